Source: an optimization exercise on an open RTL-to-GDS flow (aim: small area). Production flows keep margins and buffers that such runs may drop. Where RTL was checked, it was by simulation tests only, not by an equivalence proof against the original. Runs are listed by start time; runs that overlapped did not see each other's results, and the first one shown may already differ from the original design. Some runs may be left out. An edit can pass the tests and still lose a function that they never use. The RTL of runs 1, 2, 10 and 13 was laid out without a check of its function. Power is estimated from default activity; no workload was simulated.

### design/flow/constraint.sdc
create_clock -name core_clock -period 4.0 [get_ports {ap_clk}]
set_input_delay 0.8000 -clock core_clock [delete_from_list [all_inputs] [get_ports {ap_clk}]]
set_output_delay 0.8000 -clock core_clock [all_outputs]
set_load 0.01 [all_outputs]
### design/flow/config.mk
export PLATFORM = sky130hd
export DESIGN_NAME = tcp_stats_monitor
export DESIGN_NICKNAME = tcp_stats_monitor
export VERILOG_FILES = /design/flow/design.v
export SDC_FILE = /design/flow/constraint.sdc
export NUM_CORES = 4
export LEC_CHECK = 0
export CAP_MARGIN = 20
export CORE_MARGIN = 2
export CORE_UTILIZATION = 40
export SLEW_MARGIN = 20
### design/flow/design.v
`timescale 1ns/1ps
module tcp_stats_monitor (
  input  logic        ap_clk,
  input  logic        ap_rst_n,
  input  logic        ap_start,
  input  logic [63:0] cnt_preset,
  input  logic        rx_tvalid,
  input  logic        rx_tready,
  input  logic [7:0]  rx_tkeep,
  input  logic        rx_tlast,
  input  logic        tx_tvalid,
  input  logic        tx_tready,
  input  logic [7:0]  tx_tkeep,
  input  logic        tx_tlast,
  input  logic        tx_status_tvalid,
  input  logic        tx_status_tready,
  input  logic [63:0] tx_status_tdata,
  input  logic        open_status_tvalid,
  input  logic        open_status_tready,
  input  logic [23:0] open_status_tdata,
  input  logic        close_tvalid,
  input  logic        close_tready,
  output logic        ap_done,
  output logic        ap_idle,
  output logic [41:0] rx_bytes,
  output logic [41:0] tx_bytes,
  output logic [31:0] rx_pkts,
  output logic [31:0] tx_pkts,
  output logic [31:0] sts_total,
  output logic [31:0] sts_good,
  output logic [31:0] open_total,
  output logic [31:0] open_good,
  output logic [63:0] exec_cycles
);
  logic       start_prev;
  logic       rx_fire, tx_fire;
  logic [3:0] rx_cnt, tx_cnt;
  assign rx_fire = rx_tvalid & rx_tready & ap_rst_n;
  assign tx_fire = tx_tvalid & tx_tready & ap_rst_n;
  assign rx_cnt  = 4'($countones(rx_tkeep));
  assign tx_cnt  = 4'($countones(tx_tkeep));
  logic       s1_start, s1_close, s1_rxp, s1_txp, s1_sts, s1_stsg, s1_open, s1_openg;
  logic [3:0] s1_rxb, s1_txb;
  always_ff @(posedge ap_clk) begin
    start_prev <= ap_start & ap_rst_n;
    s1_start   <= ap_start & ~start_prev & ap_rst_n;
    s1_close   <= close_tvalid & close_tready & ap_rst_n;
    s1_rxb     <= rx_fire ? rx_cnt : 4'd0;
    s1_rxp     <= rx_fire & rx_tlast;
    s1_txb     <= tx_fire ? tx_cnt : 4'd0;
    s1_txp     <= tx_fire & tx_tlast;
    s1_sts     <= tx_status_tvalid & tx_status_tready & ap_rst_n;
    s1_stsg    <= tx_status_tvalid & tx_status_tready & ap_rst_n
                  & ~tx_status_tdata[63] & ~tx_status_tdata[62];
    s1_open    <= open_status_tvalid & open_status_tready & ap_rst_n;
    s1_openg   <= open_status_tvalid & open_status_tready & ap_rst_n & open_status_tdata[16];
  end
  logic       s2_start, s2_close, s2_rxp, s2_txp, s2_sts, s2_stsg, s2_open, s2_openg;
  logic [3:0] s2_rxb, s2_txb;
  logic       rst_q;   
  always_ff @(posedge ap_clk) begin
    rst_q    <= ~ap_rst_n;
    s2_start <= s1_start;
    s2_close <= s1_close;
    s2_rxb   <= s1_rxb;
    s2_rxp   <= s1_rxp;
    s2_txb   <= s1_txb;
    s2_txp   <= s1_txp;
    s2_sts   <= s1_sts;
    s2_stsg  <= s1_stsg;
    s2_open  <= s1_open;
    s2_openg <= s1_openg;
  end
  logic live;    
  logic clear;   
  logic keep;    
  logic [63:0] pre;   
  assign live  = ap_rst_n & ~rst_q;
  assign clear = live & s2_start;
  assign keep  = ap_rst_n & ~clear;
  assign pre   = cnt_preset & {64{clear}};
  logic close_now;
  logic running;
  assign close_now = live & s2_close;
  always_ff @(posedge ap_clk) begin
    ap_done <= close_now;
    running <= ~close_now & (clear | (running & ap_rst_n));
  end
  assign ap_idle = ~running;
  logic [41:0] rx_bytes_d, tx_bytes_d;
  logic [31:0] rx_pkts_d, tx_pkts_d, sts_total_d, sts_good_d, open_total_d, open_good_d;
  logic [63:0] exec_cycles_d;
  stat_add #(.W(42), .IW(4)) u_rxb (.q(rx_bytes),   .pre(pre[41:0]), .keep, .inc(s2_rxb & {4{live}}), .d(rx_bytes_d));
  stat_add #(.W(42), .IW(4)) u_txb (.q(tx_bytes),   .pre(pre[41:0]), .keep, .inc(s2_txb & {4{live}}), .d(tx_bytes_d));
  stat_add #(.W(32), .IW(1)) u_rxp (.q(rx_pkts),    .pre(pre[31:0]), .keep, .inc(s2_rxp & live),   .d(rx_pkts_d));
  stat_add #(.W(32), .IW(1)) u_txp (.q(tx_pkts),    .pre(pre[31:0]), .keep, .inc(s2_txp & live),   .d(tx_pkts_d));
  stat_add #(.W(32), .IW(1)) u_st  (.q(sts_total),  .pre(pre[31:0]), .keep, .inc(s2_sts & live),   .d(sts_total_d));
  stat_add #(.W(32), .IW(1)) u_sg  (.q(sts_good),   .pre(pre[31:0]), .keep, .inc(s2_stsg & live),  .d(sts_good_d));
  stat_add #(.W(32), .IW(1)) u_ot  (.q(open_total), .pre(pre[31:0]), .keep, .inc(s2_open & live),  .d(open_total_d));
  stat_add #(.W(32), .IW(1)) u_og  (.q(open_good),  .pre(pre[31:0]), .keep, .inc(s2_openg & live), .d(open_good_d));
  stat_add #(.W(64), .IW(1)) u_ex  (.q(exec_cycles), .pre(pre),    .keep, .inc(running & keep),  .d(exec_cycles_d));
  always_ff @(posedge ap_clk) begin
    rx_bytes    <= rx_bytes_d;
    tx_bytes    <= tx_bytes_d;
    rx_pkts     <= rx_pkts_d;
    tx_pkts     <= tx_pkts_d;
    sts_total   <= sts_total_d;
    sts_good    <= sts_good_d;
    open_total  <= open_total_d;
    open_good   <= open_good_d;
    exec_cycles <= exec_cycles_d;
  end
endmodule
module stat_add #(
  parameter int W  = 32,
  parameter int IW = 1
) (
  input  logic [W-1:0]  q,
  input  logic [W-1:0]  pre,
  input  logic          keep,
  input  logic [IW-1:0] inc,
  output logic [W-1:0]  d
);
  logic [W-1:0] base;
  logic [W:IW]  c;   
  assign base = (q & {W{keep}}) | pre;
  assign {c[IW], d[IW-1:0]} = {1'b0, base[IW-1:0]} + {1'b0, inc};
  localparam int B = 4;   
  localparam int S = 4;   
  localparam int NB = (W - IW + B - 1) / B;
  localparam int NS = (NB + S - 1) / S;
  logic [NB-1:0] pb;         
  logic [NB:0]   cb;         
  logic [NS-1:0] ps;         
  logic [NS:0]   cs;         
  for (genvar k = 0; k < NB; k++) begin : g_pb
    localparam int LO = IW + k * B;
    localparam int HI = (LO + B - 1 < W - 1) ? LO + B - 1 : W - 1;
    assign pb[k] = &base[HI:LO];
  end
  for (genvar m = 0; m < NS; m++) begin : g_ps
    localparam int LO = m * S;
    localparam int HI = (LO + S - 1 < NB - 1) ? LO + S - 1 : NB - 1;
    assign ps[m] = &pb[HI:LO];
  end
  assign cs[0] = c[IW];
  for (genvar m = 0; m < NS; m++) begin : g_cs
    assign cs[m+1] = cs[m] & ps[m];
  end
  for (genvar k = 0; k < NB; k++) begin : g_cb
    if (k % S == 0) begin : g_first
      assign cb[k] = cs[k / S];
    end else begin : g_next
      assign cb[k] = cb[k-1] & pb[k-1];
    end
  end
  for (genvar i = IW; i < W; i++) begin : g_bit
    if ((i - IW) % B == 0) begin : g_first
      if (i > IW) begin : g_c
        assign c[i] = cb[(i - IW) / B];
      end
    end else begin : g_next
      assign c[i] = c[i-1] & base[i-1];
    end
    assign d[i] = base[i] ^ c[i];
  end
endmodule
### design/flow/run.sh
#!/bin/bash
# synth_recipe.tcl (not shown) runs the flow's synth.tcl, then flattens the netlist and writes it again
# the make line also repeats each setting of config.mk as NAME=value (left out here)
make -C /OpenROAD-flow-scripts/flow DESIGN_CONFIG=/design/flow/config.mk WORK_HOME=/design/flow/orfs CLKGATE_MAP_FILE= SYNTH_SCRIPT=/design/flow/synth_recipe.tcl finish
==> impl_metrics.json, run 1 <==
{
  "outcome": "finished clean",
  "detailedRoute.firstPassIterationCount": 5,
  "design_area_mm2": 0.0249,
  "numPortBuffers": 439,
  "grt_antenna_before_repair": 6,
  "floorplan.rows": 78,
  "cts_root_buffer": "sky130_fd_sc_hd__clkbuf_16",
  "netlist_instances": 1987,
  "worst_clock_skew_ps": 18.6,
  "cts_hold_buf": 0,
  "power.static_leakage_nw": 11.4,
  "async_reset_ff_share_pct": 0,
  "worst_max_slew_margin_expressed_relative_to_the_limit_pct": 46.9,
  "route.vias.total": 16200,
  "path_clk_slew_ps": 60,
  "power.density_cell_area_mw_per_mm2": 359,
  "maxClockFrequency_mhz": 272,
  "vias_per_cell": 5.27,
  "floorplan.die_area_mm2": 0.0475,
  "avgRoutedWirePerCell_um": 20.5,
  "route.final.wire_length_um": 62800,
  "worstSetupStartpointType": "input pin",
  "timing_hold_violations_final": 0,
  "hold_ws_ps": 324,
  "floorplan.die.height_um": 218,
  "gp_routability_congestion": 0.879,
  "layout-drive-gt1-share_pct": 7.13,
  "timing.final.setup_violations": 0,
  "final.fill_count": 4080,
  "number_of_inserted_diodes": 0,
  "hold_class": "flop to flop",
  "cp-end-kind": "flop",
  "drc_errors": 0,
  "insertion_delay_ps": 570,
  "layout.cells.most_common": "sky130_fd_sc_hd__clkdlybuf4s50_1",
  "critical-path-slowest-cell": "sky130_fd_sc_hd__clkdlybuf4s50_1",
  "final_min_period_over_clock_period_pct": 92.1,
  "postCtsSetupBuffers": 0,
  "worst_path_largest_cell_delay_ps": 460,
  "grt_setup_unrepaired": "false",
  "cp_max_fo": 4,
  "cts_inserted_buffers": 44,
  "ys.warnings.count": 1,
  "yosys.cell_types.count": 68,
  "highest_count_cells_in_the_layout_ignoring_fill_and_taps": "sky130_fd_sc_hd__clkdlybuf4s50_1, sky130_fd_sc_hd__dfxtp_1, sky130_fd_sc_hd__nand2_1",
  "timing.max_cap.violations": 0,
  "path_cells": "clkdlybuf4s50_1 -> and2_1 -> a21o_1 -> ha_1 -> inv_1 -> fa_1 -> nor2b_1 -> o21ai_0 -> a2bb2oi_1 -> and4_2 -> nor4b_1 -> ha_1 -> ha_1 -> ha_1 -> xor2_1",
  "syn-mean-instance-area_um2": 9.21,
  "clock_sinks": 376,
  "cts-resized-gates": 0,
  "detailedRoute.firstIterationViolations": 1108,
  "nets_finish": 2887,
  "ys_seq_elements": 376,
  "pin_count_of_the_biggest_net_entering_global_routing": 152,
  "worst_path_most_repeated_cell": "sky130_fd_sc_hd__ha_1",
  "syn_area_mm2": 0.0183,
  "synth_edf_count": 0,
  "vdd.ir_drop.worst_mv": 0.327,
  "place_worst_setup_slack_ps": -238,
  "multi_input_area_mm2": 0.00998,
  "die_w_um": 218,
  "grt_pass1_wl_um": 92900,
  "final_antenna_net_count": 0,
  "required_time_of_the_critical_path_ps": 4490,
  "finalMaxSlewViolations": 0,
  "htree_levels": 2,
  "final.setup.tns_ps": 0,
  "yosysSeqAreaShare_pct": 41.1,
  "clockBufferDepth": 3,
  "detailed_place_hpwl_um": 48400,
  "ports": 525,
  "first_global_vias": 15600,
  "postLayoutSetupSlackWorst_ps": 318,
  "cts_tree": "done",
  "timing.final.crit_period_ps": 3680,
  "place_area_mm2": 0.0235,
  "postSynth.topFlopCell": "sky130_fd_sc_hd__dfxtp_1",
  "initial_core_utilization_pct": 40.4,
  "placeableCoreArea_mm2": 0.0453,
  "flow.area_growth_from_synthesis_pct": 36.2,
  "worst-slew-pin-transition_ps": 797,
  "sequential_cell_area_mm2": 0.00753,
  "grt.total_usage_pct": 25.7,
  "timing_worst_setup_path_type": "input pin to flop",
  "cp.arrival_ps": 4180,
  "grt_remaining_overflow": 0
}
critical path, delay by kind of cell:
family,cells,cell delay [ps]
AO/OA/AOI/OAI,3,560
AND/OR/NAND/NOR,4,1000
adder cells (fa/ha/maj),5,1130
buffers and inverters,2,520
XOR/XNOR,1,140
Yosys cell counts, types with 16 or more instances:
library cell	number	area, um^2
sky130_fd_sc_hd__and4_1	17	149
sky130_fd_sc_hd__a22o_1	16	140
sky130_fd_sc_hd__dfxtp_1	376	7530
sky130_fd_sc_hd__buf_2	44	220
sky130_fd_sc_hd__nand4_1	27	169
sky130_fd_sc_hd__nor2_1	77	289
sky130_fd_sc_hd__nand2_1	336	1260
sky130_fd_sc_hd__a31oi_1	25	156
sky130_fd_sc_hd__xnor2_1	16	140
sky130_fd_sc_hd__nand3_1	53	265
sky130_fd_sc_hd__xor2_1	74	648
sky130_fd_sc_hd__nor3_1	16	80.1
sky130_fd_sc_hd__a21oi_1	310	1550
sky130_fd_sc_hd__and2_1	37	231
sky130_fd_sc_hd__ha_1	262	3280
sky130_fd_sc_hd__clkbuf_1	29	109
sky130_fd_sc_hd__inv_1	49	184
sky130_fd_sc_hd__and3_1	19	119
sky130_fd_sc_hd__buf_1	16	60.1
sky130_fd_sc_hd__a21o_1	24	180
path summary, 6_finish.rpt:
| check | from | to | slack (ps) | depth (start not counted) |
|---|---|---|---|---|
| max | cnt_preset[0] | tx_bytes[27] | 320 | 15 |
| min | s1_open | s2_open | 320 | 0 |
| max reg2reg | s2_start | tx_bytes[27] | 330 | 15 |
| min reg2reg | s1_open | s2_open | 320 | 0 |
through the flow:
stage	instances	power (mW)	utilization, %
after floorplan	1987	4.44	-
after global placement	2986	4.92	51.8
final	3067	8.94	55.1
after CTS	3067	9.05	55.1
after global routing	3067	9.30	55.1
after detailed placement	2986	4.95	51.8
flip-flops by register name (all words and copies together), names as in the netlist, 4 cells and up:
name / cells
s2_rxb: 4
s2_txb: 4
rx_pkts: 32
s1_txb: 4
open_good: 32
tx_pkts: 32
sts_good: 32
tx_bytes: 42
sts_total: 32
open_total: 32
rx_bytes: 42
exec_cycles: 64
s1_rxb: 4
kinds of logic (layout without fill, tap and decap cells):
kind of cell               count (synthesis)  after routing  synth area share [%]
and+or+nand+nor                          654            654                  17.4
adders and majority gates                272            272                  19.0
AOI/OAI and AO/OA                        430            430                  13.5
muxes                                      5              5                 0.273
xor gates and xnor gates                  90             90                  4.31
buffers and inverters                    160            640                  4.41
DFF                                      376            376                  41.1
routing by layer:
metal	part of all wire, %	vias to the layer above	GRT usage, %
met4	3.5	10	10.0
met1	41	7618	31.1
met2	48	550	44.0
li1	-	7865	-
met5	0.088	-	0
met3	7.0	116	6.00
area by class of cell:
cell class	instances	share of cell area (%)
Clock buffer	69	5.28
Clock inverter	12	0.592
Inverter	51	0.798
Multi-Input combinational cell	1451	40.0
Sequential cell	376	30.2
Tap cell	600	3.01
Timing Repair Buffer	508	20.1
power breakdown:
part	switching (mW)	internal [mW]
registers	0.0924	3.87
clock network	1.63	2.45
logic	0.473	0.425
==> inputs of run 2 (changes only) <==
==> design/flow/flow/run.sh (new file) <==
#!/bin/bash
# standard layout, with the port buffers made of the smallest buffer cell
cp standard.sh standard_sh_copy.log
export BUFFER_PORTS_ARGS="-buffer_cell sky130_fd_sc_hd__buf_1"
bash standard.sh > standard.log 2>&1
==> design/flow/standard.sh (new file) <==
#!/bin/bash
# synth_recipe.tcl (not shown) runs the flow's synth.tcl, then flattens the netlist and writes it again
# the make line also repeats each setting of config.mk as NAME=value (left out here)
make -C /OpenROAD-flow-scripts/flow DESIGN_CONFIG=/design/flow/config.mk WORK_HOME=/design/flow/orfs CLKGATE_MAP_FILE= SYNTH_SCRIPT=/design/flow/synth_recipe.tcl "${@:-finish}"
--- a/design/flow/config.mk
+++ b/design/flow/config.mk
@@ -6,4 +6,5 @@
 export NUM_CORES = 4
 export LEC_CHECK = 0
+export ABC_AREA = 1
 export CAP_MARGIN = 20
 export CORE_MARGIN = 2
removed: design/flow/run.sh
==> impl_metrics.json, run 2 <==
{
  "outcome": "finished clean",
  "power.static_leakage_nw": 12.0,
  "finalMaxSlewViolations": 0,
  "flow.area_growth_from_synthesis_pct": 25.1,
  "timing.final.setup_violations": 0,
  "synthXorXnorAreaFrac_pct": 4.72,
  "cp-end-kind": "flop",
  "registers.top_by_ff_count": "exec_cycles",
  "vdd.ir_drop.worst_mv": 0.324,
  "timing.reg2reg.setup_slack_ps": 430,
  "post_synth_and_or_nand_nor_area_fraction_pct": 23.5,
  "synth_adder_area_share_pct": 20.8,
  "mux_contribution_to_synthesized_area_pct": 0,
  "drc_errors": 0,
  "detailedRoute.firstPassIterationCount": 5,
  "post-synth-top-count-cell": "sky130_fd_sc_hd__nand2_1",
  "grt_setup_unrepaired": "false",
  "layout.cells.most_common": "sky130_fd_sc_hd__nand2_1",
  "postSynth.topFlopCell": "sky130_fd_sc_hd__dfxtp_1",
  "ys_seq_elements": 376,
  "detailedRoute.firstIterationViolations": 651,
  "hold_class": "flop to flop",
  "avgRoutedWirePerCell_um": 17.6,
  "worst_clock_skew_ps": 15.0,
  "power.density_cell_area_mw_per_mm2": 400,
  "timing_hold_violations_final": 0,
  "final_min_period_over_clock_period_pct": 89.1,
  "syn_area_mm2": 0.0167,
  "htree_levels": 2,
  "cts_tree": "done",
  "synth_comb_area_leader": "simple AND/OR/NAND/NOR gates",
  "synth-compound-area-share_pct": 1.50,
  "die_w_um": 208,
  "layout-drive-gt1-share_pct": 8.19,
  "grt_pass1_wl_um": 80200,
  "first_global_vias": 14300,
  "largest_register_ffs": 64,
  "cts_root_buffer": "sky130_fd_sc_hd__clkbuf_16",
  "clockBufferDepth": 3,
  "clock_sinks": 376,
  "syn-mean-instance-area_um2": 8.76,
  "netlist.top_cell.by_area": "sky130_fd_sc_hd__dfxtp_1",
  "nets_finish": 2896,
  "synth_top_cells_by_area": "sky130_fd_sc_hd__dfxtp_1, sky130_fd_sc_hd__ha_1, sky130_fd_sc_hd__nand2_1, sky130_fd_sc_hd__xor2_1, sky130_fd_sc_hd__inv_1",
  "vias_per_cell": 4.79,
  "worst-slew-pin-transition_ps": 841,
  "ports": 525,
  "pin_count_of_the_biggest_net_entering_global_routing": 161,
  "placeableCoreArea_mm2": 0.0410,
  "cts_inserted_buffers": 43,
  "hold_ws_ps": 324,
  "postCtsSetupBuffers": 0,
  "setup.worst_path.end": "tx_bytes[39]",
  "final.fill_count": 3896,
  "synth_edf_count": 0,
  "cp.arrival_ps": 4060,
  "worst_r2r_startpoint": "s2_start",
  "floorplan.die_area_mm2": 0.0434,
  "most_frequent_cells_after_synthesis": "sky130_fd_sc_hd__nand2_1, sky130_fd_sc_hd__dfxtp_1, sky130_fd_sc_hd__ha_1",
  "route.final.wire_length_um": 52600,
  "yosys.cell_types.count": 34,
  "grt_remaining_overflow": 0,
  "ys.warnings.count": 1,
  "insertion_delay_ps": 560,
  "timing_worst_setup_path_type": "flop to flop",
  "number_of_inserted_diodes": 0,
  "numPortBuffers": 439,
  "grt_antenna_before_repair": 0,
  "path_clk_slew_ps": 60,
  "worstSetupStartpointType": "flop",
  "synth.top_cell.area_share_pct": 45.1,
  "worst_max_slew_margin_expressed_relative_to_the_limit_pct": 43.9,
  "worstRegToRegCells": 18,
  "netlist_instances": 1907,
  "grt.total_usage_pct": 24.0,
  "initial_core_utilization_pct": 40.7,
  "cts_hold_buf": 0,
  "detailed_place_hpwl_um": 41300,
  "floorplan.die.height_um": 208,
  "crit_path_start": "s2_start",
  "cp_max_fo": 6,
  "async_reset_ff_share_pct": 0,
  "floorplan.rows": 74,
  "highest_count_cells_in_the_layout_ignoring_fill_and_taps": "sky130_fd_sc_hd__nand2_1, sky130_fd_sc_hd__buf_1, sky130_fd_sc_hd__dfxtp_1",
  "worst_reg2reg_endpoint": "tx_bytes[39]",
  "route.vias.total": 14400,
  "required_time_of_the_critical_path_ps": 4500,
  "final_antenna_net_count": 0,
  "gp_routability_congestion": 0.864,
  "timing.max_cap.violations": 0,
  "holdPathStages": 0,
  "yosysSeqAreaShare_pct": 45.1,
  "largest_registers": "exec_cycles: 64 flops, rx_bytes: 42 flops, tx_bytes: 42 flops",
  "timing.final.crit_period_ps": 3570,
  "cts-resized-gates": 0,
  "maxClockFrequency_mhz": 281,
  "finish.utilization_pct": 51.0
}
run 2: area by class of cell:
class / instances / area, um^2 / area share [%]
inverters: 122 / 470 / 2.25
well taps: 532 / 666 / 3.18
flip-flops and latches: 376 / 7530 / 36.0
clock inverters: 5 / 56.3 / 0.269
repair buffers: 537 / 2450 / 11.7
clock buffers: 66 / 1280 / 6.15
multi-input cells: 1361 / 8450 / 40.4
run 2: worst min path at each step:
stage	start	endpoint
4_1_cts	s1_stsg	s2_stsg
5_1_grt	s1_close	s2_close
2_1_floorplan	s1_close	s2_close
6_report	s1_sts	s2_sts
3_5_place_dp	s1_stsg	s2_stsg
3_3_place_gp	s1_rxb[2]	s2_rxb[2]
run 2: power breakdown:
part	switching [mW]	internal, mW
Combinational	0.399	0.205
Clock	1.55	2.26
Sequential	0.0678	3.88
run 2: cells by family after synthesis:
| group | Yosys count |
|---|---|
| AO/OA/AOI/OAI | 38 |
| XOR/XNOR | 90 |
| adder cells (fa/ha/maj) | 272 |
| buffers and inverters | 170 |
| flip-flops | 376 |
| AND/OR/NAND/NOR | 961 |
run 2: worst max-delay path, cell delays in order (launching register included):
cell and delay (ps):
sky130_fd_sc_hd__dfxtp_1 420, sky130_fd_sc_hd__nand3_4 150, sky130_fd_sc_hd__clkinv_4 120, sky130_fd_sc_hd__nand2_1 140, sky130_fd_sc_hd__nand2_1 110, sky130_fd_sc_hd__ha_1 170
sky130_fd_sc_hd__inv_1 70, sky130_fd_sc_hd__fa_1 460, sky130_fd_sc_hd__o21ai_1 240, sky130_fd_sc_hd__nand2_1 100, sky130_fd_sc_hd__nor2_2 160, sky130_fd_sc_hd__nand3_1 260
sky130_fd_sc_hd__nor2_2 230, sky130_fd_sc_hd__nand4_1 170, sky130_fd_sc_hd__inv_1 100, sky130_fd_sc_hd__ha_1 150, sky130_fd_sc_hd__ha_1 150, sky130_fd_sc_hd__ha_1 160
sky130_fd_sc_hd__xor2_1 130
run 2: metal layers:
metal	GRT usage, %	wire length, um	part of all wire (%)
met3	5.90	3840	7.3
met2	39.9	24300	46
met1	30.2	22800	43
met4	8.19	1670	3.2
met5	0	0	0
run 2: per-stage QoR:
stage | setup slack (ps) | instance area [um^2] | setup TNS (ps) | instances | power, mW
after global placement | -11.6 | 19600 | -12.0 | 2928 | 4.61
after CTS | 363 | 20900 | 0 | 2999 | 8.46
after floorplan | 12.9 | 16700 | 0 | 1907 | 4.36
after detailed placement | -131 | 19600 | -761 | 2928 | 4.63
after global routing | 67.8 | 20900 | 0 | 2999 | 8.69
final | 435 | 20900 | 0 | 2999 | 8.36
==> inputs of run 3 (changes only) <==
--- a/design/flow/design.v
+++ b/design/flow/design.v
@@ -38,6 +38,12 @@
   assign rx_fire = rx_tvalid & rx_tready & ap_rst_n;
   assign tx_fire = tx_tvalid & tx_tready & ap_rst_n;
-  assign rx_cnt  = 4'($countones(rx_tkeep));
-  assign tx_cnt  = 4'($countones(tx_tkeep));
+  always_comb begin
+    rx_cnt = 4'd0;
+    tx_cnt = 4'd0;
+    for (int i = 0; i < 8; i++) begin
+      rx_cnt = rx_cnt + {3'd0, rx_tkeep[i]};
+      tx_cnt = tx_cnt + {3'd0, tx_tkeep[i]};
+    end
+  end
   logic       s1_start, s1_close, s1_rxp, s1_txp, s1_sts, s1_stsg, s1_open, s1_openg;
   logic [3:0] s1_rxb, s1_txb;
==> impl_metrics.json, run 3 <==
{
  "most_frequent_cells_after_synthesis": "sky130_fd_sc_hd__nand2_1, sky130_fd_sc_hd__dfxtp_1, sky130_fd_sc_hd__ha_1",
  "worstRegToRegCells": 20,
  "cts_tree": "done",
  "grt_remaining_overflow": 0,
  "min_delay_worst_endpoint": "s2_txp",
  "floorplan.die_area_mm2": 0.0433,
  "placed_cells": 2928,
  "route.final.wire_length_um": 51600,
  "synth_top_cells_by_area": "sky130_fd_sc_hd__dfxtp_1, sky130_fd_sc_hd__ha_1, sky130_fd_sc_hd__nand2_1, sky130_fd_sc_hd__xor2_1, sky130_fd_sc_hd__inv_1",
  "cell_internal_pwr_mw": 6.45,
  "drc_errors": 0,
  "combinationalPowerShare_pct": 7.1,
  "timing.final.setup_violations": 0,
  "post-layout-total-power_mw": 8.49,
  "cts-resized-gates": 0,
  "async_reset_ff_share_pct": 0,
  "synth.top_cell.area_share_pct": 45.2,
  "power.static_leakage_nw": 12.1,
  "worstSetupStartpointType": "input pin",
  "syn_area_mm2": 0.0166,
  "postCtsSetupBuffers": 0,
  "final_min_period_over_clock_period_pct": 86.9,
  "clockBufferDepth": 3,
  "ports": 525,
  "nets_finish": 2897,
  "timing.max_cap.violations": 0,
  "crit_path_start": "ap_rst_n",
  "grt_pass1_wl_um": 78700,
  "die_w_um": 208,
  "cts_inserted_buffers": 44,
  "placeableCoreArea_mm2": 0.0409,
  "netlist.top_cell.by_area": "sky130_fd_sc_hd__dfxtp_1",
  "layout-drive-gt1-share_pct": 7.90,
  "clock_power_share_pct": 46.4,
  "power.sequential.fraction_pct": 46.4,
  "first_global_vias": 14200,
  "timing_worst_setup_path_type": "input pin to flop",
  "timing.final.crit_period_ps": 3480,
  "maxClockFrequency_mhz": 288,
  "worst_max_slew_margin_expressed_relative_to_the_limit_pct": 42.4,
  "timing_hold_violations_final": 0,
  "yosys.cell_types.count": 32,
  "floorplan.die.height_um": 208,
  "synth_edf_count": 0,
  "path_clk_slew_ps": 60,
  "required_time_of_the_critical_path_ps": 4500,
  "cp_max_fo": 79,
  "cp-end-kind": "flop",
  "outcome": "finished clean",
  "flow.area_growth_from_synthesis_pct": 25.6,
  "yosysSeqAreaShare_pct": 45.2,
  "holdPathStages": 0,
  "power.density_cell_area_mw_per_mm2": 406,
  "worst_clock_skew_ps": 14.6,
  "worst-slew-pin-transition_ps": 864,
  "grt_setup_unrepaired": "false",
  "cts_root_buffer": "sky130_fd_sc_hd__clkbuf_16",
  "floorplan.rows": 74,
  "number_of_inserted_diodes": 0,
  "worst_r2r_startpoint": "rst_q",
  "vdd.ir_drop.worst_mv": 0.329,
  "switching_share_pct": 24.0,
  "detailedRoute.firstPassIterationCount": 5,
  "timing.reg2reg.setup_slack_ps": 560,
  "grt.total_usage_pct": 23.5,
  "timing.hold.worst.start": "s1_txp",
  "cp.arrival_ps": 3970,
  "worst_reg2reg_endpoint": "tx_pkts[31]",
  "layout.cells.most_common": "sky130_fd_sc_hd__nand2_1",
  "postSynth.topFlopCell": "sky130_fd_sc_hd__dfxtp_1",
  "post_layout_nonfiller_instances": 3000,
  "route.vias.total": 14200,
  "registers.top_by_ff_count": "exec_cycles",
  "vias_per_cell": 4.73,
  "cts_hold_buf": 0,
  "largest_register_ffs": 64,
  "detailed_place_hpwl_um": 40000,
  "gp_routability_congestion": 0.879,
  "final_antenna_net_count": 0,
  "pin_count_of_the_biggest_net_entering_global_routing": 167,
  "numPortBuffers": 439,
  "highest_count_cells_in_the_layout_ignoring_fill_and_taps": "sky130_fd_sc_hd__nand2_1, sky130_fd_sc_hd__buf_1, sky130_fd_sc_hd__dfxtp_1",
  "post-synth-top-count-cell": "sky130_fd_sc_hd__nand2_1",
  "ys_seq_elements": 376,
  "netlist_instances": 1906,
  "final.fill_count": 3956,
  "ys.warnings.count": 1,
  "insertion_delay_ps": 570,
  "avgRoutedWirePerCell_um": 17.2,
  "hold_class": "flop to flop",
  "detailedRoute.firstIterationViolations": 755,
  "final.setup.tns_ps": 0,
  "grt_antenna_before_repair": 0,
  "finalMaxSlewViolations": 0,
  "clock_sinks": 376,
  "power.net_switching_mw": 2.04,
  "largest_registers": "exec_cycles: 64 flops, rx_bytes: 42 flops, tx_bytes: 42 flops",
  "htree_levels": 2,
  "syn-mean-instance-area_um2": 8.73,
  "initial_core_utilization_pct": 40.7
}
-- run 3: cell types whose count changed after synthesis, moves of 3 or more --
cell	delta
sky130_fd_sc_hd__nor3_1	+7
sky130_fd_sc_hd__inv_2	-5
sky130_fd_sc_hd__nand2_1	+15
sky130_fd_sc_hd__nor3_2	-4
sky130_fd_sc_hd__nor2_1	+3
sky130_fd_sc_hd__nand2_2	-5
-- run 3: critical path, cell delays in order --
cell and delay (ps):
sky130_fd_sc_hd__clkbuf_2 160, sky130_fd_sc_hd__nand3_4 130, sky130_fd_sc_hd__nand2_2 100, sky130_fd_sc_hd__inv_8 100
sky130_fd_sc_hd__buf_12 240, sky130_fd_sc_hd__buf_12 350, sky130_fd_sc_hd__nand2_1 90, sky130_fd_sc_hd__nand2_1 100
sky130_fd_sc_hd__nand3_1 80, sky130_fd_sc_hd__nor2_1 110, sky130_fd_sc_hd__buf_4 150, sky130_fd_sc_hd__nand3_1 120
sky130_fd_sc_hd__nor2_1 260, sky130_fd_sc_hd__buf_4 220, sky130_fd_sc_hd__nand2_1 140, sky130_fd_sc_hd__nor3_1 170
sky130_fd_sc_hd__buf_4 170, sky130_fd_sc_hd__ha_1 170, sky130_fd_sc_hd__ha_1 160, sky130_fd_sc_hd__xor2_1 120
-- run 3: routing by layer --
layer | track usage [%] | part of all wire (%)
met3 | 6.04 | 6.9
met5 | 0 | 0
met1 | 29.9 | 44
met4 | 9.15 | 3.8
met2 | 38.0 | 45
-- run 3: worst max-delay path by stage --
stage	endpoint	slack [ps]	depth (start not counted)
floorplan	rx_bytes[34]	20	23
global placement	tx_pkts[31]	-30	20
detailed placement	tx_pkts[31]	-40	20
CTS	tx_pkts[31]	540	20
global route	tx_pkts[31]	230	19
finish	tx_pkts[31]	520	20
-- run 3: final cells by class --
type	instances	area, um^2	area share (%)
clock buffers	62	1300	6.22
clock inverters	10	105	0.503
inverters	117	448	2.14
multi-input cells	1366	8420	40.3
flip-flops and latches	376	7530	36.0
well taps	532	666	3.18
repair buffers	537	2430	11.6
-- run 3: stage by stage --
| stage | setup WS [ps] | util [%] | area [um^2] | hold slack (ps) |
|---|---|---|---|---|
| final | 523 | 51.1 | 20900 | 325 |
| after global routing | 225 | 51.1 | 20900 | 333 |
| after CTS | 542 | 51.1 | 20900 | 325 |
| after detailed placement | -39.4 | 47.6 | 19500 | 312 |
| after global placement | -33.7 | 47.6 | 19500 | 310 |
| after floorplan | 20.9 | - | 16700 | 310 |
-- run 3: power groups by stage --
| stage | clock network [mW] | registers [mW] | logic [mW] |
|---|---|---|---|
| after global routing | 4.19 | 3.95 | 0.682 |
| after CTS | 4.04 | 3.94 | 0.613 |
| after global placement | 0 | 4.02 | 0.591 |
| final | 3.94 | 3.94 | 0.606 |
| after detailed placement | 0 | 4.02 | 0.607 |
| after floorplan | 0 | 4.07 | 0.294 |
-- run 3: logic make-up (layout without fill, tap and decap cells) --
kind of cell,count (synthesis),in the layout,share of synthesized area (%)
simple gates,971,971,23.6
flops,376,376,45.2
fa+ha+maj,272,272,20.9
buf+inv,164,726,4.17
xor+xnor,90,90,4.74
compound gates,33,33,1.35
==> inputs of run 4 (changes only) <==
--- a/design/flow/config.mk
+++ b/design/flow/config.mk
@@ -10,3 +10,4 @@
 export CORE_MARGIN = 2
 export CORE_UTILIZATION = 40
+export GPL_TIMING_DRIVEN = 0
 export SLEW_MARGIN = 20
==> impl_metrics.json, run 4 <==
{
  "timing.critical_path.buf_inv": 3,
  "route.final.wire_length_um": 54800,
  "power.density_cell_area_mw_per_mm2": 416,
  "yosysSeqAreaShare_pct": 45.2,
  "placeableCoreArea_mm2": 0.0409,
  "maxClockFrequency_mhz": 269,
  "postLayoutSetupSlackWorst_ps": 281,
  "cp_max_fo": 19,
  "postSynth.topFlopCell": "sky130_fd_sc_hd__dfxtp_1",
  "ys_seq_elements": 376,
  "clock_sinks": 376,
  "detailedRoute.firstIterationViolations": 650,
  "cp.arrival_ps": 4200,
  "clockBufferDepth": 3,
  "ports": 525,
  "layout-drive-gt1-share_pct": 6.63,
  "die_w_um": 208,
  "timing_hold_violations_final": 0,
  "critPathTopFamily": "simple AND/OR/NAND/NOR gates",
  "insertion_delay_ps": 560,
  "route.vias.total": 14300,
  "detailedRoute.firstPassIterationCount": 4,
  "nets_finish": 2850,
  "largest_register_ffs": 64,
  "cp-end-kind": "flop",
  "ys.warnings.count": 1,
  "registers.top_by_ff_count": "exec_cycles",
  "synth_edf_count": 0,
  "floorplan.die.height_um": 208,
  "finalMaxSlewViolations": 0,
  "worst_clock_skew_ps": 14.1,
  "netlist_instances": 1906,
  "required_time_of_the_critical_path_ps": 4490,
  "grt_pass1_wl_um": 83000,
  "path_clk_slew_ps": 60,
  "place_worst_setup_slack_ps": -2280,
  "avgRoutedWirePerCell_um": 18.5,
  "cts_tree": "done",
  "post-synth-top-count-cell": "sky130_fd_sc_hd__nand2_1",
  "floorplan.die_area_mm2": 0.0433,
  "htree_levels": 2,
  "async_reset_ff_share_pct": 0,
  "multi_input_area_mm2": 0.00853,
  "place_area_mm2": 0.0190,
  "timing.final.setup_violations": 0,
  "synth.top_cell.area_share_pct": 45.2,
  "timing.final.crit_period_ps": 3720,
  "critical-path-slowest-cell": "sky130_fd_sc_hd__nor2_1",
  "worstSetupStartpointType": "input pin",
  "most_frequent_cells_after_synthesis": "sky130_fd_sc_hd__nand2_1, sky130_fd_sc_hd__dfxtp_1, sky130_fd_sc_hd__ha_1",
  "timing_worst_setup_path_type": "input pin to flop",
  "power.static_leakage_nw": 11.9,
  "vias_per_cell": 4.85,
  "worst-slew-pin-transition_ps": 602,
  "yosys.cell_types.count": 32,
  "grt_remaining_overflow": 0,
  "grt_antenna_before_repair": 0,
  "number_of_inserted_diodes": 0,
  "final.fill_count": 4032,
  "floorplan.rows": 74,
  "final_min_period_over_clock_period_pct": 93.0,
  "grt_setup_unrepaired": "false",
  "initial_core_utilization_pct": 40.7,
  "first_global_vias": 14300,
  "syn-mean-instance-area_um2": 8.73,
  "netlist.top_cell.by_area": "sky130_fd_sc_hd__dfxtp_1",
  "outcome": "finished clean",
  "timing.max_cap.violations": 0,
  "numPortBuffers": 439,
  "design_area_mm2": 0.0207,
  "flow.area_growth_from_synthesis_pct": 24.1,
  "synth_top_cells_by_area": "sky130_fd_sc_hd__dfxtp_1, sky130_fd_sc_hd__ha_1, sky130_fd_sc_hd__nand2_1, sky130_fd_sc_hd__xor2_1, sky130_fd_sc_hd__inv_1",
  "largest_registers": "exec_cycles: 64 flops, rx_bytes: 42 flops, tx_bytes: 42 flops",
  "path_cells": "clkbuf_4 -> buf_6 -> nand2_1 -> clkbuf_2 -> nor2_1 -> ha_1 -> nand2_1 -> nor2_1 -> nand3_1 -> nor2_2 -> nand2_1 -> nor2_1 -> ha_1 -> ha_1 -> ha_1 -> xor2_1",
  "layout.cells.most_common": "sky130_fd_sc_hd__nand2_1",
  "hold_class": "flop to flop",
  "worst_max_slew_margin_expressed_relative_to_the_limit_pct": 59.7,
  "grt.total_usage_pct": 25.1,
  "worst_path_most_repeated_cell": "sky130_fd_sc_hd__ha_1",
  "pin_count_of_the_biggest_net_entering_global_routing": 20,
  "worst_path_largest_cell_delay_ps": 440,
  "sequential_cell_area_mm2": 0.00753,
  "detailed_place_hpwl_um": 43100,
  "final_antenna_net_count": 0,
  "syn_area_mm2": 0.0166,
  "drc_errors": 0,
  "highest_count_cells_in_the_layout_ignoring_fill_and_taps": "sky130_fd_sc_hd__nand2_1, sky130_fd_sc_hd__buf_1, sky130_fd_sc_hd__dfxtp_1",
  "vdd.ir_drop.worst_mv": 0.332,
  "timing.reg2reg.setup_slack_ps": 290,
  "cts_inserted_buffers": 43,
  "gp_routability_congestion": 0.857,
  "cts_root_buffer": "sky130_fd_sc_hd__clkbuf_16"
}
==> run 4: worst register-to-register path: stages (launching register included) <==
cell	delay, ps
sky130_fd_sc_hd__dfxtp_1	360
sky130_fd_sc_hd__inv_2	70
sky130_fd_sc_hd__nand3_4	120
sky130_fd_sc_hd__nand2_4	100
sky130_fd_sc_hd__inv_2	120
sky130_fd_sc_hd__buf_8	170
sky130_fd_sc_hd__buf_12	150
sky130_fd_sc_hd__nand2_1	60
sky130_fd_sc_hd__nand2_1	60
sky130_fd_sc_hd__ha_1	170
sky130_fd_sc_hd__inv_1	60
sky130_fd_sc_hd__fa_1	480
sky130_fd_sc_hd__o21ai_2	210
sky130_fd_sc_hd__nand2_1	120
sky130_fd_sc_hd__nor2_4	190
sky130_fd_sc_hd__nand3_4	130
sky130_fd_sc_hd__nor2_4	140
sky130_fd_sc_hd__nand4_1	210
sky130_fd_sc_hd__inv_1	120
sky130_fd_sc_hd__ha_1	150
sky130_fd_sc_hd__ha_1	160
sky130_fd_sc_hd__ha_1	160
sky130_fd_sc_hd__xor2_1	120
==> run 4: layout make-up <==
class / instances / area share, %
sequential: 376 / 36.5
tap: 532 / 3.22
buffer: 42 / 1.38
clock inverter: 11 / 0.642
timing repair buffer: 449 / 8.51
multi-input combinational: 1366 / 41.3
clock buffer: 67 / 6.34
inverter: 117 / 2.19
==> run 4: path summary, 6_finish.rpt <==
path              startpoint              to  cells past startpoint
hold reg to reg     s1_start        s2_start                      0
setup reg to reg       rst_q    rx_bytes[39]                     22
hold / removal      s1_start        s2_start                      0
setup / recovery    ap_rst_n  open_total[28]                     16
==> run 4: cells by family (layout without fill, tap and decap cells) <==
group	Yosys count	in the layout	share of synthesized area [%]
AO/OA/AOI/OAI	33	33	1.35
XOR/XNOR	90	90	4.74
adder cells (fa/ha/maj)	272	272	20.9
buffers and inverters	164	686	4.17
flip-flops	376	376	45.2
AND/OR/NAND/NOR	971	971	23.6
==> run 4: metal layers <==
metal	part of all wire [%]	routed length (um)	GRT usage [%]	vias up
li1	-	-	-	7108
met1	43	23800	31.8	6668
met2	45	24700	40.6	445
met3	6.6	3610	5.62	121
met4	5.0	2730	12.3	0
met5	0	0	0	-
==> run 4: per-stage QoR <==
stage                     utilization [%]  power, mW  setup TNS [ps]  hold WS (ps)  instances
after detailed placement             46.3       4.64         -378020           312       2877
final                                50.5       8.59               0           324       2960
after floorplan                         -       4.36               0           310       1906
after global placement               46.3       4.62         -358330           310       2877
after CTS                            50.3       8.69               0           322       2959
after global routing                 50.5       8.92               0           329       2960
==> run 4: what timing repair did <==
action,in CTS,in global routing
pin swaps,3,3
setup buffers,7,2
hold buffers,0,0
gates resized for setup,38,11
setup endpoints to repair,261,42
gates cloned,0,1
==> run 4: report_power, final <==
group          switching (mW)  total [mW]  internal (mW)
clock                    1.59        4.02           2.44
combinational           0.424       0.629          0.205
sequential             0.0665        3.94           3.88
total                    2.08        8.59           6.52
==> inputs of run 5 (changes only) <==
--- a/design/flow/config.mk
+++ b/design/flow/config.mk
@@ -10,4 +10,7 @@
 export CORE_MARGIN = 2
 export CORE_UTILIZATION = 40
+export CTS_BUF_LIST = sky130_fd_sc_hd__clkbuf_8
+export CTS_CLUSTER_DIAMETER = 60
+export CTS_CLUSTER_SIZE = 18
 export GPL_TIMING_DRIVEN = 0
 export SLEW_MARGIN = 20
==> impl_metrics.json, run 5 <==
{
  "holdPathStages": 0,
  "clockBufferDepth": 3,
  "async_reset_ff_share_pct": 0,
  "ports": 525,
  "htree_levels": 2,
  "cts_tree": "done",
  "registers.top_by_ff_count": "exec_cycles",
  "largest_registers": "exec_cycles: 64 flops, rx_bytes: 42 flops, tx_bytes: 42 flops",
  "layout.cells.most_common": "sky130_fd_sc_hd__nand2_1",
  "design_area_mm2": 0.0200,
  "final_min_period_over_clock_period_pct": 95.5,
  "cts_root_buffer": "sky130_fd_sc_hd__clkbuf_8",
  "initial_core_utilization_pct": 40.7,
  "number_of_inserted_diodes": 0,
  "highest_count_cells_in_the_layout_ignoring_fill_and_taps": "sky130_fd_sc_hd__nand2_1, sky130_fd_sc_hd__buf_1, sky130_fd_sc_hd__dfxtp_1",
  "critical-path-slowest-cell": "sky130_fd_sc_hd__nor3_1",
  "timing.final.setup_violations": 0,
  "syn-mean-instance-area_um2": 8.73,
  "final.fill_count": 4101,
  "hold_class": "flop to flop",
  "power.density_cell_area_mw_per_mm2": 357,
  "grt_antenna_before_repair": 0,
  "grt_setup_unrepaired": "false",
  "ys_seq_elements": 376,
  "path_clk_slew_ps": 100,
  "cp.arrival_ps": 4370,
  "cp-end-kind": "flop",
  "path_cells": "clkbuf_4 -> buf_4 -> nand2_1 -> clkbuf_1 -> nor2_1 -> ha_1 -> nand2_1 -> nor2_2 -> nand3_1 -> nor2_2 -> nand2_1 -> nor3_1 -> ha_1 -> ha_1 -> xor2_1",
  "die_w_um": 208,
  "detailed_place_hpwl_um": 43100,
  "flow.area_growth_from_synthesis_pct": 20.3,
  "numPortBuffers": 439,
  "worst_path_largest_cell_delay_ps": 440,
  "cts_inserted_buffers": 37,
  "required_time_of_the_critical_path_ps": 4550,
  "power.static_leakage_nw": 11.5,
  "grt_busiest_layer": "met2",
  "yosys.cell_types.count": 32,
  "timing.critical_path.buf_inv": 3,
  "worst-path-stages": 15,
  "worstRegToRegCells": 20,
  "worst_max_slew_margin_expressed_relative_to_the_limit_pct": 59.0,
  "grt_pass1_wl_um": 82700,
  "outcome": "finished clean",
  "grtUsageMet1_pct": 31.7,
  "drc_errors": 0,
  "syn_area_mm2": 0.0166,
  "ys.warnings.count": 1,
  "use_met3_pct": 5.68,
  "timing.max_cap.violations": 0,
  "clock_sinks": 376,
  "worst_clock_skew_ps": 21.6,
  "most_frequent_cells_after_synthesis": "sky130_fd_sc_hd__nand2_1, sky130_fd_sc_hd__dfxtp_1, sky130_fd_sc_hd__ha_1",
  "yosysSeqAreaShare_pct": 45.2,
  "critPathTopFamily": "simple AND/OR/NAND/NOR gates",
  "cts_hold_buf": 0,
  "post-synth-top-count-cell": "sky130_fd_sc_hd__nand2_1",
  "post-layout-total-power_mw": 7.16,
  "vdd.ir_drop.worst_mv": 0.201,
  "worst-slew-pin-transition_ps": 616,
  "final_antenna_net_count": 0,
  "timing.final.crit_period_ps": 3820,
  "finalMaxSlewViolations": 0,
  "synth.top_cell.area_share_pct": 45.2,
  "placeableCoreArea_mm2": 0.0409,
  "gp_routability_congestion": 0.857,
  "route.vias.total": 14300,
  "worstSetupStartpointType": "input pin",
  "cp_max_fo": 19,
  "synth_top_cells_by_area": "sky130_fd_sc_hd__dfxtp_1, sky130_fd_sc_hd__ha_1, sky130_fd_sc_hd__nand2_1, sky130_fd_sc_hd__xor2_1, sky130_fd_sc_hd__inv_1",
  "route.final.wire_length_um": 54400,
  "floorplan.die_area_mm2": 0.0433,
  "largest_register_ffs": 64,
  "netlist_instances": 1906,
  "detailedRoute.firstPassIterationCount": 5,
  "vias_per_cell": 4.84,
  "floorplan.die.height_um": 208,
  "detailedRoute.firstIterationViolations": 733,
  "insertion_delay_ps": 610,
  "netlist.top_cell.by_area": "sky130_fd_sc_hd__dfxtp_1",
  "floorplan.rows": 74,
  "pin_count_of_the_biggest_net_entering_global_routing": 20,
  "layout-drive-gt1-share_pct": 7.02,
  "timing_worst_setup_path_type": "input pin to flop",
  "timing_hold_violations_final": 0,
  "globalRouteMet2Util_pct": 40.7,
  "grt_remaining_overflow": 0,
  "place_area_mm2": 0.0190,
  "grt.total_usage_pct": 25.1,
  "first_global_vias": 14200,
  "avgRoutedWirePerCell_um": 18.4,
  "synth_edf_count": 0,
  "postSynth.topFlopCell": "sky130_fd_sc_hd__dfxtp_1",
  "maxClockFrequency_mhz": 262,
  "nets_finish": 2853
}
[run 5: cell counts after synthesis]
No cell type changed its count.
[run 5: path summary, 6_finish.rpt]
check / slack [ps] / to / start
setup / recovery: 180 / sts_good[31] / ap_rst_n
hold / removal: 330 / s2_start / s1_start
setup reg to reg: 190 / sts_good[31] / rst_q
hold reg to reg: 330 / s2_start / s1_start
[run 5: repair_timing]
action	4_1_cts	5_1_grt
gates cloned	0	0
setup buffers	5	13
pin swaps	3	6
resized for setup	39	19
setup endpoints to repair	252	48
[run 5: kinds of logic (layout without fill, tap and decap cells)]
| logic type | after synthesis | in the layout | synth area share, % |
|---|---|---|---|
| compound gates | 33 | 33 | 1.35 |
| xor+xnor | 90 | 90 | 4.74 |
| fa+ha+maj | 272 | 272 | 20.9 |
| buf+inv | 164 | 678 | 4.17 |
| flops | 376 | 376 | 45.2 |
| simple gates | 971 | 971 | 23.6 |
[run 5: final cells by class]
cell class	instances	area (um^2)	area share, %
Tap cell	532	666	3.32
Buffer	43	287	1.43
Multi-Input combinational cell	1366	8550	42.7
Clock inverter	24	246	1.23
Inverter	117	449	2.24
Clock buffer	37	509	2.54
Timing Repair Buffer	457	1790	8.94
Sequential cell	376	7530	37.6
[run 5: where the power goes]
group          internal, mW  switching (mW)  leakage (nW)
combinational         0.209           0.424          8.12
clock                  1.07            1.52         0.378
sequential             3.87          0.0664          3.05
[run 5: metrics by stage]
| stage | hold slack (ps) | TNS [ps] | util (%) | std cells | worst slack [ps] |
|---|---|---|---|---|---|
| after floorplan | 310 | 0 | - | 1906 | 20.9 |
| after global placement | 310 | -358330 | 46.3 | 2877 | -2200 |
| after detailed placement | 312 | -378020 | 46.3 | 2877 | -2280 |
| after CTS | 292 | 0 | 48.6 | 2941 | 3.84 |
| after global routing | 327 | 0 | 48.9 | 2952 | 8.79 |
| final | 334 | 0 | 48.9 | 2952 | 179 |
[run 5: metal layers]
layer,vias to the layer above,share of wire [%]
met5,-,0
met4,0,4.6
met3,107,7.2
met2,458,45
met1,6631,43
li1,7099,-
==> inputs of run 6 (changes only) <==
--- a/design/flow/config.mk
+++ b/design/flow/config.mk
@@ -10,7 +10,7 @@
 export CORE_MARGIN = 2
 export CORE_UTILIZATION = 40
-export CTS_BUF_LIST = sky130_fd_sc_hd__clkbuf_8
-export CTS_CLUSTER_DIAMETER = 60
-export CTS_CLUSTER_SIZE = 18
+export CTS_BUF_LIST = sky130_fd_sc_hd__clkbuf_16
+export CTS_CLUSTER_DIAMETER = 100
+export CTS_CLUSTER_SIZE = 30
 export GPL_TIMING_DRIVEN = 0
 export SLEW_MARGIN = 20
==> impl_metrics.json, run 6 <==
{
  "worstSetupStartpointType": "input pin",
  "path_clk_slew_ps": 110,
  "vias_per_cell": 4.83,
  "grt_antenna_before_repair": 0,
  "netlist_instances": 1906,
  "ys_seq_elements": 376,
  "route.vias.total": 14000,
  "detailedRoute.firstIterationViolations": 704,
  "floorplan.die_area_mm2": 0.0433,
  "timing.final.crit_period_ps": 3730,
  "final_antenna_net_count": 0,
  "timing.max_cap.violations": 0,
  "largest_registers": "exec_cycles: 64 flops, rx_bytes: 42 flops, tx_bytes: 42 flops",
  "power.density_cell_area_mw_per_mm2": 340,
  "ports": 525,
  "post-synth-top-count-cell": "sky130_fd_sc_hd__nand2_1",
  "numPortBuffers": 439,
  "final.fill_count": 4102,
  "required_time_of_the_critical_path_ps": 4470,
  "synth_edf_count": 0,
  "placed_cells": 2877,
  "netlist.top_cell.by_area": "sky130_fd_sc_hd__dfxtp_1",
  "floorplan.rows": 74,
  "cts_inserted_buffers": 17,
  "insertion_delay_ps": 540,
  "layout.cells.most_common": "sky130_fd_sc_hd__nand2_1",
  "syn-mean-instance-area_um2": 8.73,
  "maxClockFrequency_mhz": 268,
  "grt.total_usage_pct": 24.6,
  "detailedRoute.firstPassIterationCount": 5,
  "power.sequential.fraction_pct": 58.8,
  "htree_levels": 1,
  "gp_routability_congestion": 0.857,
  "ys.warnings.count": 1,
  "layout-drive-gt1-share_pct": 5.10,
  "final_min_period_over_clock_period_pct": 93.3,
  "finish.utilization_pct": 48.2,
  "floorplan.die.height_um": 208,
  "cts_root_buffer": "sky130_fd_sc_hd__clkbuf_16",
  "synth_top_cells_by_area": "sky130_fd_sc_hd__dfxtp_1, sky130_fd_sc_hd__ha_1, sky130_fd_sc_hd__nand2_1, sky130_fd_sc_hd__xor2_1, sky130_fd_sc_hd__inv_1",
  "largest_register_ffs": 64,
  "postSynth.topFlopCell": "sky130_fd_sc_hd__dfxtp_1",
  "yosys.cell_types.count": 32,
  "grt_pass1_wl_um": 81700,
  "worst_clock_skew_ps": 33.0,
  "avgRoutedWirePerCell_um": 18.5,
  "grt_setup_unrepaired": "false",
  "worst-slew-pin-transition_ps": 611,
  "first_global_vias": 14000,
  "clock_power_share_pct": 31.9,
  "clockBufferDepth": 3,
  "hold_class": "flop to flop",
  "postLayoutSetupSlackWorst_ps": 268,
  "detailed_place_hpwl_um": 43100,
  "cell_internal_pwr_mw": 4.95,
  "post_layout_nonfiller_instances": 2906,
  "pin_count_of_the_biggest_net_entering_global_routing": 31,
  "vdd.ir_drop.worst_mv": 0.280,
  "async_reset_ff_share_pct": 0,
  "most_frequent_cells_after_synthesis": "sky130_fd_sc_hd__nand2_1, sky130_fd_sc_hd__dfxtp_1, sky130_fd_sc_hd__ha_1",
  "clock_sinks": 376,
  "timing.final.setup_violations": 0,
  "die_w_um": 208,
  "yosysSeqAreaShare_pct": 45.2,
  "syn_area_mm2": 0.0166,
  "place_worst_setup_slack_ps": -2280,
  "outcome": "finished clean",
  "finalMaxSlewViolations": 0,
  "drc_errors": 0,
  "combinationalPowerShare_pct": 9.3,
  "route.final.wire_length_um": 53700,
  "nets_finish": 2824,
  "initial_core_utilization_pct": 40.7,
  "power.net_switching_mw": 1.76,
  "highest_count_cells_in_the_layout_ignoring_fill_and_taps": "sky130_fd_sc_hd__nand2_1, sky130_fd_sc_hd__buf_1, sky130_fd_sc_hd__dfxtp_1",
  "grt_remaining_overflow": 0,
  "cp-end-kind": "flop",
  "power.static_leakage_nw": 11.4,
  "cts_tree": "done",
  "worst_max_slew_margin_expressed_relative_to_the_limit_pct": 59.2,
  "switching_share_pct": 26.2,
  "registers.top_by_ff_count": "exec_cycles",
  "placeableCoreArea_mm2": 0.0409,
  "synth.top_cell.area_share_pct": 45.2,
  "timing_worst_setup_path_type": "input pin to flop",
  "flow.area_growth_from_synthesis_pct": 18.6,
  "timing_hold_violations_final": 0,
  "cp.arrival_ps": 4200,
  "cp_max_fo": 19
}
run 6: cell count changes in the layout (fill, tap and decap cells not counted), sizes merged:
| cell | before | now |
|---|---|---|
| bufinv | 2 | 1 |
| clkbuf | 43 | 22 |
| clkinv | 7 | 4 |
| clkinvlp | 5 | 0 |
| diode | 0 | 1 |
| buf | 494 | 486 |
| inv | 127 | 118 |
run 6: cell type report:
type / count / area [um^2] / share of cell area, %
flip-flops and latches: 376 / 7530 / 38.2
well taps: 532 / 666 / 3.37
clock inverters: 6 / 86.3 / 0.437
multi-input cells: 1366 / 8550 / 43.3
inverters: 117 / 454 / 2.30
plain buffers: 43 / 295 / 1.50
diodes: 1 / 2.50 / 0.0127
clock buffers: 17 / 425 / 2.16
repair buffers: 448 / 1730 / 8.76
run 6: final timing paths:
| kind | slack, ps | cells after the start | end | start |
|---|---|---|---|---|
| setup / recovery | 270 | 15 | open_good[31] | ap_rst_n |
| hold / removal | 290 | 0 | s2_txb[3] | s1_txb[3] |
| setup reg to reg | 300 | 19 | open_good[31] | rst_q |
| hold reg to reg | 290 | 0 | s2_txb[3] | s1_txb[3] |
run 6: cells by family (layout without fill, tap and decap cells):
logic type,after synthesis,count (layout),share of synthesized area [%]
xor gates and xnor gates,90,90,4.74
adders and majority gates,272,272,20.9
DFF,376,376,45.2
other,0,1,0
buffers and inverters,164,631,4.17
AOI/OAI and AO/OA,33,33,1.35
and+or+nand+nor,971,971,23.6
run 6: routing by layer:
metal / GRT usage, % / share of wire, % / vias up
li1: - / - / 7012
met1: 31.5 / 43 / 6526
met2: 40.4 / 46 / 429
met3: 5.37 / 7.0 / 81
met4: 9.24 / 4.3 / 0
met5: 0.334 / 0 / -
run 6: what timing repair did:
action / 4_1_cts / 5_1_grt
setup buffers: 3 / 6
resized for setup: 41 / 13
setup endpoints to repair: 264 / 36
pin swaps: 2 / 7
hold buffers: 0 / 0
run 6: worst max-delay path, stage by stage:
cell and delay [ps]:
sky130_fd_sc_hd__buf_2 200, sky130_fd_sc_hd__buf_6 240, sky130_fd_sc_hd__nand2_1 180, sky130_fd_sc_hd__clkbuf_1 260, sky130_fd_sc_hd__nor2_1 150, sky130_fd_sc_hd__ha_1 180
sky130_fd_sc_hd__nand2_1 60, sky130_fd_sc_hd__nor2_1 420, sky130_fd_sc_hd__nand3_1 250, sky130_fd_sc_hd__nor2_2 300, sky130_fd_sc_hd__nand2_1 170, sky130_fd_sc_hd__nor3_1 430
sky130_fd_sc_hd__ha_1 240, sky130_fd_sc_hd__ha_1 160, sky130_fd_sc_hd__xor2_1 130
run 6: metrics by stage:
stage / hold WS [ps] / area, um^2 / TNS [ps] / power [mW]
2_1_floorplan: 310 / 16700 / 0 / 4.36
3_3_place_gp: 310 / 19000 / -358330 / 4.62
3_5_place_dp: 312 / 19000 / -378020 / 4.64
4_1_cts: 290 / 19600 / 0 / 6.80
5_1_grt: 287 / 19700 / 0 / 6.99
6_report: 291 / 19700 / 0 / 6.70
run 6: power by group through the flow:
stage,registers (mW),logic (mW),clock network (mW)
floorplan,4.07,0.294,0
global placement,4.02,0.607,0
detailed placement,4.02,0.622,0
CTS,3.94,0.631,2.23
global route,3.95,0.705,2.33
finish,3.94,0.626,2.14
==> inputs of run 7 (changes only) <==
--- a/design/flow/config.mk
+++ b/design/flow/config.mk
@@ -9,8 +9,9 @@
 export CAP_MARGIN = 20
 export CORE_MARGIN = 2
-export CORE_UTILIZATION = 40
+export CORE_UTILIZATION = 65
 export CTS_BUF_LIST = sky130_fd_sc_hd__clkbuf_16
-export CTS_CLUSTER_DIAMETER = 100
-export CTS_CLUSTER_SIZE = 30
+export CTS_CLUSTER_DIAMETER = 70
+export CTS_CLUSTER_SIZE = 24
 export GPL_TIMING_DRIVEN = 0
+export PLACE_DENSITY = 0.75
 export SLEW_MARGIN = 20
==> impl_metrics.json, run 7 <==
{
  "final_min_period_over_clock_period_pct": 96.6,
  "outcome": "finished clean",
  "use_met3_pct": 8.66,
  "insertion_delay_ps": 540,
  "crit_path_start": "ap_rst_n",
  "cts_inserted_buffers": 21,
  "async_reset_ff_share_pct": 0,
  "worstSetupStartpointType": "input pin",
  "floorplan.die_area_mm2": 0.0269,
  "timing_worst_setup_path_type": "input pin to flop",
  "vias_per_cell": 5.41,
  "path_clk_slew_ps": 90,
  "clock_sinks": 376,
  "vdd.ir_drop.worst_mv": 0.339,
  "cell_internal_pwr_mw": 5.19,
  "worst-slew-pin-transition_ps": 551,
  "required_time_of_the_critical_path_ps": 4460,
  "holdPathStages": 0,
  "timing.max_cap.violations": 0,
  "setup.worst_path.end": "tx_bytes[39]",
  "numPortBuffers": 439,
  "route.vias.total": 14700,
  "timing.hold.worst.start": "s1_open",
  "timing_hold_violations_final": 0,
  "post-synth-top-count-cell": "sky130_fd_sc_hd__nand2_1",
  "netlist.top_cell.by_area": "sky130_fd_sc_hd__dfxtp_1",
  "combinationalPowerShare_pct": 9.0,
  "post-layout-total-power_mw": 6.97,
  "final.fill_count": 1892,
  "path_cells": "clkbuf_4 -> nand3_4 -> nand2_4 -> inv_2 -> buf_8 -> buf_12 -> nand2_1 -> nand2_1 -> ha_1 -> inv_1 -> fa_1 -> o21ai_2 -> nand2_1 -> nor2_4 -> nand3_2 -> nor2_2 -> nand4_1 -> inv_1 -> ha_1 -> ha_1 -> ha_1 -> xor2_1",
  "worst_path_largest_cell_delay_ps": 470,
  "netlist_instances": 1906,
  "timing.reg2reg.setup_slack_ps": 190,
  "timing.final.setup_violations": 0,
  "final_antenna_net_count": 0,
  "post_layout_nonfiller_instances": 2712,
  "drc_errors": 0,
  "ports": 525,
  "grt_antenna_before_repair": 1,
  "worst_r2r_startpoint": "s2_start",
  "flow.area_growth_from_synthesis_pct": 17.4,
  "finish.utilization_pct": 77.6,
  "cp_max_fo": 11,
  "finalMaxSlewViolations": 0,
  "ys.warnings.count": 1,
  "globalRouteMet2Util_pct": 61.3,
  "place_area_mm2": 0.0187,
  "power.static_leakage_nw": 11.5,
  "yosys.cell_types.count": 32,
  "synth_top_cells_by_area": "sky130_fd_sc_hd__dfxtp_1, sky130_fd_sc_hd__ha_1, sky130_fd_sc_hd__nand2_1, sky130_fd_sc_hd__xor2_1, sky130_fd_sc_hd__inv_1",
  "design_area_mm2": 0.0195,
  "detailed_place_hpwl_um": 38700,
  "cts_root_buffer": "sky130_fd_sc_hd__clkbuf_16",
  "power.net_switching_mw": 1.78,
  "layout.cells.most_common": "sky130_fd_sc_hd__nand2_1",
  "grtUsageMet1_pct": 42.0,
  "nets_finish": 2826,
  "first_global_vias": 14300,
  "syn_area_mm2": 0.0166,
  "die_w_um": 164,
  "maxClockFrequency_mhz": 259,
  "timing.final.crit_period_ps": 3860,
  "registers.top_by_ff_count": "exec_cycles",
  "pin_count_of_the_biggest_net_entering_global_routing": 25,
  "worst_path_most_repeated_cell": "sky130_fd_sc_hd__ha_1",
  "ys_seq_elements": 376,
  "cp-end-kind": "flop",
  "placeableCoreArea_mm2": 0.0252,
  "grt_remaining_overflow": 0,
  "worst_reg2reg_endpoint": "tx_bytes[39]",
  "detailedRoute.firstIterationViolations": 1027,
  "avgRoutedWirePerCell_um": 18.5,
  "gp_routability_congestion": 0.925,
  "power.sequential.fraction_pct": 56.5,
  "critical-path-slowest-cell": "sky130_fd_sc_hd__fa_1",
  "cts_hold_buf": 0,
  "postSynth.topFlopCell": "sky130_fd_sc_hd__dfxtp_1",
  "grt.total_usage_pct": 36.1,
  "route.final.wire_length_um": 50200,
  "initial_core_utilization_pct": 66.1,
  "synth.top_cell.area_share_pct": 45.2,
  "largest_registers": "exec_cycles: 64 flops, rx_bytes: 42 flops, tx_bytes: 42 flops",
  "syn-mean-instance-area_um2": 8.73,
  "cp.arrival_ps": 4320,
  "yosysSeqAreaShare_pct": 45.2,
  "hold_class": "flop to flop",
  "grt_busiest_layer": "met2",
  "worstRegToRegCells": 21,
  "floorplan.die.height_um": 164,
  "worst_clock_skew_ps": 15.8,
  "clock_power_share_pct": 34.5,
  "synth_edf_count": 0,
  "htree_levels": 1,
  "cts_tree": "done",
  "detailedRoute.firstPassIterationCount": 7,
  "power.density_cell_area_mw_per_mm2": 356,
  "layout-drive-gt1-share_pct": 4.83,
  "switching_share_pct": 25.5,
  "clockBufferDepth": 3,
  "grt_setup_unrepaired": "false",
  "worst_max_slew_margin_expressed_relative_to_the_limit_pct": 63.3,
  "placed_cells": 2675,
  "largest_register_ffs": 64,
  "highest_count_cells_in_the_layout_ignoring_fill_and_taps": "sky130_fd_sc_hd__nand2_1, sky130_fd_sc_hd__buf_1, sky130_fd_sc_hd__dfxtp_1",
  "floorplan.rows": 58,
  "most_frequent_cells_after_synthesis": "sky130_fd_sc_hd__nand2_1, sky130_fd_sc_hd__dfxtp_1, sky130_fd_sc_hd__ha_1",
  "grt_pass1_wl_um": 74800
}
-- run 7: worst min path at each step --
stage,end,slack (ps)
floorplan,s2_close,310
global placement,s2_rxb[3],310
finish,s2_open,320
CTS,s2_open,320
global route,s2_open,330
detailed placement,s2_rxb[3],310
-- run 7: kinds of logic (layout without fill, tap and decap cells) --
logic type	count (synthesis)	count (layout)	share of synthesized area (%)
other	0	1	0
buffers and inverters	164	639	4.17
and+or+nand+nor	971	971	23.6
DFF	376	376	45.2
AOI/OAI and AO/OA	33	33	1.35
adders and majority gates	272	272	20.9
xor gates and xnor gates	90	90	4.74
-- run 7: power by group through the flow --
| stage | Sequential (mW) | Combinational (mW) | Clock (mW) |
|---|---|---|---|
| 2_1_floorplan | 4.07 | 0.294 | 0 |
| 3_3_place_gp | 4.01 | 0.591 | 0 |
| 3_5_place_dp | 4.02 | 0.611 | 0 |
| 4_1_cts | 3.93 | 0.622 | 2.41 |
| 5_1_grt | 3.95 | 0.699 | 2.54 |
| 6_report | 3.94 | 0.628 | 2.40 |
-- run 7: area by class of cell --
class / count / area [um^2] / share of cell area [%]
clock inverters: 12 / 129 / 0.659
multi-input cells: 1366 / 8490 / 43.4
inverters: 117 / 444 / 2.27
well taps: 330 / 413 / 2.11
repair buffers: 446 / 1730 / 8.85
plain buffers: 43 / 288 / 1.47
clock buffers: 21 / 526 / 2.69
flip-flops and latches: 376 / 7530 / 38.5
diodes: 1 / 2.50 / 0.0128
-- run 7: per-stage QoR --
step,setup TNS [ps],worst slack [ps],hold slack (ps)
2_1_floorplan,0,20.9,310
3_3_place_gp,-287600,-1940,310
3_5_place_dp,-318270,-2140,312
4_1_cts,0,25.3,323
5_1_grt,0,16.6,327
6_report,0,138,321
-- run 7: timing repair --
action,4_1_cts,5_1_grt
cloned,1,0
setup endpoints to repair,258,30
pin swaps,1,4
gates resized for setup,18,16
setup buffers,1,5
-- run 7: metal layers --
metal / vias up / part of all wire, %
met5: - / 0
met4: 0 / 5.8
met3: 148 / 9.6
met2: 682 / 46
met1: 6795 / 38
li1: 7041 / -
-- run 7: worst max-delay path, delay by kind of cell --
| family | cells | cell delay [ps] |
|---|---|---|
| compound gates | 1 | 230 |
| buf+inv | 6 | 760 |
| fa+ha+maj | 5 | 1150 |
| xor+xnor | 1 | 180 |
| simple gates | 9 | 1170 |
==> inputs of run 8 (changes only) <==
--- a/design/flow/design.v
+++ b/design/flow/design.v
@@ -64,32 +64,24 @@
   logic       s2_start, s2_close, s2_rxp, s2_txp, s2_sts, s2_stsg, s2_open, s2_openg;
   logic [3:0] s2_rxb, s2_txb;
-  logic       rst_q;   
   always_ff @(posedge ap_clk) begin
-    rst_q    <= ~ap_rst_n;
-    s2_start <= s1_start;
-    s2_close <= s1_close;
-    s2_rxb   <= s1_rxb;
-    s2_rxp   <= s1_rxp;
-    s2_txb   <= s1_txb;
-    s2_txp   <= s1_txp;
-    s2_sts   <= s1_sts;
-    s2_stsg  <= s1_stsg;
-    s2_open  <= s1_open;
-    s2_openg <= s1_openg;
+    s2_start <= s1_start & ap_rst_n;
+    s2_close <= s1_close & ap_rst_n;
+    s2_rxb   <= s1_rxb & {4{ap_rst_n}};
+    s2_rxp   <= s1_rxp & ap_rst_n;
+    s2_txb   <= s1_txb & {4{ap_rst_n}};
+    s2_txp   <= s1_txp & ap_rst_n;
+    s2_sts   <= s1_sts & ap_rst_n;
+    s2_stsg  <= s1_stsg & ap_rst_n;
+    s2_open  <= s1_open & ap_rst_n;
+    s2_openg <= s1_openg & ap_rst_n;
   end
-  logic live;    
-  logic clear;   
-  logic keep;    
+  logic keep;         
   logic [63:0] pre;   
-  assign live  = ap_rst_n & ~rst_q;
-  assign clear = live & s2_start;
-  assign keep  = ap_rst_n & ~clear;
-  assign pre   = cnt_preset & {64{clear}};
-  logic close_now;
   logic running;
-  assign close_now = live & s2_close;
+  assign keep = ap_rst_n & ~s2_start;
+  assign pre  = cnt_preset & {64{s2_start & ap_rst_n}};
   always_ff @(posedge ap_clk) begin
-    ap_done <= close_now;
-    running <= ~close_now & (clear | (running & ap_rst_n));
+    ap_done <= s2_close & ap_rst_n;
+    running <= ap_rst_n & ~s2_close & (s2_start | running);
   end
   assign ap_idle = ~running;
@@ -97,13 +89,13 @@
   logic [31:0] rx_pkts_d, tx_pkts_d, sts_total_d, sts_good_d, open_total_d, open_good_d;
   logic [63:0] exec_cycles_d;
-  stat_add #(.W(42), .IW(4)) u_rxb (.q(rx_bytes),   .pre(pre[41:0]), .keep, .inc(s2_rxb & {4{live}}), .d(rx_bytes_d));
-  stat_add #(.W(42), .IW(4)) u_txb (.q(tx_bytes),   .pre(pre[41:0]), .keep, .inc(s2_txb & {4{live}}), .d(tx_bytes_d));
-  stat_add #(.W(32), .IW(1)) u_rxp (.q(rx_pkts),    .pre(pre[31:0]), .keep, .inc(s2_rxp & live),   .d(rx_pkts_d));
-  stat_add #(.W(32), .IW(1)) u_txp (.q(tx_pkts),    .pre(pre[31:0]), .keep, .inc(s2_txp & live),   .d(tx_pkts_d));
-  stat_add #(.W(32), .IW(1)) u_st  (.q(sts_total),  .pre(pre[31:0]), .keep, .inc(s2_sts & live),   .d(sts_total_d));
-  stat_add #(.W(32), .IW(1)) u_sg  (.q(sts_good),   .pre(pre[31:0]), .keep, .inc(s2_stsg & live),  .d(sts_good_d));
-  stat_add #(.W(32), .IW(1)) u_ot  (.q(open_total), .pre(pre[31:0]), .keep, .inc(s2_open & live),  .d(open_total_d));
-  stat_add #(.W(32), .IW(1)) u_og  (.q(open_good),  .pre(pre[31:0]), .keep, .inc(s2_openg & live), .d(open_good_d));
-  stat_add #(.W(64), .IW(1)) u_ex  (.q(exec_cycles), .pre(pre),    .keep, .inc(running & keep),  .d(exec_cycles_d));
+  stat_add #(.W(42), .IW(4)) u_rxb (.q(rx_bytes),    .pre(pre[41:0]), .keep, .rst_n(ap_rst_n), .inc(s2_rxb),   .d(rx_bytes_d));
+  stat_add #(.W(42), .IW(4)) u_txb (.q(tx_bytes),    .pre(pre[41:0]), .keep, .rst_n(ap_rst_n), .inc(s2_txb),   .d(tx_bytes_d));
+  stat_add #(.W(32), .IW(1)) u_rxp (.q(rx_pkts),     .pre(pre[31:0]), .keep, .rst_n(ap_rst_n), .inc(s2_rxp),   .d(rx_pkts_d));
+  stat_add #(.W(32), .IW(1)) u_txp (.q(tx_pkts),     .pre(pre[31:0]), .keep, .rst_n(ap_rst_n), .inc(s2_txp),   .d(tx_pkts_d));
+  stat_add #(.W(32), .IW(1)) u_st  (.q(sts_total),   .pre(pre[31:0]), .keep, .rst_n(ap_rst_n), .inc(s2_sts),   .d(sts_total_d));
+  stat_add #(.W(32), .IW(1)) u_sg  (.q(sts_good),    .pre(pre[31:0]), .keep, .rst_n(ap_rst_n), .inc(s2_stsg),  .d(sts_good_d));
+  stat_add #(.W(32), .IW(1)) u_ot  (.q(open_total),  .pre(pre[31:0]), .keep, .rst_n(ap_rst_n), .inc(s2_open),  .d(open_total_d));
+  stat_add #(.W(32), .IW(1)) u_og  (.q(open_good),   .pre(pre[31:0]), .keep, .rst_n(ap_rst_n), .inc(s2_openg), .d(open_good_d));
+  stat_add #(.W(64), .IW(1)) u_ex  (.q(exec_cycles), .pre(pre),       .keep, .rst_n(ap_rst_n), .inc(running & ~s2_start), .d(exec_cycles_d));
   always_ff @(posedge ap_clk) begin
     rx_bytes    <= rx_bytes_d;
@@ -125,4 +117,5 @@
   input  logic [W-1:0]  pre,
   input  logic          keep,
+  input  logic          rst_n,   
   input  logic [IW-1:0] inc,
   output logic [W-1:0]  d
@@ -131,5 +124,7 @@
   logic [W:IW]  c;   
   assign base = (q & {W{keep}}) | pre;
-  assign {c[IW], d[IW-1:0]} = {1'b0, base[IW-1:0]} + {1'b0, inc};
+  logic [IW-1:0] low;
+  assign {c[IW], low} = {1'b0, base[IW-1:0]} + {1'b0, inc};
+  assign d[IW-1:0] = low & {IW{rst_n}};
   localparam int B = 4;   
   localparam int S = 4;   
--- a/design/flow/config.mk
+++ b/design/flow/config.mk
@@ -11,6 +11,6 @@
 export CORE_UTILIZATION = 65
 export CTS_BUF_LIST = sky130_fd_sc_hd__clkbuf_16
-export CTS_CLUSTER_DIAMETER = 70
-export CTS_CLUSTER_SIZE = 24
+export CTS_CLUSTER_DIAMETER = 100
+export CTS_CLUSTER_SIZE = 30
 export GPL_TIMING_DRIVEN = 0
 export PLACE_DENSITY = 0.75
==> impl_metrics.json, run 8 <==
{
  "yosys.cell_types.count": 29,
  "numPortBuffers": 438,
  "worst-slew-pin-transition_ps": 534,
  "timing.max_cap.violations": 0,
  "ports": 525,
  "layout.cells.most_common": "sky130_fd_sc_hd__nand2_1",
  "clockBufferDepth": 3,
  "detailedRoute.firstIterationViolations": 1093,
  "die_w_um": 166,
  "route.vias.total": 14800,
  "worstSetupStartpointType": "input pin",
  "hold_ws_ps": 390,
  "most_frequent_cells_after_synthesis": "sky130_fd_sc_hd__nand2_1, sky130_fd_sc_hd__dfxtp_1, sky130_fd_sc_hd__ha_1",
  "netlist_instances": 1945,
  "largest_registers": "exec_cycles: 64 flops, rx_bytes: 42 flops, tx_bytes: 42 flops",
  "timing_worst_setup_path_type": "input pin to flop",
  "switching_share_pct": 25.8,
  "worstRegToRegCells": 21,
  "insertion_delay_ps": 530,
  "detailed_place_hpwl_um": 40400,
  "largest_register_ffs": 64,
  "cp_max_fo": 28,
  "finish.utilization_pct": 75.9,
  "power.sequential.fraction_pct": 59.9,
  "cts_root_buffer": "sky130_fd_sc_hd__clkbuf_16",
  "cts_hold_buf": 0,
  "placeableCoreArea_mm2": 0.0259,
  "timing.reg2reg.setup_slack_ps": 290,
  "cell_internal_pwr_mw": 4.85,
  "holdPathStages": 1,
  "path_clk_slew_ps": 120,
  "cp-end-kind": "flop",
  "syn_area_mm2": 0.0170,
  "power.density_cell_area_mw_per_mm2": 332,
  "crit_path_start": "ap_rst_n",
  "place_worst_setup_slack_ps": -1130,
  "htree_levels": 1,
  "finalMaxSlewViolations": 0,
  "highest_count_cells_in_the_layout_ignoring_fill_and_taps": "sky130_fd_sc_hd__nand2_1, sky130_fd_sc_hd__buf_1, sky130_fd_sc_hd__dfxtp_1",
  "combinationalPowerShare_pct": 9.9,
  "timing_hold_violations_final": 0,
  "place_area_mm2": 0.0191,
  "worst_r2r_startpoint": "s2_start",
  "grt_setup_unrepaired": "false",
  "first_global_vias": 14000,
  "placed_cells": 2718,
  "flow.area_growth_from_synthesis_pct": 15.5,
  "vdd.ir_drop.worst_mv": 0.402,
  "final_min_period_over_clock_period_pct": 93.5,
  "hold_class": "flop to flop",
  "route.final.wire_length_um": 51200,
  "worst_max_slew_margin_expressed_relative_to_the_limit_pct": 64.4,
  "grt.total_usage_pct": 35.8,
  "post_layout_nonfiller_instances": 2743,
  "grt_pass1_wl_um": 76500,
  "clock_power_share_pct": 30.3,
  "pin_count_of_the_biggest_net_entering_global_routing": 31,
  "async_reset_ff_share_pct": 0,
  "cts_tree": "done",
  "outcome": "finished clean",
  "postSynth.topFlopCell": "sky130_fd_sc_hd__dfxtp_1",
  "required_time_of_the_critical_path_ps": 4450,
  "drc_errors": 0,
  "post-synth-top-count-cell": "sky130_fd_sc_hd__nand2_1",
  "ys.warnings.count": 1,
  "avgRoutedWirePerCell_um": 18.7,
  "clock_sinks": 375,
  "floorplan.die_area_mm2": 0.0275,
  "timing.hold.worst.start": "start_prev",
  "layout-drive-gt1-share_pct": 5.45,
  "final_antenna_net_count": 0,
  "syn-mean-instance-area_um2": 8.75,
  "final.fill_count": 1981,
  "yosysSeqAreaShare_pct": 44.1,
  "nets_finish": 2860,
  "initial_core_utilization_pct": 65.7,
  "registers.top_by_ff_count": "exec_cycles",
  "vias_per_cell": 5.39,
  "floorplan.rows": 59,
  "synth_top_cells_by_area": "sky130_fd_sc_hd__dfxtp_1, sky130_fd_sc_hd__ha_1, sky130_fd_sc_hd__nand2_1, sky130_fd_sc_hd__xor2_1, sky130_fd_sc_hd__inv_1",
  "grt_remaining_overflow": 0,
  "power.net_switching_mw": 1.69,
  "netlist.top_cell.by_area": "sky130_fd_sc_hd__dfxtp_1",
  "design_area_mm2": 0.0197,
  "grt_antenna_before_repair": 3,
  "worst_clock_skew_ps": 24.5,
  "gp_routability_congestion": 0.909,
  "synth_edf_count": 0,
  "timing.final.crit_period_ps": 3740,
  "cp.arrival_ps": 4190,
  "floorplan.die.height_um": 166,
  "cts_inserted_buffers": 16,
  "timing.final.setup_violations": 0,
  "postLayoutSetupSlackWorst_ps": 261,
  "maxClockFrequency_mhz": 267,
  "detailedRoute.firstPassIterationCount": 6,
  "synth.top_cell.area_share_pct": 44.1,
  "power.static_leakage_nw": 11.6,
  "ys_seq_elements": 375
}
## run 8: cell count changes after synthesis, moves of 7 or more
cell and change:
sky130_fd_sc_hd__buf_6 +7, sky130_fd_sc_hd__inv_1 +7, sky130_fd_sc_hd__nand2_1 +30, sky130_fd_sc_hd__nand2_2 -10, sky130_fd_sc_hd__nand3_1 -8, sky130_fd_sc_hd__nand3_2 +24, sky130_fd_sc_hd__nor2_1 -14, sky130_fd_sc_hd__nor2_2 +8
## run 8: cell families (layout without fill, tap and decap cells)
logic type,after synthesis,count (layout),synth area share [%]
buffers and inverters,181,641,4.94
AOI/OAI and AO/OA,28,28,1.21
DFF,375,375,44.1
and+or+nand+nor,999,999,24.7
other,0,3,0
xor gates and xnor gates,90,90,4.63
adders and majority gates,272,272,20.4
## run 8: final timing paths
kind,endpoint
setup reg to reg,tx_bytes[39]
setup / recovery,tx_bytes[39]
hold reg to reg,s1_start
hold / removal,s1_start
## run 8: timing repair
action	CTS	global route
endpoints found under the setup margin	81	27
pin swaps	2	3
hold endpoints to repair	0	0
resized for setup	15	7
setup buffers	0	10
## run 8: metrics by stage
step	TNS (ps)	total power, mW
detailed placement	-98880	4.63
global placement	-91670	4.60
global route	0	6.74
finish	0	6.53
CTS	0	6.53
floorplan	0	4.35
## run 8: worst max-delay path, cell delays in order
cell                       delay, ps
sky130_fd_sc_hd__buf_4           150
sky130_fd_sc_hd__inv_2            60
sky130_fd_sc_hd__nor2_4          190
sky130_fd_sc_hd__buf_12          140
sky130_fd_sc_hd__buf_12          190
sky130_fd_sc_hd__nand2_1          80
sky130_fd_sc_hd__nand2_1          60
sky130_fd_sc_hd__ha_1            130
sky130_fd_sc_hd__inv_1            60
sky130_fd_sc_hd__fa_1            430
sky130_fd_sc_hd__nand3b_1        190
sky130_fd_sc_hd__nand2_2         140
sky130_fd_sc_hd__nand3_2         110
sky130_fd_sc_hd__nor2_4          140
sky130_fd_sc_hd__nand4_1         240
sky130_fd_sc_hd__nor2_4          230
sky130_fd_sc_hd__nand3_1         130
sky130_fd_sc_hd__inv_1            80
sky130_fd_sc_hd__ha_1            140
sky130_fd_sc_hd__ha_1            150
sky130_fd_sc_hd__ha_1            170
sky130_fd_sc_hd__xor2_1          160
## run 8: power groups by stage
stage | sequential (mW) | combinational [mW] | clock, mW
2_1_floorplan | 4.04 | 0.317 | 0
3_3_place_gp | 3.99 | 0.613 | 0
3_5_place_dp | 3.99 | 0.634 | 0
4_1_cts | 3.91 | 0.640 | 1.98
5_1_grt | 3.92 | 0.715 | 2.10
6_report | 3.91 | 0.644 | 1.98
## run 8: cell type report
class                      instances  area (um^2)  share of cell area [%]
tap                              335          419                    2.13
multi-input combinational       1389         8700                    44.3
clock buffer                      17          425                    2.16
buffer                            50          384                    1.95
antenna                            3         7.51                  0.0382
clock inverter                     1         16.3                  0.0828
timing repair buffer             448         1720                    8.75
inverter                         125          474                    2.41
sequential                       375         7510                    38.2
## run 8: routing by layer
metal / part of all wire [%] / GRT usage, % / wire length (um) / vias up
met2: 49 / 63.8 / 24900 / 588
met3: 7.9 / 7.70 / 4060 / 139
met1: 38 / 40.6 / 19300 / 6937
met4: 5.8 / 17.7 / 2950 / 0
met5: 0 / 0 / 0 / -
li1: - / - / - / 7125
==> inputs of run 9 (changes only) <==
==> design/flow/design.v: back to that of run 3 <==
==> impl_metrics.json, run 9 <==
{
  "path_clk_slew_ps": 110,
  "syn-mean-instance-area_um2": 8.73,
  "place_worst_setup_slack_ps": -2140,
  "ys_seq_elements": 376,
  "grt_remaining_overflow": 0,
  "die_w_um": 164,
  "route.final.wire_length_um": 49500,
  "multi_input_area_mm2": 0.00850,
  "avgRoutedWirePerCell_um": 18.4,
  "sequential_cell_area_mm2": 0.00753,
  "post_layout_nonfiller_instances": 2696,
  "vdd.ir_drop.worst_mv": 0.381,
  "timing.final.crit_period_ps": 3830,
  "largest_register_ffs": 64,
  "final.setup.tns_ps": 0,
  "highest_count_cells_in_the_layout_ignoring_fill_and_taps": "sky130_fd_sc_hd__nand2_1, sky130_fd_sc_hd__buf_1, sky130_fd_sc_hd__dfxtp_1",
  "worst-slew-pin-transition_ps": 571,
  "gp_routability_congestion": 0.925,
  "grt.total_usage_pct": 35.7,
  "cp-end-kind": "flop",
  "required_time_of_the_critical_path_ps": 4450,
  "cts_root_buffer": "sky130_fd_sc_hd__clkbuf_16",
  "post-synth-top-count-cell": "sky130_fd_sc_hd__nand2_1",
  "worstSetupStartpointType": "input pin",
  "placed_cells": 2675,
  "detailedRoute.firstIterationViolations": 1024,
  "cp_max_fo": 14,
  "insertion_delay_ps": 530,
  "netlist_instances": 1906,
  "timing_worst_setup_path_type": "input pin to flop",
  "maxClockFrequency_mhz": 261,
  "syn_area_mm2": 0.0166,
  "finish.utilization_pct": 76.8,
  "pin_count_of_the_biggest_net_entering_global_routing": 31,
  "initial_core_utilization_pct": 66.1,
  "ys.warnings.count": 1,
  "hold_class": "flop to flop",
  "route.vias.total": 14500,
  "layout.cells.most_common": "sky130_fd_sc_hd__nand2_1",
  "cts_tree": "done",
  "registers.top_by_ff_count": "exec_cycles",
  "clockBufferDepth": 3,
  "final_antenna_net_count": 0,
  "detailed_place_hpwl_um": 38700,
  "postLayoutSetupSlackWorst_ps": 171,
  "synth_edf_count": 0,
  "drc_errors": 0,
  "layout-drive-gt1-share_pct": 4.36,
  "clock_sinks": 376,
  "largest_registers": "exec_cycles: 64 flops, rx_bytes: 42 flops, tx_bytes: 42 flops",
  "final_min_period_over_clock_period_pct": 95.7,
  "placeableCoreArea_mm2": 0.0252,
  "synth.top_cell.area_share_pct": 45.2,
  "postSynth.topFlopCell": "sky130_fd_sc_hd__dfxtp_1",
  "worst_max_slew_margin_expressed_relative_to_the_limit_pct": 61.9,
  "synth_top_cells_by_area": "sky130_fd_sc_hd__dfxtp_1, sky130_fd_sc_hd__ha_1, sky130_fd_sc_hd__nand2_1, sky130_fd_sc_hd__xor2_1, sky130_fd_sc_hd__inv_1",
  "outcome": "finished clean",
  "nets_finish": 2819,
  "timing.max_cap.violations": 0,
  "floorplan.die.height_um": 164,
  "timing_hold_violations_final": 0,
  "ports": 525,
  "post-layout-total-power_mw": 6.58,
  "flow.area_growth_from_synthesis_pct": 16.3,
  "floorplan.rows": 58,
  "grt_antenna_before_repair": 1,
  "most_frequent_cells_after_synthesis": "sky130_fd_sc_hd__nand2_1, sky130_fd_sc_hd__dfxtp_1, sky130_fd_sc_hd__ha_1",
  "timing.final.setup_violations": 0,
  "finalMaxSlewViolations": 0,
  "vias_per_cell": 5.38,
  "yosysSeqAreaShare_pct": 45.2,
  "grt_pass1_wl_um": 73600,
  "netlist.top_cell.by_area": "sky130_fd_sc_hd__dfxtp_1",
  "cts_inserted_buffers": 16,
  "power.static_leakage_nw": 11.4,
  "numPortBuffers": 439,
  "detailedRoute.firstPassIterationCount": 5,
  "floorplan.die_area_mm2": 0.0269,
  "cp.arrival_ps": 4280,
  "first_global_vias": 14100,
  "final.fill_count": 1941,
  "power.density_cell_area_mw_per_mm2": 340,
  "worst_clock_skew_ps": 16.8,
  "htree_levels": 1,
  "yosys.cell_types.count": 32,
  "async_reset_ff_share_pct": 0
}
[run 9: path summary, 6_finish.rpt]
check,start,cells past startpoint,to,slack [ps]
worst max-delay path,ap_rst_n,22,tx_bytes[39],170
worst min-delay path,s1_txb[0],0,s2_txb[0],330
worst max register to register,s2_start,21,tx_bytes[39],230
worst min register to register,s1_txb[0],0,s2_txb[0],330
[run 9: final cells by class]
type	count	area share (%)
clock buffers	17	2.20
well taps	330	2.13
multi-input cells	1366	43.9
inverters	117	2.28
flip-flops and latches	376	38.9
diodes	1	0.0129
clock inverters	2	0.213
plain buffers	43	1.47
repair buffers	444	8.85
[run 9: power by group]
group | switching [mW] | internal (mW)
sequential | 0.0649 | 3.87
combinational | 0.418 | 0.205
clock | 1.18 | 0.844
[run 9: per-stage QoR]
stage / area (um^2) / hold slack, ps
floorplan: 16700 / 310
global placement: 18700 / 310
detailed placement: 18700 / 312
CTS: 19300 / 329
global route: 19300 / 334
finish: 19300 / 332
[run 9: cells by family after synthesis]
kind of cell               Yosys count  synth area share [%]
AOI/OAI and AO/OA                   33                  1.35
adders and majority gates          272                  20.9
buffers and inverters              164                  4.17
DFF                                376                  45.2
xor gates and xnor gates            90                  4.74
and+or+nand+nor                    971                  23.6
[run 9: what timing repair did]
item,4_1_cts,5_1_grt
resized for setup,18,15
cloned,1,0
pin swaps,1,4
setup endpoints to repair,255,28
hold buffers,0,0
setup buffers,0,4
[run 9: worst max-delay path, cell delays in order]
cell                      delay [ps]
sky130_fd_sc_hd__buf_2           180
sky130_fd_sc_hd__nand3_4         150
sky130_fd_sc_hd__nand2_4         110
sky130_fd_sc_hd__inv_2           120
sky130_fd_sc_hd__buf_8           160
sky130_fd_sc_hd__buf_12          180
sky130_fd_sc_hd__nand2_1          70
sky130_fd_sc_hd__nand2_1          60
sky130_fd_sc_hd__ha_1            160
sky130_fd_sc_hd__inv_1            60
sky130_fd_sc_hd__fa_1            470
sky130_fd_sc_hd__o21ai_2         220
sky130_fd_sc_hd__nand2_1         140
sky130_fd_sc_hd__nor2_4          170
sky130_fd_sc_hd__nand3_2         160
sky130_fd_sc_hd__nor2_4          140
sky130_fd_sc_hd__nand4_1         150
sky130_fd_sc_hd__inv_1           100
sky130_fd_sc_hd__ha_1            160
sky130_fd_sc_hd__ha_1            170
sky130_fd_sc_hd__ha_1            170
sky130_fd_sc_hd__xor2_1          170
[run 9: per-layer routing]
metal  global-route usage (%)  vias up  part of all wire, %
li1                         -     7016                    -
met1                     41.4     6706                   39
met2                     61.0      628                   46
met3                     8.31      155                  9.1
met4                     19.3        0                  6.2
met5                        0        -                    0
==> inputs of run 10 (changes only) <==
--- a/design/flow/design.v
+++ b/design/flow/design.v
@@ -64,32 +64,24 @@
   logic       s2_start, s2_close, s2_rxp, s2_txp, s2_sts, s2_stsg, s2_open, s2_openg;
   logic [3:0] s2_rxb, s2_txb;
-  logic       rst_q;   
   always_ff @(posedge ap_clk) begin
-    rst_q    <= ~ap_rst_n;
-    s2_start <= s1_start;
-    s2_close <= s1_close;
-    s2_rxb   <= s1_rxb;
-    s2_rxp   <= s1_rxp;
-    s2_txb   <= s1_txb;
-    s2_txp   <= s1_txp;
-    s2_sts   <= s1_sts;
-    s2_stsg  <= s1_stsg;
-    s2_open  <= s1_open;
-    s2_openg <= s1_openg;
+    s2_start <= s1_start & ap_rst_n;
+    s2_close <= s1_close & ap_rst_n;
+    s2_rxb   <= s1_rxb & {4{ap_rst_n}};
+    s2_rxp   <= s1_rxp & ap_rst_n;
+    s2_txb   <= s1_txb & {4{ap_rst_n}};
+    s2_txp   <= s1_txp & ap_rst_n;
+    s2_sts   <= s1_sts & ap_rst_n;
+    s2_stsg  <= s1_stsg & ap_rst_n;
+    s2_open  <= s1_open & ap_rst_n;
+    s2_openg <= s1_openg & ap_rst_n;
   end
-  logic live;    
-  logic clear;   
-  logic keep;    
+  logic keep;         
   logic [63:0] pre;   
-  assign live  = ap_rst_n & ~rst_q;
-  assign clear = live & s2_start;
-  assign keep  = ap_rst_n & ~clear;
-  assign pre   = cnt_preset & {64{clear}};
-  logic close_now;
   logic running;
-  assign close_now = live & s2_close;
+  assign keep = ap_rst_n & ~s2_start;
+  assign pre  = cnt_preset & {64{s2_start & ap_rst_n}};
   always_ff @(posedge ap_clk) begin
-    ap_done <= close_now;
-    running <= ~close_now & (clear | (running & ap_rst_n));
+    ap_done <= s2_close & ap_rst_n;
+    running <= ap_rst_n & ~s2_close & (s2_start | running);
   end
   assign ap_idle = ~running;
@@ -97,13 +89,13 @@
   logic [31:0] rx_pkts_d, tx_pkts_d, sts_total_d, sts_good_d, open_total_d, open_good_d;
   logic [63:0] exec_cycles_d;
-  stat_add #(.W(42), .IW(4)) u_rxb (.q(rx_bytes),   .pre(pre[41:0]), .keep, .inc(s2_rxb & {4{live}}), .d(rx_bytes_d));
-  stat_add #(.W(42), .IW(4)) u_txb (.q(tx_bytes),   .pre(pre[41:0]), .keep, .inc(s2_txb & {4{live}}), .d(tx_bytes_d));
-  stat_add #(.W(32), .IW(1)) u_rxp (.q(rx_pkts),    .pre(pre[31:0]), .keep, .inc(s2_rxp & live),   .d(rx_pkts_d));
-  stat_add #(.W(32), .IW(1)) u_txp (.q(tx_pkts),    .pre(pre[31:0]), .keep, .inc(s2_txp & live),   .d(tx_pkts_d));
-  stat_add #(.W(32), .IW(1)) u_st  (.q(sts_total),  .pre(pre[31:0]), .keep, .inc(s2_sts & live),   .d(sts_total_d));
-  stat_add #(.W(32), .IW(1)) u_sg  (.q(sts_good),   .pre(pre[31:0]), .keep, .inc(s2_stsg & live),  .d(sts_good_d));
-  stat_add #(.W(32), .IW(1)) u_ot  (.q(open_total), .pre(pre[31:0]), .keep, .inc(s2_open & live),  .d(open_total_d));
-  stat_add #(.W(32), .IW(1)) u_og  (.q(open_good),  .pre(pre[31:0]), .keep, .inc(s2_openg & live), .d(open_good_d));
-  stat_add #(.W(64), .IW(1)) u_ex  (.q(exec_cycles), .pre(pre),    .keep, .inc(running & keep),  .d(exec_cycles_d));
+  stat_add #(.W(42), .IW(4)) u_rxb (.q(rx_bytes),    .pre(pre[41:0]), .keep, .rst_n(ap_rst_n), .inc(s2_rxb),   .d(rx_bytes_d));
+  stat_add #(.W(42), .IW(4)) u_txb (.q(tx_bytes),    .pre(pre[41:0]), .keep, .rst_n(ap_rst_n), .inc(s2_txb),   .d(tx_bytes_d));
+  stat_add #(.W(32), .IW(1)) u_rxp (.q(rx_pkts),     .pre(pre[31:0]), .keep, .rst_n(ap_rst_n), .inc(s2_rxp),   .d(rx_pkts_d));
+  stat_add #(.W(32), .IW(1)) u_txp (.q(tx_pkts),     .pre(pre[31:0]), .keep, .rst_n(ap_rst_n), .inc(s2_txp),   .d(tx_pkts_d));
+  stat_add #(.W(32), .IW(1)) u_st  (.q(sts_total),   .pre(pre[31:0]), .keep, .rst_n(ap_rst_n), .inc(s2_sts),   .d(sts_total_d));
+  stat_add #(.W(32), .IW(1)) u_sg  (.q(sts_good),    .pre(pre[31:0]), .keep, .rst_n(ap_rst_n), .inc(s2_stsg),  .d(sts_good_d));
+  stat_add #(.W(32), .IW(1)) u_ot  (.q(open_total),  .pre(pre[31:0]), .keep, .rst_n(ap_rst_n), .inc(s2_open),  .d(open_total_d));
+  stat_add #(.W(32), .IW(1)) u_og  (.q(open_good),   .pre(pre[31:0]), .keep, .rst_n(ap_rst_n), .inc(s2_openg), .d(open_good_d));
+  stat_add #(.W(64), .IW(1)) u_ex  (.q(exec_cycles), .pre(pre),       .keep, .rst_n(ap_rst_n), .inc(running & ~s2_start), .d(exec_cycles_d));
   always_ff @(posedge ap_clk) begin
     rx_bytes    <= rx_bytes_d;
@@ -125,4 +117,5 @@
   input  logic [W-1:0]  pre,
   input  logic          keep,
+  input  logic          rst_n,   
   input  logic [IW-1:0] inc,
   output logic [W-1:0]  d
@@ -131,7 +124,9 @@
   logic [W:IW]  c;   
   assign base = (q & {W{keep}}) | pre;
-  assign {c[IW], d[IW-1:0]} = {1'b0, base[IW-1:0]} + {1'b0, inc};
+  logic [IW-1:0] low;
+  assign {c[IW], low} = {1'b0, base[IW-1:0]} + {1'b0, inc};
+  assign d[IW-1:0] = low & {IW{rst_n}};
   localparam int B = 4;   
-  localparam int S = 4;   
+  localparam int S = 2;   
   localparam int NB = (W - IW + B - 1) / B;
   localparam int NS = (NB + S - 1) / S;
==> impl_metrics.json, run 10 <==
{
  "outcome": "finished clean",
  "min_delay_worst_endpoint": "s1_start",
  "most_frequent_cells_after_synthesis": "sky130_fd_sc_hd__nand2_1, sky130_fd_sc_hd__dfxtp_1, sky130_fd_sc_hd__ha_1",
  "clockBufferDepth": 3,
  "worst_path_largest_cell_delay_ps": 370,
  "critical-path-slowest-cell": "sky130_fd_sc_hd__fa_2",
  "cts_inserted_buffers": 16,
  "grt_pass1_wl_um": 75700,
  "path_cells": "buf_4 -> inv_2 -> nor2_8 -> buf_8 -> buf_12 -> buf_12 -> nand2_1 -> nand2_1 -> ha_1 -> inv_1 -> fa_2 -> nand3b_1 -> nand2_2 -> nand3_2 -> nor2_4 -> nand4_1 -> nor2_2 -> nand4_1 -> inv_1 -> ha_1 -> ha_1 -> ha_1 -> xor2_1",
  "floorplan.rows": 58,
  "path_clk_slew_ps": 110,
  "grt.total_usage_pct": 36.8,
  "required_time_of_the_critical_path_ps": 4460,
  "post_layout_nonfiller_instances": 2712,
  "detailedRoute.firstIterationViolations": 1186,
  "worstRegToRegCells": 21,
  "post-synth-top-count-cell": "sky130_fd_sc_hd__nand2_1",
  "cp_max_fo": 14,
  "place_worst_setup_slack_ps": -1110,
  "cp-end-kind": "flop",
  "worst_path_most_repeated_cell": "sky130_fd_sc_hd__ha_1",
  "numPortBuffers": 438,
  "synth_edf_count": 0,
  "worst_max_slew_margin_expressed_relative_to_the_limit_pct": 59.1,
  "grt_antenna_before_repair": 0,
  "highest_count_cells_in_the_layout_ignoring_fill_and_taps": "sky130_fd_sc_hd__nand2_1, sky130_fd_sc_hd__buf_1, sky130_fd_sc_hd__dfxtp_1",
  "synth.top_cell.area_share_pct": 44.5,
  "clock_sinks": 375,
  "detailed_place_hpwl_um": 41200,
  "netlist_instances": 1921,
  "route.vias.total": 14900,
  "timing.final.setup_violations": 0,
  "finalMaxSlewViolations": 0,
  "timing_worst_setup_path_type": "input pin to flop",
  "insertion_delay_ps": 530,
  "vdd.ir_drop.worst_mv": 0.396,
  "cts_tree": "done",
  "cp.arrival_ps": 4280,
  "registers.top_by_ff_count": "exec_cycles",
  "postSynth.topFlopCell": "sky130_fd_sc_hd__dfxtp_1",
  "timing.max_cap.violations": 0,
  "ys.warnings.count": 1,
  "detailedRoute.firstPassIterationCount": 7,
  "grt_remaining_overflow": 0,
  "timing.final.crit_period_ps": 3820,
  "hold_class": "flop to flop",
  "power.static_leakage_nw": 11.5,
  "drc_errors": 0,
  "worst_clock_skew_ps": 24.6,
  "netlist.top_cell.by_area": "sky130_fd_sc_hd__dfxtp_1",
  "htree_levels": 1,
  "flow.area_growth_from_synthesis_pct": 16.0,
  "async_reset_ff_share_pct": 0,
  "floorplan.die.height_um": 165,
  "pin_count_of_the_biggest_net_entering_global_routing": 31,
  "timing.reg2reg.setup_slack_ps": 210,
  "placeableCoreArea_mm2": 0.0253,
  "timing_hold_violations_final": 0,
  "vias_per_cell": 5.49,
  "avgRoutedWirePerCell_um": 19.2,
  "worstSetupStartpointType": "input pin",
  "placed_cells": 2689,
  "maxClockFrequency_mhz": 262,
  "syn-mean-instance-area_um2": 8.78,
  "ys_seq_elements": 375,
  "route.final.wire_length_um": 52100,
  "syn_area_mm2": 0.0169,
  "cts_root_buffer": "sky130_fd_sc_hd__clkbuf_16",
  "worst-slew-pin-transition_ps": 612,
  "final_min_period_over_clock_period_pct": 95.4,
  "post-layout-total-power_mw": 6.53,
  "worst_reg2reg_endpoint": "tx_bytes[39]",
  "yosys.cell_types.count": 31,
  "initial_core_utilization_pct": 66.6,
  "nets_finish": 2837,
  "floorplan.die_area_mm2": 0.0273,
  "largest_registers": "exec_cycles: 64 flops, rx_bytes: 42 flops, tx_bytes: 42 flops",
  "power.density_cell_area_mw_per_mm2": 334,
  "yosysSeqAreaShare_pct": 44.5,
  "synth_top_cells_by_area": "sky130_fd_sc_hd__dfxtp_1, sky130_fd_sc_hd__ha_1, sky130_fd_sc_hd__nand2_1, sky130_fd_sc_hd__xor2_1, sky130_fd_sc_hd__inv_1",
  "largest_register_ffs": 64,
  "final_antenna_net_count": 0,
  "gp_routability_congestion": 0.907,
  "die_w_um": 165,
  "postLayoutSetupSlackWorst_ps": 183,
  "ports": 525,
  "timing.hold.worst.start": "start_prev",
  "first_global_vias": 14000,
  "hold_ws_ps": 399,
  "number_of_inserted_diodes": 0,
  "holdPathStages": 1,
  "layout.cells.most_common": "sky130_fd_sc_hd__nand2_1",
  "layout-drive-gt1-share_pct": 5.12,
  "worst_r2r_startpoint": "s2_start"
}
==> run 10: changes by cell type after synthesis, sizes merged, moves of 6 or more <==
| cell | before | now |
|---|---|---|
| nor4 | 2 | 9 |
| buf | 41 | 49 |
| nand3 | 62 | 72 |
| nor2 | 94 | 75 |
| nand4 | 33 | 39 |
==> run 10: kinds of logic after synthesis <==
group / count (synthesis) / share of synthesized area, %
buffers and inverters: 170 / 4.61
AND/OR/NAND/NOR: 980 / 24.3
flip-flops: 375 / 44.5
AO/OA/AOI/OAI: 34 / 1.30
XOR/XNOR: 90 / 4.67
adder cells (fa/ha/maj): 272 / 20.6
==> run 10: per-stage QoR <==
step / area [um^2] / utilization, % / setup TNS (ps)
global route: 19600 / 77.3 / -22.1
floorplan: 16900 / - / 0
finish: 19600 / 77.3 / 0
detailed placement: 18900 / 74.8 / -87200
global placement: 18900 / 74.8 / -74580
CTS: 19400 / 76.8 / 0
==> run 10: cell type report <==
cell class,instances,area (um^2)
Buffer,50,372
Clock buffer,17,425
Clock inverter,1,16.3
Fill cell,1986,5760
Inverter,116,438
Multi-Input combinational cell,1376,8660
Sequential cell,375,7510
Tap cell,330,413
Timing Repair Buffer,447,1740
==> run 10: metal layers <==
metal / up-vias / wire, um / share of wire, % / track usage, %
met4: 0 / 3560 / 6.8 / 21.7
met1: 6976 / 18900 / 36 / 41.2
met5: - / 0 / 0 / 0
met3: 173 / 5210 / 10 / 9.24
li1: 7081 / - / - / -
met2: 665 / 24400 / 47 / 63.6
==> run 10: worst max path at each step <==
stage	start	endpoint	slack, ps	cells after the start
after floorplan	ap_rst_n	tx_bytes[38]	3	24
after global placement	ap_rst_n	tx_bytes[39]	-1050	25
after detailed placement	ap_rst_n	tx_bytes[39]	-1110	25
after CTS	ap_rst_n	tx_bytes[39]	8	23
after global routing	ap_rst_n	rx_bytes[39]	-20	24
final	ap_rst_n	tx_bytes[39]	180	23
==> run 10: power by group <==
group	leakage [nW]	internal, mW	total [mW]	switching [mW]
Clock	0.217	0.782	1.96	1.18
Combinational	8.24	0.214	0.656	0.442
Sequential	3.04	3.85	3.91	0.0609
Total	11.5	4.85	6.53	1.68
==> run 10: what timing repair did <==
item | in CTS | in global routing
endpoints found under the setup margin | 70 | 34
pin swaps | 2 | 8
setup buffers | 0 | 8
hold buffers | 0 | 0
cloned | 1 | 0
gates resized for setup | 13 | 17
==> run 10: critical path, delay by kind of cell <==
kind / cells / cell delay (ps)
fa+ha+maj: 5 / 990
simple gates: 10 / 1450
xor+xnor: 1 / 130
buf+inv: 7 / 890
==> inputs of run 11 (changes only) <==
==> design/flow/design.v: back to that of run 3 <==
==> design/flow/flow/run.sh (replaced) <==
#!/bin/bash
# standard layout, with the port buffers made of the smallest buffer cell and
# gates on paths with positive slack downsized after global routing
cp standard.sh standard_sh_copy.log
export BUFFER_PORTS_ARGS="-buffer_cell sky130_fd_sc_hd__buf_1"
bash standard.sh RECOVER_POWER=100 finish > standard.log 2>&1
==> impl_metrics.json, run 11 <==
{
  "synth.top_cell.area_share_pct": 45.2,
  "path_cells": "buf_2 -> nand3_4 -> nand2_4 -> inv_2 -> buf_8 -> buf_12 -> nand2_1 -> nand2_1 -> ha_1 -> inv_1 -> fa_1 -> o21ai_2 -> nand2_1 -> nor2_4 -> nand3_2 -> nor2_4 -> nand4_1 -> inv_1 -> ha_1 -> ha_1 -> ha_1 -> xor2_1",
  "power.static_leakage_nw": 11.4,
  "power.net_switching_mw": 1.67,
  "htree_levels": 1,
  "flow.area_growth_from_synthesis_pct": 16.3,
  "hold_class": "flop to flop",
  "floorplan.die.height_um": 164,
  "synth_top_cells_by_area": "sky130_fd_sc_hd__dfxtp_1, sky130_fd_sc_hd__ha_1, sky130_fd_sc_hd__nand2_1, sky130_fd_sc_hd__xor2_1, sky130_fd_sc_hd__inv_1",
  "cts_root_buffer": "sky130_fd_sc_hd__clkbuf_16",
  "timing.hold.worst.start": "s1_txb[0]",
  "ys.warnings.count": 1,
  "route.final.wire_length_um": 49500,
  "cp_max_fo": 14,
  "pin_count_of_the_biggest_net_entering_global_routing": 31,
  "drc_errors": 0,
  "timing.max_cap.violations": 0,
  "clock_power_share_pct": 30.8,
  "yosysSeqAreaShare_pct": 45.2,
  "async_reset_ff_share_pct": 0,
  "cp.arrival_ps": 4260,
  "detailedRoute.firstPassIterationCount": 5,
  "timing.critical_path.buf_inv": 6,
  "detailedRoute.firstIterationViolations": 1013,
  "outcome": "finished clean",
  "path_clk_slew_ps": 110,
  "floorplan.die_area_mm2": 0.0269,
  "power.density_cell_area_mw_per_mm2": 341,
  "worstSetupStartpointType": "input pin",
  "worst_path_most_repeated_cell": "sky130_fd_sc_hd__ha_1",
  "required_time_of_the_critical_path_ps": 4450,
  "vias_per_cell": 5.39,
  "grt_antenna_before_repair": 1,
  "detailed_place_hpwl_um": 38700,
  "worst_reg2reg_endpoint": "tx_bytes[39]",
  "final_antenna_net_count": 0,
  "finish.utilization_pct": 76.8,
  "layout-drive-gt1-share_pct": 4.31,
  "ports": 525,
  "postSynth.topFlopCell": "sky130_fd_sc_hd__dfxtp_1",
  "largest_registers": "exec_cycles: 64 flops, rx_bytes: 42 flops, tx_bytes: 42 flops",
  "worstRegToRegCells": 21,
  "cell_internal_pwr_mw": 4.92,
  "combinationalPowerShare_pct": 9.5,
  "critical-path-slowest-cell": "sky130_fd_sc_hd__fa_1",
  "route.vias.total": 14500,
  "first_global_vias": 14100,
  "grt_remaining_overflow": 0,
  "finalMaxSlewViolations": 0,
  "numPortBuffers": 439,
  "cts_inserted_buffers": 16,
  "worst_r2r_startpoint": "s2_start",
  "netlist_instances": 1906,
  "floorplan.rows": 58,
  "post-synth-top-count-cell": "sky130_fd_sc_hd__nand2_1",
  "worst-slew-pin-transition_ps": 571,
  "grt.total_usage_pct": 35.7,
  "layout.cells.most_common": "sky130_fd_sc_hd__nand2_1",
  "holdPathStages": 0,
  "netlist.top_cell.by_area": "sky130_fd_sc_hd__dfxtp_1",
  "final_min_period_over_clock_period_pct": 95.2,
  "worst_path_largest_cell_delay_ps": 470,
  "insertion_delay_ps": 530,
  "clock_sinks": 376,
  "initial_core_utilization_pct": 66.1,
  "clockBufferDepth": 3,
  "most_frequent_cells_after_synthesis": "sky130_fd_sc_hd__nand2_1, sky130_fd_sc_hd__dfxtp_1, sky130_fd_sc_hd__ha_1",
  "post-layout-total-power_mw": 6.59,
  "ys_seq_elements": 376,
  "worst_clock_skew_ps": 19.1,
  "timing_hold_violations_final": 0,
  "critPathTopFamily": "simple AND/OR/NAND/NOR gates",
  "nets_finish": 2819,
  "worst_max_slew_margin_expressed_relative_to_the_limit_pct": 61.9,
  "place_area_mm2": 0.0187,
  "synth_edf_count": 0,
  "cts_hold_buf": 0,
  "vdd.ir_drop.worst_mv": 0.381,
  "maxClockFrequency_mhz": 263,
  "highest_count_cells_in_the_layout_ignoring_fill_and_taps": "sky130_fd_sc_hd__nand2_1, sky130_fd_sc_hd__buf_1, sky130_fd_sc_hd__dfxtp_1",
  "placeableCoreArea_mm2": 0.0252,
  "timing.final.crit_period_ps": 3810,
  "avgRoutedWirePerCell_um": 18.4,
  "gp_routability_congestion": 0.925,
  "grt_pass1_wl_um": 73600,
  "syn_area_mm2": 0.0166,
  "design_area_mm2": 0.0193,
  "power.sequential.fraction_pct": 59.8,
  "syn-mean-instance-area_um2": 8.73,
  "registers.top_by_ff_count": "exec_cycles",
  "timing.final.setup_violations": 0,
  "cts_tree": "done",
  "switching_share_pct": 25.3,
  "final.fill_count": 1941,
  "yosys.cell_types.count": 32,
  "die_w_um": 164,
  "timing_worst_setup_path_type": "input pin to flop",
  "largest_register_ffs": 64,
  "cp-end-kind": "flop",
  "timing.reg2reg.setup_slack_ps": 250,
  "min_delay_worst_endpoint": "s2_txb[0]"
}
-- run 11: cell count changes in the layout (fill, tap and decap cells not counted), sizes merged, moves of 2 or more --
| cell | previous run | this run |
|---|---|---|
| nor2 | 75 | 94 |
| buf | 491 | 474 |
| nand3 | 72 | 62 |
| clkbuf | 22 | 29 |
| nor4 | 9 | 2 |
| nand4 | 39 | 33 |
| a21oi | 12 | 8 |
| a22o | 11 | 15 |
| nand3b | 4 | 0 |
| a211oi | 3 | 0 |
| and2 | 2 | 0 |
| xnor2 | 0 | 2 |
| xor2 | 90 | 88 |
-- run 11: kinds of logic after synthesis --
kind of cell	Yosys count	synth area share [%]
flops	376	45.2
fa+ha+maj	272	20.9
compound gates	33	1.35
xor+xnor	90	4.74
buf+inv	164	4.17
simple gates	971	23.6
-- run 11: through the flow --
stage / std cells / setup WS, ps / TNS (ps) / hold WS [ps]
floorplan: 1906 / 20.9 / 0 / 310
global route: 2696 / -5.09 / -5.09 / 334
detailed placement: 2675 / -2140 / -318270 / 312
global placement: 2675 / -1940 / -287600 / 310
CTS: 2691 / 17.0 / 0 / 329
finish: 2696 / 193 / 0 / 331
-- run 11: cell type report --
| cell class | instances | area (um^2) | share of cell area [%] |
|---|---|---|---|
| Timing Repair Buffer | 444 | 1710 | 8.85 |
| Sequential cell | 376 | 7530 | 38.9 |
| Tap cell | 330 | 413 | 2.13 |
| Buffer | 43 | 284 | 1.47 |
| Clock buffer | 17 | 425 | 2.20 |
| Antenna cell | 1 | 2.50 | 0.0129 |
| Multi-Input combinational cell | 1366 | 8500 | 43.9 |
| Inverter | 117 | 442 | 2.28 |
| Clock inverter | 2 | 41.3 | 0.213 |
-- run 11: worst max path at each step --
stage | start | end | slack (ps) | depth (start not counted)
2_1_floorplan | ap_rst_n | rx_bytes[34] | 20 | 23
3_3_place_gp | ap_rst_n | tx_bytes[27] | -1940 | 19
3_5_place_dp | ap_rst_n | tx_bytes[27] | -2140 | 19
4_1_cts | ap_rst_n | tx_bytes[39] | 20 | 20
5_1_grt | ap_rst_n | tx_bytes[39] | -5 | 22
6_report | ap_rst_n | tx_bytes[39] | 190 | 22
-- run 11: timing repair --
| action | in CTS | in global routing |
|---|---|---|
| pin swaps | 1 | 4 |
| setup buffers | 0 | 4 |
| gates cloned | 1 | 0 |
| gates resized for setup | 18 | 15 |
| setup endpoints to repair | 255 | 28 |
-- run 11: power by group through the flow --
stage                     registers [mW]  clock network (mW)  logic (mW)
after floorplan                     4.07                   0       0.294
after global placement              4.01                   0       0.591
after detailed placement            4.02                   0       0.611
after CTS                           3.93                2.04       0.621
after global routing                3.95                2.16       0.695
final                               3.94                2.03       0.623
-- run 11: routing by layer --
| layer | GRT usage, % | part of all wire (%) | up-vias |
|---|---|---|---|
| met3 | 8.31 | 9.2 | 154 |
| li1 | - | - | 7014 |
| met2 | 61.0 | 46 | 617 |
| met1 | 41.4 | 39 | 6736 |
| met5 | 0 | 0 | - |
| met4 | 19.3 | 6.3 | 0 |
==> inputs of run 12 (changes only) <==
==> design/flow/flow/run.sh (replaced) <==
#!/bin/bash
# standard layout, with the port buffers made of the smallest buffer cell and
# gates on paths with positive slack downsized (to any footprint) after global routing
cp standard.sh standard_sh_copy.log
export BUFFER_PORTS_ARGS="-buffer_cell sky130_fd_sc_hd__buf_1"
bash standard.sh RECOVER_POWER=100 MATCH_CELL_FOOTPRINT=0 finish > standard.log 2>&1
==> impl_metrics.json, run 12 <==
{
  "outcome": "finished clean",
  "grt_setup_unrepaired": "false",
  "largest_registers": "exec_cycles: 64 flops, rx_bytes: 42 flops, tx_bytes: 42 flops",
  "floorplan.die_area_mm2": 0.0269,
  "postLayoutSetupSlackWorst_ps": 171,
  "final_min_period_over_clock_period_pct": 95.7,
  "place_area_mm2": 0.0187,
  "hold_class": "flop to flop",
  "post-layout-total-power_mw": 6.59,
  "timing.final.setup_violations": 0,
  "ys.warnings.count": 1,
  "worst_r2r_startpoint": "s2_start",
  "worst-slew-pin-transition_ps": 570,
  "synth.top_cell.area_share_pct": 45.2,
  "critical-path-slowest-cell": "sky130_fd_sc_hd__nor2_1",
  "postSynth.topFlopCell": "sky130_fd_sc_hd__dfxtp_1",
  "finish.utilization_pct": 76.9,
  "worst_clock_skew_ps": 19.0,
  "insertion_delay_ps": 530,
  "maxClockFrequency_mhz": 261,
  "netlist_instances": 1906,
  "worstSetupStartpointType": "input pin",
  "grt_pass1_wl_um": 73700,
  "timing_hold_violations_final": 0,
  "route.vias.total": 14500,
  "clock_sinks": 376,
  "synth-compound-area-share_pct": 1.35,
  "first_global_vias": 14100,
  "avgRoutedWirePerCell_um": 18.4,
  "ys_seq_elements": 376,
  "pin_count_of_the_biggest_net_entering_global_routing": 31,
  "async_reset_ff_share_pct": 0,
  "netlist.top_cell.by_area": "sky130_fd_sc_hd__dfxtp_1",
  "worst_path_largest_cell_delay_ps": 370,
  "grt.total_usage_pct": 35.7,
  "highest_count_cells_in_the_layout_ignoring_fill_and_taps": "sky130_fd_sc_hd__nand2_1, sky130_fd_sc_hd__buf_1, sky130_fd_sc_hd__dfxtp_1",
  "cts_inserted_buffers": 16,
  "floorplan.rows": 58,
  "vias_per_cell": 5.38,
  "floorplan.die.height_um": 164,
  "numPortBuffers": 439,
  "syn-mean-instance-area_um2": 8.73,
  "final.setup.tns_ps": 0,
  "mux_contribution_to_synthesized_area_pct": 0,
  "timing.hold.worst.start": "s1_txb[0]",
  "layout-drive-gt1-share_pct": 4.39,
  "post_layout_nonfiller_instances": 2699,
  "layout.cells.most_common": "sky130_fd_sc_hd__nand2_1",
  "most_frequent_cells_after_synthesis": "sky130_fd_sc_hd__nand2_1, sky130_fd_sc_hd__dfxtp_1, sky130_fd_sc_hd__ha_1",
  "synthXorXnorAreaFrac_pct": 4.74,
  "clockBufferDepth": 3,
  "htree_levels": 1,
  "grt_remaining_overflow": 0,
  "finalMaxSlewViolations": 0,
  "placeableCoreArea_mm2": 0.0252,
  "cp_max_fo": 14,
  "gp_routability_congestion": 0.925,
  "worst_max_slew_margin_expressed_relative_to_the_limit_pct": 62.0,
  "drc_errors": 0,
  "post-synth-top-count-cell": "sky130_fd_sc_hd__nand2_1",
  "synth_top_cells_by_area": "sky130_fd_sc_hd__dfxtp_1, sky130_fd_sc_hd__ha_1, sky130_fd_sc_hd__nand2_1, sky130_fd_sc_hd__xor2_1, sky130_fd_sc_hd__inv_1",
  "grt_antenna_before_repair": 1,
  "nets_finish": 2822,
  "cts_tree": "done",
  "cp-end-kind": "flop",
  "path_clk_slew_ps": 110,
  "synth_adder_area_share_pct": 20.9,
  "detailedRoute.firstPassIterationCount": 5,
  "synth_comb_area_leader": "simple AND/OR/NAND/NOR gates",
  "path_cells": "buf_2 -> nand3_4 -> nand2_4 -> inv_2 -> buf_8 -> buf_12 -> buf_6 -> nand2_1 -> nand2_1 -> ha_1 -> nand2_1 -> nor2_1 -> nand3_1 -> nor2_1 -> nand2_1 -> nor2_1 -> ha_1 -> ha_1 -> ha_1 -> xor2_1",
  "timing_worst_setup_path_type": "input pin to flop",
  "crit_path_start": "ap_rst_n",
  "required_time_of_the_critical_path_ps": 4450,
  "yosysSeqAreaShare_pct": 45.2,
  "route.final.wire_length_um": 49700,
  "cts_root_buffer": "sky130_fd_sc_hd__clkbuf_16",
  "final.fill_count": 1935,
  "timing.final.crit_period_ps": 3830,
  "detailedRoute.firstIterationViolations": 1033,
  "timing.critical_path.buf_inv": 5,
  "largest_register_ffs": 64,
  "timing.max_cap.violations": 0,
  "critPathTopFamily": "simple AND/OR/NAND/NOR gates",
  "hold_ws_ps": 332,
  "ports": 525,
  "registers.top_by_ff_count": "exec_cycles",
  "place_worst_setup_slack_ps": -2140,
  "power.density_cell_area_mw_per_mm2": 340,
  "final_antenna_net_count": 0,
  "power.static_leakage_nw": 11.4,
  "die_w_um": 164,
  "placed_cells": 2675,
  "detailed_place_hpwl_um": 38700,
  "initial_core_utilization_pct": 66.1,
  "post_synth_and_or_nand_nor_area_fraction_pct": 23.6,
  "cp.arrival_ps": 4280,
  "flow.area_growth_from_synthesis_pct": 16.3,
  "yosys.cell_types.count": 32,
  "vdd.ir_drop.worst_mv": 0.382,
  "design_area_mm2": 0.0194,
  "syn_area_mm2": 0.0166,
  "synth_edf_count": 0
}
==> run 12: cell count changes in the layout (fill, tap and decap cells not counted), sizes merged <==
cell,delta
clkbuf,+3
bufbuf,-1
buf,+1
==> run 12: timing repair <==
action / CTS / global route
resized for setup: 22 / 14
hold buffers: 0 / 0
pin swaps: 1 / 4
gates cloned: 1 / 0
setup buffers: 1 / 6
endpoints found under the setup margin: 255 / 31
endpoints found under the hold margin: 0 / 0
==> run 12: worst register-to-register path: cells and delay by family (launching register included) <==
| kind | cells | cell delay, ps |
|---|---|---|
| simple gates | 10 | 1900 |
| fa+ha+maj | 4 | 660 |
| buf+inv | 4 | 620 |
| flops | 1 | 380 |
| xor+xnor | 1 | 150 |
==> run 12: path summary, 6_finish.rpt <==
path,cells past startpoint,to,slack [ps]
max,20,open_total[28],170
min,0,s2_txb[0],330
max reg2reg,19,open_total[28],220
min reg2reg,0,s2_txb[0],330
==> run 12: logic make-up after synthesis <==
logic type | Yosys count
and+or+nand+nor | 971
buffers and inverters | 164
AOI/OAI and AO/OA | 33
adders and majority gates | 272
xor gates and xnor gates | 90
DFF | 376
==> run 12: metal layers <==
metal | track usage, % | vias up | wire (um)
met1 | 41.5 | 6710 | 19000
met2 | 60.9 | 636 | 22900
li1 | - | 7021 | -
met4 | 19.4 | 0 | 3060
met5 | 0 | - | 0
met3 | 8.48 | 150 | 4740
==> run 12: final cells by class <==
cell class	count	area (um^2)	area share, %
repair buffers	447	1720	8.90
multi-input cells	1366	8500	43.9
plain buffers	43	284	1.47
flip-flops and latches	376	7530	38.9
diodes	1	2.50	0.0129
inverters	117	442	2.28
clock inverters	2	41.3	0.213
well taps	330	413	2.13
clock buffers	17	425	2.20
==> run 12: power breakdown <==
| group | internal [mW] | leakage [nW] | switching [mW] |
|---|---|---|---|
| sequential | 3.87 | 3.05 | 0.0652 |
| combinational | 0.204 | 8.08 | 0.419 |
| clock | 0.845 | 0.230 | 1.19 |
| total | 4.92 | 11.4 | 1.67 |
==> inputs of run 13 (changes only) <==
--- a/design/flow/design.v
+++ b/design/flow/design.v
@@ -64,32 +64,24 @@
   logic       s2_start, s2_close, s2_rxp, s2_txp, s2_sts, s2_stsg, s2_open, s2_openg;
   logic [3:0] s2_rxb, s2_txb;
-  logic       rst_q;   
   always_ff @(posedge ap_clk) begin
-    rst_q    <= ~ap_rst_n;
-    s2_start <= s1_start;
-    s2_close <= s1_close;
-    s2_rxb   <= s1_rxb;
-    s2_rxp   <= s1_rxp;
-    s2_txb   <= s1_txb;
-    s2_txp   <= s1_txp;
-    s2_sts   <= s1_sts;
-    s2_stsg  <= s1_stsg;
-    s2_open  <= s1_open;
-    s2_openg <= s1_openg;
+    s2_start <= s1_start & ap_rst_n;
+    s2_close <= s1_close & ap_rst_n;
+    s2_rxb   <= s1_rxb & {4{ap_rst_n}};
+    s2_rxp   <= s1_rxp & ap_rst_n;
+    s2_txb   <= s1_txb & {4{ap_rst_n}};
+    s2_txp   <= s1_txp & ap_rst_n;
+    s2_sts   <= s1_sts & ap_rst_n;
+    s2_stsg  <= s1_stsg & ap_rst_n;
+    s2_open  <= s1_open & ap_rst_n;
+    s2_openg <= s1_openg & ap_rst_n;
   end
-  logic live;    
-  logic clear;   
-  logic keep;    
+  logic keep;         
   logic [63:0] pre;   
-  assign live  = ap_rst_n & ~rst_q;
-  assign clear = live & s2_start;
-  assign keep  = ap_rst_n & ~clear;
-  assign pre   = cnt_preset & {64{clear}};
-  logic close_now;
   logic running;
-  assign close_now = live & s2_close;
+  assign keep = ap_rst_n & ~s2_start;
+  assign pre  = cnt_preset & {64{s2_start & ap_rst_n}};
   always_ff @(posedge ap_clk) begin
-    ap_done <= close_now;
-    running <= ~close_now & (clear | (running & ap_rst_n));
+    ap_done <= s2_close & ap_rst_n;
+    running <= ap_rst_n & ~s2_close & (s2_start | running);
   end
   assign ap_idle = ~running;
@@ -97,13 +89,13 @@
   logic [31:0] rx_pkts_d, tx_pkts_d, sts_total_d, sts_good_d, open_total_d, open_good_d;
   logic [63:0] exec_cycles_d;
-  stat_add #(.W(42), .IW(4)) u_rxb (.q(rx_bytes),   .pre(pre[41:0]), .keep, .inc(s2_rxb & {4{live}}), .d(rx_bytes_d));
-  stat_add #(.W(42), .IW(4)) u_txb (.q(tx_bytes),   .pre(pre[41:0]), .keep, .inc(s2_txb & {4{live}}), .d(tx_bytes_d));
-  stat_add #(.W(32), .IW(1)) u_rxp (.q(rx_pkts),    .pre(pre[31:0]), .keep, .inc(s2_rxp & live),   .d(rx_pkts_d));
-  stat_add #(.W(32), .IW(1)) u_txp (.q(tx_pkts),    .pre(pre[31:0]), .keep, .inc(s2_txp & live),   .d(tx_pkts_d));
-  stat_add #(.W(32), .IW(1)) u_st  (.q(sts_total),  .pre(pre[31:0]), .keep, .inc(s2_sts & live),   .d(sts_total_d));
-  stat_add #(.W(32), .IW(1)) u_sg  (.q(sts_good),   .pre(pre[31:0]), .keep, .inc(s2_stsg & live),  .d(sts_good_d));
-  stat_add #(.W(32), .IW(1)) u_ot  (.q(open_total), .pre(pre[31:0]), .keep, .inc(s2_open & live),  .d(open_total_d));
-  stat_add #(.W(32), .IW(1)) u_og  (.q(open_good),  .pre(pre[31:0]), .keep, .inc(s2_openg & live), .d(open_good_d));
-  stat_add #(.W(64), .IW(1)) u_ex  (.q(exec_cycles), .pre(pre),    .keep, .inc(running & keep),  .d(exec_cycles_d));
+  stat_add #(.W(42), .IW(4)) u_rxb (.q(rx_bytes),    .pre(pre[41:0]), .keep, .rst_n(ap_rst_n), .inc(s2_rxb),   .d(rx_bytes_d));
+  stat_add #(.W(42), .IW(4)) u_txb (.q(tx_bytes),    .pre(pre[41:0]), .keep, .rst_n(ap_rst_n), .inc(s2_txb),   .d(tx_bytes_d));
+  stat_add #(.W(32), .IW(1)) u_rxp (.q(rx_pkts),     .pre(pre[31:0]), .keep, .rst_n(ap_rst_n), .inc(s2_rxp),   .d(rx_pkts_d));
+  stat_add #(.W(32), .IW(1)) u_txp (.q(tx_pkts),     .pre(pre[31:0]), .keep, .rst_n(ap_rst_n), .inc(s2_txp),   .d(tx_pkts_d));
+  stat_add #(.W(32), .IW(1)) u_st  (.q(sts_total),   .pre(pre[31:0]), .keep, .rst_n(ap_rst_n), .inc(s2_sts),   .d(sts_total_d));
+  stat_add #(.W(32), .IW(1)) u_sg  (.q(sts_good),    .pre(pre[31:0]), .keep, .rst_n(ap_rst_n), .inc(s2_stsg),  .d(sts_good_d));
+  stat_add #(.W(32), .IW(1)) u_ot  (.q(open_total),  .pre(pre[31:0]), .keep, .rst_n(ap_rst_n), .inc(s2_open),  .d(open_total_d));
+  stat_add #(.W(32), .IW(1)) u_og  (.q(open_good),   .pre(pre[31:0]), .keep, .rst_n(ap_rst_n), .inc(s2_openg), .d(open_good_d));
+  stat_add #(.W(64), .IW(1)) u_ex  (.q(exec_cycles), .pre(pre),       .keep, .rst_n(ap_rst_n), .inc(running & ~s2_start), .d(exec_cycles_d));
   always_ff @(posedge ap_clk) begin
     rx_bytes    <= rx_bytes_d;
@@ -125,4 +117,5 @@
   input  logic [W-1:0]  pre,
   input  logic          keep,
+  input  logic          rst_n,   
   input  logic [IW-1:0] inc,
   output logic [W-1:0]  d
@@ -131,6 +124,8 @@
   logic [W:IW]  c;   
   assign base = (q & {W{keep}}) | pre;
-  assign {c[IW], d[IW-1:0]} = {1'b0, base[IW-1:0]} + {1'b0, inc};
-  localparam int B = 4;   
+  logic [IW-1:0] low;
+  assign {c[IW], low} = {1'b0, base[IW-1:0]} + {1'b0, inc};
+  assign d[IW-1:0] = low & {IW{rst_n}};
+  localparam int B = 8;   
   localparam int S = 4;   
   localparam int NB = (W - IW + B - 1) / B;
@@ -143,5 +138,5 @@
     localparam int LO = IW + k * B;
     localparam int HI = (LO + B - 1 < W - 1) ? LO + B - 1 : W - 1;
-    assign pb[k] = &base[HI:LO];
+    assign pb[k] = (keep & (&q[HI:LO])) | (&pre[HI:LO]);
   end
   for (genvar m = 0; m < NS; m++) begin : g_ps
==> design/flow/flow/run.sh (replaced) <==
#!/bin/bash
# standard layout, with the port buffers made of the smallest buffer cell
cp standard.sh standard_sh_copy.log
export BUFFER_PORTS_ARGS="-buffer_cell sky130_fd_sc_hd__buf_1"
bash standard.sh > standard.log 2>&1
==> impl_metrics.json, run 13 <==
{
  "outcome": "finished clean",
  "nets_finish": 2866,
  "registers.top_by_ff_count": "exec_cycles",
  "cp.arrival_ps": 4320,
  "final_min_period_over_clock_period_pct": 97.3,
  "cts_inserted_buffers": 16,
  "timing.final.crit_period_ps": 3890,
  "netlist_instances": 1901,
  "grtUsageMet1_pct": 47.2,
  "use_met3_pct": 8.24,
  "grt_busiest_layer": "met2",
  "async_reset_ff_share_pct": 0,
  "critPathTopFamily": "adder cells",
  "postLayoutSetupSlackWorst_ps": 107,
  "die_w_um": 166,
  "syn-mean-instance-area_um2": 8.93,
  "power.static_leakage_nw": 11.2,
  "timing.critical_path.buf_inv": 6,
  "timing.max_cap.violations": 0,
  "synth_top_cells_by_area": "sky130_fd_sc_hd__dfxtp_1, sky130_fd_sc_hd__ha_1, sky130_fd_sc_hd__nand2_1, sky130_fd_sc_hd__inv_1, sky130_fd_sc_hd__o21ai_0",
  "clockBufferDepth": 3,
  "route.final.wire_length_um": 58100,
  "ys_seq_elements": 375,
  "cts_tree": "done",
  "cp_max_fo": 9,
  "grt_antenna_before_repair": 1,
  "required_time_of_the_critical_path_ps": 4430,
  "floorplan.die.height_um": 166,
  "yosys.cell_types.count": 40,
  "insertion_delay_ps": 540,
  "worst_path_most_repeated_cell": "sky130_fd_sc_hd__ha_1",
  "avgRoutedWirePerCell_um": 21.5,
  "most_frequent_cells_after_synthesis": "sky130_fd_sc_hd__nand2_1, sky130_fd_sc_hd__dfxtp_1, sky130_fd_sc_hd__ha_1",
  "htree_levels": 1,
  "detailedRoute.firstPassIterationCount": 5,
  "timing.final.setup_violations": 0,
  "place_worst_setup_slack_ps": -1380,
  "detailedRoute.firstIterationViolations": 1656,
  "route.vias.total": 15500,
  "grt_remaining_overflow": 0,
  "vias_per_cell": 5.73,
  "path_cells": "buf_16 -> nand2_8 -> inv_8 -> buf_12 -> buf_12 -> nand2_2 -> nand2_1 -> ha_1 -> inv_1 -> o31ai_4 -> a21boi_4 -> buf_6 -> and2_1 -> ha_1 -> ha_1 -> ha_1 -> ha_1 -> ha_1 -> ha_1 -> ha_1 -> xor2_1",
  "grt_setup_unrepaired": "true",
  "flow.area_growth_from_synthesis_pct": 16.9,
  "grt.total_usage_pct": 40.5,
  "cts_root_buffer": "sky130_fd_sc_hd__clkbuf_16",
  "final.fill_count": 1966,
  "layout-drive-gt1-share_pct": 4.77,
  "clock_sinks": 375,
  "postSynth.topFlopCell": "sky130_fd_sc_hd__dfxtp_1",
  "floorplan.rows": 59,
  "worst_clock_skew_ps": 19.9,
  "first_global_vias": 14700,
  "worst-slew-pin-transition_ps": 952,
  "floorplan.die_area_mm2": 0.0274,
  "power.density_cell_area_mw_per_mm2": 333,
  "worst_path_largest_cell_delay_ps": 280,
  "post-synth-top-count-cell": "sky130_fd_sc_hd__nand2_1",
  "syn_area_mm2": 0.0170,
  "ys.warnings.count": 1,
  "cts_hold_buf": 0,
  "synth.top_cell.area_share_pct": 44.2,
  "critical-path-slowest-cell": "sky130_fd_sc_hd__ha_1",
  "vdd.ir_drop.worst_mv": 0.297,
  "highest_count_cells_in_the_layout_ignoring_fill_and_taps": "sky130_fd_sc_hd__nand2_1, sky130_fd_sc_hd__buf_1, sky130_fd_sc_hd__dfxtp_1",
  "initial_core_utilization_pct": 65.7,
  "synth_edf_count": 0,
  "detailed_place_hpwl_um": 44600,
  "largest_register_ffs": 64,
  "pin_count_of_the_biggest_net_entering_global_routing": 31,
  "placeableCoreArea_mm2": 0.0258,
  "grt_pass1_wl_um": 84800,
  "timing_hold_violations_final": 0,
  "gp_routability_congestion": 0.929,
  "globalRouteMet2Util_pct": 69.0,
  "final.setup.tns_ps": 0,
  "timing_worst_setup_path_type": "input pin to flop",
  "maxClockFrequency_mhz": 257,
  "worst_max_slew_margin_expressed_relative_to_the_limit_pct": 36.6,
  "drc_errors": 0,
  "layout.cells.most_common": "sky130_fd_sc_hd__nand2_1",
  "finalMaxSlewViolations": 0,
  "worstSetupStartpointType": "input pin",
  "hold_class": "flop to flop",
  "yosysSeqAreaShare_pct": 44.2,
  "path_clk_slew_ps": 110,
  "final_antenna_net_count": 0,
  "ports": 525,
  "largest_registers": "exec_cycles: 64 flops, rx_bytes: 42 flops, tx_bytes: 42 flops",
  "numPortBuffers": 438,
  "netlist.top_cell.by_area": "sky130_fd_sc_hd__dfxtp_1",
  "number_of_inserted_diodes": 0,
  "cp-end-kind": "flop"
}
==> run 13: logic make-up (layout without fill, tap and decap cells) <==
group           Yosys count  count (layout)  share of synthesized area (%)
flops                   375             375                           44.2
fa+ha+maj               314             314                           23.6
xor+xnor                 44              44                           2.27
simple gates            784             784                           19.2
compound gates          132             132                           4.61
buf+inv                 252             722                           6.10
==> run 13: final timing paths <==
| check | startpoint | end | slack [ps] | cells after the start |
|---|---|---|---|---|
| worst max-delay path | ap_rst_n | rx_bytes[27] | 110 | 21 |
| worst min-delay path | start_prev | s1_start | 400 | 1 |
| worst max register to register | s2_start | rx_bytes[27] | 120 | 21 |
| worst min register to register | start_prev | s1_start | 400 | 1 |
==> run 13: metrics by stage <==
step | power, mW | utilization (%) | hold WS, ps | cells | area [um^2]
after global routing | 6.80 | 76.8 | 404 | 2706 | 19800
after detailed placement | 4.67 | 73.8 | 386 | 2674 | 19100
after global placement | 4.64 | 73.8 | 373 | 2674 | 19100
final | 6.60 | 76.8 | 396 | 2706 | 19800
after CTS | 6.57 | 76.3 | 401 | 2697 | 19700
after floorplan | 4.34 | - | 368 | 1901 | 17000
==> run 13: power by group <==
group | internal, mW | leakage [nW] | total, mW | switching, mW
clock network | 0.782 | 0.223 | 1.98 | 1.19
registers | 3.85 | 3.04 | 3.93 | 0.0843
logic | 0.217 | 7.96 | 0.693 | 0.476
total | 4.85 | 11.2 | 6.60 | 1.75
==> run 13: worst register-to-register path, stage by stage, from the launching register on <==
cell and delay (ps):
sky130_fd_sc_hd__dfxtp_4 390, sky130_fd_sc_hd__buf_12 160, sky130_fd_sc_hd__nor2_4 120, sky130_fd_sc_hd__buf_12 150, sky130_fd_sc_hd__buf_8 190, sky130_fd_sc_hd__nand2_1 70
sky130_fd_sc_hd__nand2_1 60, sky130_fd_sc_hd__ha_1 160, sky130_fd_sc_hd__inv_1 60, sky130_fd_sc_hd__fa_2 370, sky130_fd_sc_hd__o31ai_4 230, sky130_fd_sc_hd__a21boi_4 380
sky130_fd_sc_hd__buf_6 170, sky130_fd_sc_hd__and2_1 120, sky130_fd_sc_hd__ha_1 150, sky130_fd_sc_hd__ha_1 150, sky130_fd_sc_hd__ha_1 150, sky130_fd_sc_hd__ha_1 150
sky130_fd_sc_hd__ha_1 160, sky130_fd_sc_hd__ha_1 160, sky130_fd_sc_hd__ha_1 160, sky130_fd_sc_hd__xor2_1 130
==> run 13: what timing repair did <==
item,4_1_cts,5_1_grt
setup buffers,4,10
pin swaps,3,4
resized for setup,39,19
endpoints found under the setup margin,47,15
gates cloned,0,0
==> run 13: area by class of cell <==
class / instances / area [um^2] / share of cell area [%]
plain buffers: 48 / 389 / 1.96
inverters: 202 / 769 / 3.88
clock inverters: 3 / 21.3 / 0.107
repair buffers: 452 / 1750 / 8.83
multi-input cells: 1274 / 8560 / 43.1
clock buffers: 17 / 425 / 2.14
flip-flops and latches: 375 / 7510 / 37.8
well taps: 335 / 419 / 2.11
==> run 13: routing by layer <==
layer / routed length (um) / share of wire (%)
met3: 5700 / 9.8
met5: 0 / 0
met4: 4170 / 7.2
met1: 21000 / 36
met2: 27200 / 47
==> inputs of run 14 (changes only) <==
==> design/flow/design.v: back to that of run 3 <==
--- a/design/flow/config.mk
+++ b/design/flow/config.mk
@@ -10,7 +10,7 @@
 export CORE_MARGIN = 2
 export CORE_UTILIZATION = 65
-export CTS_BUF_LIST = sky130_fd_sc_hd__clkbuf_16
-export CTS_CLUSTER_DIAMETER = 100
-export CTS_CLUSTER_SIZE = 30
+export CTS_BUF_LIST = sky130_fd_sc_hd__clkbuf_8
+export CTS_CLUSTER_DIAMETER = 50
+export CTS_CLUSTER_SIZE = 20
 export GPL_TIMING_DRIVEN = 0
 export PLACE_DENSITY = 0.75
==> impl_metrics.json, run 14 <==
{
  "outcome": "finished clean",
  "maxClockFrequency_mhz": 262,
  "path_clk_slew_ps": 110,
  "vias_per_cell": 5.39,
  "post_layout_nonfiller_instances": 2741,
  "registers.top_by_ff_count": "exec_cycles",
  "flow.area_growth_from_synthesis_pct": 18.1,
  "detailed_place_hpwl_um": 38700,
  "yosysSeqAreaShare_pct": 45.2,
  "timing.final.setup_violations": 0,
  "die_w_um": 164,
  "met3RoutedLength_um": 4550,
  "floorplan.die.height_um": 164,
  "highest_count_cells_in_the_layout_ignoring_fill_and_taps": "sky130_fd_sc_hd__nand2_1, sky130_fd_sc_hd__buf_1, sky130_fd_sc_hd__dfxtp_1",
  "cp_max_fo": 19,
  "async_reset_ff_share_pct": 0,
  "cp.arrival_ps": 4300,
  "cts_inserted_buffers": 36,
  "grt_pass1_wl_um": 74900,
  "numPortBuffers": 439,
  "netlist_instances": 1906,
  "nets_finish": 2840,
  "avgRoutedWirePerCell_um": 18.4,
  "clockBufferDepth": 3,
  "place_area_mm2": 0.0187,
  "floorplan.die_area_mm2": 0.0269,
  "worst_clock_skew_ps": 27.2,
  "syn-mean-instance-area_um2": 8.73,
  "clock_sinks": 376,
  "design_area_mm2": 0.0197,
  "layout-drive-gt1-share_pct": 6.06,
  "timing_worst_setup_path_type": "input pin to flop",
  "synth_top_cells_by_area": "sky130_fd_sc_hd__dfxtp_1, sky130_fd_sc_hd__ha_1, sky130_fd_sc_hd__nand2_1, sky130_fd_sc_hd__xor2_1, sky130_fd_sc_hd__inv_1",
  "timing_hold_violations_final": 0,
  "ports": 525,
  "grt_setup_unrepaired": "false",
  "netlist.top_cell.by_area": "sky130_fd_sc_hd__dfxtp_1",
  "ys_seq_elements": 376,
  "grt.total_usage_pct": 36.4,
  "detailedRoute.firstIterationViolations": 1095,
  "largest_registers": "exec_cycles: 64 flops, rx_bytes: 42 flops, tx_bytes: 42 flops",
  "power.density_cell_area_mw_per_mm2": 361,
  "grt_antenna_before_repair": 1,
  "synth.top_cell.area_share_pct": 45.2,
  "required_time_of_the_critical_path_ps": 4490,
  "placeableCoreArea_mm2": 0.0252,
  "timing.max_cap.violations": 0,
  "gp_routability_congestion": 0.925,
  "largest_register_ffs": 64,
  "worst_max_slew_margin_expressed_relative_to_the_limit_pct": 62.6,
  "placed_cells": 2675,
  "route.final.wire_length_um": 50400,
  "final_min_period_over_clock_period_pct": 95.4,
  "final.fill_count": 1876,
  "syn_area_mm2": 0.0166,
  "synth_edf_count": 0,
  "cts_root_buffer": "sky130_fd_sc_hd__clkbuf_8",
  "ys.warnings.count": 1,
  "post-synth-top-count-cell": "sky130_fd_sc_hd__nand2_1",
  "postSynth.topFlopCell": "sky130_fd_sc_hd__dfxtp_1",
  "cts_tree": "done",
  "worst-slew-pin-transition_ps": 561,
  "hold_class": "flop to flop",
  "htree_levels": 2,
  "final_antenna_net_count": 0,
  "post-layout-total-power_mw": 7.10,
  "cts_hold_buf": 0,
  "power.static_leakage_nw": 11.5,
  "most_frequent_cells_after_synthesis": "sky130_fd_sc_hd__nand2_1, sky130_fd_sc_hd__dfxtp_1, sky130_fd_sc_hd__ha_1",
  "yosys.cell_types.count": 32,
  "maxUsedRoutingLayer": "met4",
  "cp-end-kind": "flop",
  "finalMaxSlewViolations": 0,
  "route.vias.total": 14800,
  "detailedRoute.firstPassIterationCount": 7,
  "pin_count_of_the_biggest_net_entering_global_routing": 20,
  "floorplan.rows": 58,
  "vdd.ir_drop.worst_mv": 0.346,
  "insertion_delay_ps": 570,
  "grt_remaining_overflow": 0,
  "first_global_vias": 14300,
  "timing.final.crit_period_ps": 3820,
  "worstSetupStartpointType": "input pin",
  "met2RoutedLength_um": 23300,
  "layout.cells.most_common": "sky130_fd_sc_hd__nand2_1",
  "initial_core_utilization_pct": 66.1,
  "drc_errors": 0,
  "m1_wire_length_um": 19400
}
run 14: cell types whose count changed after synthesis, sizes merged, moves of 21 or more:
cell | previous run | this run
inv | 197 | 116
ha | 304 | 262
nor2 | 58 | 94
xor2 | 43 | 88
nand3 | 41 | 62
nand2 | 607 | 767
o21ai | 81 | 8
run 14: metrics by stage:
step	hold WS (ps)	setup TNS, ps	worst slack (ps)	util, %
final	332	0	185	78.0
after global routing	342	0	1.39	78.0
after CTS	332	0	16.4	77.7
after detailed placement	312	-318270	-2140	74.3
after global placement	310	-287600	-1940	74.3
after floorplan	310	0	20.9	-
run 14: worst paths after layout:
path | slack, ps | cells past startpoint | to | start
worst max-delay path | 180 | 20 | tx_bytes[39] | ap_rst_n
worst min register to register | 330 | 0 | s2_rxb[3] | s1_rxb[3]
worst max register to register | 220 | 22 | tx_bytes[39] | rst_q
worst min-delay path | 330 | 0 | s2_rxb[3] | s1_rxb[3]
run 14: timing repair:
action,4_1_cts,5_1_grt
setup buffers,0,5
pin swaps,1,4
endpoints found under the setup margin,250,40
gates cloned,1,0
gates resized for setup,17,16
run 14: per-layer routing:
metal,global-route usage [%],vias up
met4,21.4,0
met1,41.7,6862
met5,0,-
li1,-,7080
met2,61.3,665
met3,9.52,160
run 14: where the power goes:
group / internal, mW / switching, mW
clock: 1.10 / 1.44
sequential: 3.87 / 0.0649
combinational: 0.207 / 0.420
run 14: layout make-up:
cell class / instances / area [um^2] / share of cell area, %
antenna: 1 / 2.50 / 0.0127
clock buffer: 39 / 537 / 2.73
multi-input combinational: 1366 / 8490 / 43.2
sequential: 376 / 7530 / 38.3
tap: 330 / 413 / 2.10
inverter: 117 / 444 / 2.26
buffer: 43 / 284 / 1.45
timing repair buffer: 445 / 1720 / 8.75
clock inverter: 24 / 230 / 1.17
run 14: cells by family (layout without fill, tap and decap cells):
family / count (synthesis) / count (layout) / synth area share, %
other cells: 0 / 1 / 0
compound gates: 33 / 33 / 1.35
xor+xnor: 90 / 90 / 4.74
fa+ha+maj: 272 / 272 / 20.9
simple gates: 971 / 971 / 23.6
flops: 376 / 376 / 45.2
buf+inv: 164 / 668 / 4.17
run 14: worst max-delay path, stage by stage:
cell and delay, ps:
sky130_fd_sc_hd__buf_2 220, sky130_fd_sc_hd__nand3_4 200, sky130_fd_sc_hd__inv_6 170, sky130_fd_sc_hd__buf_12 200, sky130_fd_sc_hd__nand2_4 120, sky130_fd_sc_hd__nand2_1 100, sky130_fd_sc_hd__ha_1 150, sky130_fd_sc_hd__inv_1 60
sky130_fd_sc_hd__fa_1 470, sky130_fd_sc_hd__o21ai_2 230, sky130_fd_sc_hd__nand2_1 110, sky130_fd_sc_hd__nor2_2 240, sky130_fd_sc_hd__nand3_4 150, sky130_fd_sc_hd__nor2_4 140, sky130_fd_sc_hd__nand4_1 150, sky130_fd_sc_hd__inv_1 100
sky130_fd_sc_hd__ha_1 160, sky130_fd_sc_hd__ha_1 180, sky130_fd_sc_hd__ha_1 170, sky130_fd_sc_hd__xor2_1 170
==> inputs of run 15 (changes only) <==
==> design/flow/flow/run.sh (replaced) <==
#!/bin/bash
# standard layout, with the port buffers made of the smallest buffer cell
cp standard.sh standard_sh_copy.log
export BUFFER_PORTS_ARGS="-buffer_cell sky130_fd_sc_hd__buf_1"
bash standard.sh REMOVE_ABC_BUFFERS=1 finish > standard.log 2>&1
--- a/design/flow/config.mk
+++ b/design/flow/config.mk
@@ -10,7 +10,7 @@
 export CORE_MARGIN = 2
 export CORE_UTILIZATION = 65
-export CTS_BUF_LIST = sky130_fd_sc_hd__clkbuf_8
-export CTS_CLUSTER_DIAMETER = 50
-export CTS_CLUSTER_SIZE = 20
+export CTS_BUF_LIST = sky130_fd_sc_hd__clkbuf_16
+export CTS_CLUSTER_DIAMETER = 100
+export CTS_CLUSTER_SIZE = 30
 export GPL_TIMING_DRIVEN = 0
 export PLACE_DENSITY = 0.75
==> impl_metrics.json, run 15 <==
{
  "vias_per_cell": 5.26,
  "final_antenna_net_count": 0,
  "floorplan.die.height_um": 164,
  "power.density_cell_area_mw_per_mm2": 337,
  "grt_remaining_overflow": 0,
  "worstRegToRegCells": 19,
  "placed_cells": 2631,
  "worst_r2r_startpoint": "rst_q",
  "cts_tree": "done",
  "worst_max_slew_margin_expressed_relative_to_the_limit_pct": 61.7,
  "synth.top_cell.area_share_pct": 45.2,
  "async_reset_ff_share_pct": 0,
  "avgRoutedWirePerCell_um": 17.3,
  "cp-end-kind": "flop",
  "multi_input_area_mm2": 0.00849,
  "cts_hold_buf": 0,
  "finalMaxSlewViolations": 0,
  "registers.top_by_ff_count": "exec_cycles",
  "die_w_um": 164,
  "drc_errors": 0,
  "floorplan.die_area_mm2": 0.0269,
  "syn_area_mm2": 0.0166,
  "route.vias.total": 14000,
  "path_clk_slew_ps": 110,
  "flow.area_growth_from_synthesis_pct": 15.9,
  "power.static_leakage_nw": 11.3,
  "grt_setup_unrepaired": "false",
  "initial_core_utilization_pct": 66.1,
  "worst_reg2reg_endpoint": "tx_bytes[39]",
  "final_min_period_over_clock_period_pct": 94.6,
  "htree_levels": 1,
  "largest_registers": "exec_cycles: 64 flops, rx_bytes: 42 flops, tx_bytes: 42 flops",
  "nets_finish": 2790,
  "yosysSeqAreaShare_pct": 45.2,
  "detailedRoute.firstIterationViolations": 906,
  "gp_routability_congestion": 0.879,
  "detailedRoute.firstPassIterationCount": 5,
  "ys_seq_elements": 376,
  "pin_count_of_the_biggest_net_entering_global_routing": 134,
  "timing_hold_violations_final": 0,
  "place_area_mm2": 0.0185,
  "hold_class": "flop to flop",
  "ys.warnings.count": 1,
  "cp_max_fo": 16,
  "postSynth.topFlopCell": "sky130_fd_sc_hd__dfxtp_1",
  "first_global_vias": 13500,
  "worst_clock_skew_ps": 21.8,
  "detailed_place_hpwl_um": 34100,
  "holdPathStages": 0,
  "maxClockFrequency_mhz": 264,
  "timing_worst_setup_path_type": "flop to flop",
  "timing.final.crit_period_ps": 3790,
  "cts_inserted_buffers": 16,
  "post-layout-total-power_mw": 6.50,
  "netlist_instances": 1906,
  "timing.max_cap.violations": 0,
  "post-synth-top-count-cell": "sky130_fd_sc_hd__nand2_1",
  "largest_register_ffs": 64,
  "layout-drive-gt1-share_pct": 3.25,
  "ports": 525,
  "grt_antenna_before_repair": 1,
  "worstSetupStartpointType": "flop",
  "place_worst_setup_slack_ps": -1780,
  "most_frequent_cells_after_synthesis": "sky130_fd_sc_hd__nand2_1, sky130_fd_sc_hd__dfxtp_1, sky130_fd_sc_hd__ha_1",
  "insertion_delay_ps": 530,
  "vdd.ir_drop.worst_mv": 0.343,
  "timing.hold.worst.start": "s1_rxb[0]",
  "layout.cells.most_common": "sky130_fd_sc_hd__nand2_1",
  "netlist.top_cell.by_area": "sky130_fd_sc_hd__dfxtp_1",
  "floorplan.rows": 58,
  "worst-slew-pin-transition_ps": 574,
  "route.final.wire_length_um": 46100,
  "postLayoutSetupSlackWorst_ps": 214,
  "clockBufferDepth": 3,
  "syn-mean-instance-area_um2": 8.73,
  "outcome": "finished clean",
  "cp.arrival_ps": 4250,
  "highest_count_cells_in_the_layout_ignoring_fill_and_taps": "sky130_fd_sc_hd__nand2_1, sky130_fd_sc_hd__buf_1, sky130_fd_sc_hd__dfxtp_1",
  "yosys.cell_types.count": 32,
  "placeableCoreArea_mm2": 0.0252,
  "min_delay_worst_endpoint": "s2_rxb[0]",
  "post_layout_nonfiller_instances": 2666,
  "grt_pass1_wl_um": 68800,
  "design_area_mm2": 0.0193,
  "grt.total_usage_pct": 32.9,
  "numPortBuffers": 439,
  "required_time_of_the_critical_path_ps": 4460,
  "synth_edf_count": 0,
  "timing.reg2reg.setup_slack_ps": 210,
  "timing.final.setup_violations": 0,
  "final.fill_count": 1904,
  "sequential_cell_area_mm2": 0.00753,
  "cts_root_buffer": "sky130_fd_sc_hd__clkbuf_16",
  "synth_top_cells_by_area": "sky130_fd_sc_hd__dfxtp_1, sky130_fd_sc_hd__ha_1, sky130_fd_sc_hd__nand2_1, sky130_fd_sc_hd__xor2_1, sky130_fd_sc_hd__inv_1",
  "clock_sinks": 376
}
[run 15: cell counts after synthesis]
No cell type changed its count.
[run 15: cells by family after synthesis]
| group | synth area share [%] |
|---|---|
| AO/OA/AOI/OAI | 1.35 |
| buffers and inverters | 4.17 |
| AND/OR/NAND/NOR | 23.6 |
| XOR/XNOR | 4.74 |
| adder cells (fa/ha/maj) | 20.9 |
| flip-flops | 45.2 |
[run 15: power breakdown]
group / total, mW / switching [mW] / internal (mW) / leakage (nW)
Combinational: 0.611 / 0.405 / 0.206 / 8.01
Clock: 1.96 / 1.17 / 0.782 / 0.217
Sequential: 3.93 / 0.0626 / 3.87 / 3.05
Total: 6.50 / 1.64 / 4.86 / 11.3
[run 15: stage by stage]
step	hold WS, ps	util [%]	TNS (ps)
final	320	76.6	0
after global routing	325	76.6	0
after CTS	318	76.1	-3.42
after floorplan	310	-	-338240
after detailed placement	312	73.6	-194160
after global placement	310	73.3	-1553380
[run 15: timing repair]
action / in CTS / in global routing
endpoints found under the setup margin: 164 / 23
pin swaps: 1 / 3
setup buffers: 2 / 7
cloned: 5 / 2
gates resized for setup: 16 / 7
[run 15: worst max-delay path by stage]
stage,startpoint,end
3_3_place_gp,ap_rst_n,rx_bytes[38]
6_report,rst_q,tx_bytes[39]
4_1_cts,rst_q,rx_bytes[39]
3_5_place_dp,ap_rst_n,rx_bytes[39]
2_1_floorplan,ap_rst_n,tx_bytes[34]
5_1_grt,rst_q,tx_bytes[39]
[run 15: layout make-up]
class | instances | share of cell area (%)
Antenna cell | 1 | 0.0130
Clock buffer | 17 | 2.20
Clock inverter | 1 | 0.0843
Inverter | 117 | 2.55
Multi-Input combinational cell | 1367 | 44.0
Sequential cell | 376 | 39.0
Tap cell | 330 | 2.14
Timing Repair Buffer | 454 | 9.80
Timing Repair inverter | 3 | 0.162
[run 15: worst max-delay path, cell delays in order, from the launching register on]
cell and delay [ps]:
sky130_fd_sc_hd__dfxtp_1 340, sky130_fd_sc_hd__inv_2 140, sky130_fd_sc_hd__nand3_4 230, sky130_fd_sc_hd__clkinv_16 170, sky130_fd_sc_hd__nand2_2 160, sky130_fd_sc_hd__nand2_1 120
sky130_fd_sc_hd__ha_1 170, sky130_fd_sc_hd__inv_1 70, sky130_fd_sc_hd__fa_1 470, sky130_fd_sc_hd__o21ai_2 250, sky130_fd_sc_hd__nand2_1 130, sky130_fd_sc_hd__nor2_4 180
sky130_fd_sc_hd__nand3_2 180, sky130_fd_sc_hd__nor2_2 180, sky130_fd_sc_hd__nand4_1 200, sky130_fd_sc_hd__inv_1 110, sky130_fd_sc_hd__ha_1 150, sky130_fd_sc_hd__ha_1 160
sky130_fd_sc_hd__ha_1 160, sky130_fd_sc_hd__xor2_1 130
[run 15: per-layer routing]
layer	wire, um	global-route usage, %	up-vias
met4	2580	16.2	0
met2	21800	57.0	514
met3	3670	7.47	119
met1	18100	38.5	6457
met5	0	0	-
li1	-	-	6946
==> inputs of run 16 (changes only) <==
==> design/flow/design.v: back to that of run 8 <==
==> design/flow/flow/run.sh (replaced) <==
#!/bin/bash
# Standard synthesis, then the logic between its registers replaced by a hand-mapped netlist
# (flow/gen_net.py) with the same registers, used only when it has the same registers and
# yosys proves it equal to the standard synthesis; then the standard layout, with the port
# buffers made of the smallest buffer cell.
cp standard.sh standard_sh_copy.log
export BUFFER_PORTS_ARGS="-buffer_cell sky130_fd_sc_hd__buf_1"
bash standard.sh synth > synth.log 2>&1 || exit 1
R=orfs/results/sky130hd/tcp_stats_monitor/base
LIB=$FLOW_HOME/platforms/sky130hd/lib/sky130_fd_sc_hd__tt_025C_1v80.lib
YOSYS=$FLOW_HOME/../tools/install/yosys/bin/yosys
[ -x "$YOSYS" ] || YOSYS=$(command -v yosys)
cp $R/1_2_yosys.v std_1_2_yosys.v
if python3 flow/gen_net.py hand.v > gen.log 2>&1 \
   && python3 flow/check_regs.py std_1_2_yosys.v hand.v > check_regs.log 2>&1 \
   && sed "s#LIBFILE#$LIB#" flow/eq.ys > eq_run.ys \
   && timeout 1200 "$YOSYS" -l eq.log -q eq_run.ys > eq_stdout.log 2>&1; then
  echo "using the hand-mapped netlist" > netlist_choice.log
  cp hand.v $R/1_2_yosys.v
  rm -f $R/1_synth.odb $R/1_synth.sdc
else
  echo "using the standard netlist" > netlist_choice.log
fi
bash standard.sh REMOVE_ABC_BUFFERS=1 finish > standard.log 2>&1
==> design/flow/flow/check_regs.py (new file) <==
#!/usr/bin/env python3
"""usage: check_regs.py STD.v HAND.v -- exit 0 if both netlists hold the same registers
(instance name and cell type)"""
import re
import sys


def regs(path):
    txt = open(path).read()
    return sorted(re.findall(r'(sky130_fd_sc_hd__d\w+)\s+(\\\S+|\S+)\s*\(', txt))


a, b = regs(sys.argv[1]), regs(sys.argv[2])
print(f'standard: {len(a)} registers, hand: {len(b)} registers')
if a != b:
    sa, sb = set(a), set(b)
    print('only in standard:', sorted(sa - sb)[:20])
    print('only in hand:', sorted(sb - sa)[:20])
    sys.exit(1)
print('same registers')
==> design/flow/flow/eq.ys (new file) <==
# proves the hand netlist equal to the standard synthesis, registers paired by name
read_liberty -ignore_miss_func LIBFILE
read_verilog std_1_2_yosys.v
rename tcp_stats_monitor gold
read_verilog hand.v
rename tcp_stats_monitor gate
flatten
hierarchy -check
proc
opt_clean
equiv_make gold gate equiv
hierarchy -top equiv
equiv_simple -seq 2
equiv_induct
equiv_status -assert
==> design/flow/flow/gen_net.py (new file) <==
#!/usr/bin/env python3
"""Writes a hand-mapped sky130hd gate netlist of tcp_stats_monitor (rtl/my_monitor_top.sv).

usage: gen_net.py OUT.v
Registers carry the names the standard synthesis gives them; the logic between them is
mapped by hand: each counter bit is one a21oi (hold/load/clear), one xor/xnor and one carry
gate; carries skip over blocks of 4 bits and super blocks of 4 blocks.
"""
import sys

P = 'sky130_fd_sc_hd__'
cells = []
wires = []
cnt = [0]


def new():
    cnt[0] += 1
    n = f'hn{cnt[0]}'
    wires.append(n)
    return n


def cell(typ, outs, **ins):
    name = f'hc{len(cells)}'
    pins = dict(ins)
    res = []
    for o in outs:
        n = new()
        pins[o] = n
        res.append(n)
    cells.append((typ, name, pins))
    return res[0] if len(res) == 1 else res


def inv(a): return cell('inv_1', ['Y'], A=a)
def nand2(a, b): return cell('nand2_1', ['Y'], A=a, B=b)
def nor2(a, b): return cell('nor2_1', ['Y'], A=a, B=b)
def and2(a, b): return cell('and2_1', ['X'], A=a, B=b)
def and2b(an, b): return cell('and2b_1', ['X'], A_N=an, B=b)          # ~an & b
def nand2b(an, b): return cell('nand2b_1', ['Y'], A_N=an, B=b)        # an | ~b
def and3(a, b, c): return cell('and3_1', ['X'], A=a, B=b, C=c)
def and3b(an, b, c): return cell('and3b_1', ['X'], A_N=an, B=b, C=c)  # ~an & b & c
def nor3(a, b, c): return cell('nor3_1', ['Y'], A=a, B=b, C=c)
def a21oi(a1, a2, b1): return cell('a21oi_1', ['Y'], A1=a1, A2=a2, B1=b1)
def a21o(a1, a2, b1): return cell('a21o_1', ['X'], A1=a1, A2=a2, B1=b1)
def xor2(a, b): return cell('xor2_1', ['X'], A=a, B=b)
def xnor2(a, b): return cell('xnor2_1', ['Y'], A=a, B=b)
def ha(a, b): return cell('ha_1', ['SUM', 'COUT'], A=a, B=b)
def fa(a, b, c): return cell('fa_1', ['SUM', 'COUT'], A=a, B=b, CIN=c)


def nor_n(xs):
    return {1: lambda: inv(xs[0]), 2: lambda: nor2(*xs), 3: lambda: nor3(*xs),
            4: lambda: cell('nor4_1', ['Y'], A=xs[0], B=xs[1], C=xs[2], D=xs[3])}[len(xs)]()


def nand_n(xs):
    return {1: lambda: inv(xs[0]), 2: lambda: nand2(*xs),
            3: lambda: cell('nand3_1', ['Y'], A=xs[0], B=xs[1], C=xs[2]),
            4: lambda: cell('nand4_1', ['Y'], A=xs[0], B=xs[1], C=xs[2], D=xs[3])}[len(xs)]()


flops = []  # (instance name, D net, Q net)


def dff(inst, d, q):
    flops.append((inst, d, q))


RST = 'ap_rst_n'
nrst = inv(RST)

# ---------------- stage 1 ----------------
dff('start_prev$_DFF_P_', and2('ap_start', RST), 'start_prev')
dff('s1_start$_DFF_P_', and3b('start_prev', 'ap_start', RST), 's1_start')
dff('s1_close$_DFF_P_', and3('close_tvalid', 'close_tready', RST), 's1_close')


def popcount8(k):
    s0, c0 = fa(k[0], k[1], k[2])
    s1, c1 = fa(k[3], k[4], k[5])
    s2, c2 = ha(k[6], k[7])
    p0, c3 = fa(s0, s1, s2)
    s4, c4 = fa(c0, c1, c2)
    p1, c5 = ha(s4, c3)
    p2, p3 = ha(c4, c5)
    return [p0, p1, p2, p3]


for s in ('rx', 'tx'):
    fire = and3(f'{s}_tvalid', f'{s}_tready', RST)
    pc = popcount8([f'{s}_tkeep[{i}]' for i in range(8)])
    for i in range(4):
        dff(f's1_{s}b[{i}]$_SDFF_PN0_', and2(pc[i], fire), f's1_{s}b[{i}]')
    dff(f's1_{s}p$_DFF_P_', and2(fire, f'{s}_tlast'), f's1_{s}p')

sts = and3('tx_status_tvalid', 'tx_status_tready', RST)
dff('s1_sts$_DFF_P_', sts, 's1_sts')
dff('s1_stsg$_DFF_P_', and2(sts, nor2('tx_status_tdata[63]', 'tx_status_tdata[62]')), 's1_stsg')
opn = and3('open_status_tvalid', 'open_status_tready', RST)
dff('s1_open$_DFF_P_', opn, 's1_open')
dff('s1_openg$_DFF_P_', and2(opn, 'open_status_tdata[16]'), 's1_openg')

# ---------------- stage 2 ----------------
s2_names = ['start', 'close', 'rxp', 'txp', 'sts', 'stsg', 'open', 'openg'] + \
           [f'rxb[{i}]' for i in range(4)] + [f'txb[{i}]' for i in range(4)]
for n in s2_names:
    dff(f's2_{n}$_DFF_P_', and2(f's1_{n}', RST), f's2_{n}')

# ---------------- window ----------------
dff('ap_done$_DFF_P_', and2('s2_close', RST), 'ap_done')
dff('running$_DFF_P_', nor3(nor2('s2_start', 'running'), 's2_close', nrst), 'running')
cells.append(('inv_1', 'hc_idle', {'A': 'running', 'Y': 'ap_idle'}))

# ---------------- counters ----------------
keep = and2b('s2_start', RST)      # rst_n & ~start
clr = and2('s2_start', RST)        # start & rst_n
pre = [and2(f'cnt_preset[{i}]', clr) for i in range(64)]

B, S = 4, 4


def counter(name, W, inc):
    """(keep ? q : pre) + inc, low len(inc) bits cleared by reset"""
    IW = len(inc)
    q = [f'{name}[{i}]' for i in range(W)]
    nb = [a21oi(q[i], keep, pre[i]) for i in range(W)]   # ~base
    d = [None] * W
    if IW == 1:
        # bit 0 is the first bit of the first block, its carry in is inc
        lo0 = 0
        cin0 = inc[0]
    else:
        b = [inv(nb[i]) for i in range(IW)]
        s, c = ha(b[0], inc[0])
        sums = [s]
        for i in range(1, IW):
            s, c = fa(b[i], inc[i], c)
            sums.append(s)
        for i in range(IW):
            d[i] = and2(sums[i], RST)
        lo0 = IW
        cin0 = c
    blocks = [list(range(lo, min(lo + B, W))) for lo in range(lo0, W, B)]
    NB = len(blocks)
    pb = [nor_n([nb[i] for i in blk]) for blk in blocks[:-1]]  # last block needs none
    cb = [None] * NB
    cb[0] = cin0
    NS = (NB + S - 1) // S
    cs = cin0
    for m in range(NS):
        first = m * S
        cb[first] = cs
        last = min(first + S, NB) - 1
        for k in range(first, last):
            cb[k + 1] = and2(cb[k], pb[k])
        if m < NS - 1:
            nps = nand_n(pb[first:last + 1])
            cs = and2b(nps, cs)
    for k, blk in enumerate(blocks):
        c, pos = cb[k], True
        for j, i in enumerate(blk):
            lastbit = j == len(blk) - 1
            if i == 0 and IW == 1:
                # d0 = (b0 ^ inc) & rst_n
                d[i] = nor2(xor2(nb[i], c), nrst)
            elif pos:
                d[i] = xnor2(nb[i], c)   # ~b ^ c inverted: b ^ c
            else:
                d[i] = xor2(nb[i], c)    # ~b ^ ~c = b ^ c
            if not lastbit:
                if pos:
                    c = nand2b(nb[i], c)  # nb | ~c = ~(b & c)
                else:
                    c = nor2(nb[i], c)    # ~nb & ~nc = b & c
                pos = not pos
    for i in range(W):
        dff(f'{name}[{i}]$_DFF_P_', d[i], q[i])


counter('rx_bytes', 42, [f's2_rxb[{i}]' for i in range(4)])
counter('tx_bytes', 42, [f's2_txb[{i}]' for i in range(4)])
counter('rx_pkts', 32, ['s2_rxp'])
counter('tx_pkts', 32, ['s2_txp'])
counter('sts_total', 32, ['s2_sts'])
counter('sts_good', 32, ['s2_stsg'])
counter('open_total', 32, ['s2_open'])
counter('open_good', 32, ['s2_openg'])
counter('exec_cycles', 64, [and2b('s2_start', 'running')])

# ---------------- write ----------------
ports = [('input', 'ap_clk', 1), ('input', 'ap_rst_n', 1), ('input', 'ap_start', 1),
         ('input', 'cnt_preset', 64), ('input', 'rx_tvalid', 1), ('input', 'rx_tready', 1),
         ('input', 'rx_tkeep', 8), ('input', 'rx_tlast', 1), ('input', 'tx_tvalid', 1),
         ('input', 'tx_tready', 1), ('input', 'tx_tkeep', 8), ('input', 'tx_tlast', 1),
         ('input', 'tx_status_tvalid', 1), ('input', 'tx_status_tready', 1),
         ('input', 'tx_status_tdata', 64), ('input', 'open_status_tvalid', 1),
         ('input', 'open_status_tready', 1), ('input', 'open_status_tdata', 24),
         ('input', 'close_tvalid', 1), ('input', 'close_tready', 1),
         ('output', 'ap_done', 1), ('output', 'ap_idle', 1), ('output', 'rx_bytes', 42),
         ('output', 'tx_bytes', 42), ('output', 'rx_pkts', 32), ('output', 'tx_pkts', 32),
         ('output', 'sts_total', 32), ('output', 'sts_good', 32), ('output', 'open_total', 32),
         ('output', 'open_good', 32), ('output', 'exec_cycles', 64)]
portnames = {p[1] for p in ports}


def ref(n):
    """net reference in verilog"""
    base = n.split('[')[0]
    if base in portnames:
        return n
    if '[' in n or '$' in n:
        return '\\' + n + ' '
    return n


internal = set()
for inst, dnet, qnet in flops:
    if qnet.split('[')[0] not in portnames:
        internal.add(qnet)

out = []
out.append('module tcp_stats_monitor(' + ', '.join(p[1] for p in ports) + ');')
for dirn, n, w in ports:
    rng = f'[{w-1}:0] ' if w > 1 else ''
    out.append(f'  {dirn} {rng}{n};')
    out.append(f'  wire {rng}{n};')
for n in sorted(internal):
    out.append(f'  wire {ref(n)};')
for n in wires:
    out.append(f'  wire {n};')
for typ, name, pins in cells:
    conns = ', '.join(f'.{p}({ref(n)})' for p, n in pins.items())
    out.append(f'  {P}{typ} {name} ({conns});')
for inst, dnet, qnet in flops:
    out.append(f'  {P}dfxtp_1 \\{inst}  (.CLK(ap_clk), .D({ref(dnet)}), .Q({ref(qnet)}));')
out.append('endmodule')
open(sys.argv[1], 'w').write('\n'.join(out) + '\n')

# area report
import re
area = {}
lib = '/OpenROAD-flow-scripts/flow/platforms/sky130hd/lib/sky130_fd_sc_hd__tt_025C_1v80.lib'
try:
    txt = open(lib).read()
    for m in re.finditer(r'cell \("?(sky130_fd_sc_hd__\w+)"?\)\s*\{.*?area\s*:\s*([\d.]+)', txt, re.S):
        area[m.group(1)] = float(m.group(2))
    tot = sum(area[P + t] for t, _, _ in cells) + len(flops) * area[P + 'dfxtp_1']
    print(f'cells {len(cells)} flops {len(flops)} area {tot:.1f} comb {tot - len(flops) * area[P + "dfxtp_1"]:.1f}', file=sys.stderr)
except OSError:
    pass
==> impl_metrics.json, run 16 <==
{
  "layout.cells.most_common": "sky130_fd_sc_hd__buf_1",
  "worst_max_slew_margin_expressed_relative_to_the_limit_pct": 54.4,
  "worstSetupStartpointType": "input pin",
  "drc_errors": 0,
  "power.sequential.fraction_pct": 60.8,
  "avgRoutedWirePerCell_um": 18.7,
  "timing.max_cap.violations": 0,
  "floorplan.die.height_um": 159,
  "power.density_cell_area_mw_per_mm2": 346,
  "vdd.ir_drop.worst_mv": 0.382,
  "post_layout_nonfiller_instances": 2407,
  "pin_count_of_the_biggest_net_entering_global_routing": 68,
  "switching_share_pct": 24.6,
  "hold_ws_ps": 391,
  "cts_root_buffer": "sky130_fd_sc_hd__clkbuf_16",
  "clockBufferDepth": 3,
  "route.final.wire_length_um": 45000,
  "grt.total_usage_pct": 33.4,
  "floorplan.rows": 56,
  "clock_sinks": 375,
  "cts_inserted_buffers": 16,
  "layout-drive-gt1-share_pct": 3.50,
  "placeableCoreArea_mm2": 0.0235,
  "vias_per_cell": 5.51,
  "final_min_period_over_clock_period_pct": 97.0,
  "cts_tree": "done",
  "netlist_instances": 1611,
  "worst_clock_skew_ps": 34.7,
  "insertion_delay_ps": 530,
  "first_global_vias": 12900,
  "numPortBuffers": 439,
  "place_area_mm2": 0.0179,
  "maxClockFrequency_mhz": 258,
  "syn-mean-instance-area_um2": 9.72,
  "final_antenna_net_count": 0,
  "combinationalPowerShare_pct": 9.0,
  "timing_hold_violations_final": 0,
  "placed_cells": 2376,
  "cp_max_fo": 37,
  "detailed_place_hpwl_um": 33600,
  "outcome": "finished clean",
  "cell_internal_pwr_mw": 4.84,
  "largest_register_ffs": 64,
  "die_w_um": 159,
  "worst_path_largest_cell_delay_ps": 470,
  "htree_levels": 1,
  "timing_worst_setup_path_type": "input pin to flop",
  "final.fill_count": 1725,
  "registers.top_by_ff_count": "exec_cycles",
  "ports": 525,
  "route.vias.total": 13300,
  "finish.utilization_pct": 78.8,
  "path_cells": "buf_8 -> and2_4 -> buf_4 -> and2_4 -> a21oi_1 -> inv_1 -> fa_1 -> fa_2 -> fa_2 -> and2b_2 -> and2_1 -> and2_1 -> and2_1 -> nand2b_1 -> nor2_1 -> nand2b_1 -> xor2_1",
  "required_time_of_the_critical_path_ps": 4470,
  "grt_remaining_overflow": 0,
  "critical-path-slowest-cell": "sky130_fd_sc_hd__fa_2",
  "clock_power_share_pct": 30.2,
  "ys.warnings.count": 1,
  "detailedRoute.firstIterationViolations": 907,
  "syn_area_mm2": 0.0157,
  "flow.area_growth_from_synthesis_pct": 18.6,
  "highest_count_cells_in_the_layout_ignoring_fill_and_taps": "sky130_fd_sc_hd__buf_1, sky130_fd_sc_hd__dfxtp_1, sky130_fd_sc_hd__a21oi_1",
  "postLayoutSetupSlackWorst_ps": 120,
  "power.static_leakage_nw": 6.06,
  "hold_class": "flop to flop",
  "place_worst_setup_slack_ps": -1910,
  "timing.reg2reg.setup_slack_ps": 180,
  "path_clk_slew_ps": 120,
  "timing.final.crit_period_ps": 3880,
  "grt_antenna_before_repair": 3,
  "detailedRoute.firstPassIterationCount": 5,
  "worst_path_most_repeated_cell": "sky130_fd_sc_hd__and2_1",
  "gp_routability_congestion": 0.863,
  "power.net_switching_mw": 1.58,
  "design_area_mm2": 0.0186,
  "timing.final.setup_violations": 0,
  "grt_pass1_wl_um": 67700,
  "worst-slew-pin-transition_ps": 678,
  "nets_finish": 2292,
  "largest_registers": "exec_cycles: 64 flops, rx_bytes: 42 flops, tx_bytes: 42 flops",
  "cts_hold_buf": 0,
  "initial_core_utilization_pct": 66.5,
  "cp-end-kind": "flop",
  "cp.arrival_ps": 4350,
  "finalMaxSlewViolations": 0,
  "floorplan.die_area_mm2": 0.0253
}
[run 16: through the flow]
step	total power, mW	TNS (ps)
6_report	6.42	0
5_1_grt	6.63	-16.6
4_1_cts	6.43	0
3_5_place_dp	4.54	-289510
3_3_place_gp	4.50	-2885390
2_1_floorplan	4.30	-1372200
[run 16: power groups by stage]
stage          clock [mW]  sequential (mW)  combinational (mW)
2_1_floorplan           0             4.03               0.266
3_3_place_gp            0             3.99               0.515
3_5_place_dp            0             3.99               0.548
4_1_cts              1.96             3.91               0.560
5_1_grt              2.09             3.92               0.626
6_report             1.94             3.91               0.576
[run 16: critical path, delay by kind of cell]
kind / cells / cell delay, ps
AOI/OAI and AO/OA: 1 / 120
xor gates and xnor gates: 1 / 150
adders and majority gates: 3 / 1300
buffers and inverters: 3 / 400
and+or+nand+nor: 9 / 1550
[run 16: cell type report]
cell class	count	area (um^2)	share of cell area, %
Clock buffer	17	425	2.29
Timing Repair Buffer	456	1940	10.4
Tap cell	319	399	2.15
Antenna cell	1	2.50	0.0135
Clock inverter	1	16.3	0.0876
Sequential cell	375	7510	40.5
Inverter	10	37.5	0.202
Multi-Input combinational cell	1228	8230	44.3
[run 16: per-layer routing]
layer	vias up	global-route usage (%)	share of wire, %
met1	6247	37.7	37
met5	-	0	0
met2	515	57.9	48
li1	6366	-	-
met3	142	8.78	8.9
met4	0	17.9	6.2
[run 16: what timing repair did]
| item | in CTS | in global routing |
|---|---|---|
| endpoints found under the setup margin | 261 | 11 |
| cloned | 2 | 2 |
| setup buffers | 4 | 4 |
| resized for setup | 25 | 28 |
| pin swaps | 2 | 5 |
[run 16: path summary, 6_finish.rpt]
path | start | to | cells after the start
max | ap_rst_n | rx_bytes[35] | 17
min | s2_close | running | 1
max reg2reg | s2_start | tx_pkts[31] | 14
min reg2reg | s2_close | running | 1
==> inputs of run 17 (changes only) <==
--- a/design/flow/flow/gen_net.py
+++ b/design/flow/flow/gen_net.py
@@ -56,4 +56,9 @@
 
 
+def and_n(xs):
+    return {2: lambda: and2(*xs), 3: lambda: and3(*xs),
+            4: lambda: cell('and4_1', ['X'], A=xs[0], B=xs[1], C=xs[2], D=xs[3])}[len(xs)]()
+
+
 def nand_n(xs):
     return {1: lambda: inv(xs[0]), 2: lambda: nand2(*xs),
@@ -126,5 +131,6 @@
     IW = len(inc)
     q = [f'{name}[{i}]' for i in range(W)]
-    nb = [a21oi(q[i], keep, pre[i]) for i in range(W)]   # ~base
+    IWn = 0 if len(inc) == 1 else len(inc)
+    nb = [None] * IWn + [a21oi(q[i], keep, pre[i]) for i in range(IWn, W)]   # ~base
     d = [None] * W
     if IW == 1:
@@ -133,5 +139,5 @@
         cin0 = inc[0]
     else:
-        b = [inv(nb[i]) for i in range(IW)]
+        b = [a21o(q[i], keep, pre[i]) for i in range(IW)]   # base
         s, c = ha(b[0], inc[0])
         sums = [s]
@@ -145,25 +151,25 @@
     blocks = [list(range(lo, min(lo + B, W))) for lo in range(lo0, W, B)]
     NB = len(blocks)
-    pb = [nor_n([nb[i] for i in blk]) for blk in blocks[:-1]]  # last block needs none
-    cb = [None] * NB
-    cb[0] = cin0
+    pb = [nor_n([nb[i] for i in blk]) for blk in blocks[:-1]]  # block propagate
+    # inverted carries: into each super block (or2 chain) and each block (nand2b chain)
     NS = (NB + S - 1) // S
-    cs = cin0
+    ncb = [None] * NB
+    ncs = inv(cin0)
     for m in range(NS):
-        first = m * S
-        cb[first] = cs
-        last = min(first + S, NB) - 1
+        first, last = m * S, min(m * S + S, NB) - 1
+        ncb[first] = ncs
         for k in range(first, last):
-            cb[k + 1] = and2(cb[k], pb[k])
+            ncb[k + 1] = nand2b(ncb[k], pb[k])     # ~(cb & pb)
         if m < NS - 1:
             nps = nand_n(pb[first:last + 1])
-            cs = and2b(nps, cs)
+            ncs = cell('or2_1', ['X'], A=ncs, B=nps)   # ~(cs & ps)
     for k, blk in enumerate(blocks):
-        c, pos = cb[k], True
+        c, pos = ncb[k], False
         for j, i in enumerate(blk):
             lastbit = j == len(blk) - 1
             if i == 0 and IW == 1:
                 # d0 = (b0 ^ inc) & rst_n
-                d[i] = nor2(xor2(nb[i], c), nrst)
+                x = xor2(nb[i], c) if pos else xnor2(nb[i], c)   # ~(b ^ c)
+                d[i] = nor2(x, nrst)
             elif pos:
                 d[i] = xnor2(nb[i], c)   # ~b ^ c inverted: b ^ c
==> impl_metrics.json, run 17 <==
{
  "timing.max_cap.violations": 0,
  "floorplan.die.height_um": 158,
  "timing.final.crit_period_ps": 3900,
  "pin_count_of_the_biggest_net_entering_global_routing": 67,
  "detailed_place_hpwl_um": 32900,
  "insertion_delay_ps": 520,
  "finalMaxSlewViolations": 0,
  "timing_hold_violations_final": 0,
  "maxClockFrequency_mhz": 257,
  "required_time_of_the_critical_path_ps": 4450,
  "highest_count_cells_in_the_layout_ignoring_fill_and_taps": "sky130_fd_sc_hd__buf_1, sky130_fd_sc_hd__dfxtp_1, sky130_fd_sc_hd__a21oi_1",
  "number_of_inserted_diodes": 0,
  "grt_pass1_wl_um": 66000,
  "vdd.ir_drop.worst_mv": 0.355,
  "floorplan.die_area_mm2": 0.0250,
  "holdPathStages": 1,
  "cts_hold_buf": 0,
  "drc_errors": 0,
  "layout-drive-gt1-share_pct": 3.73,
  "clockBufferDepth": 3,
  "final_antenna_net_count": 0,
  "route.vias.total": 13300,
  "worst_clock_skew_ps": 23.6,
  "cp-end-kind": "flop",
  "final_min_period_over_clock_period_pct": 97.4,
  "cts_tree": "done",
  "registers.top_by_ff_count": "exec_cycles",
  "postLayoutSetupSlackWorst_ps": 105,
  "timing.reg2reg.setup_slack_ps": 140,
  "die_w_um": 158,
  "place_worst_setup_slack_ps": -2040,
  "numPortBuffers": 439,
  "largest_registers": "exec_cycles: 64 flops, rx_bytes: 42 flops, tx_bytes: 42 flops",
  "avgRoutedWirePerCell_um": 18.5,
  "route.final.wire_length_um": 44700,
  "first_global_vias": 12800,
  "nets_finish": 2295,
  "ys.warnings.count": 1,
  "hold_class": "flop to flop",
  "cp_max_fo": 39,
  "cts_root_buffer": "sky130_fd_sc_hd__clkbuf_16",
  "placeableCoreArea_mm2": 0.0234,
  "largest_register_ffs": 64,
  "timing.final.setup_violations": 0,
  "syn-mean-instance-area_um2": 9.59,
  "initial_core_utilization_pct": 66.0,
  "clock_sinks": 375,
  "final.setup.tns_ps": 0,
  "ports": 525,
  "grt_antenna_before_repair": 1,
  "detailedRoute.firstIterationViolations": 835,
  "htree_levels": 1,
  "syn_area_mm2": 0.0155,
  "worstSetupStartpointType": "input pin",
  "power.static_leakage_nw": 5.91,
  "power.density_cell_area_mw_per_mm2": 348,
  "gp_routability_congestion": 0.906,
  "grt_remaining_overflow": 0,
  "floorplan.rows": 56,
  "netlist_instances": 1612,
  "worstRegToRegCells": 14,
  "timing_worst_setup_path_type": "input pin to flop",
  "grt.total_usage_pct": 33.7,
  "worst-slew-pin-transition_ps": 806,
  "worst_max_slew_margin_expressed_relative_to_the_limit_pct": 45.7,
  "flow.area_growth_from_synthesis_pct": 19.4,
  "layout.cells.most_common": "sky130_fd_sc_hd__buf_1",
  "hold_ws_ps": 436,
  "vias_per_cell": 5.54,
  "detailedRoute.firstPassIterationCount": 5,
  "path_clk_slew_ps": 110,
  "cp.arrival_ps": 4350,
  "cts_inserted_buffers": 16,
  "outcome": "finished clean"
}
## run 17: cell type report
| class | count | area, um^2 |
|---|---|---|
| clock buffers | 17 | 425 |
| well taps | 319 | 399 |
| repair buffers | 457 | 2000 |
| multi-input cells | 1229 | 8050 |
| clock inverters | 1 | 16.3 |
| flip-flops and latches | 375 | 7510 |
| fillers | 1693 | 4950 |
| inverters | 11 | 41.3 |
## run 17: per-stage QoR
step	utilization, %	power (mW)	instances	instance area (um^2)
floorplan	-	4.30	1612	15500
global placement	74.8	4.50	2370	17500
detailed placement	75.5	4.53	2377	17700
CTS	78.1	6.42	2403	18300
global route	78.8	6.64	2409	18400
finish	78.8	6.42	2409	18400
## run 17: final timing paths
path                            startpoint           to
worst max-delay path              ap_rst_n  rx_pkts[31]
worst min-delay path             s1_rxb[1]    s2_rxb[1]
worst max register to register    s2_start  rx_pkts[31]
worst min register to register   s1_rxb[1]    s2_rxb[1]
## run 17: critical path, cell delays in order
cell and delay (ps):
sky130_fd_sc_hd__buf_12 170, sky130_fd_sc_hd__and2_4 260, sky130_fd_sc_hd__buf_16 190, sky130_fd_sc_hd__and2_4 270
sky130_fd_sc_hd__a21oi_1 110, sky130_fd_sc_hd__nor4_1 570, sky130_fd_sc_hd__nand4_1 130, sky130_fd_sc_hd__or2_1 340
sky130_fd_sc_hd__nand2b_1 260, sky130_fd_sc_hd__nand2b_1 230, sky130_fd_sc_hd__nand2b_1 240, sky130_fd_sc_hd__nor2_1 290
sky130_fd_sc_hd__nand2b_1 160, sky130_fd_sc_hd__nor2_1 170, sky130_fd_sc_hd__xnor2_1 150
## run 17: repair_timing
| item | CTS | global route |
|---|---|---|
| gates resized for setup | 34 | 20 |
| pin swaps | 1 | 5 |
| gates cloned | 4 | 3 |
| setup buffers | 4 | 3 |
| setup endpoints to repair | 289 | 13 |
## run 17: report_power, final
part	internal (mW)	switching (mW)
logic	0.220	0.364
registers	3.85	0.0601
clock network	0.781	1.15
total	4.85	1.57
## run 17: per-layer routing
layer	GRT usage, %	share of wire, %	vias to the layer above	wire (um)
li1	-	-	6400	-
met1	37.4	37	6317	16700
met2	58.7	48	500	21400
met3	9.75	9.0	129	4030
met4	17.2	5.6	0	2510
met5	0	0	-	0
==> inputs of run 18 (changes only) <==
--- a/design/flow/flow/gen_net.py
+++ b/design/flow/flow/gen_net.py
@@ -74,6 +74,7 @@
 
 
-RST = 'ap_rst_n'
-nrst = inv(RST)
+RSTP = 'ap_rst_n'
+RST = inv(inv(RSTP))   # the pipeline's reset loads, off the critical keep/clear nets
+nrst = inv(RSTP)
 
 # ---------------- stage 1 ----------------
@@ -120,7 +121,6 @@
 
 # ---------------- counters ----------------
-keep = and2b('s2_start', RST)      # rst_n & ~start
-clr = and2('s2_start', RST)        # start & rst_n
-pre = [and2(f'cnt_preset[{i}]', clr) for i in range(64)]
+clr = [and2('s2_start', RSTP) for _ in range(2)]   # start & rst_n, one copy per 32 preset bits
+pre = [and2(f'cnt_preset[{i}]', clr[i // 32]) for i in range(64)]
 
 B, S = 4, 4
@@ -129,4 +129,5 @@
 def counter(name, W, inc):
     """(keep ? q : pre) + inc, low len(inc) bits cleared by reset"""
+    keep = and2b('s2_start', RSTP)   # rst_n & ~start, one copy per counter
     IW = len(inc)
     q = [f'{name}[{i}]' for i in range(W)]
==> impl_metrics.json, run 18 <==
{
  "outcome": "finished clean",
  "required_time_of_the_critical_path_ps": 4450,
  "timing_hold_violations_final": 0,
  "worst-slew-pin-transition_ps": 880,
  "netlist_instances": 1623,
  "largest_register_ffs": 64,
  "grt_pass1_wl_um": 66700,
  "grt.total_usage_pct": 34.6,
  "timing.hold.worst.start": "s1_rxb[3]",
  "pin_count_of_the_biggest_net_entering_global_routing": 49,
  "ys.warnings.count": 1,
  "timing.final.setup_violations": 0,
  "finalMaxSlewViolations": 0,
  "clockBufferDepth": 3,
  "nets_finish": 2297,
  "vdd.ir_drop.worst_mv": 0.282,
  "detailed_place_hpwl_um": 34300,
  "path_clk_slew_ps": 110,
  "final_min_period_over_clock_period_pct": 97.5,
  "hold_class": "flop to flop",
  "cts_tree": "done",
  "cts_inserted_buffers": 16,
  "number_of_inserted_diodes": 0,
  "gp_routability_congestion": 0.894,
  "registers.top_by_ff_count": "exec_cycles",
  "floorplan.rows": 56,
  "maxClockFrequency_mhz": 256,
  "timing.max_cap.violations": 0,
  "post_layout_nonfiller_instances": 2411,
  "highest_count_cells_in_the_layout_ignoring_fill_and_taps": "sky130_fd_sc_hd__buf_1, sky130_fd_sc_hd__dfxtp_1, sky130_fd_sc_hd__a21oi_1",
  "power.static_leakage_nw": 5.83,
  "clock_sinks": 375,
  "worst_max_slew_margin_expressed_relative_to_the_limit_pct": 40.8,
  "syn-mean-instance-area_um2": 9.57,
  "worst_reg2reg_endpoint": "tx_pkts[31]",
  "detailedRoute.firstPassIterationCount": 6,
  "final_antenna_net_count": 0,
  "min_delay_worst_endpoint": "s2_rxb[3]",
  "worst_clock_skew_ps": 27.5,
  "post-layout-total-power_mw": 6.41,
  "layout.cells.most_common": "sky130_fd_sc_hd__buf_1",
  "placeableCoreArea_mm2": 0.0235,
  "flow.area_growth_from_synthesis_pct": 17.7,
  "vias_per_cell": 5.60,
  "placed_cells": 2383,
  "grt_setup_unrepaired": "true",
  "route.final.wire_length_um": 46400,
  "cp.arrival_ps": 4350,
  "ports": 525,
  "floorplan.die.height_um": 159,
  "worst_r2r_startpoint": "s2_start",
  "timing.final.crit_period_ps": 3900,
  "worstSetupStartpointType": "input pin",
  "die_w_um": 159,
  "floorplan.die_area_mm2": 0.0251,
  "route.vias.total": 13500,
  "htree_levels": 1,
  "finish.utilization_pct": 77.9,
  "syn_area_mm2": 0.0155,
  "detailedRoute.firstIterationViolations": 1038,
  "final.setup.tns_ps": 0,
  "cp-end-kind": "flop",
  "power.density_cell_area_mw_per_mm2": 351,
  "timing_worst_setup_path_type": "input pin to flop",
  "grt_remaining_overflow": 0,
  "cp_max_fo": 32,
  "cts_root_buffer": "sky130_fd_sc_hd__clkbuf_16",
  "avgRoutedWirePerCell_um": 19.3,
  "numPortBuffers": 439,
  "grt_antenna_before_repair": 1,
  "largest_registers": "exec_cycles: 64 flops, rx_bytes: 42 flops, tx_bytes: 42 flops",
  "holdPathStages": 1,
  "layout-drive-gt1-share_pct": 3.97,
  "final.fill_count": 1761,
  "initial_core_utilization_pct": 66.1,
  "worstRegToRegCells": 12,
  "insertion_delay_ps": 520,
  "drc_errors": 0,
  "timing.reg2reg.setup_slack_ps": 140,
  "first_global_vias": 12500
}
## run 18: power by group
part	switching [mW]	internal, mW
Clock	1.15	0.781
Sequential	0.0617	3.85
Combinational	0.370	0.197
## run 18: worst max-delay path by stage
stage | from | end | slack (ps)
detailed placement | ap_rst_n | exec_cycles[63] | -1360
finish | ap_rst_n | tx_pkts[31] | 100
global route | ap_rst_n | exec_cycles[63] | -20
global placement | ap_rst_n | exec_cycles[63] | -1980
floorplan | ap_rst_n | exec_cycles[63] | -470
CTS | s2_start | tx_bytes[35] | 9
## run 18: area by class of cell
type / instances / area, um^2 / area share, %
repair buffers: 448 / 1750 / 9.58
multi-input cells: 1238 / 8130 / 44.5
clock buffers: 17 / 425 / 2.33
inverters: 13 / 48.8 / 0.267
flip-flops and latches: 375 / 7510 / 41.1
well taps: 319 / 399 / 2.18
clock inverters: 1 / 16.3 / 0.0890
## run 18: metal layers
metal	up-vias	global-route usage (%)	share of wire (%)
li1	6397	-	-
met1	6364	39.8	37
met2	601	59.4	47
met3	150	9.17	9.5
met4	0	17.3	5.8
met5	-	0	0
## run 18: critical path, cell delays in order
cell and delay (ps):
sky130_fd_sc_hd__buf_4 220, sky130_fd_sc_hd__and2b_2 670, sky130_fd_sc_hd__a21oi_1 250, sky130_fd_sc_hd__nor4_1 660
sky130_fd_sc_hd__nand4_1 130, sky130_fd_sc_hd__or2_1 360, sky130_fd_sc_hd__nand2b_1 250, sky130_fd_sc_hd__nand2b_1 210
sky130_fd_sc_hd__nand2b_1 220, sky130_fd_sc_hd__nor2_1 190, sky130_fd_sc_hd__nand2b_1 120, sky130_fd_sc_hd__nor2_1 130
sky130_fd_sc_hd__xnor2_1 120
## run 18: repair_timing
item | CTS | global route
hold buffers | 0 | 0
gates resized for setup | 47 | 20
setup buffers | 0 | 7
pin swaps | 1 | 5
gates cloned | 2 | 1
setup endpoints to repair | 107 | 10
## run 18: metrics by stage
stage	hold WS [ps]	area [um^2]	setup slack [ps]
finish	436	18300	100
global route	453	18300	-20.9
CTS	431	18200	9.23
detailed placement	412	17600	-1360
global placement	408	17600	-1980
floorplan	389	15500	-474
==> inputs of run 19 (changes only) <==
--- a/design/flow/config.mk
+++ b/design/flow/config.mk
@@ -9,9 +9,9 @@
 export CAP_MARGIN = 20
 export CORE_MARGIN = 2
-export CORE_UTILIZATION = 65
+export CORE_UTILIZATION = 75
 export CTS_BUF_LIST = sky130_fd_sc_hd__clkbuf_16
 export CTS_CLUSTER_DIAMETER = 100
 export CTS_CLUSTER_SIZE = 30
 export GPL_TIMING_DRIVEN = 0
-export PLACE_DENSITY = 0.75
+export PLACE_DENSITY = 0.85
 export SLEW_MARGIN = 20
==> impl_metrics.json, run 19 <==
{
  "outcome": "finished clean",
  "timing.final.setup_violations": 0,
  "cp-end-kind": "flop",
  "numPortBuffers": 439,
  "final.fill_count": 1003,
  "maxClockFrequency_mhz": 256,
  "combinationalPowerShare_pct": 9.2,
  "clock_power_share_pct": 30.1,
  "insertion_delay_ps": 520,
  "floorplan.die.height_um": 148,
  "gp_routability_congestion": 0.891,
  "final_min_period_over_clock_period_pct": 97.6,
  "grt_pass1_wl_um": 73000,
  "cts_root_buffer": "sky130_fd_sc_hd__clkbuf_16",
  "pin_count_of_the_biggest_net_entering_global_routing": 43,
  "syn_area_mm2": 0.0155,
  "placeableCoreArea_mm2": 0.0203,
  "multi_input_area_mm2": 0.00813,
  "timing.max_cap.violations": 0,
  "grt.total_usage_pct": 42.3,
  "power.static_leakage_nw": 5.86,
  "placed_cells": 2335,
  "globalRouteMet2Util_pct": 73.5,
  "registers.top_by_ff_count": "exec_cycles",
  "final_antenna_net_count": 0,
  "use_met3_pct": 11.5,
  "cts_hold_buf": 0,
  "htree_levels": 1,
  "route.vias.total": 14400,
  "detailedRoute.firstIterationViolations": 1124,
  "worst-slew-pin-transition_ps": 792,
  "vdd.ir_drop.worst_mv": 0.329,
  "first_global_vias": 14000,
  "ys.warnings.count": 1,
  "grt_remaining_overflow": 0,
  "finalMaxSlewViolations": 0,
  "die_w_um": 148,
  "timing.final.crit_period_ps": 3900,
  "avgRoutedWirePerCell_um": 21.2,
  "grt_setup_unrepaired": "true",
  "floorplan.rows": 52,
  "worst_max_slew_margin_expressed_relative_to_the_limit_pct": 46.7,
  "cp.arrival_ps": 4350,
  "cell_internal_pwr_mw": 4.83,
  "initial_core_utilization_pct": 76.5,
  "vias_per_cell": 6.09,
  "place_area_mm2": 0.0176,
  "post_layout_nonfiller_instances": 2364,
  "worstSetupStartpointType": "flop",
  "ports": 525,
  "detailed_place_hpwl_um": 35500,
  "sequential_cell_area_mm2": 0.00751,
  "netlist_instances": 1623,
  "power.sequential.fraction_pct": 60.8,
  "clock_sinks": 375,
  "switching_share_pct": 25.0,
  "flow.area_growth_from_synthesis_pct": 17.5,
  "clockBufferDepth": 3,
  "power.density_cell_area_mw_per_mm2": 353,
  "required_time_of_the_critical_path_ps": 4450,
  "nets_finish": 2298,
  "design_area_mm2": 0.0182,
  "grt_busiest_layer": "met2",
  "drc_errors": 0,
  "worst_clock_skew_ps": 31.6,
  "holdPathStages": 1,
  "timing_worst_setup_path_type": "flop to flop",
  "hold_class": "flop to flop",
  "cp_max_fo": 17,
  "largest_registers": "exec_cycles: 64 flops, rx_bytes: 42 flops, tx_bytes: 42 flops",
  "grtUsageMet1_pct": 44.8,
  "grt_antenna_before_repair": 0,
  "worstRegToRegCells": 15,
  "largest_register_ffs": 64,
  "path_clk_slew_ps": 110,
  "syn-mean-instance-area_um2": 9.57,
  "cts_inserted_buffers": 16,
  "finish.utilization_pct": 89.8,
  "highest_count_cells_in_the_layout_ignoring_fill_and_taps": "sky130_fd_sc_hd__buf_1, sky130_fd_sc_hd__dfxtp_1, sky130_fd_sc_hd__a21oi_1",
  "route.final.wire_length_um": 50100,
  "detailedRoute.firstPassIterationCount": 6,
  "power.net_switching_mw": 1.61,
  "floorplan.die_area_mm2": 0.0219,
  "layout-drive-gt1-share_pct": 3.77,
  "cts_tree": "done",
  "timing_hold_violations_final": 0,
  "layout.cells.most_common": "sky130_fd_sc_hd__buf_1",
  "post-layout-total-power_mw": 6.44
}
==> run 19: area by class of cell <==
cell class              count  area share, %
flip-flops and latches    375           41.2
inverters                  13          0.268
diodes                      1         0.0137
multi-input cells        1239           44.6
clock buffers              17           2.33
repair buffers            448           9.67
clock inverters             1         0.0892
well taps                 270           1.85
==> run 19: power by group through the flow <==
stage | combinational [mW] | sequential, mW | clock [mW]
global placement | 0.517 | 3.99 | 0
CTS | 0.563 | 3.91 | 1.91
detailed placement | 0.551 | 3.99 | 0
finish | 0.590 | 3.91 | 1.94
floorplan | 0.268 | 4.03 | 0
global route | 0.630 | 3.92 | 2.03
==> run 19: final timing paths <==
| kind | startpoint | to | slack (ps) |
|---|---|---|---|
| setup / recovery | s2_start | exec_cycles[63] | 100 |
| hold / removal | s1_rxb[2] | s2_rxb[2] | 440 |
| setup reg to reg | s2_start | exec_cycles[63] | 100 |
| hold reg to reg | s1_rxb[2] | s2_rxb[2] | 440 |
==> run 19: layer usage <==
metal / share of wire, % / vias to the layer above / wire [um]
met5: 0 / - / 0
met4: 8.1 / 0 / 4070
met3: 11 / 296 / 5430
met2: 48 / 910 / 23900
met1: 33 / 6795 / 16700
li1: - / 6399 / -
==> run 19: critical path, stage by stage (launching register included) <==
cell and delay, ps:
sky130_fd_sc_hd__dfxtp_4 480, sky130_fd_sc_hd__and2_4 300, sky130_fd_sc_hd__and2_4 280, sky130_fd_sc_hd__a21oi_1 120, sky130_fd_sc_hd__nor4_2 440, sky130_fd_sc_hd__nand4_1 180
sky130_fd_sc_hd__or2_1 310, sky130_fd_sc_hd__or2_4 300, sky130_fd_sc_hd__or2_1 280, sky130_fd_sc_hd__nand2b_1 220, sky130_fd_sc_hd__nand2b_1 230, sky130_fd_sc_hd__nand2b_1 210
sky130_fd_sc_hd__nor2_2 130, sky130_fd_sc_hd__nand2b_1 100, sky130_fd_sc_hd__nor2_1 120, sky130_fd_sc_hd__xnor2_1 120
==> run 19: per-stage QoR <==
| stage | worst slack [ps] | TNS [ps] | hold slack (ps) |
|---|---|---|---|
| floorplan | -474 | -2850 | 389 |
| global placement | -1910 | -208540 | 408 |
| detailed placement | -1530 | -125470 | 413 |
| CTS | -66.1 | -66.1 | 438 |
| global route | -31.1 | -54.6 | 451 |
| finish | 96.0 | 0 | 439 |
==> run 19: repair_timing <==
item	CTS	global route
endpoints found under the setup margin	119	19
setup buffers	0	6
cloned	2	2
pin swaps	1	6
gates resized for setup	41	26
==> inputs of run 20 (changes only) <==
--- a/design/flow/flow/gen_net.py
+++ b/design/flow/flow/gen_net.py
@@ -129,9 +129,9 @@
 def counter(name, W, inc):
     """(keep ? q : pre) + inc, low len(inc) bits cleared by reset"""
-    keep = and2b('s2_start', RSTP)   # rst_n & ~start, one copy per counter
+    keeps = [and2b('s2_start', RSTP) for _ in range(2)]   # rst_n & ~start, two copies per counter
     IW = len(inc)
     q = [f'{name}[{i}]' for i in range(W)]
     IWn = 0 if len(inc) == 1 else len(inc)
-    nb = [None] * IWn + [a21oi(q[i], keep, pre[i]) for i in range(IWn, W)]   # ~base
+    nb = [None] * IWn + [a21oi(q[i], keeps[2 * i // W], pre[i]) for i in range(IWn, W)]   # ~base
     d = [None] * W
     if IW == 1:
@@ -140,5 +140,5 @@
         cin0 = inc[0]
     else:
-        b = [a21o(q[i], keep, pre[i]) for i in range(IW)]   # base
+        b = [a21o(q[i], keeps[0], pre[i]) for i in range(IW)]   # base
         s, c = ha(b[0], inc[0])
         sums = [s]
--- a/design/flow/config.mk
+++ b/design/flow/config.mk
@@ -9,9 +9,9 @@
 export CAP_MARGIN = 20
 export CORE_MARGIN = 2
-export CORE_UTILIZATION = 75
+export CORE_UTILIZATION = 65
 export CTS_BUF_LIST = sky130_fd_sc_hd__clkbuf_16
 export CTS_CLUSTER_DIAMETER = 100
 export CTS_CLUSTER_SIZE = 30
 export GPL_TIMING_DRIVEN = 0
-export PLACE_DENSITY = 0.85
+export PLACE_DENSITY = 0.75
 export SLEW_MARGIN = 20
==> impl_metrics.json, run 20 <==
{
  "route.final.wire_length_um": 45200,
  "avgRoutedWirePerCell_um": 18.6,
  "floorplan.die_area_mm2": 0.0252,
  "power.density_cell_area_mw_per_mm2": 348,
  "nets_finish": 2312,
  "cts_tree": "done",
  "place_area_mm2": 0.0176,
  "syn_area_mm2": 0.0156,
  "initial_core_utilization_pct": 66.2,
  "power.static_leakage_nw": 5.89,
  "cp.arrival_ps": 4230,
  "cp-end-kind": "flop",
  "htree_levels": 1,
  "pin_count_of_the_biggest_net_entering_global_routing": 33,
  "timing.final.crit_period_ps": 3820,
  "syn-mean-instance-area_um2": 9.55,
  "required_time_of_the_critical_path_ps": 4410,
  "outcome": "finished clean",
  "timing_worst_setup_path_type": "input pin to flop",
  "layout.cells.most_common": "sky130_fd_sc_hd__buf_1",
  "timing.final.setup_violations": 0,
  "hold_ws_ps": 433,
  "maxClockFrequency_mhz": 262,
  "finalMaxSlewViolations": 0,
  "numPortBuffers": 439,
  "ys.warnings.count": 1,
  "clockBufferDepth": 3,
  "worstSetupStartpointType": "input pin",
  "detailedRoute.firstPassIterationCount": 6,
  "route.vias.total": 13600,
  "floorplan.die.height_um": 159,
  "grt_remaining_overflow": 0,
  "first_global_vias": 12600,
  "timing_hold_violations_final": 0,
  "vias_per_cell": 5.60,
  "cp_max_fo": 25,
  "insertion_delay_ps": 530,
  "timing.max_cap.violations": 0,
  "power.sequential.fraction_pct": 61.1,
  "ports": 525,
  "die_w_um": 159,
  "grt_pass1_wl_um": 67800,
  "combinationalPowerShare_pct": 8.8,
  "placeableCoreArea_mm2": 0.0235,
  "switching_share_pct": 24.6,
  "final.fill_count": 1763,
  "grt_antenna_before_repair": 0,
  "drc_errors": 0,
  "largest_register_ffs": 64,
  "finish.utilization_pct": 78.0,
  "number_of_inserted_diodes": 0,
  "clock_sinks": 375,
  "grt.total_usage_pct": 33.7,
  "layout-drive-gt1-share_pct": 4.18,
  "final_antenna_net_count": 0,
  "registers.top_by_ff_count": "exec_cycles",
  "path_clk_slew_ps": 110,
  "power.net_switching_mw": 1.57,
  "detailedRoute.firstIterationViolations": 1076,
  "highest_count_cells_in_the_layout_ignoring_fill_and_taps": "sky130_fd_sc_hd__buf_1, sky130_fd_sc_hd__dfxtp_1, sky130_fd_sc_hd__a21oi_1",
  "clock_power_share_pct": 30.1,
  "flow.area_growth_from_synthesis_pct": 17.8,
  "floorplan.rows": 56,
  "netlist_instances": 1632,
  "worst-slew-pin-transition_ps": 865,
  "largest_registers": "exec_cycles: 64 flops, rx_bytes: 42 flops, tx_bytes: 42 flops",
  "cts_root_buffer": "sky130_fd_sc_hd__clkbuf_16",
  "final_min_period_over_clock_period_pct": 95.5,
  "cell_internal_pwr_mw": 4.82,
  "hold_class": "flop to flop",
  "gp_routability_congestion": 0.916,
  "design_area_mm2": 0.0184,
  "vdd.ir_drop.worst_mv": 0.288,
  "cts_inserted_buffers": 16,
  "detailed_place_hpwl_um": 33900,
  "final.setup.tns_ps": 0,
  "worst_max_slew_margin_expressed_relative_to_the_limit_pct": 42.3,
  "post-layout-total-power_mw": 6.40,
  "worst_clock_skew_ps": 23.8,
  "grt_setup_unrepaired": "false"
}
## run 20: final timing paths
kind	from	endpoint	slack [ps]	cells after the start
worst max-delay path	ap_rst_n	rx_bytes[35]	180	17
worst min-delay path	s1_txb[1]	s2_txb[1]	430	1
worst max register to register	s2_start	rx_bytes[35]	180	16
worst min register to register	s1_txb[1]	s2_txb[1]	430	1
## run 20: layout make-up
| class | count | area [um^2] | area share, % |
|---|---|---|---|
| Clock buffer | 17 | 425 | 2.32 |
| Sequential cell | 375 | 7510 | 40.9 |
| Clock inverter | 1 | 16.3 | 0.0885 |
| Multi-Input combinational cell | 1247 | 8200 | 44.7 |
| Tap cell | 319 | 399 | 2.17 |
| Timing Repair Buffer | 454 | 1770 | 9.62 |
| Inverter | 13 | 48.8 | 0.266 |
## run 20: worst max-delay path: stages
cell	delay, ps
sky130_fd_sc_hd__buf_6	170
sky130_fd_sc_hd__and2_4	210
sky130_fd_sc_hd__and2_4	240
sky130_fd_sc_hd__a21o_1	170
sky130_fd_sc_hd__ha_1	200
sky130_fd_sc_hd__fa_1	380
sky130_fd_sc_hd__fa_1	390
sky130_fd_sc_hd__fa_1	420
sky130_fd_sc_hd__inv_2	130
sky130_fd_sc_hd__or2_4	170
sky130_fd_sc_hd__nand2b_1	160
sky130_fd_sc_hd__nand2b_1	190
sky130_fd_sc_hd__nand2b_1	160
sky130_fd_sc_hd__nor2_1	80
sky130_fd_sc_hd__nand2b_1	130
sky130_fd_sc_hd__nor2_1	60
sky130_fd_sc_hd__xnor2_1	130
## run 20: timing repair
item	in CTS	in global routing
setup buffers	0	15
endpoints found under the setup margin	297	15
gates resized for setup	49	29
gates cloned	1	2
hold buffers	0	0
pin swaps	0	8
## run 20: power groups by stage
stage	combinational, mW	sequential [mW]	clock (mW)
6_report	0.561	3.91	1.93
3_3_place_gp	0.522	3.99	0
4_1_cts	0.546	3.91	1.95
5_1_grt	0.609	3.92	2.08
2_1_floorplan	0.272	4.03	0
3_5_place_dp	0.536	3.99	0
## run 20: metal layers
layer	routed length, um	GRT usage, %
met4	2240	16.2
met3	3580	7.92
met1	17800	40.3
met5	0	0
met2	21600	57.2
## run 20: stage by stage
step / setup WS (ps) / instances
after floorplan: -26.2 / 1632
after global placement: -2250 / 2390
after detailed placement: -2330 / 2390
after CTS: 0.160 / 2409
after global routing: 49.0 / 2426
final: 178 / 2426
==> inputs of run 21 (changes only) <==
--- a/design/flow/flow/gen_net.py
+++ b/design/flow/flow/gen_net.py
@@ -129,9 +129,9 @@
 def counter(name, W, inc):
     """(keep ? q : pre) + inc, low len(inc) bits cleared by reset"""
-    keeps = [and2b('s2_start', RSTP) for _ in range(2)]   # rst_n & ~start, two copies per counter
+    keep = and2b('s2_start', RSTP)   # rst_n & ~start, one copy per counter
     IW = len(inc)
     q = [f'{name}[{i}]' for i in range(W)]
     IWn = 0 if len(inc) == 1 else len(inc)
-    nb = [None] * IWn + [a21oi(q[i], keeps[2 * i // W], pre[i]) for i in range(IWn, W)]   # ~base
+    nb = [None] * IWn + [a21oi(q[i], keep, pre[i]) for i in range(IWn, W)]   # ~base
     d = [None] * W
     if IW == 1:
@@ -140,5 +140,5 @@
         cin0 = inc[0]
     else:
-        b = [a21o(q[i], keeps[0], pre[i]) for i in range(IW)]   # base
+        b = [a21o(q[i], keep, pre[i]) for i in range(IW)]   # base
         s, c = ha(b[0], inc[0])
         sums = [s]
--- a/design/flow/config.mk
+++ b/design/flow/config.mk
@@ -10,5 +10,5 @@
 export CORE_MARGIN = 2
 export CORE_UTILIZATION = 65
-export CTS_BUF_LIST = sky130_fd_sc_hd__clkbuf_16
+export CTS_BUF_LIST = sky130_fd_sc_hd__clkbuf_8 sky130_fd_sc_hd__clkbuf_16
 export CTS_CLUSTER_DIAMETER = 100
 export CTS_CLUSTER_SIZE = 30
==> impl_metrics.json, run 21 <==
{
  "outcome": "finished clean",
  "layout.cells.most_common": "sky130_fd_sc_hd__buf_1",
  "met2RoutedLength_um": 21900,
  "required_time_of_the_critical_path_ps": 4450,
  "met3RoutedLength_um": 4410,
  "worst_path_most_repeated_cell": "sky130_fd_sc_hd__nand2b_1",
  "path_clk_slew_ps": 110,
  "number_of_inserted_diodes": 0,
  "highest_count_cells_in_the_layout_ignoring_fill_and_taps": "sky130_fd_sc_hd__buf_1, sky130_fd_sc_hd__dfxtp_1, sky130_fd_sc_hd__a21oi_1",
  "largest_registers": "exec_cycles: 64 flops, rx_bytes: 42 flops, tx_bytes: 42 flops",
  "syn-mean-instance-area_um2": 9.57,
  "detailedRoute.firstIterationViolations": 1038,
  "cp-end-kind": "flop",
  "largest_register_ffs": 64,
  "cts_root_buffer": "sky130_fd_sc_hd__clkbuf_16",
  "floorplan.die_area_mm2": 0.0251,
  "timing.critical_path.buf_inv": 1,
  "critPathTopFamily": "simple AND/OR/NAND/NOR gates",
  "numPortBuffers": 439,
  "placeableCoreArea_mm2": 0.0235,
  "post-layout-total-power_mw": 6.41,
  "final_min_period_over_clock_period_pct": 97.5,
  "crit_path_start": "ap_rst_n",
  "vias_per_cell": 5.60,
  "htree_levels": 1,
  "syn_area_mm2": 0.0155,
  "final.fill_count": 1761,
  "hold_class": "flop to flop",
  "power.density_cell_area_mw_per_mm2": 351,
  "clockBufferDepth": 3,
  "initial_core_utilization_pct": 66.1,
  "ports": 525,
  "flow.area_growth_from_synthesis_pct": 17.7,
  "m1_wire_length_um": 17400,
  "cts_tree": "done",
  "floorplan.die.height_um": 159,
  "hold_ws_ps": 436,
  "finalMaxSlewViolations": 0,
  "detailedRoute.firstPassIterationCount": 6,
  "clock_sinks": 375,
  "layout-drive-gt1-share_pct": 3.97,
  "die_w_um": 159,
  "worst-slew-pin-transition_ps": 880,
  "worstSetupStartpointType": "input pin",
  "worstRegToRegCells": 12,
  "insertion_delay_ps": 520,
  "registers.top_by_ff_count": "exec_cycles",
  "grt_remaining_overflow": 0,
  "nets_finish": 2297,
  "grt_setup_unrepaired": "true",
  "worst_reg2reg_endpoint": "tx_pkts[31]",
  "vdd.ir_drop.worst_mv": 0.282,
  "route.vias.total": 13500,
  "gp_routability_congestion": 0.894,
  "floorplan.rows": 56,
  "worst_path_largest_cell_delay_ps": 670,
  "maxUsedRoutingLayer": "met4",
  "route.final.wire_length_um": 46400,
  "final_antenna_net_count": 0,
  "ys.warnings.count": 1,
  "setup.worst_path.end": "tx_pkts[31]",
  "worst_clock_skew_ps": 27.5,
  "timing.final.setup_violations": 0,
  "path_cells": "buf_4 -> and2b_2 -> a21oi_1 -> nor4_1 -> nand4_1 -> or2_1 -> nand2b_1 -> nand2b_1 -> nand2b_1 -> nor2_1 -> nand2b_1 -> nor2_1 -> xnor2_1",
  "cts_hold_buf": 0,
  "timing_hold_violations_final": 0,
  "worst-path-stages": 13,
  "grt_antenna_before_repair": 1,
  "pin_count_of_the_biggest_net_entering_global_routing": 49,
  "finish.utilization_pct": 77.9,
  "cts_inserted_buffers": 16,
  "grt.total_usage_pct": 34.6,
  "timing.max_cap.violations": 0,
  "worst_max_slew_margin_expressed_relative_to_the_limit_pct": 40.8,
  "worst_r2r_startpoint": "s2_start",
  "cp.arrival_ps": 4350,
  "drc_errors": 0,
  "timing_worst_setup_path_type": "input pin to flop",
  "first_global_vias": 12500,
  "timing.reg2reg.setup_slack_ps": 140,
  "power.static_leakage_nw": 5.83,
  "avgRoutedWirePerCell_um": 19.3,
  "netlist_instances": 1623,
  "cp_max_fo": 32,
  "detailed_place_hpwl_um": 34300,
  "grt_pass1_wl_um": 66700,
  "maxClockFrequency_mhz": 256,
  "critical-path-slowest-cell": "sky130_fd_sc_hd__and2b_2",
  "timing.final.crit_period_ps": 3900
}
## run 21: repair_timing
item / CTS / global route
setup buffers: 0 / 7
endpoints found under the setup margin: 107 / 10
cloned: 2 / 1
pin swaps: 1 / 5
resized for setup: 47 / 20
## run 21: cell type report
type | count | area, um^2 | area share [%]
Tap cell | 319 | 399 | 2.18
Multi-Input combinational cell | 1238 | 8130 | 44.5
Clock buffer | 17 | 425 | 2.33
Inverter | 13 | 48.8 | 0.267
Clock inverter | 1 | 16.3 | 0.0890
Sequential cell | 375 | 7510 | 41.1
Timing Repair Buffer | 448 | 1750 | 9.58
## run 21: worst min-delay path by stage
stage | from | to | slack [ps] | cells past startpoint
6_report | s1_rxb[3] | s2_rxb[3] | 440 | 1
5_1_grt | s1_sts | s2_sts | 450 | 1
4_1_cts | s1_rxb[3] | s2_rxb[3] | 430 | 1
3_5_place_dp | s1_rxb[3] | s2_rxb[3] | 410 | 1
3_3_place_gp | s1_open | s2_open | 410 | 1
2_1_floorplan | s2_close | running | 390 | 1
## run 21: power breakdown
part | internal, mW | switching (mW)
logic | 0.197 | 0.370
registers | 3.85 | 0.0617
clock network | 0.781 | 1.15
## run 21: metal layers
metal  vias to the layer above  track usage (%)
met5                         -                0
li1                       6397                -
met1                      6364             39.8
met3                       150             9.17
met2                       601             59.4
met4                         0             17.3
## run 21: metrics by stage
stage / instances / worst slack, ps / setup TNS (ps) / cell area, um^2
2_1_floorplan: 1623 / -474 / -2850 / 15500
3_3_place_gp: 2381 / -1980 / -232660 / 17600
3_5_place_dp: 2383 / -1360 / -124390 / 17600
4_1_cts: 2403 / 9.23 / 0 / 18200
5_1_grt: 2411 / -20.9 / -20.9 / 18300
6_report: 2411 / 100 / 0 / 18300
==> inputs of run 22 (changes only) <==
--- a/design/flow/flow/gen_net.py
+++ b/design/flow/flow/gen_net.py
@@ -129,9 +129,9 @@
 def counter(name, W, inc):
     """(keep ? q : pre) + inc, low len(inc) bits cleared by reset"""
-    keep = and2b('s2_start', RSTP)   # rst_n & ~start, one copy per counter
+    keeps = [and2b('s2_start', RSTP) for _ in range(2)]   # rst_n & ~start, two copies per counter
     IW = len(inc)
     q = [f'{name}[{i}]' for i in range(W)]
     IWn = 0 if len(inc) == 1 else len(inc)
-    nb = [None] * IWn + [a21oi(q[i], keep, pre[i]) for i in range(IWn, W)]   # ~base
+    nb = [None] * IWn + [a21oi(q[i], keeps[2 * i // W], pre[i]) for i in range(IWn, W)]   # ~base
     d = [None] * W
     if IW == 1:
@@ -140,5 +140,5 @@
         cin0 = inc[0]
     else:
-        b = [a21o(q[i], keep, pre[i]) for i in range(IW)]   # base
+        b = [a21o(q[i], keeps[0], pre[i]) for i in range(IW)]   # base
         s, c = ha(b[0], inc[0])
         sums = [s]
@@ -169,4 +169,13 @@
         for j, i in enumerate(blk):
             lastbit = j == len(blk) - 1
+            if not pos and not lastbit:
+                # carry in inverted: c' = b & c, and b ^ c = ~((~b & ~c) | c')
+                cn = nor2(nb[i], c)
+                if i == 0 and IW == 1:
+                    d[i] = cell('a211oi_1', ['Y'], A1=nb[i], A2=c, B1=cn, C1=nrst)  # & rst_n
+                else:
+                    d[i] = a21oi(nb[i], c, cn)
+                c, pos = cn, True
+                continue
             if i == 0 and IW == 1:
                 # d0 = (b0 ^ inc) & rst_n
@@ -178,9 +187,6 @@
                 d[i] = xor2(nb[i], c)    # ~b ^ ~c = b ^ c
             if not lastbit:
-                if pos:
-                    c = nand2b(nb[i], c)  # nb | ~c = ~(b & c)
-                else:
-                    c = nor2(nb[i], c)    # ~nb & ~nc = b & c
-                pos = not pos
+                c = nand2b(nb[i], c)  # nb | ~c = ~(b & c)
+                pos = False
     for i in range(W):
         dff(f'{name}[{i}]$_DFF_P_', d[i], q[i])
--- a/design/flow/config.mk
+++ b/design/flow/config.mk
@@ -10,5 +10,5 @@
 export CORE_MARGIN = 2
 export CORE_UTILIZATION = 65
-export CTS_BUF_LIST = sky130_fd_sc_hd__clkbuf_8 sky130_fd_sc_hd__clkbuf_16
+export CTS_BUF_LIST = sky130_fd_sc_hd__clkbuf_16
 export CTS_CLUSTER_DIAMETER = 100
 export CTS_CLUSTER_SIZE = 30
==> impl_metrics.json, run 22 <==
{
  "outcome": "finished clean",
  "number_of_inserted_diodes": 0,
  "path_clk_slew_ps": 120,
  "highest_count_cells_in_the_layout_ignoring_fill_and_taps": "sky130_fd_sc_hd__a21oi_1, sky130_fd_sc_hd__buf_1, sky130_fd_sc_hd__dfxtp_1",
  "numPortBuffers": 439,
  "cts_hold_buf": 0,
  "timing.max_cap.violations": 0,
  "gp_routability_congestion": 0.903,
  "vdd.ir_drop.worst_mv": 0.314,
  "timing_worst_setup_path_type": "input pin to flop",
  "final_min_period_over_clock_period_pct": 96.3,
  "place_area_mm2": 0.0170,
  "worst_r2r_startpoint": "s2_start",
  "floorplan.die_area_mm2": 0.0242,
  "floorplan.die.height_um": 156,
  "detailedRoute.firstIterationViolations": 1181,
  "syn-mean-instance-area_um2": 9.21,
  "die_w_um": 156,
  "worst_max_slew_margin_expressed_relative_to_the_limit_pct": 28.0,
  "avgRoutedWirePerCell_um": 19.0,
  "finalMaxSlewViolations": 0,
  "layout.cells.most_common": "sky130_fd_sc_hd__a21oi_1",
  "postLayoutSetupSlackWorst_ps": 147,
  "power.density_cell_area_mw_per_mm2": 364,
  "holdPathStages": 1,
  "cts_inserted_buffers": 16,
  "timing.hold.worst.start": "s1_openg",
  "grt_pass1_wl_um": 66300,
  "floorplan.rows": 55,
  "place_worst_setup_slack_ps": -2200,
  "placed_cells": 2349,
  "grt_setup_unrepaired": "true",
  "route.final.wire_length_um": 45100,
  "timing.reg2reg.setup_slack_ps": 170,
  "post-layout-total-power_mw": 6.38,
  "cp_max_fo": 25,
  "flow.area_growth_from_synthesis_pct": 17.3,
  "clock_sinks": 375,
  "ys.warnings.count": 1,
  "nets_finish": 2292,
  "registers.top_by_ff_count": "exec_cycles",
  "maxClockFrequency_mhz": 260,
  "cp.arrival_ps": 4260,
  "largest_registers": "exec_cycles: 64 flops, rx_bytes: 42 flops, tx_bytes: 42 flops",
  "vias_per_cell": 5.83,
  "final.fill_count": 1748,
  "first_global_vias": 12500,
  "switching_share_pct": 24.6,
  "timing_hold_violations_final": 0,
  "largest_register_ffs": 64,
  "route.vias.total": 13800,
  "ports": 525,
  "power.sequential.fraction_pct": 61.3,
  "placeableCoreArea_mm2": 0.0226,
  "cell_internal_pwr_mw": 4.81,
  "multi_input_area_mm2": 0.00752,
  "initial_core_utilization_pct": 66.1,
  "cp-end-kind": "flop",
  "crit_path_start": "ap_rst_n",
  "worst_clock_skew_ps": 20.8,
  "clock_power_share_pct": 30.3,
  "grt_antenna_before_repair": 0,
  "cts_tree": "done",
  "design_area_mm2": 0.0175,
  "timing.final.setup_violations": 0,
  "grt_remaining_overflow": 0,
  "clockBufferDepth": 3,
  "worst-slew-pin-transition_ps": 1080,
  "power.net_switching_mw": 1.57,
  "sequential_cell_area_mm2": 0.00751,
  "drc_errors": 0,
  "power.static_leakage_nw": 5.78,
  "hold_ws_ps": 431,
  "insertion_delay_ps": 520,
  "netlist_instances": 1625,
  "syn_area_mm2": 0.0150,
  "htree_levels": 1,
  "cts_root_buffer": "sky130_fd_sc_hd__clkbuf_16",
  "layout-drive-gt1-share_pct": 2.78,
  "detailed_place_hpwl_um": 33000,
  "grt.total_usage_pct": 34.8,
  "final_antenna_net_count": 0,
  "worstSetupStartpointType": "input pin",
  "post_layout_nonfiller_instances": 2372,
  "worstRegToRegCells": 14,
  "pin_count_of_the_biggest_net_entering_global_routing": 33,
  "min_delay_worst_endpoint": "s2_openg",
  "required_time_of_the_critical_path_ps": 4400,
  "timing.final.crit_period_ps": 3850,
  "detailedRoute.firstPassIterationCount": 5,
  "hold_class": "flop to flop",
  "combinationalPowerShare_pct": 8.4,
  "worst_reg2reg_endpoint": "exec_cycles[63]"
}
==> run 22: worst max-delay path: stages <==
cell	delay [ps]
sky130_fd_sc_hd__buf_6	160
sky130_fd_sc_hd__and2_4	230
sky130_fd_sc_hd__and2_4	240
sky130_fd_sc_hd__a21o_1	170
sky130_fd_sc_hd__ha_1	210
sky130_fd_sc_hd__fa_1	390
sky130_fd_sc_hd__fa_1	410
sky130_fd_sc_hd__fa_1	430
sky130_fd_sc_hd__inv_1	160
sky130_fd_sc_hd__or2_4	180
sky130_fd_sc_hd__nand2b_1	160
sky130_fd_sc_hd__nand2b_1	160
sky130_fd_sc_hd__nand2b_1	150
sky130_fd_sc_hd__nor2_1	80
sky130_fd_sc_hd__nand2b_1	110
sky130_fd_sc_hd__nor2_1	60
sky130_fd_sc_hd__xnor2_1	130
==> run 22: layer usage <==
| layer | global-route usage [%] | up-vias | part of all wire (%) |
|---|---|---|---|
| met3 | 8.89 | 134 | 9.4 |
| met2 | 60.2 | 613 | 47 |
| met4 | 15.1 | 0 | 5.0 |
| met1 | 41.0 | 6470 | 38 |
| met5 | 0 | - | 0 |
| li1 | - | 6602 | - |
==> run 22: worst max path at each step <==
stage | to | slack, ps
3_5_place_dp | exec_cycles[63] | -2200
6_report | tx_bytes[35] | 150
3_3_place_gp | exec_cycles[63] | -2060
2_1_floorplan | exec_cycles[63] | 60
4_1_cts | tx_bytes[35] | 20
5_1_grt | rx_bytes[35] | -10
==> run 22: power groups by stage <==
stage / Sequential [mW] / Combinational, mW / Clock (mW)
after floorplan: 4.03 / 0.256 / 0
after global placement: 3.99 / 0.507 / 0
after detailed placement: 3.99 / 0.520 / 0
after CTS: 3.91 / 0.530 / 1.94
after global routing: 3.92 / 0.588 / 2.07
final: 3.91 / 0.539 / 1.93
==> run 22: final cells by class <==
class,instances,area share [%]
multi-input combinational,1240,42.8
sequential,375,42.8
inverter,13,0.278
clock buffer,17,2.42
clock inverter,1,0.0927
timing repair buffer,441,9.52
tap,285,2.03
==> run 22: through the flow <==
stage          TNS, ps  util [%]
5_1_grt          -21.1      77.5
2_1_floorplan        0         -
3_3_place_gp   -314550      74.9
6_report             0      77.5
3_5_place_dp   -350580      74.9
4_1_cts              0      77.3
==> run 22: repair_timing <==
| item | 4_1_cts | 5_1_grt |
|---|---|---|
| setup endpoints to repair | 292 | 15 |
| gates cloned | 1 | 2 |
| resized for setup | 47 | 14 |
| setup buffers | 0 | 2 |
| pin swaps | 1 | 1 |
==> inputs of run 23 (changes only) <==
--- a/design/flow/flow/gen_net.py
+++ b/design/flow/flow/gen_net.py
@@ -129,9 +129,9 @@
 def counter(name, W, inc):
     """(keep ? q : pre) + inc, low len(inc) bits cleared by reset"""
-    keeps = [and2b('s2_start', RSTP) for _ in range(2)]   # rst_n & ~start, two copies per counter
+    keep = and2b('s2_start', RSTP)   # rst_n & ~start, one copy per counter
     IW = len(inc)
     q = [f'{name}[{i}]' for i in range(W)]
     IWn = 0 if len(inc) == 1 else len(inc)
-    nb = [None] * IWn + [a21oi(q[i], keeps[2 * i // W], pre[i]) for i in range(IWn, W)]   # ~base
+    nb = [None] * IWn + [a21oi(q[i], keep, pre[i]) for i in range(IWn, W)]   # ~base
     d = [None] * W
     if IW == 1:
@@ -140,5 +140,5 @@
         cin0 = inc[0]
     else:
-        b = [a21o(q[i], keeps[0], pre[i]) for i in range(IW)]   # base
+        b = [a21o(q[i], keep, pre[i]) for i in range(IW)]   # base
         s, c = ha(b[0], inc[0])
         sums = [s]
==> impl_metrics.json, run 23 <==
{
  "first_global_vias": 12500,
  "finish.utilization_pct": 77.8,
  "post_layout_nonfiller_instances": 2368,
  "flow.area_growth_from_synthesis_pct": 18.0,
  "hold_class": "flop to flop",
  "route.final.wire_length_um": 45100,
  "placed_cells": 2342,
  "power.density_cell_area_mw_per_mm2": 363,
  "registers.top_by_ff_count": "exec_cycles",
  "htree_levels": 1,
  "hold_ws_ps": 434,
  "vias_per_cell": 5.80,
  "grt.total_usage_pct": 34.4,
  "outcome": "finished clean",
  "worst_clock_skew_ps": 22.3,
  "ys.warnings.count": 1,
  "detailedRoute.firstPassIterationCount": 5,
  "netlist_instances": 1616,
  "final.setup.tns_ps": 0,
  "worst-slew-pin-transition_ps": 793,
  "timing.final.setup_violations": 0,
  "worstRegToRegCells": 12,
  "grt_remaining_overflow": 0,
  "insertion_delay_ps": 520,
  "final_antenna_net_count": 0,
  "clockBufferDepth": 3,
  "cts_tree": "done",
  "highest_count_cells_in_the_layout_ignoring_fill_and_taps": "sky130_fd_sc_hd__a21oi_1, sky130_fd_sc_hd__buf_1, sky130_fd_sc_hd__dfxtp_1",
  "cp.arrival_ps": 4250,
  "timing_worst_setup_path_type": "flop to flop",
  "vdd.ir_drop.worst_mv": 0.440,
  "largest_registers": "exec_cycles: 64 flops, rx_bytes: 42 flops, tx_bytes: 42 flops",
  "post-layout-total-power_mw": 6.38,
  "worst_max_slew_margin_expressed_relative_to_the_limit_pct": 46.7,
  "finalMaxSlewViolations": 0,
  "placeableCoreArea_mm2": 0.0226,
  "cp_max_fo": 32,
  "numPortBuffers": 439,
  "route.vias.total": 13700,
  "worstSetupStartpointType": "flop",
  "maxClockFrequency_mhz": 263,
  "timing.final.crit_period_ps": 3800,
  "largest_register_ffs": 64,
  "floorplan.die_area_mm2": 0.0241,
  "gp_routability_congestion": 0.909,
  "cp-end-kind": "flop",
  "ports": 525,
  "grt_setup_unrepaired": "true",
  "power.static_leakage_nw": 5.78,
  "clock_sinks": 375,
  "die_w_um": 155,
  "timing_hold_violations_final": 0,
  "final_min_period_over_clock_period_pct": 95.0,
  "initial_core_utilization_pct": 66.0,
  "pin_count_of_the_biggest_net_entering_global_routing": 43,
  "cts_root_buffer": "sky130_fd_sc_hd__clkbuf_16",
  "grt_pass1_wl_um": 65200,
  "path_clk_slew_ps": 110,
  "floorplan.rows": 55,
  "detailed_place_hpwl_um": 33900,
  "grt_antenna_before_repair": 1,
  "required_time_of_the_critical_path_ps": 4450,
  "nets_finish": 2287,
  "cts_inserted_buffers": 16,
  "drc_errors": 0,
  "layout-drive-gt1-share_pct": 3.65,
  "layout.cells.most_common": "sky130_fd_sc_hd__a21oi_1",
  "syn_area_mm2": 0.0149,
  "timing.max_cap.violations": 0,
  "syn-mean-instance-area_um2": 9.22,
  "cts_hold_buf": 0,
  "holdPathStages": 1,
  "detailedRoute.firstIterationViolations": 913,
  "avgRoutedWirePerCell_um": 19.0,
  "floorplan.die.height_um": 155
}
run 23: worst max-delay path, stage by stage, from the launching register on:
cell	delay, ps
sky130_fd_sc_hd__dfxtp_4	430
sky130_fd_sc_hd__and2b_2	680
sky130_fd_sc_hd__a21oi_1	230
sky130_fd_sc_hd__nor4_1	730
sky130_fd_sc_hd__nand4_1	130
sky130_fd_sc_hd__or2_1	310
sky130_fd_sc_hd__nand2b_1	210
sky130_fd_sc_hd__nand2b_1	230
sky130_fd_sc_hd__nand2b_1	190
sky130_fd_sc_hd__nor2_1	200
sky130_fd_sc_hd__nand2b_1	100
sky130_fd_sc_hd__nor2_1	160
sky130_fd_sc_hd__xnor2_1	130
run 23: cell type report:
cell class	count	area, um^2
diodes	1	2.50
fillers	1723	5000
well taps	285	357
inverters	13	48.8
clock inverters	1	16.3
flip-flops and latches	375	7510
repair buffers	445	1730
multi-input cells	1231	7480
clock buffers	17	425
run 23: metrics by stage:
stage	setup WS, ps	instance area (um^2)
2_1_floorplan	-415	14900
3_3_place_gp	-1950	16900
3_5_place_dp	-1340	17000
4_1_cts	-50.3	17400
5_1_grt	-40.3	17600
6_report	200	17600
run 23: where the power goes:
| group | switching, mW | total, mW | internal, mW | leakage (nW) |
|---|---|---|---|---|
| Combinational | 0.354 | 0.543 | 0.189 | 2.52 |
| Sequential | 0.0613 | 3.91 | 3.85 | 3.04 |
| Clock | 1.14 | 1.92 | 0.781 | 0.217 |
run 23: final timing paths:
path	start	to	slack, ps
setup / recovery	s2_start	open_good[31]	200
setup reg to reg	s2_start	open_good[31]	200
hold / removal	s1_openg	s2_openg	430
hold reg to reg	s1_openg	s2_openg	430
run 23: layer usage:
metal	up-vias	global-route usage (%)	part of all wire, %
li1	6580	-	-
met2	555	61.3	49
met3	112	9.08	9.2
met1	6478	38.9	37
met5	-	0	0
met4	0	14.3	4.9
run 23: repair_timing:
item | CTS | global route
pin swaps | 1 | 4
gates resized for setup | 22 | 44
setup endpoints to repair | 110 | 27
cloned | 1 | 2
setup buffers | 0 | 4
endpoints found under the hold margin | 0 | 0
==> inputs of run 24 (changes only) <==
--- a/design/flow/config.mk
+++ b/design/flow/config.mk
@@ -7,5 +7,5 @@
 export LEC_CHECK = 0
 export ABC_AREA = 1
-export CAP_MARGIN = 20
+export CAP_MARGIN = 5
 export CORE_MARGIN = 2
 export CORE_UTILIZATION = 65
@@ -15,3 +15,3 @@
 export GPL_TIMING_DRIVEN = 0
 export PLACE_DENSITY = 0.75
-export SLEW_MARGIN = 20
+export SLEW_MARGIN = 5
==> impl_metrics.json, run 24 <==
{
  "outcome": "finished clean",
  "netlist_instances": 1616,
  "post-layout-total-power_mw": 6.37,
  "number_of_inserted_diodes": 0,
  "registers.top_by_ff_count": "exec_cycles",
  "power.density_cell_area_mw_per_mm2": 363,
  "floorplan.rows": 55,
  "postLayoutSetupSlackWorst_ps": 102,
  "floorplan.die_area_mm2": 0.0241,
  "finalMaxSlewViolations": 0,
  "syn-mean-instance-area_um2": 9.22,
  "pin_count_of_the_biggest_net_entering_global_routing": 43,
  "timing_worst_setup_path_type": "flop to flop",
  "nets_finish": 2287,
  "worstSetupStartpointType": "flop",
  "numPortBuffers": 439,
  "path_clk_slew_ps": 110,
  "cts_tree": "done",
  "detailedRoute.firstIterationViolations": 900,
  "timing.final.setup_violations": 0,
  "route.final.wire_length_um": 45200,
  "die_w_um": 155,
  "hold_ws_ps": 435,
  "ys.warnings.count": 1,
  "worst-slew-pin-transition_ps": 807,
  "worst_path_largest_cell_delay_ps": 480,
  "gp_routability_congestion": 0.909,
  "insertion_delay_ps": 520,
  "vias_per_cell": 5.81,
  "maxClockFrequency_mhz": 257,
  "clock_sinks": 375,
  "path_cells": "and2b_4 -> a21o_1 -> ha_1 -> fa_1 -> fa_1 -> fa_1 -> inv_1 -> or2_1 -> nand2b_1 -> nand2b_1 -> nand2b_1 -> nor2_1 -> nand2b_1 -> nor2_1 -> xnor2_1",
  "largest_registers": "exec_cycles: 64 flops, rx_bytes: 42 flops, tx_bytes: 42 flops",
  "worst_path_most_repeated_cell": "sky130_fd_sc_hd__nand2b_1",
  "worst_max_slew_margin_expressed_relative_to_the_limit_pct": 45.7,
  "cts_inserted_buffers": 16,
  "cts_root_buffer": "sky130_fd_sc_hd__clkbuf_16",
  "avgRoutedWirePerCell_um": 19.1,
  "hold_class": "flop to flop",
  "timing.final.crit_period_ps": 3900,
  "clockBufferDepth": 3,
  "critical-path-slowest-cell": "sky130_fd_sc_hd__dfxtp_4",
  "layout.cells.most_common": "sky130_fd_sc_hd__a21oi_1",
  "highest_count_cells_in_the_layout_ignoring_fill_and_taps": "sky130_fd_sc_hd__a21oi_1, sky130_fd_sc_hd__buf_1, sky130_fd_sc_hd__dfxtp_1",
  "vdd.ir_drop.worst_mv": 0.440,
  "place_worst_setup_slack_ps": -1310,
  "detailedRoute.firstPassIterationCount": 5,
  "grt.total_usage_pct": 34.9,
  "timing_hold_violations_final": 0,
  "power.static_leakage_nw": 5.77,
  "layout-drive-gt1-share_pct": 3.55,
  "syn_area_mm2": 0.0149,
  "grt_pass1_wl_um": 66000,
  "htree_levels": 1,
  "flow.area_growth_from_synthesis_pct": 17.8,
  "cp_max_fo": 42,
  "cts_hold_buf": 0,
  "required_time_of_the_critical_path_ps": 4410,
  "placeableCoreArea_mm2": 0.0226,
  "finish.utilization_pct": 77.7,
  "grt_remaining_overflow": 0,
  "initial_core_utilization_pct": 66.0,
  "worst_clock_skew_ps": 25.9,
  "final_min_period_over_clock_period_pct": 97.5,
  "first_global_vias": 12500,
  "cp-end-kind": "flop",
  "grt_antenna_before_repair": 0,
  "drc_errors": 0,
  "ports": 525,
  "cp.arrival_ps": 4310,
  "floorplan.die.height_um": 155,
  "timing.max_cap.violations": 0,
  "detailed_place_hpwl_um": 33800,
  "final_antenna_net_count": 0,
  "largest_register_ffs": 64,
  "route.vias.total": 13800
}
[run 24: cell type report]
class                           instances  area (um^2)
Timing Repair Buffer                  445         1710
Clock inverter                          1         16.3
Multi-Input combinational cell       1231         7470
Clock buffer                           17          425
Fill cell                            1708         5030
Tap cell                              285          357
Sequential cell                       375         7510
Inverter                               13         48.8
[run 24: routing by layer]
| metal | GRT usage, % | vias up | part of all wire, % |
|---|---|---|---|
| met5 | 0 | - | 0 |
| met4 | 16.0 | 0 | 5.4 |
| met3 | 8.52 | 119 | 8.8 |
| met2 | 61.5 | 582 | 49 |
| met1 | 40.0 | 6484 | 37 |
| li1 | - | 6571 | - |
[run 24: critical path: cells and delay by family, from the launching register on]
kind	cells	cell delay (ps)
adder cells (fa/ha/maj)	4	1500
AND/OR/NAND/NOR	8	1320
flip-flops	1	480
AO/OA/AOI/OAI	1	240
buffers and inverters	1	130
XOR/XNOR	1	130
[run 24: repair_timing]
item	in CTS	in global routing
setup endpoints to repair	108	17
setup buffers	0	5
pin swaps	1	2
gates cloned	3	0
gates resized for setup	38	29
[run 24: power breakdown]
group / total [mW] / switching [mW] / internal, mW / leakage (nW)
clock network: 1.92 / 1.14 / 0.781 / 0.217
registers: 3.91 / 0.0614 / 3.85 / 3.04
logic: 0.540 / 0.353 / 0.186 / 2.51
total: 6.37 / 1.55 / 4.81 / 5.77
[run 24: final timing paths]
check                              start           end  slack (ps)  depth (start not counted)
worst min-delay path             s1_stsg       s2_stsg         440                          1
worst max-delay path            s2_start  tx_bytes[35]         100                         15
worst min register to register   s1_stsg       s2_stsg         440                          1
worst max register to register  s2_start  tx_bytes[35]         100                         15
[run 24: stage by stage]
stage	TNS, ps	cells	instance area, um^2
final	0	2367	17500
after CTS	0	2362	17500
after floorplan	-2260	1616	14900
after global routing	-40.5	2367	17500
after global placement	-249220	2340	16900
after detailed placement	-125860	2341	16900

## re-timing with driven ports
How much do the figures lean on ideal ports? The routed layouts below were timed once more, with nothing changed but the port constraints.
Step 1, drivers: a clkbuf_16 drives ap_clk and a buf_2 each remaining input, both assumed.
Step 2, shift: input delay + t, output delay - t, t = (earliest + latest rising clock arrival at the registers) / 2. This alone moves slack from input paths to output paths.
a / b / c = ideal ports / drivers / drivers and shift; a / b = the first two.
run | t (ns) | slack for setup (ns) | hold WS [ns] | cell pins on the clock port's net
run 1 | 0.619 | 0.318 / 0.333 / -0.278 | 0.324 / 0.324 / 0.324 | 1
run 2 | 0.607 | 0.435 / 0.435 / -0.122 | 0.324 / 0.324 / 0.324 | 1
run 3 | 0.618 | 0.523 / 0.559 / -0.059 | 0.325 / 0.325 / 0.325 | 1
run 4 | 0.607 | 0.281 / 0.294 / -0.292 | 0.324 / 0.324 / 0.324 | 1
run 5 | 0.657 | 0.179 / 0.186 / -0.447 | 0.334 / 0.317 / 0.334 | 1
run 6 | 0.585 | 0.268 / 0.295 / -0.282 | 0.291 / 0.291 / 0.291 | 1
run 7 | 0.579 | 0.138 / 0.164 / -0.415 | 0.321 / 0.321 / 0.321 | 1
run 8 | 0.568 | 0.261 / 0.285 / -0.283 | 0.390 / 0.390 / 0.390 | 1
run 9 | 0.571 | 0.171 / 0.199 / -0.372 | 0.332 / 0.332 / 0.332 | 1
run 10 | 0.573 | 0.183 / 0.158 / -0.415 | 0.399 / 0.399 / 0.399 | 1
run 11 | 0.572 | 0.193 / 0.222 / -0.349 | 0.331 / 0.331 / 0.331 | 1
run 12 | 0.571 | 0.171 / 0.200 / -0.371 | 0.332 / 0.332 / 0.332 | 1
run 13 | 0.579 | 0.107 / 0.082 / -0.497 | 0.396 / 0.392 / 0.396 | 1
run 14 | 0.601 | 0.185 / 0.208 / -0.393 | 0.332 / 0.332 / 0.332 | 1
run 15 | 0.571 | 0.214 / 0.214 / -0.330 | 0.320 / 0.320 / 0.320 | 1
run 16 | 0.566 | 0.120 / 0.130 / -0.435 | 0.391 / 0.391 / 0.391 | 1
run 17 | 0.559 | 0.105 / 0.085 / -0.474 | 0.436 / 0.436 / 0.436 | 1
run 18 | 0.558 | 0.100 / 0.103 / -0.455 | 0.436 / 0.436 / 0.436 | 1
run 19 | 0.553 | 0.096 / 0.096 / -0.427 | 0.439 / 0.439 / 0.439 | 1
run 20 | 0.567 | 0.178 / 0.183 / -0.372 | 0.433 / 0.433 / 0.433 | 1
run 21 | 0.558 | 0.100 / 0.103 / -0.455 | 0.436 / 0.436 / 0.436 | 1
run 22 | 0.556 | 0.147 / 0.152 / -0.404 | 0.431 / 0.431 / 0.431 | 1
run 23 | 0.553 | 0.200 / 0.200 / -0.342 | 0.434 / 0.434 / 0.434 | 1
run 24 | 0.553 | 0.102 / 0.102 / -0.406 | 0.435 / 0.435 / 0.435 | 1
With both steps, setup timing fails in every run listed, where it was met with ideal ports. The setup slack of run 5, which loses most, moves by +0.007 ns with the drivers and by -0.626 ns with both steps.
